Context: an optimization exercise on an open-source flow, tuned for small area and a short achievable clock period. The choices shown serve that exercise and are no tape-out recipe.
At most, simulation tests tie the RTL to the original design; equivalence was not proved.
The runs stand in the order in which they began. Some may have run side by side, so a run need not build on the results above it, and the first need not be the original design.
The series may have gaps, and a smaller design here may also do less where the tests do not look.
For runs 4 to 8 and 10, only the layout was checked, not whether the RTL still works.
Power and IR drop assume default switching activity.

$ cat design/flow/design.v
package cpuPkg;
	localparam int dataWidth = 16;  
	localparam int addrWidth = 10;  
	localparam int regAddrWidth = 5;  
	localparam int opcodeWidth = 6;
	typedef logic [dataWidth-1:0] word_t;
	typedef logic [addrWidth-1:0] addr_t;
	typedef logic [regAddrWidth-1:0] regAddr_t;
	localparam regAddr_t resultReg = regAddr_t'(1);  
	typedef enum logic [opcodeWidth-1:0] {
		opNop = 6'h00,
		opLw = 6'h01,  
		opSw = 6'h02,  
		opMv = 6'h03,  
		opBgz = 6'h04,  
		opBez = 6'h05,  
		opJmp = 6'h06,
		opSlt = 6'h09,
		opSlti = 6'h0a,
		opSeq = 6'h0b,  
		opSeqi = 6'h0c,
		opLim = 6'h0d,  
		opSl = 6'h0e,
		opSr = 6'h0f,
		opAdd = 6'h10,
		opSub = 6'h11,
		opAddi = 6'h15,
		opSubi = 6'h16,
		opNot = 6'h1a,  
		opXor = 6'h1b,
		opOr = 6'h1c,
		opAnd = 6'h1d,
		opLwr = 6'h1e,  
		opSwr = 6'h1f,  
		opSi = 6'h20,  
		opSli = 6'h21,
		opSri = 6'h22
	} opcode_t;
	typedef enum logic [3:0] {
		aluAdd = 4'b0001,
		aluSub = 4'b0010,
		aluAnd = 4'b0011,
		aluOr = 4'b0100,
		aluXor = 4'b0101,
		aluNot = 4'b0110,  
		aluShiftLeft = 4'b1010,
		aluShiftRight = 4'b1011,
		aluPassA = 4'b1100,
		aluPassB = 4'b1101,
		aluSetNotEqual = 4'b1110,
		aluSetLess = 4'b1111  
	} aluOp_t;
	typedef enum logic [1:0] {srcAReg = 2'b00, srcAInBus = 2'b10} srcA_t;
	typedef enum logic [1:0] {srcBReg = 2'b00, srcBRam = 2'b01, srcBImm = 2'b10} srcB_t;
	typedef enum logic {ramAddrImm = 1'b0, ramAddrReg = 1'b1} ramAddrSel_t;
	typedef struct packed {
		regAddr_t regA;  
		regAddr_t regB;
	} regPair_t;
	typedef union packed {
		addr_t addr;
		regPair_t regs;
	} operand_u;
	typedef struct packed {
		opcode_t opcode;
		operand_u operand;
	} instr_t;
	typedef struct packed {
		logic ramWe;
		logic regWe;
		regAddr_t regWAddr;
		regAddr_t regAAddr;
		regAddr_t regBAddr;
		srcA_t srcA;
		srcB_t srcB;
		ramAddrSel_t ramAddrSel;
		aluOp_t aluOp;
		addr_t imm;  
	} ctrl_t;
endpackage
`timescale 1ns/1ns
import cpuPkg::*;
module alu (
	input cpuPkg::ctrl_t ctrl,  
	input cpuPkg::word_t a,
	input cpuPkg::word_t b,
	output cpuPkg::word_t result,
	output logic zero
);
	logic [3:0] shamt;  
	assign shamt = b[3:0];
	always_comb begin
		case (ctrl.aluOp)
			aluPassA: result = a;
			aluPassB: result = b;
			aluAdd: result = a + b;  
			aluSub: result = a - b;
			aluAnd: result = a & b;
			aluOr: result = a | b;
			aluXor: result = a ^ b;
			aluNot: result = ~a;
			aluShiftLeft: result = a << shamt;
			aluShiftRight: result = a >> shamt;  
			aluSetLess: result = {{(dataWidth-1){1'b0}}, a < b};  
			aluSetNotEqual: result = {{(dataWidth-1){1'b0}}, a != b};
			default: result = '0;  
		endcase
	end
	assign zero = (result == '0);  
endmodule
`timescale 1ns/1ns
import cpuPkg::*;
module ctrlUnit (
	input cpuPkg::instr_t instr,  
	input logic zero,  
	input logic rstN,
	output cpuPkg::ctrl_t ctrl,
	output logic branch,  
	output cpuPkg::addr_t target
);
	cpuPkg::aluOp_t aluMode;  
	cpuPkg::regAddr_t fieldA;
	cpuPkg::regAddr_t fieldB;
	assign fieldA = instr.operand.regs.regA;  
	assign fieldB = instr.operand.regs.regB;
	always_comb begin
		case (instr.opcode)
			opSlt, opSlti: aluMode = aluSetLess;
			opSeq, opSeqi: aluMode = aluSetNotEqual;
			opSl, opSli: aluMode = aluShiftLeft;
			opSr, opSri: aluMode = aluShiftRight;
			opAdd, opAddi: aluMode = aluAdd;
			opSub, opSubi: aluMode = aluSub;
			opAnd: aluMode = aluAnd;
			opOr: aluMode = aluOr;
			opXor: aluMode = aluXor;  
			default: aluMode = aluPassA;
		endcase
	end
	always_comb begin
		ctrl = '0;  
		case (instr.opcode)
			opLw: begin
				ctrl.regWe = 1'b1;
				ctrl.regWAddr = resultReg;
				ctrl.srcB = srcBRam;  
				ctrl.aluOp = aluPassB;
				ctrl.imm = instr.operand.addr;  
			end
			opSw: begin
				ctrl.ramWe = 1'b1;
				ctrl.regBAddr = resultReg;  
				ctrl.imm = instr.operand.addr;
			end
			opMv: begin
				ctrl.regWe = 1'b1;
				ctrl.regWAddr = fieldB;
				ctrl.regAAddr = fieldA;
				ctrl.aluOp = aluPassA;
			end
			opBgz, opBez: begin
				ctrl.regAAddr = resultReg;  
				ctrl.aluOp = aluPassA;
			end
			opLim: begin
				ctrl.regWe = 1'b1;
				ctrl.regWAddr = resultReg;
				ctrl.srcB = srcBImm;
				ctrl.aluOp = aluPassB;
				ctrl.imm = instr.operand.addr;  
			end
			opSlt, opSeq, opSl, opSr, opAdd, opSub, opAnd, opOr, opXor: begin
				ctrl.regWe = 1'b1;
				ctrl.regWAddr = resultReg;
				ctrl.regAAddr = fieldA;
				ctrl.regBAddr = fieldB;
				ctrl.aluOp = aluMode;
			end
			opSlti, opSeqi, opSli, opSri, opAddi, opSubi: begin
				ctrl.regWe = 1'b1;
				ctrl.regWAddr = resultReg;
				ctrl.regAAddr = fieldA;
				ctrl.srcB = srcBImm;
				ctrl.aluOp = aluMode;
				ctrl.imm = {{(addrWidth-regAddrWidth){1'b0}}, fieldB};  
			end
			opNot: begin
				ctrl.regWe = 1'b1;
				ctrl.regWAddr = fieldB;
				ctrl.regAAddr = fieldA;
				ctrl.aluOp = aluNot;
			end
			opLwr: begin
				ctrl.regWe = 1'b1;
				ctrl.regWAddr = fieldB;
				ctrl.regAAddr = fieldA;  
				ctrl.srcB = srcBRam;
				ctrl.ramAddrSel = ramAddrReg;
				ctrl.aluOp = aluPassB;
			end
			opSwr: begin
				ctrl.ramWe = 1'b1;
				ctrl.regAAddr = fieldB;  
				ctrl.regBAddr = fieldA;  
				ctrl.ramAddrSel = ramAddrReg;
			end
			opSi: begin
				ctrl.regWe = 1'b1;
				ctrl.regWAddr = fieldA;  
				ctrl.srcA = srcAInBus;
				ctrl.aluOp = aluPassA;
			end
			default: ;
		endcase
		ctrl.ramWe = ctrl.ramWe & rstN;  
		ctrl.regWe = ctrl.regWe & rstN;
	end
	always_comb begin
		case (instr.opcode)
			opJmp: branch = 1'b1;
			opBez: branch = zero;
			opBgz: branch = ~zero;  
			default: branch = 1'b0;
		endcase
	end
	assign target = instr.operand.addr;  
endmodule
`timescale 1ns/1ns
import cpuPkg::*;
module progCounter (
	input logic clk,
	input logic rstN,
	input logic branch,  
	input cpuPkg::addr_t target,
	output cpuPkg::addr_t pc
);
	always_ff @(posedge clk) begin
		if (!rstN) begin
			pc <= '0;
		end else if (branch) begin
			pc <= target;
		end else begin
			pc <= pc + 1'b1;  
		end
	end
endmodule
`timescale 1ns/1ns
import cpuPkg::*;
module regFile (
	input logic clk,
	input logic rstN,
	input cpuPkg::ctrl_t ctrl,  
	input cpuPkg::word_t wData,  
	output cpuPkg::word_t rdA,
	output cpuPkg::word_t rdB
);
	cpuPkg::word_t regs [2**regAddrWidth];  
	always_ff @(posedge clk) begin
		if (!rstN) begin
			for (int i = 0; i < 2**regAddrWidth; i++) begin
				regs[i] <= '0;  
			end
		end else if (ctrl.regWe) begin
			regs[ctrl.regWAddr] <= wData;
		end
	end
	assign rdA = regs[ctrl.regAAddr];
	assign rdB = regs[ctrl.regBAddr];  
endmodule
`timescale 1ns/1ns
import cpuPkg::*;
module operandSel (
	input cpuPkg::ctrl_t ctrl,
	input cpuPkg::word_t rdA,
	input cpuPkg::word_t rdB,
	input cpuPkg::word_t inBus,  
	input cpuPkg::word_t ramRData,  
	output cpuPkg::word_t aluA,
	output cpuPkg::word_t aluB,
	output cpuPkg::addr_t ramAddr
);
	always_comb begin
		case (ctrl.srcA)
			srcAInBus: aluA = inBus;  
			default: aluA = rdA;
		endcase
	end
	always_comb begin
		case (ctrl.srcB)
			srcBRam: aluB = ramRData;  
			srcBImm: aluB = {{(dataWidth-addrWidth){1'b0}}, ctrl.imm};  
			default: aluB = rdB;
		endcase
	end
	always_comb begin
		if (ctrl.ramAddrSel == ramAddrReg) begin
			ramAddr = rdA[addrWidth-1:0];
		end else begin
			ramAddr = ctrl.imm;
		end
	end
endmodule
`timescale 1ns/1ns
import cpuPkg::*;
module cpuTop (
	input logic clk,
	input logic rstN,
	input cpuPkg::instr_t instr,  
	input cpuPkg::word_t inBus,
	input cpuPkg::word_t ramRData,
	output cpuPkg::addr_t pc,
	output cpuPkg::addr_t ramAddr,
	output cpuPkg::word_t ramWData,
	output logic ramWe  
);
	cpuPkg::ctrl_t ctrl;
	logic branch;
	logic zero;
	cpuPkg::addr_t target;
	cpuPkg::word_t rdA;
	cpuPkg::word_t rdB;
	cpuPkg::word_t aluA;
	cpuPkg::word_t aluB;
	cpuPkg::word_t result;  
	assign ramWData = rdB;
	assign ramWe = ctrl.ramWe;
	ctrlUnit uCtrl (
		.instr(instr),
		.zero(zero),
		.rstN(rstN),
		.ctrl(ctrl),
		.branch(branch),
		.target(target)
	);
	progCounter uPc (
		.clk(clk),
		.rstN(rstN),
		.branch(branch),
		.target(target),
		.pc(pc)
	);
	regFile uRegs (
		.clk(clk),
		.rstN(rstN),
		.ctrl(ctrl),
		.wData(result),
		.rdA(rdA),
		.rdB(rdB)
	);
	operandSel uSel (
		.ctrl(ctrl),
		.rdA(rdA),
		.rdB(rdB),
		.inBus(inBus),
		.ramRData(ramRData),
		.aluA(aluA),
		.aluB(aluB),
		.ramAddr(ramAddr)
	);
	alu uAlu (
		.ctrl(ctrl),
		.a(aluA),
		.b(aluB),
		.result(result),
		.zero(zero)
	);
endmodule
$ cat design/flow/run.sh
#!/bin/bash
# synth_recipe.tcl (not shown) runs the flow's synth.tcl, then flattens the netlist and writes it again
# the make line also repeats each setting of config.mk as NAME=value (left out here)
make -C /OpenROAD-flow-scripts/flow DESIGN_CONFIG=/design/flow/config.mk WORK_HOME=/design/flow/orfs CLKGATE_MAP_FILE= SYNTH_SCRIPT=/design/flow/synth_recipe.tcl finish
$ cat design/flow/config.mk
export PLATFORM = sky130hd
export DESIGN_NAME = cpuTop
export DESIGN_NICKNAME = cpuTop
export VERILOG_FILES = /design/flow/design.v
export SDC_FILE = /design/flow/constraint.sdc
export NUM_CORES = 4
export LEC_CHECK = 0
export CAP_MARGIN = 20
export CORE_MARGIN = 2
export CORE_UTILIZATION = 40
export SETUP_SLACK_MARGIN = 0.3
export SLEW_MARGIN = 20
$ cat design/flow/constraint.sdc
create_clock -name core_clock -period 10.5 [get_ports {clk}]
set_input_delay 2.1000 -clock core_clock [delete_from_list [all_inputs] [get_ports {clk}]]
set_output_delay 2.1000 -clock core_clock [all_outputs]
set_load 0.01 [all_outputs]
==> impl_results.md, run 1 <==
- WHS Path Cells: 2
- Clk slew on worst S/H paths: 0.06 ns
- Int Pwr: 0.004511 W
- Area growth, synth to finish: 27.43%
- Sw frac: 39.17%
- WP data arrival: 10.64 ns
- Met1 global-route usage: 57.24%
- Largest area contributor in the netlist: edfxtp_1
- Drt initial violations: 6295
- Slew @ Worst Pin: 1.163 ns
- Routed length per instance: 35.71 um
- Netlist cell types: 113
- CP required: 11.02 ns
- Setup tns final: 0 ns
- Placed cells: 5579
- Mapped Avg Cell Area: 8.985 sq um
- Final Skew: 0.06115 ns
- Most frequent CP cell: buf_4
- Complex-gate fraction of the synthesized area: 21.65%
- Slowest cell on crit path: a221oi_1
- CP Class: input pin to flip-flop
- Met3 usage: 10.28%
- Power density over cell area: 163.7 mW/mm^2
- LEAKAGE: 17.12 nW
- Root buf cell: clkbuf_16
- Final cell count without fillers: 5703
- Main combinational cell family by area after synthesis: compound AO/OA/AOI/OAI gates
- Share of the synthesized area in the top cell type: 43.23%
- Flops & latches, synth: 522
- Largest cells by area after synthesis: edfxtp_1 43%, nor2_1 6.9%, nand2_1 5.8%, a211oi_1 4.0%, and3_1 3.0%
- Worst-Skew Late Latency: 0.69 ns
- Rows: 109
- Status: complete, no violations
- Post-synth top cells: 655 x nor2_1, 548 x nand2_1, 512 x edfxtp_1, 239 x clkbuf_1, 188 x a211oi_1
- Final Slew Violations: 0
- I/O Buffers: 86
- Max VDD drop: 0.1467 mV
- Detail Route Antenna Nets: 0
- Sequential fraction of the synthesis area: 43.80%
- Ports: 87
- Sequential share of power: 32.7%
- Starting density of the core: 40.30%
- Initial DRT Pass Iterations: 6
- RSZ-0062 raised after global routing: no
- Number of hold violations in the final report: 0
- Synth Instances: 3958
- Clk pwr share: 27.9%
- Crit path launch type: input pin
- Final global-route overflow total: 0
- Initial antenna violation count: 12
- Psw: 0.002905 W
- HP Class: flip-flop to flip-flop
- Mux cell area share after synthesis: 4.975%
- Layout cell share with drive strength beyond 1: 23.20%
- Tot Pwr: 0.007417 W
- Cell area after synthesis: 0.03556 sq mm
- Worst-path fanout max: 8
- EDFF count, synth: 512
- Top_reg_cell synth: edfxtp_1
- Most common cell in the synthesized netlist: nor2_1
- Vias in the first global route: 35550
- Drt total wl: 203700 um
- Maximum buffer depth of the clock tree: 3
- Vias per cell: 6.744
- CTS Hold Bufs: 0
- Max cap viols: 0
- Async set-reset flop share out of synthesis: 0%
- DPL Wire Length: 151900 um
- Adder-cell share of the synthesized area: 2.153%
- F_max: 98.84 MHz
- Period utilization: 96.36%
- Critical Path Max Stage Delay: 0.51 ns
- CTS buffer count: 60
- Reg2reg path depth: 27
- NumNets Final: 4597
- Vias: 38460
- CTS HTree Levels: 2
- Tmin final: 10.12 ns
- Horiz. Die Dim: 302.2 um
- Final setup viols: 0
- Setup crit end kind: flip-flop
- Clk sinks: 522
- Gr busiest metal: met2
- Slew HR: 22.26%
- XOR/XNOR Fraction of Synth Area: 0.3694%
- GP Congestion: 1.072
- Total track usage: 43.65%
- Met2 Track Usage GR: 65.68%
- Die Height: 302.2 um
- DRC violations left: 0
- Largest net degree at the start of global routing: 46
- Global-route wire length before repair: 280200 um
- CTS tree: built
- Simple-gate portion of the synthesized area: 21.63%
- Comb power frac: 39.5%
- Core Area: 0.08824 sq mm
- Die area: 0.09130 sq mm
- Synth warn: 5
## sequential cells by signal, indices dropped and copies added, names as in the netlist
signal      flops
uPc.pc         10
uRegs.regs    512
## power groups by stage
stage	clock [W]	sequential, W	combinational [W]
finish	0.00207	0.00242	0.00293
global route	0.00214	0.00243	0.00299
CTS	0.00206	0.00242	0.00276
detailed placement	0	0.00246	0.00272
global placement	0	0.00246	0.00274
floorplan	0	0.00243	0.00127
## what timing repair did
| item | CTS | global route |
|---|---|---|
| gates cloned | 0 | 1 |
| setup endpoints to repair | 10 | 10 |
| resized for setup | 36 | 89 |
| setup buffers | 3 | 6 |
| pin swaps | 4 | 19 |
## final timing paths
| path | start | to | slack (ns) |
|---|---|---|---|
| setup / recovery | instr[10] | uPc.pc[9]$_SDFF_PN0_ | 0.38 |
| hold / removal | uPc.pc[0]$_SDFF_PN0_ | uPc.pc[0]$_SDFF_PN0_ | 0.62 |
| setup reg to reg | uRegs.regs[20][4]$_SDFFCE_PN0P_ | uPc.pc[9]$_SDFF_PN0_ | 3.70 |
| hold reg to reg | uPc.pc[0]$_SDFF_PN0_ | uPc.pc[0]$_SDFF_PN0_ | 0.62 |
## layer usage
| layer | wire [um] | up-vias | share of wire, % |
|---|---|---|---|
| li1 | - | 15940 | - |
| met1 | 75930 | 18670 | 37 |
| met2 | 86480 | 3156 | 42 |
| met3 | 25600 | 682 | 13 |
| met4 | 15610 | 8 | 7.7 |
| met5 | 59 | - | 0.029 |
## metrics by stage
step	hold WS [ns]	utilization (%)	setup WS [ns]	cell area, sq um
after floorplan	0.6068	-	0.9870	35560
after global placement	0.6174	48.44	-0.8422	42740
after detailed placement	0.6076	48.46	-0.8879	42760
after CTS	0.6288	50.80	0.3019	44830
after global routing	0.6457	51.35	0.2253	45310
final	0.6221	51.36	0.3825	45320
## worst max-delay path, delay by kind of cell
| family | cells | cell delay (ns) |
|---|---|---|
| AO/OA/AOI/OAI | 14 | 3.04 |
| buffers and inverters | 14 | 2.76 |
| AND/OR/NAND/NOR | 9 | 1.96 |
| adder cells (fa/ha/maj) | 2 | 0.53 |
| multiplexers | 2 | 0.20 |
## layout make-up
type                       instances  area, sq um
clock buffer                      71         1564
antenna                            4        10.01
sequential                       522        15570
tap                             1165         1458
inverter                          78        292.8
clock inverter                    38        320.3
timing repair buffer             846         7248
multi-input combinational       2979        18850
fill                            8313        42920
## kinds of logic (layout without fill, tap and decap cells)
| family | Yosys count | in the layout |
|---|---|---|
| simple gates | 1724 | 1724 |
| compound gates | 1032 | 1032 |
| flops | 522 | 522 |
| buf+inv | 457 | 1033 |
| mux | 148 | 148 |
| fa+ha+maj | 60 | 60 |
| xor+xnor | 15 | 15 |
| other cells | 0 | 4 |
## placed cells by master, fill, tap and decap left out, types with 14 or more instances in the layout
| master | instances |
|---|---|
| buf_4 | 696 |
| nor2_1 | 649 |
| nand2_1 | 545 |
| edfxtp_1 | 512 |
| a211oi_1 | 178 |
| and3_1 | 167 |
| o21ai_0 | 136 |
| nand3_1 | 134 |
| a21oi_1 | 127 |
| mux2i_1 | 105 |
| clkdlybuf4s50_1 | 84 |
| inv_1 | 67 |
| a31oi_1 | 61 |
| clkbuf_16 | 61 |
| nor3_1 | 58 |
| ha_1 | 53 |
| a311oi_1 | 52 |
| buf_12 | 49 |
| a221oi_1 | 32 |
| o211ai_1 | 28 |
| a22oi_1 | 28 |
| nand4_1 | 25 |
| a32oi_1 | 23 |
| a22o_1 | 22 |
| o22ai_1 | 22 |
| mux2_2 | 20 |
| mux4_2 | 20 |
| a221o_1 | 17 |
| a2111oi_0 | 17 |
| o21a_1 | 16 |
| o221ai_1 | 15 |
| a211o_1 | 15 |
| nand2b_1 | 14 |
| o32ai_1 | 14 |
| clkinv_2 | 14 |
==> inputs of run 2 (changes only) <==
==> design/flow/design.v (replaced) <==
package cpuPkg;
	localparam int dataWidth = 16;  
	localparam int addrWidth = 10;  
	localparam int regAddrWidth = 5;  
	localparam int opcodeWidth = 6;
	typedef logic [dataWidth-1:0] word_t;
	typedef logic [addrWidth-1:0] addr_t;
	typedef logic [regAddrWidth-1:0] regAddr_t;
	localparam logic [opcodeWidth-1:0]
		opNop = 6'h00, opLw = 6'h01, opSw = 6'h02, opMv = 6'h03, opBgz = 6'h04,
		opBez = 6'h05, opJmp = 6'h06, opSlt = 6'h09, opSlti = 6'h0a, opSeq = 6'h0b,
		opSeqi = 6'h0c, opLim = 6'h0d, opSl = 6'h0e, opSr = 6'h0f, opAdd = 6'h10,
		opSub = 6'h11, opAddi = 6'h15, opSubi = 6'h16, opNot = 6'h1a, opXor = 6'h1b,
		opOr = 6'h1c, opAnd = 6'h1d, opLwr = 6'h1e, opSwr = 6'h1f, opSi = 6'h20,
		opSli = 6'h21, opSri = 6'h22;
	typedef enum logic [1:0] {wrNone = 2'd0, wrR1 = 2'd1, wrRB = 2'd2, wrRA = 2'd3} wrSel_t;
	typedef enum logic [3:0] {
		resSum = 4'd0, resLt = 4'd1, resNe = 4'd2, resShl = 4'd3, resShr = 4'd4,
		resAnd = 4'd5, resOr = 4'd6, resXor = 4'd7, resNot = 4'd8, resA = 4'd9,
		resRam = 4'd10, resIn = 4'd11, resImm = 4'd12
	} resSel_t;
endpackage
`timescale 1ns/1ns
import cpuPkg::*;
module alu (
	input cpuPkg::resSel_t resSel,
	input logic sub,
	input cpuPkg::word_t a,
	input cpuPkg::word_t b,
	input cpuPkg::word_t ramRData,
	input cpuPkg::word_t inBus,
	input cpuPkg::addr_t imm,
	output cpuPkg::word_t result
);
	logic [16:0] sum;
	logic [3:0] shamt;
	assign sum = {1'b0, a} + {1'b0, b ^ {16{sub}}} + {16'd0, sub};
	assign shamt = b[3:0];
	always_comb begin
		case (resSel)
			resSum: result = sum[15:0];
			resLt: result = {15'd0, ~sum[16]};  
			resNe: result = {15'd0, |(a ^ b)};
			resShl: result = a << shamt;
			resShr: result = a >> shamt;
			resAnd: result = a & b;
			resOr: result = a | b;
			resXor: result = a ^ b;
			resNot: result = ~a;
			resA: result = a;
			resRam: result = ramRData;
			resIn: result = inBus;
			default: result = {6'd0, imm};
		endcase
	end
endmodule
`timescale 1ns/1ns
import cpuPkg::*;
module ctrlUnit (
	input logic [5:0] opcode,
	input logic rstN,
	output cpuPkg::wrSel_t wrSel,  
	output cpuPkg::resSel_t resSel,  
	output logic immB,  
	output logic sub,  
	output logic ramWe,
	output logic isJmp,
	output logic isBgz,
	output logic isBez
);
	always_comb begin
		wrSel = wrNone;
		resSel = resSum;
		immB = 1'b0;
		sub = 1'b0;
		case (opcode)
			opLw: begin wrSel = wrR1; resSel = resRam; end
			opMv: begin wrSel = wrRB; resSel = resA; end
			opSlt: begin wrSel = wrR1; resSel = resLt; sub = 1'b1; end
			opSlti: begin wrSel = wrR1; resSel = resLt; sub = 1'b1; immB = 1'b1; end
			opSeq: begin wrSel = wrR1; resSel = resNe; end
			opSeqi: begin wrSel = wrR1; resSel = resNe; immB = 1'b1; end
			opLim: begin wrSel = wrR1; resSel = resImm; end
			opSl: begin wrSel = wrR1; resSel = resShl; end
			opSr: begin wrSel = wrR1; resSel = resShr; end
			opAdd: begin wrSel = wrR1; resSel = resSum; end
			opSub: begin wrSel = wrR1; resSel = resSum; sub = 1'b1; end
			opAddi: begin wrSel = wrR1; resSel = resSum; immB = 1'b1; end
			opSubi: begin wrSel = wrR1; resSel = resSum; sub = 1'b1; immB = 1'b1; end
			opNot: begin wrSel = wrRB; resSel = resNot; end
			opXor: begin wrSel = wrR1; resSel = resXor; end
			opOr: begin wrSel = wrR1; resSel = resOr; end
			opAnd: begin wrSel = wrR1; resSel = resAnd; end
			opLwr: begin wrSel = wrRB; resSel = resRam; end
			opSi: begin wrSel = wrRA; resSel = resIn; end
			opSli: begin wrSel = wrR1; resSel = resShl; immB = 1'b1; end
			opSri: begin wrSel = wrR1; resSel = resShr; immB = 1'b1; end
			default: ;
		endcase
		if (!rstN) wrSel = wrNone;
	end
	assign ramWe = rstN & ((opcode == opSw) | (opcode == opSwr));  
	assign isJmp = (opcode == opJmp);
	assign isBgz = (opcode == opBgz);
	assign isBez = (opcode == opBez);
endmodule
`timescale 1ns/1ns
import cpuPkg::*;
module progCounter (
	input logic clk,
	input logic rstN,
	input logic branch,  
	input cpuPkg::addr_t target,
	output cpuPkg::addr_t pc
);
	always_ff @(posedge clk) begin
		if (!rstN) begin
			pc <= '0;
		end else if (branch) begin
			pc <= target;
		end else begin
			pc <= pc + 1'b1;  
		end
	end
endmodule
`timescale 1ns/1ns
import cpuPkg::*;
module regFile (
	input logic clk,
	input logic rstN,
	input cpuPkg::wrSel_t wrSel,
	input cpuPkg::regAddr_t fieldA,
	input cpuPkg::regAddr_t fieldB,
	input cpuPkg::word_t wData,
	output cpuPkg::word_t rdA,  
	output cpuPkg::word_t rdB,  
	output cpuPkg::word_t r1
);
	cpuPkg::word_t regs [32];
	cpuPkg::regAddr_t wAddr;
	always_comb begin
		case (wrSel)
			wrRB: wAddr = fieldB;
			wrRA: wAddr = fieldA;
			default: wAddr = 5'd1;
		endcase
	end
	always_ff @(posedge clk) begin
		if (!rstN) begin
			for (int i = 0; i < 32; i++) begin
				regs[i] <= '0;  
			end
		end else if (wrSel != wrNone) begin
			regs[wAddr] <= wData;
		end
	end
	assign rdA = regs[fieldA];
	assign rdB = regs[fieldB];
	assign r1 = regs[1];
endmodule
`timescale 1ns/1ns
import cpuPkg::*;
module operandSel (
	input logic [5:0] opcode,
	input logic immB,
	input cpuPkg::addr_t operand,
	input cpuPkg::word_t rdA,
	input cpuPkg::word_t rdB,
	input cpuPkg::word_t r1,
	output cpuPkg::word_t aluB,
	output cpuPkg::addr_t ramAddr,
	output cpuPkg::word_t ramWData
);
	assign aluB = immB ? {11'd0, operand[4:0]} : rdB;
	always_comb begin
		if (!opcode[4]) begin
			ramAddr = operand;  
		end else if (opcode[0]) begin
			ramAddr = rdB[9:0];  
		end else begin
			ramAddr = rdA[9:0];  
		end
	end
	assign ramWData = opcode[0] ? rdA : r1;
endmodule
`timescale 1ns/1ns
import cpuPkg::*;
module cpuTop (
	input logic clk,
	input logic rstN,
	input logic [15:0] instr,  
	input cpuPkg::word_t inBus,
	input cpuPkg::word_t ramRData,
	output cpuPkg::addr_t pc,
	output cpuPkg::addr_t ramAddr,
	output cpuPkg::word_t ramWData,
	output logic ramWe  
);
	logic [5:0] opcode;
	cpuPkg::addr_t operand;
	cpuPkg::wrSel_t wrSel;
	cpuPkg::resSel_t resSel;
	logic immB, sub, isJmp, isBgz, isBez;
	logic r1Zero, branch;
	cpuPkg::word_t rdA, rdB, r1, aluB, result;
	assign opcode = instr[15:10];
	assign operand = instr[9:0];
	ctrlUnit uCtrl (
		.opcode(opcode),
		.rstN(rstN),
		.wrSel(wrSel),
		.resSel(resSel),
		.immB(immB),
		.sub(sub),
		.ramWe(ramWe),
		.isJmp(isJmp),
		.isBgz(isBgz),
		.isBez(isBez)
	);
	regFile uRegs (
		.clk(clk),
		.rstN(rstN),
		.wrSel(wrSel),
		.fieldA(operand[9:5]),
		.fieldB(operand[4:0]),
		.wData(result),
		.rdA(rdA),
		.rdB(rdB),
		.r1(r1)
	);
	operandSel uSel (
		.opcode(opcode),
		.immB(immB),
		.operand(operand),
		.rdA(rdA),
		.rdB(rdB),
		.r1(r1),
		.aluB(aluB),
		.ramAddr(ramAddr),
		.ramWData(ramWData)
	);
	alu uAlu (
		.resSel(resSel),
		.sub(sub),
		.a(rdA),
		.b(aluB),
		.ramRData(ramRData),
		.inBus(inBus),
		.imm(operand),
		.result(result)
	);
	assign r1Zero = (r1 == '0);
	assign branch = isJmp | (isBgz & ~r1Zero) | (isBez & r1Zero);
	progCounter uPc (
		.clk(clk),
		.rstN(rstN),
		.branch(branch),
		.target(operand),
		.pc(pc)
	);
endmodule
==> run 2 against run 1 <==
Still clean on timing, DRC and antenna. Global-route usage shrank 14 points. Wire length shrank 38%. Synthesized cell count shrank 31%. Critical path depth shrank 30. Critical path type is now input pin to primary output. Largest cell class is now registers.
==> impl_results.md, run 2 <==
- Status: complete, no violations
- Delay-heaviest family, CP: buffers and inverters
- Initial antenna violation count: 2 (-10)
- Power density over cell area: 164.6 mW/mm^2 (+0.57%)
- Ports: 87 (unchanged)
- Horiz. Die Dim: 288.2 um (-4.6%)
- Global-route wire length before repair: 178900 um (-36%)
- Drt initial violations: 4128 (-34%)
- Clk slew on worst S/H paths: 0.06 ns (about the same)
- Mapped Avg Cell Area: 11.81 sq um (+31%)
- Largest net degree at the start of global routing: 61 (+33%)
- RSZ-0062 raised after global routing: no
- Slew @ Worst Pin: 1.160 ns (-0.003327 ns)
- Setup WS post-layout: 2.245 ns (+1.863 ns)
- Final global-route overflow total: 0 (unchanged)
- Buf/Inv on CP: 4 (-10)
- Post-synth top cells: 552 x nor2_1, 512 x edfxtp_1, 213 x mux2i_1, 202 x mux4_2, 132 x nand2_1
- Biggest regs: uRegs.regs: 512 flops, uPc.pc: 10 flops
- CTS-repair resized insts: 0 (-100%)
- Vias: 25360 (-34%)
- Final setup viols: 0 (unchanged)
- CTS buffer count: 54 (-10%)
- CP cell instances: clkdlybuf4s50_1 -> buf_4 -> nand2b_1 -> a21oi_1 -> nand3_1 -> and4_1 -> buf_4 -> o21ai_0 -> nand2_1 -> o21ai_0 -> clkdlybuf4s50_1
- CTS Hold Bufs: 0 (unchanged)
- Max FFs per register: 512 (unchanged)
- Setup crit end kind: primary output
- Async set-reset flop share out of synthesis: 0% (unchanged)
- Worst slack, placed: 1.969 ns (+2.857 ns)
- Worst-Skew Late Latency: 0.61 ns (-0.08 ns)
- Core Area: 0.08029 sq mm (-9.0%)
- CP Class: input pin to primary output
- Die Height: 288.2 um (-4.6%)
- Slew HR: 22.51% (+0.25 points)
- Area growth, synth to finish: 11.17%
- Root buf cell: clkbuf_16
- I/O Buffers: 86 (unchanged)
- Largest Register: uRegs.regs
- Vias per cell: 6.622 (-1.8%)
- Sequential fraction of the synthesis area: 48.22% (+4.4 points)
- DPL Wire Length: 88430 um (-42%)
- Final Slew Violations: 0 (unchanged)
- Largest area contributor in the netlist: edfxtp_1
- Starting density of the core: 40.23% (-0.070 points)
- Share of the synthesized area in the top cell type: 47.60% (+4.4 points)
- Critical Path Max Stage Delay: 0.96 ns (+0.45 ns)
- CTS tree: built
- Max cap viols: 0 (unchanged)
- DRC violations left: 0 (unchanged)
- Maximum buffer depth of the clock tree: 3 (unchanged)
- Tmin final: 8.255 ns (-1.863 ns)
- Commonest cells after routing, fill and taps aside: 550 x nor2_1, 512 x edfxtp_1, 212 x mux2i_1
- Number of hold violations in the final report: 0 (unchanged)
- Synth Instances: 2734 (-31%)
- Cell area after synthesis: 0.03230 sq mm (-9.2%)
- Slowest cell on crit path: clkdlybuf4s50_1
- Detail Route Antenna Nets: 0 (unchanged)
- Crit path launch type: input pin
- Netlist cell types: 93 (-18%)
- Most common cell after layout, fill and taps aside: nor2_1
- CTS HTree Levels: 2 (unchanged)
- Post-CTS Repair Setup Buffers: 0 (-3)
- F_max: 121.1 MHz (+23%)
- Max VDD drop: 0.1200 mV (-18%)
- Period utilization: 78.61% (-18 points)
- Top_reg_cell synth: edfxtp_1
- Total track usage: 30.14% (-14 points)
- CP required: 8.40 ns (-2.62 ns)
- Drt total wl: 127000 um (-38%)
- Vias in the first global route: 24290 (-32%)
- GP Congestion: 0.9809 (-8.5%)
- Die area: 0.08304 sq mm (-9.0%)
- WP data arrival: 6.15 ns (-4.49 ns)
- Layout cell share with drive strength beyond 1: 17.62% (-5.6 points)
- Flops & latches, synth: 522 (unchanged)
- LEAKAGE: 12.96 nW (-24%)
- Setup tns final: 0 ns (unchanged)
- NumNets Final: 2834 (-38%)
- Initial DRT Pass Iterations: 5 (-1)
- Rows: 104 (-4.6%)
- Clk sinks: 522 (unchanged)
- Synth warn: 5 (unchanged)
- Final core area utilization: 44.73% (-6.6 points)
- HP Class: flip-flop to flip-flop
- EDFF count, synth: 512 (unchanged)
- Worst-path fanout max: 12 (+4)
- Hold Worst Slack: 0.6611 ns (+0.03903 ns)
- Routed length per instance: 33.15 um (-7.2%)
- Final Skew: 0.02493 ns (-0.03623 ns)
- Largest cells by area after synthesis: edfxtp_1 48%, mux4_2 14%, mux2i_1 6.6%, nor2_1 6.4%, ha_1 2.1%
- Most common cell in the synthesized netlist: nor2_1
==> run 2: logic make-up after synthesis <==
group / synth area share (%)
compound gates: 10.11
xor+xnor: 0.8406
fa+ha+maj: 2.154
buf+inv: 4.497
flops: 48.22
mux: 21.43
simple gates: 12.75
==> run 2: routing by layer <==
metal	track usage [%]	vias up	part of all wire, %
met5	0	-	0.014
met4	13.64	2	5.3
met3	5.648	287	11
met2	47.00	1738	45
met1	41.07	12920	38
li1	-	10420	-
==> run 2: tightest hold or removal path: stages (launching register included) <==
cell	delay [ns]
dfxtp_1	0.34
xnor2_1	0.13
nor2_1	0.08
a211oi_1	0.05
==> run 2: final cells by class <==
cell class,instances,area (sq um)
multi-input cells,1911,15480
diodes,1,2.502
well taps,1060,1326
clock inverters,22,203.9
inverters,47,176.4
clock buffers,74,1468
fillers,7324,44380
repair buffers,193,1679
flip-flops and latches,522,15570
==> run 2: path summary, 6_finish.rpt <==
kind | startpoint | end | slack, ns | depth (start not counted)
min | uPc.pc[3]$_SDFF_PN0_ | uPc.pc[3]$_SDFF_PN0_ | 0.66 | 3
max reg2reg | uRegs.regs[30][0]$_SDFFCE_PN0P_ | uRegs.regs[4][8]$_SDFFCE_PN0P_ | 4.69 | 18
min reg2reg | uPc.pc[3]$_SDFF_PN0_ | uPc.pc[3]$_SDFF_PN0_ | 0.66 | 3
max | instr[8] | ramAddr[3] | 2.25 | 11
==> run 2: where the power goes <==
part           switching [W]  leakage, nW  internal, W
clock network       0.000811        0.815      0.00107
logic                0.00111         6.77     0.000502
registers          0.0000502         5.38      0.00237
total                0.00197         13.0      0.00394
==> run 2: through the flow <==
| step | total power (W) | area [sq um] | instances |
|---|---|---|---|
| floorplan | 0.003396 | 32300 | 2734 |
| detailed placement | 0.004025 | 34240 | 3733 |
| global route | 0.006063 | 35910 | 3829 |
| finish | 0.005911 | 35910 | 3830 |
| global placement | 0.004002 | 34200 | 3732 |
| CTS | 0.005882 | 35910 | 3829 |
==> inputs of run 3 (changes only) <==
==> design/flow/design.v (replaced) <==
package cpuPkg;
	localparam int dataWidth = 16;  
	localparam int addrWidth = 10;  
	localparam int regAddrWidth = 5;  
	localparam int opcodeWidth = 6;
	typedef logic [dataWidth-1:0] word_t;
	typedef logic [addrWidth-1:0] addr_t;
	typedef logic [regAddrWidth-1:0] regAddr_t;
	localparam logic [opcodeWidth-1:0]
		opNop = 6'h00, opLw = 6'h01, opSw = 6'h02, opMv = 6'h03, opBgz = 6'h04,
		opBez = 6'h05, opJmp = 6'h06, opSlt = 6'h09, opSlti = 6'h0a, opSeq = 6'h0b,
		opSeqi = 6'h0c, opLim = 6'h0d, opSl = 6'h0e, opSr = 6'h0f, opAdd = 6'h10,
		opSub = 6'h11, opAddi = 6'h15, opSubi = 6'h16, opNot = 6'h1a, opXor = 6'h1b,
		opOr = 6'h1c, opAnd = 6'h1d, opLwr = 6'h1e, opSwr = 6'h1f, opSi = 6'h20,
		opSli = 6'h21, opSri = 6'h22;
	typedef enum logic [1:0] {wrNone = 2'd0, wrR1 = 2'd1, wrRB = 2'd2, wrRA = 2'd3} wrSel_t;
	typedef enum logic [1:0] {bImm = 2'd0, bRam = 2'd1, bIn = 2'd2} bSrc_t;
	localparam logic [3:0] ttAnd = 4'b1000, ttOr = 4'b1110, ttXor = 4'b0110,
		ttNotA = 4'b0011, ttA = 4'b1100, ttB = 4'b1010;
	typedef struct packed {
		wrSel_t wrSel;
		logic bReg;  
		bSrc_t bSrc;  
		logic immLong;  
		logic sub;  
		logic shRight;  
		logic [3:0] tt;  
		logic selLogic;
		logic selSum;
		logic selShl;
		logic selShr;
		logic selLt;
		logic selNe;
	} ctrl_t;
endpackage
`timescale 1ns/1ns
import cpuPkg::*;
module alu (
	input cpuPkg::ctrl_t ctrl,
	input cpuPkg::word_t a,
	input cpuPkg::word_t b,
	output cpuPkg::word_t result
);
	logic [16:0] sum;
	cpuPkg::word_t bits;  
	cpuPkg::word_t shIn;
	cpuPkg::word_t shl;
	cpuPkg::word_t shr;
	logic lt;
	logic ne;
	assign sum = {1'b0, a} + {1'b0, b ^ {16{ctrl.sub}}} + {16'd0, ctrl.sub};
	assign lt = ~sum[16];  
	always_comb begin
		for (int i = 0; i < 16; i++) begin
			bits[i] = ctrl.tt[{a[i], b[i]}];
		end
	end
	assign ne = |bits;  
	always_comb begin
		for (int i = 0; i < 16; i++) begin
			shIn[i] = ctrl.shRight ? a[15-i] : a[i];
		end
	end
	assign shl = shIn << b[3:0];
	always_comb begin
		for (int i = 0; i < 16; i++) begin
			shr[i] = shl[15-i];
		end
	end
	always_comb begin
		result = (bits & {16{ctrl.selLogic}}) | (sum[15:0] & {16{ctrl.selSum}})
			| (shl & {16{ctrl.selShl}}) | (shr & {16{ctrl.selShr}});
		result[0] = result[0] | (lt & ctrl.selLt) | (ne & ctrl.selNe);
	end
endmodule
`timescale 1ns/1ns
import cpuPkg::*;
module ctrlUnit (
	input logic [5:0] opcode,
	input logic rstN,
	output cpuPkg::ctrl_t ctrl,
	output logic ramWe,
	output logic isJmp,
	output logic isBgz,
	output logic isBez
);
	always_comb begin
		ctrl = '0;
		ctrl.bReg = 1'b1;
		case (opcode)
			opLw: begin ctrl.wrSel = wrR1; ctrl.bReg = 1'b0; ctrl.bSrc = bRam; ctrl.tt = ttB; ctrl.selLogic = 1'b1; end
			opMv: begin ctrl.wrSel = wrRB; ctrl.tt = ttA; ctrl.selLogic = 1'b1; end
			opSlt: begin ctrl.wrSel = wrR1; ctrl.sub = 1'b1; ctrl.selLt = 1'b1; end
			opSlti: begin ctrl.wrSel = wrR1; ctrl.bReg = 1'b0; ctrl.sub = 1'b1; ctrl.selLt = 1'b1; end
			opSeq: begin ctrl.wrSel = wrR1; ctrl.tt = ttXor; ctrl.selNe = 1'b1; end
			opSeqi: begin ctrl.wrSel = wrR1; ctrl.bReg = 1'b0; ctrl.tt = ttXor; ctrl.selNe = 1'b1; end
			opLim: begin ctrl.wrSel = wrR1; ctrl.bReg = 1'b0; ctrl.immLong = 1'b1; ctrl.tt = ttB; ctrl.selLogic = 1'b1; end
			opSl: begin ctrl.wrSel = wrR1; ctrl.selShl = 1'b1; end
			opSr: begin ctrl.wrSel = wrR1; ctrl.shRight = 1'b1; ctrl.selShr = 1'b1; end
			opAdd: begin ctrl.wrSel = wrR1; ctrl.selSum = 1'b1; end
			opSub: begin ctrl.wrSel = wrR1; ctrl.sub = 1'b1; ctrl.selSum = 1'b1; end
			opAddi: begin ctrl.wrSel = wrR1; ctrl.bReg = 1'b0; ctrl.selSum = 1'b1; end
			opSubi: begin ctrl.wrSel = wrR1; ctrl.bReg = 1'b0; ctrl.sub = 1'b1; ctrl.selSum = 1'b1; end
			opNot: begin ctrl.wrSel = wrRB; ctrl.tt = ttNotA; ctrl.selLogic = 1'b1; end
			opXor: begin ctrl.wrSel = wrR1; ctrl.tt = ttXor; ctrl.selLogic = 1'b1; end
			opOr: begin ctrl.wrSel = wrR1; ctrl.tt = ttOr; ctrl.selLogic = 1'b1; end
			opAnd: begin ctrl.wrSel = wrR1; ctrl.tt = ttAnd; ctrl.selLogic = 1'b1; end
			opLwr: begin ctrl.wrSel = wrRB; ctrl.bReg = 1'b0; ctrl.bSrc = bRam; ctrl.tt = ttB; ctrl.selLogic = 1'b1; end
			opSi: begin ctrl.wrSel = wrRA; ctrl.bReg = 1'b0; ctrl.bSrc = bIn; ctrl.tt = ttB; ctrl.selLogic = 1'b1; end
			opSli: begin ctrl.wrSel = wrR1; ctrl.bReg = 1'b0; ctrl.selShl = 1'b1; end
			opSri: begin ctrl.wrSel = wrR1; ctrl.bReg = 1'b0; ctrl.shRight = 1'b1; ctrl.selShr = 1'b1; end
			default: ;
		endcase
		if (!rstN) ctrl.wrSel = wrNone;
	end
	assign ramWe = rstN & ((opcode == opSw) | (opcode == opSwr));  
	assign isJmp = (opcode == opJmp);
	assign isBgz = (opcode == opBgz);
	assign isBez = (opcode == opBez);
endmodule
`timescale 1ns/1ns
import cpuPkg::*;
module progCounter (
	input logic clk,
	input logic rstN,
	input logic branch,  
	input cpuPkg::addr_t target,
	output cpuPkg::addr_t pc
);
	always_ff @(posedge clk) begin
		if (!rstN) begin
			pc <= '0;
		end else if (branch) begin
			pc <= target;
		end else begin
			pc <= pc + 1'b1;  
		end
	end
endmodule
`timescale 1ns/1ns
import cpuPkg::*;
module regDecode (
	input cpuPkg::regAddr_t idx,
	output logic [31:0] hot
);
	always_comb begin
		for (int i = 0; i < 32; i++) begin
			hot[i] = (idx == 5'(i));
		end
	end
endmodule
module readTerm3 (
	input logic d0, s0, d1, s1, d2, s2,
	output logic yN
);
	assign yN = ~((d0 & s0) | (d1 & s1) | (d2 & s2));
endmodule
module readTerm2 (
	input logic d0, s0, d1, s1,
	output logic yN
);
	assign yN = ~((d0 & s0) | (d1 & s1));
endmodule
module readJoin (
	input logic [10:0] tN,
	output logic y
);
	assign y = ~(&tN);
endmodule
module readBit (
	input logic [31:0] d,
	input logic [31:0] hot,
	output logic y
);
	logic [10:0] tN;
	for (genvar k = 0; k < 10; k++) begin : gTerm
		readTerm3 uTerm (
			.d0(d[3*k]), .s0(hot[3*k]),
			.d1(d[3*k+1]), .s1(hot[3*k+1]),
			.d2(d[3*k+2]), .s2(hot[3*k+2]),
			.yN(tN[k])
		);
	end
	readTerm2 uTerm2 (.d0(d[30]), .s0(hot[30]), .d1(d[31]), .s1(hot[31]), .yN(tN[10]));
	readJoin uJoin (.tN(tN), .y(y));
endmodule
module regFile (
	input logic clk,
	input logic rstN,
	input cpuPkg::wrSel_t wrSel,
	input cpuPkg::regAddr_t fieldA,
	input cpuPkg::regAddr_t fieldB,
	input cpuPkg::word_t wData,
	output cpuPkg::word_t rdA,  
	output cpuPkg::word_t rdB,  
	output cpuPkg::word_t r1
);
	cpuPkg::word_t regs [32];
	logic [31:0] hotA;
	logic [31:0] hotB;
	cpuPkg::word_t wDataG;  
	logic [31:0] load;
	regDecode uDecA (.idx(fieldA), .hot(hotA));
	regDecode uDecB (.idx(fieldB), .hot(hotB));
	assign wDataG = wData & {16{rstN}};
	always_comb begin
		for (int i = 0; i < 32; i++) begin
			case (wrSel)
				wrR1: load[i] = (i == 1);
				wrRB: load[i] = hotB[i];
				wrRA: load[i] = hotA[i];
				default: load[i] = 1'b0;
			endcase
			load[i] = load[i] | !rstN;
		end
	end
	always_ff @(posedge clk) begin
		for (int i = 0; i < 32; i++) begin
			if (load[i]) regs[i] <= wDataG;
		end
	end
	for (genvar b = 0; b < 16; b++) begin : gRead
		logic [31:0] col;
		for (genvar i = 0; i < 32; i++) begin : gCol
			assign col[i] = regs[i][b];
		end
		readBit uReadA (.d(col), .hot(hotA), .y(rdA[b]));
		readBit uReadB (.d(col), .hot(hotB), .y(rdB[b]));
	end
	assign r1 = regs[1];
endmodule
`timescale 1ns/1ns
import cpuPkg::*;
module operandSel (
	input logic [5:0] opcode,
	input cpuPkg::ctrl_t ctrl,
	input cpuPkg::addr_t operand,
	input cpuPkg::word_t rdA,
	input cpuPkg::word_t rdB,
	input cpuPkg::word_t r1,
	input cpuPkg::word_t ramRData,
	input cpuPkg::word_t inBus,
	output cpuPkg::word_t aluB,
	output cpuPkg::addr_t ramAddr,
	output cpuPkg::word_t ramWData
);
	cpuPkg::word_t other;  
	always_comb begin
		case (ctrl.bSrc)
			bRam: other = ramRData;  
			bIn: other = inBus;  
			default: other = {6'd0, operand[9:5] & {5{ctrl.immLong}}, operand[4:0]};  
		endcase
	end
	assign aluB = ctrl.bReg ? rdB : other;
	always_comb begin
		if (!opcode[4]) begin
			ramAddr = operand;  
		end else if (opcode[0]) begin
			ramAddr = rdB[9:0];  
		end else begin
			ramAddr = rdA[9:0];  
		end
	end
	assign ramWData = opcode[0] ? rdA : r1;
endmodule
`timescale 1ns/1ns
import cpuPkg::*;
module cpuTop (
	input logic clk,
	input logic rstN,
	input logic [15:0] instr,  
	input cpuPkg::word_t inBus,
	input cpuPkg::word_t ramRData,
	output cpuPkg::addr_t pc,
	output cpuPkg::addr_t ramAddr,
	output cpuPkg::word_t ramWData,
	output logic ramWe  
);
	logic [5:0] opcode;
	cpuPkg::addr_t operand;
	cpuPkg::ctrl_t ctrl;
	logic isJmp, isBgz, isBez;
	logic r1Zero, branch;
	cpuPkg::word_t rdA, rdB, r1, aluB, result;
	assign opcode = instr[15:10];
	assign operand = instr[9:0];
	ctrlUnit uCtrl (
		.opcode(opcode),
		.rstN(rstN),
		.ctrl(ctrl),
		.ramWe(ramWe),
		.isJmp(isJmp),
		.isBgz(isBgz),
		.isBez(isBez)
	);
	regFile uRegs (
		.clk(clk),
		.rstN(rstN),
		.wrSel(ctrl.wrSel),
		.fieldA(operand[9:5]),
		.fieldB(operand[4:0]),
		.wData(result),
		.rdA(rdA),
		.rdB(rdB),
		.r1(r1)
	);
	operandSel uSel (
		.opcode(opcode),
		.ctrl(ctrl),
		.operand(operand),
		.rdA(rdA),
		.rdB(rdB),
		.r1(r1),
		.ramRData(ramRData),
		.inBus(inBus),
		.aluB(aluB),
		.ramAddr(ramAddr),
		.ramWData(ramWData)
	);
	alu uAlu (
		.ctrl(ctrl),
		.a(rdA),
		.b(aluB),
		.result(result)
	);
	assign r1Zero = (r1 == '0);
	assign branch = isJmp | (isBgz & ~r1Zero) | (isBez & r1Zero);
	progCounter uPc (
		.clk(clk),
		.rstN(rstN),
		.branch(branch),
		.target(operand),
		.pc(pc)
	);
endmodule
--- a/design/flow/config.mk
+++ b/design/flow/config.mk
@@ -12 +12,2 @@
 export SLEW_MARGIN = 20
+export SYNTH_HIERARCHICAL = 1
==> run 3 against run 2 <==
Critical path depth is 2 lower. Clock-buffer cell count down 2. Global-route usage down 2.5 points. Sequential power rose by 4%. Combinational power down 51%. Design area decreased by 18%.
==> impl_results.md, run 3 <==
- Setup tns final: 0 ns (unchanged)
- Die area: 0.06580 sq mm (-21%)
- Comb power frac: 15.3% (-12 points)
- Most common cell after layout, fill and taps aside: edfxtp_1
- HP Class: flip-flop to flip-flop
- Tmin final: 8.172 ns (-0.08259 ns)
- Mapped Avg Cell Area: 14.62 sq um (+24%)
- Worst R2R End: uRegs.regs[6][0]$_DFFE_PP_
- Vias: 20160 (-20%)
- Final cell count without fillers: 2841 (-26%)
- WP data arrival: 6.07 ns (-0.08 ns)
- Final core area utilization: 46.95% (+2.2 points)
- Commonest cells after routing, fill and taps aside: 512 x edfxtp_1, 325 x a222oi_1, 127 x buf_4
- Clk slew on worst S/H paths: 0.06 ns (about the same)
- Max FFs per register: 512 (unchanged)
- Drt initial violations: 4197 (+1.7%)
- Post-CTS Repair Setup Buffers: 0 (unchanged)
- Area growth, synth to finish: 16.13%
- Detail Route Antenna Nets: 0 (unchanged)
- Synth warn: 13 (+8)
- Power density over cell area: 172.8 mW/mm^2 (+5.0%)
- Crit. path cell count: 9 (-2)
- Critical Path Max Stage Delay: 0.73 ns (-0.23 ns)
- Top_reg_cell synth: edfxtp_1
- Flops & latches, synth: 522 (unchanged)
- Cell area after synthesis: 0.02550 sq mm (-21%)
- Slew @ Worst Pin: 1.037 ns (-0.1232 ns)
- Starting density of the core: 40.43% (+0.20 points)
- Biggest regs: uRegs.regs: 512 flops, uPc.pc: 10 flops
- Initial antenna violation count: 3 (+1)
- Root buf cell: clkbuf_16
- Slowest cell on crit path: or3_1
- Final global-route overflow total: 0 (unchanged)
- DPL Wire Length: 66210 um (-25%)
- Max VDD drop: 0.1190 mV (-0.84%)
- Flop2flop setup slack: 5.19 ns (+0.50 ns)
- Status: complete, no violations
- Ports: 87 (unchanged)
- Core Area: 0.06308 sq mm (-21%)
- F_max: 122.4 MHz (+1.0%)
- Sequential share of power: 49.1% (+8.1 points)
- Slew HR: 30.41% (+7.9 points)
- Post-synth top cells: 512 x edfxtp_1, 325 x a222oi_1, 98 x nor2_1, 67 x nand4_1, 56 x nand2_1
- Reg2reg path depth: 16 (-2)
- Vias per cell: 7.098 (+7.2%)
- Synth Instances: 1744 (-36%)
- Largest net degree at the start of global routing: 62 (+1.6%)
- Final Slew Violations: 0 (unchanged)
- Register area: 0.01557 sq mm (unchanged)
- Worst-Skew Late Latency: 0.62 ns (about the same)
- CTS buffer count: 53 (-1.9%)
- CTS tree: built
- RSZ-0062 raised after global routing: no
- Maximum buffer depth of the clock tree: 3 (unchanged)
- Setup crit end kind: primary output
- Sequential fraction of the synthesis area: 61.07% (+13 points)
- Largest cells by area after synthesis: edfxtp_1 60%, a222oi_1 13%, mux2i_1 2.0%, mux4_2 1.9%, nand4_1 1.6%
- CTS Hold Bufs: 0 (unchanged)
- NumNets Final: 2024 (-29%)
- Delay-heaviest family, CP: simple AND/OR/NAND/NOR gates
- Worst reg2reg path startpoint: uRegs.regs[12][1]$_DFFE_PP_
- Placed cells: 2737 (-27%)
- Final setup viols: 0 (unchanged)
- CP cell instances: clkdlybuf4s50_1 -> nand2_1 -> nor2_1 -> buf_4 -> a222oi_1 -> nand4_1 -> or3_1 -> mux2_2 -> clkdlybuf4s50_1
- Share of the synthesized area in the top cell type: 60.28% (+13 points)
- Drt total wl: 94210 um (-26%)
- Most frequent CP cell: clkdlybuf4s50_1
- Tot Pwr: 0.005117 W (-13%)
- DRC violations left: 0 (unchanged)
- CP required: 8.40 ns (about the same)
- CTS HTree Levels: 2 (unchanged)
- Multi-input gate area: 0.009432 sq mm (-39%)
- Number of hold violations in the final report: 0 (unchanged)
- Async set-reset flop share out of synthesis: 0% (unchanged)
- EDFF count, synth: 512 (unchanged)
- Max cap viols: 0 (unchanged)
- Clk pwr share: 35.6% (+3.8 points)
- LEAKAGE: 10.25 nW (-21%)
- Die Height: 256.5 um (-11%)
- Psw: 0.001393 W (-29%)
- I/O Buffers: 86 (unchanged)
- Initial DRT Pass Iterations: 15 (+10)
- Buf/Inv on CP: 3 (-1)
- Netlist cell types: 83 (-11%)
- Placed Area: 0.02793 sq mm (-18%)
- GP Congestion: 1.006 (+2.5%)
- Vias in the first global route: 18950 (-22%)
- Final Skew: 0.02359 ns (-0.001335 ns)
- Global-route wire length before repair: 133900 um (-25%)
- Routed length per instance: 33.16 um (about the same)
- Period utilization: 77.83% (-0.79 points)
- Clk sinks: 522 (unchanged)
- CP Class: input pin to primary output
- Most common cell in the synthesized netlist: edfxtp_1
- Design area: 0.02962 sq mm (-18%)
- Sw frac: 27.21% (-6.1 points)
- Largest Register: uRegs.regs
- Largest area contributor in the netlist: edfxtp_1
- Critical Path Source: instr[9]
- Horiz. Die Dim: 256.5 um (-11%)
- Layout cell share with drive strength beyond 1: 16.32% (-1.3 points)
- Crit path launch type: input pin
- Worst-path fanout max: 17 (+5)
- CTS-repair resized insts: 0 (unchanged)
- # fillers: 5650 (-23%)
- Rows: 92 (-12%)
- Int Pwr: 0.003724 W (-5.5%)
- Setup crit end: ramWData[4]
- Total track usage: 27.60% (-2.5 points)
## run 3: how the worst min path moves through the flow
stage,to,start,cells after the start
final,uPc.pc[9]$_SDFF_PN0_,uPc.pc[9]$_SDFF_PN0_,2
after global routing,uPc.pc[9]$_SDFF_PN0_,uPc.pc[9]$_SDFF_PN0_,2
after CTS,uPc.pc[9]$_SDFF_PN0_,uPc.pc[9]$_SDFF_PN0_,2
after detailed placement,uPc.pc[9]$_SDFF_PN0_,uPc.pc[9]$_SDFF_PN0_,2
after global placement,uPc.pc[9]$_SDFF_PN0_,uPc.pc[9]$_SDFF_PN0_,2
after floorplan,uPc.pc[9]$_SDFF_PN0_,uPc.pc[9]$_SDFF_PN0_,2
## run 3: power groups by stage
stage | sequential (W) | clock [W] | combinational, W
finish | 0.00251 | 0.00182 | 0.000783
global route | 0.00252 | 0.00193 | 0.000815
CTS | 0.00251 | 0.00185 | 0.000764
detailed placement | 0.00255 | 0 | 0.000761
global placement | 0.00254 | 0 | 0.000765
floorplan | 0.00253 | 0 | 0.000453
## run 3: cells by family after synthesis
kind of cell | count (synthesis) | share of synthesized area (%)
AND/OR/NAND/NOR | 406 | 8.570
buffers and inverters | 82 | 2.119
XOR/XNOR | 33 | 1.133
adder cells (fa/ha/maj) | 27 | 1.354
AO/OA/AOI/OAI | 566 | 19.71
multiplexers | 108 | 6.049
flip-flops | 522 | 61.07
## run 3: layout make-up
type,count,area share (%)
multi-input combinational,1140,31.84
timing repair buffer,213,6.109
clock inverter,28,0.7858
inverter,17,0.2155
tap,846,3.574
sequential,522,52.59
clock buffer,72,4.858
antenna,3,0.02535
## run 3: per-module statistics from Yosys, one instance, submodules excluded, excerpt
module | flip-flops and latches | times used
regDecode | 0 | 2
ctrlUnit | 0 | 1
readTerm2 | 0 | 32
alu | 0 | 1
regFile | 512 | 1
readJoin | 0 | 32
cpuTop | 0 | 1
operandSel | 0 | 1
progCounter | 10 | 1
readTerm3 | 0 | 320
## run 3: worst register-to-register path, delay by kind of cell (launching register included)
| kind | cells | cell delay, ns |
|---|---|---|
| fa+ha+maj | 1 | 0.50 |
| flops | 1 | 0.39 |
| compound gates | 6 | 1.46 |
| buf+inv | 2 | 0.51 |
| xor+xnor | 1 | 0.19 |
| simple gates | 6 | 2.00 |
## run 3: through the flow
step	setup WS (ns)	hold slack (ns)
after floorplan	3.820	0.5131
after global placement	2.143	0.5179
after detailed placement	2.117	0.5226
after CTS	2.493	0.5305
after global routing	2.252	0.5689
final	2.328	0.5187
## run 3: metal layers
| layer | part of all wire, % | vias up | track usage, % |
|---|---|---|---|
| li1 | - | 8345 | - |
| met1 | 39 | 10100 | 38.63 |
| met2 | 45 | 1530 | 41.79 |
| met3 | 12 | 188 | 6.248 |
| met4 | 4.3 | 2 | 10.76 |
| met5 | 0.012 | - | 0 |
==> inputs of run 4 (changes only) <==
--- a/design/flow/design.v
+++ b/design/flow/design.v
@@ -16,3 +16,2 @@
 	typedef enum logic [1:0] {wrNone = 2'd0, wrR1 = 2'd1, wrRB = 2'd2, wrRA = 2'd3} wrSel_t;
-	typedef enum logic [1:0] {bImm = 2'd0, bRam = 2'd1, bIn = 2'd2} bSrc_t;
 	localparam logic [3:0] ttAnd = 4'b1000, ttOr = 4'b1110, ttXor = 4'b0110,
@@ -22,4 +21,7 @@
 		logic bReg;  
-		bSrc_t bSrc;  
+		logic bImm;  
+		logic bRam;  
+		logic bIn;  
 		logic immLong;  
+		logic aR1;  
 		logic sub;  
@@ -90,9 +92,9 @@
 		case (opcode)
-			opLw: begin ctrl.wrSel = wrR1; ctrl.bReg = 1'b0; ctrl.bSrc = bRam; ctrl.tt = ttB; ctrl.selLogic = 1'b1; end
+			opLw: begin ctrl.wrSel = wrR1; ctrl.bReg = 1'b0; ctrl.bRam = 1'b1; ctrl.tt = ttB; ctrl.selLogic = 1'b1; end
 			opMv: begin ctrl.wrSel = wrRB; ctrl.tt = ttA; ctrl.selLogic = 1'b1; end
 			opSlt: begin ctrl.wrSel = wrR1; ctrl.sub = 1'b1; ctrl.selLt = 1'b1; end
-			opSlti: begin ctrl.wrSel = wrR1; ctrl.bReg = 1'b0; ctrl.sub = 1'b1; ctrl.selLt = 1'b1; end
+			opSlti: begin ctrl.wrSel = wrR1; ctrl.bReg = 1'b0; ctrl.bImm = 1'b1; ctrl.sub = 1'b1; ctrl.selLt = 1'b1; end
 			opSeq: begin ctrl.wrSel = wrR1; ctrl.tt = ttXor; ctrl.selNe = 1'b1; end
-			opSeqi: begin ctrl.wrSel = wrR1; ctrl.bReg = 1'b0; ctrl.tt = ttXor; ctrl.selNe = 1'b1; end
-			opLim: begin ctrl.wrSel = wrR1; ctrl.bReg = 1'b0; ctrl.immLong = 1'b1; ctrl.tt = ttB; ctrl.selLogic = 1'b1; end
+			opSeqi: begin ctrl.wrSel = wrR1; ctrl.bReg = 1'b0; ctrl.bImm = 1'b1; ctrl.tt = ttXor; ctrl.selNe = 1'b1; end
+			opLim: begin ctrl.wrSel = wrR1; ctrl.bReg = 1'b0; ctrl.bImm = 1'b1; ctrl.immLong = 1'b1; ctrl.tt = ttB; ctrl.selLogic = 1'b1; end
 			opSl: begin ctrl.wrSel = wrR1; ctrl.selShl = 1'b1; end
@@ -101,4 +103,4 @@
 			opSub: begin ctrl.wrSel = wrR1; ctrl.sub = 1'b1; ctrl.selSum = 1'b1; end
-			opAddi: begin ctrl.wrSel = wrR1; ctrl.bReg = 1'b0; ctrl.selSum = 1'b1; end
-			opSubi: begin ctrl.wrSel = wrR1; ctrl.bReg = 1'b0; ctrl.sub = 1'b1; ctrl.selSum = 1'b1; end
+			opAddi: begin ctrl.wrSel = wrR1; ctrl.bReg = 1'b0; ctrl.bImm = 1'b1; ctrl.selSum = 1'b1; end
+			opSubi: begin ctrl.wrSel = wrR1; ctrl.bReg = 1'b0; ctrl.bImm = 1'b1; ctrl.sub = 1'b1; ctrl.selSum = 1'b1; end
 			opNot: begin ctrl.wrSel = wrRB; ctrl.tt = ttNotA; ctrl.selLogic = 1'b1; end
@@ -107,9 +109,18 @@
 			opAnd: begin ctrl.wrSel = wrR1; ctrl.tt = ttAnd; ctrl.selLogic = 1'b1; end
-			opLwr: begin ctrl.wrSel = wrRB; ctrl.bReg = 1'b0; ctrl.bSrc = bRam; ctrl.tt = ttB; ctrl.selLogic = 1'b1; end
-			opSi: begin ctrl.wrSel = wrRA; ctrl.bReg = 1'b0; ctrl.bSrc = bIn; ctrl.tt = ttB; ctrl.selLogic = 1'b1; end
-			opSli: begin ctrl.wrSel = wrR1; ctrl.bReg = 1'b0; ctrl.selShl = 1'b1; end
-			opSri: begin ctrl.wrSel = wrR1; ctrl.bReg = 1'b0; ctrl.shRight = 1'b1; ctrl.selShr = 1'b1; end
+			opLwr: begin ctrl.wrSel = wrRB; ctrl.bReg = 1'b0; ctrl.bRam = 1'b1; ctrl.tt = ttB; ctrl.selLogic = 1'b1; end
+			opSi: begin ctrl.wrSel = wrRA; ctrl.bReg = 1'b0; ctrl.bIn = 1'b1; ctrl.tt = ttB; ctrl.selLogic = 1'b1; end
+			opSli: begin ctrl.wrSel = wrR1; ctrl.bReg = 1'b0; ctrl.bImm = 1'b1; ctrl.selShl = 1'b1; end
+			opSri: begin ctrl.wrSel = wrR1; ctrl.bReg = 1'b0; ctrl.bImm = 1'b1; ctrl.shRight = 1'b1; ctrl.selShr = 1'b1; end
+			opSw: ctrl.aR1 = 1'b1;
 			default: ;
 		endcase
-		if (!rstN) ctrl.wrSel = wrNone;
+		if (!rstN) begin
+			ctrl.wrSel = wrNone;
+			ctrl.selLogic = 1'b0;
+			ctrl.selSum = 1'b0;
+			ctrl.selShl = 1'b0;
+			ctrl.selShr = 1'b0;
+			ctrl.selLt = 1'b0;
+			ctrl.selNe = 1'b0;
+		end
 	end
@@ -142,4 +153,9 @@
 module regDecode (
-	input cpuPkg::regAddr_t idx,
-	output logic [31:0] hot
+	input cpuPkg::regAddr_t fieldA,
+	input cpuPkg::regAddr_t fieldB,
+	input logic aR1,
+	input logic bReg,
+	output logic [31:0] hotA,
+	output logic [31:0] hotB,
+	output logic [31:0] hotW
 );
@@ -147,3 +163,5 @@
 		for (int i = 0; i < 32; i++) begin
-			hot[i] = (idx == 5'(i));
+			hotA[i] = aR1 ? (i == 1) : (fieldA == 5'(i));
+			hotW[i] = (fieldB == 5'(i));
+			hotB[i] = hotW[i] & bReg;
 		end
@@ -169,5 +187,14 @@
 endmodule
-module readBit (
+module readJoinX (
+	input logic [10:0] tN,
+	input logic xN,
+	output logic y
+);
+	assign y = ~((&tN) & xN);
+endmodule
+module readBit #(parameter bit extra = 1'b0) (
 	input logic [31:0] d,
 	input logic [31:0] hot,
+	input logic [2:0] xd,
+	input logic [2:0] xs,
 	output logic y
@@ -184,3 +211,12 @@
 	readTerm2 uTerm2 (.d0(d[30]), .s0(hot[30]), .d1(d[31]), .s1(hot[31]), .yN(tN[10]));
-	readJoin uJoin (.tN(tN), .y(y));
+	if (extra) begin : gExtra
+		logic xN;
+		readTerm3 uTermX (
+			.d0(xd[0]), .s0(xs[0]), .d1(xd[1]), .s1(xs[1]), .d2(xd[2]), .s2(xs[2]),
+			.yN(xN)
+		);
+		readJoinX uJoin (.tN(tN), .xN(xN), .y(y));
+	end else begin : gPlain
+		readJoin uJoin (.tN(tN), .y(y));
+	end
 endmodule
@@ -190,2 +226,6 @@
 	input cpuPkg::wrSel_t wrSel,
+	input logic aR1,  
+	input logic bReg,  
+	input logic [2:0][15:0] xData,  
+	input logic [2:0] xSel,
 	input cpuPkg::regAddr_t fieldA,
@@ -200,7 +240,10 @@
 	logic [31:0] hotB;
-	cpuPkg::word_t wDataG;  
+	logic [31:0] hotW;
+	cpuPkg::word_t wDataG;
 	logic [31:0] load;
-	regDecode uDecA (.idx(fieldA), .hot(hotA));
-	regDecode uDecB (.idx(fieldB), .hot(hotB));
-	assign wDataG = wData & {16{rstN}};
+	regDecode uDec (
+		.fieldA(fieldA), .fieldB(fieldB), .aR1(aR1), .bReg(bReg),
+		.hotA(hotA), .hotB(hotB), .hotW(hotW)
+	);
+	assign wDataG = wData;  
 	always_comb begin
@@ -209,3 +252,3 @@
 				wrR1: load[i] = (i == 1);
-				wrRB: load[i] = hotB[i];
+				wrRB: load[i] = hotW[i];
 				wrRA: load[i] = hotA[i];
@@ -226,4 +269,8 @@
 		end
-		readBit uReadA (.d(col), .hot(hotA), .y(rdA[b]));
-		readBit uReadB (.d(col), .hot(hotB), .y(rdB[b]));
+		logic [2:0] xd;
+		for (genvar k = 0; k < 3; k++) begin : gX
+			assign xd[k] = xData[k][b];
+		end
+		readBit #(.extra(1'b0)) uReadA (.d(col), .hot(hotA), .xd(3'b000), .xs(3'b000), .y(rdA[b]));
+		readBit #(.extra(1'b1)) uReadB (.d(col), .hot(hotB), .xd(xd), .xs(xSel), .y(rdB[b]));
 	end
@@ -239,6 +286,6 @@
 	input cpuPkg::word_t rdB,
-	input cpuPkg::word_t r1,
 	input cpuPkg::word_t ramRData,
 	input cpuPkg::word_t inBus,
-	output cpuPkg::word_t aluB,
+	output logic [2:0][15:0] xData,  
+	output logic [2:0] xSel,
 	output cpuPkg::addr_t ramAddr,
@@ -246,11 +293,6 @@
 );
-	cpuPkg::word_t other;  
-	always_comb begin
-		case (ctrl.bSrc)
-			bRam: other = ramRData;  
-			bIn: other = inBus;  
-			default: other = {6'd0, operand[9:5] & {5{ctrl.immLong}}, operand[4:0]};  
-		endcase
-	end
-	assign aluB = ctrl.bReg ? rdB : other;
+	assign xData[0] = {6'd0, operand[9:5] & {5{ctrl.immLong}}, operand[4:0]};  
+	assign xData[1] = ramRData;  
+	assign xData[2] = inBus;  
+	assign xSel = {ctrl.bIn, ctrl.bRam, ctrl.bImm};
 	always_comb begin
@@ -264,3 +306,3 @@
 	end
-	assign ramWData = opcode[0] ? rdA : r1;
+	assign ramWData = rdA;
 endmodule
@@ -284,3 +326,5 @@
 	logic r1Zero, branch;
-	cpuPkg::word_t rdA, rdB, r1, aluB, result;
+	cpuPkg::word_t rdA, rdB, r1, result;
+	logic [2:0][15:0] xData;
+	logic [2:0] xSel;
 	assign opcode = instr[15:10];
@@ -300,2 +344,6 @@
 		.wrSel(ctrl.wrSel),
+		.aR1(ctrl.aR1),
+		.bReg(ctrl.bReg),
+		.xData(xData),
+		.xSel(xSel),
 		.fieldA(operand[9:5]),
@@ -313,6 +361,6 @@
 		.rdB(rdB),
-		.r1(r1),
 		.ramRData(ramRData),
 		.inBus(inBus),
-		.aluB(aluB),
+		.xData(xData),
+		.xSel(xSel),
 		.ramAddr(ramAddr),
@@ -323,3 +371,3 @@
 		.a(rdA),
-		.b(aluB),
+		.b(rdB),
 		.result(result)
==> run 4 against run 3 <==
Area after synthesis grew 0.63%. Clock skew rose by 0.035 ns. Utilization fell by 0.064 points. Highest routed layer unchanged. Sequential share of layout area down 0.12 points. Synthesized cell count rose by 2.0%. Critical endpoint is now ramAddr[0]. Fmax down 16%. Clock power hardly changed. First-iteration DRC count increased by 11%.
==> impl_results.md, run 4 <==
- Status: complete, no violations
- M1 WL: 38530 um (+4.9%)
- # fillers: 5572 (-1.4%)
- Slew @ Worst Pin: 1.204 ns (+0.1669 ns)
- GP Congestion: 1.061 (+5.5%)
- Largest net degree at the start of global routing: 44 (-29%)
- Slew HR: 19.75% (-11 points)
- Biggest regs: uRegs.regs: 512 flops, uPc.pc: 10 flops
- Cell area after synthesis: 0.02567 sq mm (+0.63%)
- Drt initial violations: 4667 (+11%)
- WP data arrival: 7.57 ns (+1.50 ns)
- Starting density of the core: 40.54% (+0.11 points)
- Detail Route Antenna Nets: 0 (unchanged)
- Largest Register: uRegs.regs
- CTS tree: built
- CP required: 8.40 ns (about the same)
- Root buf cell: clkbuf_16
- Synth Instances: 1779 (+2.0%)
- Initial antenna violation count: 6 (+3)
- Final global-route overflow total: 0 (unchanged)
- CTS HTree Levels: 2 (unchanged)
- WL met2: 43710 um (+4.2%)
- Final Slew Violations: 0 (unchanged)
- Crit path launch type: input pin
- DPL Wire Length: 69320 um (+4.7%)
- Layout cell share with drive strength beyond 1: 16.21% (-0.10 points)
- Number of hold violations in the final report: 0 (unchanged)
- Setup crit end kind: primary output
- Vias: 20420 (+1.3%)
- Top Metal Used: met5
- Clk slew on worst S/H paths: 0.06 ns (about the same)
- Placed cells: 2741 (+0.15%)
- RSZ-0062 raised after global routing: no
- Total track usage: 28.88% (+1.3 points)
- Period utilization: 92.12% (+14 points)
- Worst-Skew Late Latency: 0.64 ns (+0.02 ns)
- Final Skew: 0.05873 ns (+0.03514 ns)
- Final cell count without fillers: 2844 (+0.11%)
- Max VDD drop: 0.1493 mV (+25%)
- Max FFs per register: 512 (unchanged)
- Final core area utilization: 46.89% (-0.064 points)
- I/O Buffers: 86 (unchanged)
- Die Height: 257.3 um (+0.31%)
- Max cap viols: 0 (unchanged)
- Rows: 92 (unchanged)
- CTS Hold Bufs: 0 (unchanged)
- Design area: 0.02968 sq mm (+0.23%)
- Die area: 0.06621 sq mm (+0.62%)
- Core Area: 0.06331 sq mm (+0.36%)
- F_max: 103.4 MHz (-16%)
- Setup tns final: 0 ns (unchanged)
- Horiz. Die Dim: 257.3 um (+0.31%)
- Synth warn: 13 (unchanged)
- Global-route wire length before repair: 139500 um (+4.2%)
- Area growth, synth to finish: 15.66%
- Commonest cells after routing, fill and taps aside: 512 x edfxtp_1, 340 x a222oi_1, 143 x buf_4
- Mapped Avg Cell Area: 14.43 sq um (-1.3%)
- Power density over cell area: 175.2 mW/mm^2 (+1.4%)
- Vias per cell: 7.180 (+1.2%)
- LEAKAGE: 10.20 nW (-0.48%)
- DRC violations left: 0 (unchanged)
- WL met3: 11960 um (+4.2%)
- Placed Area: 0.02795 sq mm (about the same)
- Final setup viols: 0 (unchanged)
- Vias in the first global route: 19100 (+0.80%)
- NumNets Final: 2028 (+0.20%)
- CP Class: input pin to primary output
- HP Class: flip-flop to flip-flop
- Worst-path fanout max: 21 (+4)
- Initial DRT Pass Iterations: 17 (+2)
- CTS buffer count: 54 (+1.9%)
- Drt total wl: 98860 um (+4.9%)
- Clk sinks: 522 (unchanged)
- Most common cell after layout, fill and taps aside: edfxtp_1
- CTS-repair resized insts: 0 (unchanged)
- Ports: 87 (unchanged)
- Routed length per instance: 34.76 um (+4.8%)
- Tmin final: 9.673 ns (+1.501 ns)
- Maximum buffer depth of the clock tree: 3 (unchanged)
- Post-CTS Repair Setup Buffers: 0 (unchanged)
==> run 4: cell count changes in the layout (fill, tap and decap cells not counted), moves of 10 or more <==
cell | previous run | this run
nor2_1 | 94 | 128
mux2_2 | 23 | 6
nand4_1 | 67 | 84
and2_1 | 20 | 9
a22oi_1 | 14 | 4
buf_4 | 127 | 143
a222oi_1 | 325 | 340
nand3_1 | 50 | 31
==> run 4: final timing paths <==
path                                  to                        from  slack (ns)  cells after the start
max                           ramAddr[0]                   instr[11]        0.83                     14
min                 uPc.pc[8]$_SDFF_PN0_        uPc.pc[8]$_SDFF_PN0_        0.54                      2
max reg2reg  uRegs.regs[2][15]$_DFFE_PP_  uRegs.regs[3][2]$_DFFE_PP_        5.10                     12
min reg2reg         uPc.pc[8]$_SDFF_PN0_        uPc.pc[8]$_SDFF_PN0_        0.54                      2
==> run 4: stage by stage <==
step | hold slack, ns | setup slack [ns] | power [W]
2_1_floorplan | 0.5131 | 2.365 | 0.003040
3_3_place_gp | 0.4948 | 1.130 | 0.003357
3_5_place_dp | 0.5239 | 1.001 | 0.003364
4_1_cts | 0.5387 | 1.060 | 0.005202
5_1_grt | 0.5737 | 0.5871 | 0.005347
6_report | 0.5387 | 0.8274 | 0.005201
==> run 4: area by class of cell <==
| cell class | count | area (sq um) | share of cell area, % |
|---|---|---|---|
| Antenna cell | 6 | 15.01 | 0.05058 |
| Clock buffer | 61 | 1378 | 4.641 |
| Clock inverter | 34 | 320.3 | 1.079 |
| Inverter | 17 | 63.81 | 0.2150 |
| Multi-Input combinational cell | 1126 | 9308 | 31.36 |
| Sequential cell | 522 | 15570 | 52.47 |
| Tap cell | 846 | 1059 | 3.566 |
| Timing Repair Buffer | 232 | 1967 | 6.626 |
==> run 4: per-layer routing <==
layer | vias to the layer above | global-route usage [%]
li1 | 8360 | -
met1 | 10320 | 40.11
met2 | 1543 | 43.88
met3 | 200 | 5.989
met4 | 2 | 12.51
met5 | - | 0
==> run 4: power breakdown <==
| part | leakage (nW) | switching, W | internal, W |
|---|---|---|---|
| logic | 4.02 | 0.000535 | 0.000275 |
| registers | 5.36 | 0.0000808 | 0.00246 |
| clock network | 0.817 | 0.000811 | 0.00104 |
| total | 10.2 | 0.00143 | 0.00377 |
==> run 4: worst max-delay path: stages <==
cell and delay (ns):
clkdlybuf4s50_1 0.64, inv_1 0.14, ha_1 0.32, nor2b_1 0.19
nor3b_1 0.25, o221a_2 0.47, nand4b_1 0.25, nor2_1 0.96
a222oi_1 0.32, nand4_1 0.19, or3_1 0.79, mux2i_1 0.17
a21oi_1 0.20, clkdlybuf4s50_1 0.55
==> inputs of run 5 (changes only) <==
--- a/design/flow/config.mk
+++ b/design/flow/config.mk
@@ -9,4 +9,5 @@
 export CORE_MARGIN = 2
-export CORE_UTILIZATION = 40
-export SETUP_SLACK_MARGIN = 0.3
+export CORE_UTILIZATION = 60
+export CTS_BUF_LIST = sky130_fd_sc_hd__clkbuf_8
+export SETUP_SLACK_MARGIN = 3.0
 export SLEW_MARGIN = 20
==> run 5 against run 4 <==
Clock power is 16% lower. Non-clock buffer count rose by 79. Sequential cell count did not move. Die area decreased by 33%. Via count rose by 6.7%. Synthesized cell count unchanged. Sequential power is essentially flat. Sequential share of layout area is 1.1 points lower. Utilization up 25 points. Fmax up 23%.
==> impl_results.md, run 5 <==
- Status: complete, no violations
- Detail Route Antenna Nets: 0 (unchanged)
- HP Class: flip-flop to flip-flop
- RSZ-0062 raised after global routing: yes
- Final setup viols: 0 (unchanged)
- Root buf cell: clkbuf_8
- LEAKAGE: 10.90 nW (+6.8%)
- GP Congestion: 1.061 (about the same)
- Slew @ Worst Pin: 1.170 ns (-0.03352 ns)
- Sequential share of power: 50.5% (+1.7 points)
- CTS HTree Levels: 3 (+1)
- Final cell count without fillers: 2664 (-6.3%)
- Sw frac: 29.21% (+1.8 points)
- Rows: 75 (-18%)
- Clk pwr share: 30.9% (-4.7 points)
- Largest Register: uRegs.regs
- Largest net degree at the start of global routing: 44 (unchanged)
- Placed Area: 0.02746 sq mm (-1.8%)
- CP required: 8.40 ns (about the same)
- CTS Hold Bufs: 0 (unchanged)
- Die area: 0.04445 sq mm (-33%)
- Starting density of the core: 61.05% (+21 points)
- I/O Buffers: 86 (unchanged)
- Placed cells: 2422 (-12%)
- Total track usage: 43.76% (+15 points)
- CP cell instances: buf_6 -> buf_8 -> clkinvlp_4 -> ha_4 -> nand2_4 -> nor3b_4 -> o221a_4 -> buf_4 -> nand4b_1 -> buf_4 -> nor2_4 -> buf_6 -> buf_12 -> a222oi_1 -> nand4_1 -> or3_4 -> mux2i_1 -> a21oi_1 -> buf_2
- Max VDD drop: 0.1371 mV (-8.2%)
- Global-route wire length before repair: 138500 um (-0.77%)
- Ports: 87 (unchanged)
- Core Area: 0.04204 sq mm (-34%)
- Comb power frac: 18.6% (+3.0 points)
- Critical Path Max Stage Delay: 0.56 ns (-0.40 ns)
- Cell area after synthesis: 0.02567 sq mm (unchanged)
- WP data arrival: 5.78 ns (-1.79 ns)
- Delay-heaviest family, CP: simple AND/OR/NAND/NOR gates
- Final global-route overflow total: 0 (unchanged)
- Period utilization: 75.06% (-17 points)
- # fillers: 2830 (-49%)
- Horiz. Die Dim: 210.8 um (-18%)
- Slew HR: 21.99% (+2.2 points)
- Tot Pwr: 0.005040 W (-3.1%)
- Worst-path fanout max: 7 (-67%)
- Crit path launch type: input pin
- Vias per cell: 8.176 (+14%)
- Die Height: 210.8 um (-18%)
- Drt total wl: 99910 um (+1.1%)
- Power density over cell area: 166.2 mW/mm^2 (-5.1%)
- Slowest cell on crit path: a222oi_1
- NumNets Final: 2138 (+5.4%)
- Initial antenna violation count: 4 (-2)
- Synth Instances: 1779 (unchanged)
- Multi-input gate area: 0.009905 sq mm (+6.4%)
- Clk slew on worst S/H paths: 0.06 ns (about the same)
- Register area: 0.01557 sq mm (unchanged)
- Area growth, synth to finish: 18.15%
- Mapped Avg Cell Area: 14.43 sq um (unchanged)
- Final Slew Violations: 0 (unchanged)
- Tmin final: 7.881 ns (-1.791 ns)
- Vias in the first global route: 20030 (+4.9%)
- Buf/Inv on CP: 8 (+5)
- Final Skew: 0.04188 ns (-0.01685 ns)
- DPL Wire Length: 66140 um (-4.6%)
- F_max: 126.9 MHz (+23%)
- Synth warn: 13 (unchanged)
- Int Pwr: 0.003568 W (-5.4%)
- CP Class: input pin to primary output
- Biggest regs: uRegs.regs: 512 flops, uPc.pc: 10 flops
- Routed length per instance: 37.50 um (+7.9%)
- Maximum buffer depth of the clock tree: 3 (unchanged)
- Layout cell share with drive strength beyond 1: 24.63% (+8.4 points)
- Number of hold violations in the final report: 0 (unchanged)
- Vias: 21780 (+6.7%)
- Max cap viols: 0 (unchanged)
- Setup tns final: 0 ns (unchanged)
- Psw: 0.001472 W (+3.2%)
- Commonest cells after routing, fill and taps aside: 512 x edfxtp_1, 340 x a222oi_1, 191 x buf_4
- Max FFs per register: 512 (unchanged)
- Most common cell after layout, fill and taps aside: edfxtp_1
- Clk sinks: 522 (unchanged)
- CTS buffer count: 81 (+50%)
- Setup crit end kind: primary output
- Drt initial violations: 5668 (+21%)
- Initial DRT Pass Iterations: 17 (unchanged)
- Design area: 0.03033 sq mm (+2.2%)
- Worst-Skew Late Latency: 0.66 ns (+0.02 ns)
- CTS tree: built
- DRC violations left: 0 (unchanged)
## run 5: cell type report
class / instances / share of cell area (%)
Clock buffer: 85 / 3.858
Antenna cell: 2 / 0.01650
Multi-Input combinational cell: 1130 / 32.66
Timing Repair Buffer: 311 / 8.735
Inverter: 17 / 0.2311
Tap cell: 539 / 2.224
Sequential cell: 522 / 51.36
Clock inverter: 58 / 0.9160
## run 5: path summary, 6_finish.rpt
check	start	end	slack [ns]	cells after the start
min reg2reg	uPc.pc[9]$_SDFF_PN0_	uPc.pc[9]$_SDFF_PN0_	0.51	2
max	instr[10]	ramAddr[2]	2.62	19
min	uPc.pc[9]$_SDFF_PN0_	uPc.pc[9]$_SDFF_PN0_	0.51	2
max reg2reg	uRegs.regs[21][0]$_DFFE_PP_	uRegs.regs[9][3]$_DFFE_PP_	5.48	11
## run 5: per-stage QoR
step | hold slack [ns] | worst slack, ns | utilization [%]
after floorplan | 0.5131 | 3.064 | -
after global placement | 0.4868 | 1.174 | 65.31
after detailed placement | 0.5115 | 1.084 | 65.31
after CTS | 0.5200 | 2.866 | 70.61
after global routing | 0.5381 | 2.607 | 72.12
final | 0.5146 | 2.619 | 72.13
## run 5: power by group through the flow
| stage | clock, W | combinational [W] | sequential (W) |
|---|---|---|---|
| after floorplan | 0 | 0.000485 | 0.00256 |
| after global placement | 0 | 0.000781 | 0.00257 |
| after detailed placement | 0 | 0.000784 | 0.00258 |
| after CTS | 0.00156 | 0.000836 | 0.00254 |
| after global routing | 0.00165 | 0.000968 | 0.00255 |
| final | 0.00156 | 0.000938 | 0.00254 |
## run 5: layer usage
metal	vias to the layer above	GRT usage, %	wire length (um)
met1	10540	57.92	33230
met5	-	0	9
met2	2257	65.90	43590
met3	388	12.37	16080
met4	2	24.02	7002
li1	8599	-	-
## run 5: timing repair
item	in CTS	in global routing
setup endpoints to repair	538	342
resized for setup	170	70
gates cloned	1	6
pin swaps	88	104
setup buffers	53	36
## run 5: worst min-delay path, cell delays in order, from the launching register on
cell     delay, ns
dfxtp_1       0.32
o31ai_1       0.07
a31oi_1       0.07
==> inputs of run 6 (changes only) <==
--- a/design/flow/design.v
+++ b/design/flow/design.v
@@ -16,2 +16,3 @@
 	typedef enum logic [1:0] {wrNone = 2'd0, wrR1 = 2'd1, wrRB = 2'd2, wrRA = 2'd3} wrSel_t;
+	typedef enum logic [1:0] {bImm = 2'd0, bRam = 2'd1, bIn = 2'd2} bSrc_t;
 	localparam logic [3:0] ttAnd = 4'b1000, ttOr = 4'b1110, ttXor = 4'b0110,
@@ -21,7 +22,4 @@
 		logic bReg;  
-		logic bImm;  
-		logic bRam;  
-		logic bIn;  
+		bSrc_t bSrc;  
 		logic immLong;  
-		logic aR1;  
 		logic sub;  
@@ -92,9 +90,9 @@
 		case (opcode)
-			opLw: begin ctrl.wrSel = wrR1; ctrl.bReg = 1'b0; ctrl.bRam = 1'b1; ctrl.tt = ttB; ctrl.selLogic = 1'b1; end
+			opLw: begin ctrl.wrSel = wrR1; ctrl.bReg = 1'b0; ctrl.bSrc = bRam; ctrl.tt = ttB; ctrl.selLogic = 1'b1; end
 			opMv: begin ctrl.wrSel = wrRB; ctrl.tt = ttA; ctrl.selLogic = 1'b1; end
 			opSlt: begin ctrl.wrSel = wrR1; ctrl.sub = 1'b1; ctrl.selLt = 1'b1; end
-			opSlti: begin ctrl.wrSel = wrR1; ctrl.bReg = 1'b0; ctrl.bImm = 1'b1; ctrl.sub = 1'b1; ctrl.selLt = 1'b1; end
+			opSlti: begin ctrl.wrSel = wrR1; ctrl.bReg = 1'b0; ctrl.sub = 1'b1; ctrl.selLt = 1'b1; end
 			opSeq: begin ctrl.wrSel = wrR1; ctrl.tt = ttXor; ctrl.selNe = 1'b1; end
-			opSeqi: begin ctrl.wrSel = wrR1; ctrl.bReg = 1'b0; ctrl.bImm = 1'b1; ctrl.tt = ttXor; ctrl.selNe = 1'b1; end
-			opLim: begin ctrl.wrSel = wrR1; ctrl.bReg = 1'b0; ctrl.bImm = 1'b1; ctrl.immLong = 1'b1; ctrl.tt = ttB; ctrl.selLogic = 1'b1; end
+			opSeqi: begin ctrl.wrSel = wrR1; ctrl.bReg = 1'b0; ctrl.tt = ttXor; ctrl.selNe = 1'b1; end
+			opLim: begin ctrl.wrSel = wrR1; ctrl.bReg = 1'b0; ctrl.immLong = 1'b1; ctrl.tt = ttB; ctrl.selLogic = 1'b1; end
 			opSl: begin ctrl.wrSel = wrR1; ctrl.selShl = 1'b1; end
@@ -103,4 +101,4 @@
 			opSub: begin ctrl.wrSel = wrR1; ctrl.sub = 1'b1; ctrl.selSum = 1'b1; end
-			opAddi: begin ctrl.wrSel = wrR1; ctrl.bReg = 1'b0; ctrl.bImm = 1'b1; ctrl.selSum = 1'b1; end
-			opSubi: begin ctrl.wrSel = wrR1; ctrl.bReg = 1'b0; ctrl.bImm = 1'b1; ctrl.sub = 1'b1; ctrl.selSum = 1'b1; end
+			opAddi: begin ctrl.wrSel = wrR1; ctrl.bReg = 1'b0; ctrl.selSum = 1'b1; end
+			opSubi: begin ctrl.wrSel = wrR1; ctrl.bReg = 1'b0; ctrl.sub = 1'b1; ctrl.selSum = 1'b1; end
 			opNot: begin ctrl.wrSel = wrRB; ctrl.tt = ttNotA; ctrl.selLogic = 1'b1; end
@@ -109,7 +107,6 @@
 			opAnd: begin ctrl.wrSel = wrR1; ctrl.tt = ttAnd; ctrl.selLogic = 1'b1; end
-			opLwr: begin ctrl.wrSel = wrRB; ctrl.bReg = 1'b0; ctrl.bRam = 1'b1; ctrl.tt = ttB; ctrl.selLogic = 1'b1; end
-			opSi: begin ctrl.wrSel = wrRA; ctrl.bReg = 1'b0; ctrl.bIn = 1'b1; ctrl.tt = ttB; ctrl.selLogic = 1'b1; end
-			opSli: begin ctrl.wrSel = wrR1; ctrl.bReg = 1'b0; ctrl.bImm = 1'b1; ctrl.selShl = 1'b1; end
-			opSri: begin ctrl.wrSel = wrR1; ctrl.bReg = 1'b0; ctrl.bImm = 1'b1; ctrl.shRight = 1'b1; ctrl.selShr = 1'b1; end
-			opSw: ctrl.aR1 = 1'b1;
+			opLwr: begin ctrl.wrSel = wrRB; ctrl.bReg = 1'b0; ctrl.bSrc = bRam; ctrl.tt = ttB; ctrl.selLogic = 1'b1; end
+			opSi: begin ctrl.wrSel = wrRA; ctrl.bReg = 1'b0; ctrl.bSrc = bIn; ctrl.tt = ttB; ctrl.selLogic = 1'b1; end
+			opSli: begin ctrl.wrSel = wrR1; ctrl.bReg = 1'b0; ctrl.selShl = 1'b1; end
+			opSri: begin ctrl.wrSel = wrR1; ctrl.bReg = 1'b0; ctrl.shRight = 1'b1; ctrl.selShr = 1'b1; end
 			default: ;
@@ -153,9 +150,4 @@
 module regDecode (
-	input cpuPkg::regAddr_t fieldA,
-	input cpuPkg::regAddr_t fieldB,
-	input logic aR1,
-	input logic bReg,
-	output logic [31:0] hotA,
-	output logic [31:0] hotB,
-	output logic [31:0] hotW
+	input cpuPkg::regAddr_t idx,
+	output logic [31:0] hot
 );
@@ -163,5 +155,3 @@
 		for (int i = 0; i < 32; i++) begin
-			hotA[i] = aR1 ? (i == 1) : (fieldA == 5'(i));
-			hotW[i] = (fieldB == 5'(i));
-			hotB[i] = hotW[i] & bReg;
+			hot[i] = (idx == 5'(i));
 		end
@@ -187,14 +177,5 @@
 endmodule
-module readJoinX (
-	input logic [10:0] tN,
-	input logic xN,
-	output logic y
-);
-	assign y = ~((&tN) & xN);
-endmodule
-module readBit #(parameter bit extra = 1'b0) (
+module readBit (
 	input logic [31:0] d,
 	input logic [31:0] hot,
-	input logic [2:0] xd,
-	input logic [2:0] xs,
 	output logic y
@@ -211,12 +192,3 @@
 	readTerm2 uTerm2 (.d0(d[30]), .s0(hot[30]), .d1(d[31]), .s1(hot[31]), .yN(tN[10]));
-	if (extra) begin : gExtra
-		logic xN;
-		readTerm3 uTermX (
-			.d0(xd[0]), .s0(xs[0]), .d1(xd[1]), .s1(xs[1]), .d2(xd[2]), .s2(xs[2]),
-			.yN(xN)
-		);
-		readJoinX uJoin (.tN(tN), .xN(xN), .y(y));
-	end else begin : gPlain
-		readJoin uJoin (.tN(tN), .y(y));
-	end
+	readJoin uJoin (.tN(tN), .y(y));
 endmodule
@@ -226,6 +198,2 @@
 	input cpuPkg::wrSel_t wrSel,
-	input logic aR1,  
-	input logic bReg,  
-	input logic [2:0][15:0] xData,  
-	input logic [2:0] xSel,
 	input cpuPkg::regAddr_t fieldA,
@@ -240,9 +208,6 @@
 	logic [31:0] hotB;
-	logic [31:0] hotW;
 	cpuPkg::word_t wDataG;
 	logic [31:0] load;
-	regDecode uDec (
-		.fieldA(fieldA), .fieldB(fieldB), .aR1(aR1), .bReg(bReg),
-		.hotA(hotA), .hotB(hotB), .hotW(hotW)
-	);
+	regDecode uDecA (.idx(fieldA), .hot(hotA));
+	regDecode uDecB (.idx(fieldB), .hot(hotB));
 	assign wDataG = wData;  
@@ -252,3 +217,3 @@
 				wrR1: load[i] = (i == 1);
-				wrRB: load[i] = hotW[i];
+				wrRB: load[i] = hotB[i];
 				wrRA: load[i] = hotA[i];
@@ -269,8 +234,4 @@
 		end
-		logic [2:0] xd;
-		for (genvar k = 0; k < 3; k++) begin : gX
-			assign xd[k] = xData[k][b];
-		end
-		readBit #(.extra(1'b0)) uReadA (.d(col), .hot(hotA), .xd(3'b000), .xs(3'b000), .y(rdA[b]));
-		readBit #(.extra(1'b1)) uReadB (.d(col), .hot(hotB), .xd(xd), .xs(xSel), .y(rdB[b]));
+		readBit uReadA (.d(col), .hot(hotA), .y(rdA[b]));
+		readBit uReadB (.d(col), .hot(hotB), .y(rdB[b]));
 	end
@@ -286,6 +247,6 @@
 	input cpuPkg::word_t rdB,
+	input cpuPkg::word_t r1,
 	input cpuPkg::word_t ramRData,
 	input cpuPkg::word_t inBus,
-	output logic [2:0][15:0] xData,  
-	output logic [2:0] xSel,
+	output cpuPkg::word_t aluB,
 	output cpuPkg::addr_t ramAddr,
@@ -293,6 +254,11 @@
 );
-	assign xData[0] = {6'd0, operand[9:5] & {5{ctrl.immLong}}, operand[4:0]};  
-	assign xData[1] = ramRData;  
-	assign xData[2] = inBus;  
-	assign xSel = {ctrl.bIn, ctrl.bRam, ctrl.bImm};
+	cpuPkg::word_t other;  
+	always_comb begin
+		case (ctrl.bSrc)
+			bRam: other = ramRData;  
+			bIn: other = inBus;  
+			default: other = {6'd0, operand[9:5] & {5{ctrl.immLong}}, operand[4:0]};  
+		endcase
+	end
+	assign aluB = ctrl.bReg ? rdB : other;
 	always_comb begin
@@ -306,3 +272,3 @@
 	end
-	assign ramWData = rdA;
+	assign ramWData = opcode[0] ? rdA : r1;
 endmodule
@@ -326,5 +292,3 @@
 	logic r1Zero, branch;
-	cpuPkg::word_t rdA, rdB, r1, result;
-	logic [2:0][15:0] xData;
-	logic [2:0] xSel;
+	cpuPkg::word_t rdA, rdB, r1, aluB, result;
 	assign opcode = instr[15:10];
@@ -344,6 +308,2 @@
 		.wrSel(ctrl.wrSel),
-		.aR1(ctrl.aR1),
-		.bReg(ctrl.bReg),
-		.xData(xData),
-		.xSel(xSel),
 		.fieldA(operand[9:5]),
@@ -361,6 +321,6 @@
 		.rdB(rdB),
+		.r1(r1),
 		.ramRData(ramRData),
 		.inBus(inBus),
-		.xData(xData),
-		.xSel(xSel),
+		.aluB(aluB),
 		.ramAddr(ramAddr),
@@ -371,3 +331,3 @@
 		.a(rdA),
-		.b(rdB),
+		.b(aluB),
 		.result(result)
--- a/design/flow/config.mk
+++ b/design/flow/config.mk
@@ -9,5 +9,4 @@
 export CORE_MARGIN = 2
-export CORE_UTILIZATION = 60
-export CTS_BUF_LIST = sky130_fd_sc_hd__clkbuf_8
-export SETUP_SLACK_MARGIN = 3.0
+export CORE_UTILIZATION = 55
+export SETUP_SLACK_MARGIN = 2.5
 export SLEW_MARGIN = 20
==> run 6 against run 5 <==
Critical path depth down 9. Fmax down 1.9%. Utilization down 7.1 points. Power up 4.0%. Worst hold slack better by 0.0038 ns. Sequential share of layout area up 1.5 points. First-iteration DRC count down 5.0%. Clock power up 23%. Global-route usage down 3.7 points. Non-clock buffer count down 100.
==> impl_results.md, run 6 <==
- Commonest cells after routing, fill and taps aside: 512 x edfxtp_1, 324 x a222oi_1, 125 x buf_4
- CTS buffer count: 53 (-35%)
- Clk sinks: 522 (unchanged)
- Final Slew Violations: 0 (unchanged)
- Mapped Avg Cell Area: 14.63 sq um (+1.4%)
- WP data arrival: 5.93 ns (+0.15 ns)
- HP Class: flip-flop to flip-flop
- EDFF count, synth: 512
- Maximum buffer depth of the clock tree: 3 (unchanged)
- RSZ-0062 raised after global routing: no
- Most common cell in the synthesized netlist: edfxtp_1
- Die area: 0.04776 sq mm (+7.5%)
- Netlist cell types: 77
- Number of hold violations in the final report: 0 (unchanged)
- Starting density of the core: 55.79% (-5.3 points)
- Ports: 87 (unchanged)
- Status: complete, no violations
- Core Area: 0.04538 sq mm (+7.9%)
- Drt initial violations: 5384 (-5.0%)
- Area growth, synth to finish: 16.49%
- Synth warn: 13 (unchanged)
- Rows: 78 (+4.0%)
- Power density over cell area: 177.7 mW/mm^2 (+6.9%)
- Crit path launch type: input pin
- Largest net degree at the start of global routing: 51 (+16%)
- Vias: 20550 (-5.7%)
- Horiz. Die Dim: 218.5 um (+3.7%)
- Top_reg_cell synth: edfxtp_1
- # diodes: 0 (-2)
- Hold Worst Slack: 0.5184 ns (+0.003835 ns)
- CTS Hold Bufs: 0 (unchanged)
- Period utilization: 76.51% (+1.5 points)
- # fillers: 3353 (+18%)
- Tmin final: 8.034 ns (+0.1524 ns)
- Worst-path fanout max: 17 (+10)
- NumNets Final: 2013 (-5.8%)
- GP Congestion: 0.9958 (-6.1%)
- Slew @ Worst Pin: 1.045 ns (-0.1256 ns)
- Most common cell after layout, fill and taps aside: edfxtp_1
- Setup crit end kind: primary output
- Root buf cell: clkbuf_16
- CTS HTree Levels: 2 (-1)
- Tot Pwr: 0.005241 W (+4.0%)
- LEAKAGE: 10.25 nW (-5.9%)
- Vias per cell: 7.970 (-2.5%)
- Total track usage: 40.05% (-3.7 points)
- Async set-reset flop share out of synthesis: 0%
- Initial antenna violation count: 8 (+4)
- Post-synth top cells: 512 x edfxtp_1, 324 x a222oi_1, 101 x nor2_1, 67 x nand4_1, 64 x nand2_1
- Vias in the first global route: 18850 (-5.9%)
- Detail Route Antenna Nets: 0 (unchanged)
- Largest cells by area after synthesis: edfxtp_1 61%, a222oi_1 13%, mux4_2 2.3%, mux2i_1 2.1%, nand4_1 1.7%
- I/O Buffers: 86 (unchanged)
- Share of the synthesized area in the top cell type: 60.73%
- Die Height: 218.5 um (+3.7%)
- Cell area after synthesis: 0.02532 sq mm (-1.4%)
- DPL Wire Length: 64900 um (-1.9%)
- Routed length per instance: 37.55 um (+0.11%)
- Final global-route overflow total: 0 (unchanged)
- Synth Instances: 1731 (-2.7%)
- Max cap viols: 0 (unchanged)
- Drt total wl: 96790 um (-3.1%)
- Max FFs per register: 512 (unchanged)
- DRC violations left: 0 (unchanged)
- Slew HR: 30.29% (+8.3 points)
- Worst-Skew Late Latency: 0.62 ns (-0.04 ns)
- Setup tns final: 0 ns (unchanged)
- Global-route wire length before repair: 135700 um (-2.0%)
- Initial DRT Pass Iterations: 12 (-5)
- CP Class: input pin to primary output
- Biggest regs: uRegs.regs: 512 flops, uPc.pc: 10 flops
- Max VDD drop: 0.1672 mV (+22%)
- F_max: 124.5 MHz (-1.9%)
- CP required: 8.40 ns (about the same)
- Final setup viols: 0 (unchanged)
- Clk slew on worst S/H paths: 0.06 ns (about the same)
- Largest area contributor in the netlist: edfxtp_1
- Sequential fraction of the synthesis area: 61.52%
- Final Skew: 0.03460 ns (-0.007284 ns)
- Flops & latches, synth: 522
- CTS tree: built
- Largest Register: uRegs.regs
- Layout cell share with drive strength beyond 1: 18.10% (-6.5 points)
-- run 6: where the power goes --
| group | switching, W | internal [W] | leakage [nW] | total, W |
|---|---|---|---|---|
| clock | 0.000816 | 0.00110 | 0.840 | 0.00192 |
| combinational | 0.000533 | 0.000278 | 4.05 | 0.000810 |
| sequential | 0.0000756 | 0.00244 | 5.36 | 0.00251 |
| total | 0.00142 | 0.00382 | 10.3 | 0.00524 |
-- run 6: kinds of logic after synthesis --
| logic type | Yosys count | share of synthesized area, % |
|---|---|---|
| DFF | 522 | 61.52 |
| AOI/OAI and AO/OA | 565 | 19.78 |
| xor gates and xnor gates | 32 | 1.107 |
| and+or+nand+nor | 398 | 8.382 |
| adders and majority gates | 27 | 1.364 |
| muxes | 108 | 6.069 |
| buffers and inverters | 79 | 1.774 |
-- run 6: worst paths after layout --
| check | startpoint | endpoint | slack [ns] | depth (start not counted) |
|---|---|---|---|---|
| max | instr[6] | ramAddr[7] | 2.47 | 10 |
| min | uPc.pc[9]$_SDFF_PN0_ | uPc.pc[9]$_SDFF_PN0_ | 0.52 | 2 |
| max reg2reg | uRegs.regs[12][3]$_DFFE_PP_ | uRegs.regs[1][8]$_DFFE_PP_ | 4.81 | 15 |
| min reg2reg | uPc.pc[9]$_SDFF_PN0_ | uPc.pc[9]$_SDFF_PN0_ | 0.52 | 2 |
-- run 6: worst max-delay path: stages --
cell             delay, ns
dlygate4sd2_1         0.56
nand3b_1              0.39
nor2_2                0.77
a222oi_1              0.32
nand4_1               0.29
or3_1                 0.16
buf_4                 0.24
mux2i_1               0.10
a21oi_1               0.35
clkdlybuf4s50_1       0.63
-- run 6: routing by layer --
layer | part of all wire [%] | up-vias | GRT usage [%]
met5 | 0.10 | - | 0
met4 | 4.9 | 14 | 18.12
met3 | 16 | 222 | 12.99
met2 | 43 | 1825 | 56.68
met1 | 36 | 10180 | 56.37
li1 | - | 8310 | -
-- run 6: through the flow --
stage / instance area [sq um] / worst slack (ns) / util, % / instances
floorplan: 25320 / 3.205 / - / 1731
global placement: 27500 / 1.889 / 60.59 / 2474
detailed placement: 27510 / 1.793 / 60.61 / 2474
CTS: 29390 / 2.442 / 64.77 / 2574
global route: 29490 / 2.543 / 64.99 / 2578
finish: 29490 / 2.466 / 64.99 / 2578
-- run 6: Yosys stat by module (local to each module, per instance), a selection --
module | cells | cell area (sq um)
alu | 287 | 2494
cpuTop | 8 | 55.05
ctrlUnit | 93 | 609.3
operandSel | 123 | 890.9
progCounter | 58 | 501.7
readJoin | 4 | 23.77
readTerm2 | 1 | 12.51
readTerm3 | 1 | 10.01
regDecode | 47 | 221.5
regFile | 588 | 15960
-- run 6: final cells by class --
cell class              instances  area (sq um)  share of cell area [%]
repair buffers                211          1810                   6.139
inverters                      18         67.56                  0.2291
multi-input cells            1130          9530                   32.32
well taps                     600         750.7                   2.546
flip-flops and latches        522         15570                   52.81
clock buffers                  60          1353                   4.586
clock inverters                37         405.4                   1.375
-- run 6: repair_timing --
| action | in CTS | in global routing |
|---|---|---|
| pin swaps | 12 | 12 |
| resized for setup | 28 | 19 |
| endpoints found under the setup margin | 56 | 151 |
| endpoints found under the hold margin | 0 | 0 |
| cloned | 0 | 0 |
| setup buffers | 3 | 4 |
==> inputs of run 7 (changes only) <==
==> design/flow/flow/run.sh (new file) <==
#!/bin/bash
# The standard layout, except that the ports get plain buffers (buf_2) and
# timing repair may not use delay cells. Synthesis runs unchanged first.
set -euo pipefail

PLATFORM_DONT_USE="sky130_fd_sc_hd__probe_p_8 sky130_fd_sc_hd__probec_p_8 sky130_fd_sc_hd__lpflow_bleeder_1 sky130_fd_sc_hd__lpflow_clkbufkapwr_1 sky130_fd_sc_hd__lpflow_clkbufkapwr_16 sky130_fd_sc_hd__lpflow_clkbufkapwr_2 sky130_fd_sc_hd__lpflow_clkbufkapwr_4 sky130_fd_sc_hd__lpflow_clkbufkapwr_8 sky130_fd_sc_hd__lpflow_clkinvkapwr_1 sky130_fd_sc_hd__lpflow_clkinvkapwr_16 sky130_fd_sc_hd__lpflow_clkinvkapwr_2 sky130_fd_sc_hd__lpflow_clkinvkapwr_4 sky130_fd_sc_hd__lpflow_clkinvkapwr_8 sky130_fd_sc_hd__lpflow_decapkapwr_12 sky130_fd_sc_hd__lpflow_decapkapwr_3 sky130_fd_sc_hd__lpflow_decapkapwr_4 sky130_fd_sc_hd__lpflow_decapkapwr_6 sky130_fd_sc_hd__lpflow_decapkapwr_8 sky130_fd_sc_hd__lpflow_inputiso0n_1 sky130_fd_sc_hd__lpflow_inputiso0p_1 sky130_fd_sc_hd__lpflow_inputiso1n_1 sky130_fd_sc_hd__lpflow_inputiso1p_1 sky130_fd_sc_hd__lpflow_inputisolatch_1 sky130_fd_sc_hd__lpflow_isobufsrc_1 sky130_fd_sc_hd__lpflow_isobufsrc_16 sky130_fd_sc_hd__lpflow_isobufsrc_2 sky130_fd_sc_hd__lpflow_isobufsrc_4 sky130_fd_sc_hd__lpflow_isobufsrc_8 sky130_fd_sc_hd__lpflow_isobufsrckapwr_16 sky130_fd_sc_hd__lpflow_lsbuf_lh_hl_isowell_tap_1 sky130_fd_sc_hd__lpflow_lsbuf_lh_hl_isowell_tap_2 sky130_fd_sc_hd__lpflow_lsbuf_lh_hl_isowell_tap_4 sky130_fd_sc_hd__lpflow_lsbuf_lh_isowell_4 sky130_fd_sc_hd__lpflow_lsbuf_lh_isowell_tap_1 sky130_fd_sc_hd__lpflow_lsbuf_lh_isowell_tap_2 sky130_fd_sc_hd__lpflow_lsbuf_lh_isowell_tap_4"
DELAY_CELLS="sky130_fd_sc_hd__clkdlybuf4s15_1 sky130_fd_sc_hd__clkdlybuf4s15_2 sky130_fd_sc_hd__clkdlybuf4s18_1 sky130_fd_sc_hd__clkdlybuf4s18_2 sky130_fd_sc_hd__clkdlybuf4s25_1 sky130_fd_sc_hd__clkdlybuf4s25_2 sky130_fd_sc_hd__clkdlybuf4s50_1 sky130_fd_sc_hd__clkdlybuf4s50_2 sky130_fd_sc_hd__dlygate4sd1_1 sky130_fd_sc_hd__dlygate4sd2_1 sky130_fd_sc_hd__dlygate4sd3_1 sky130_fd_sc_hd__dlymetal6s2s_1 sky130_fd_sc_hd__dlymetal6s4s_1 sky130_fd_sc_hd__dlymetal6s6s_1"

bash standard.sh synth > run_synth.log 2>&1
bash standard.sh "DONT_USE_CELLS=$PLATFORM_DONT_USE $DELAY_CELLS" \
	"BUFFER_PORTS_ARGS=-buffer_cell sky130_fd_sc_hd__buf_2" finish > run_layout.log 2>&1
==> design/flow/standard.sh (new file) <==
#!/bin/bash
# synth_recipe.tcl (not shown) runs the flow's synth.tcl, then flattens the netlist and writes it again
# the make line also repeats each setting of config.mk as NAME=value (left out here)
make -C /OpenROAD-flow-scripts/flow DESIGN_CONFIG=/design/flow/config.mk WORK_HOME=/design/flow/orfs CLKGATE_MAP_FILE= SYNTH_SCRIPT=/design/flow/synth_recipe.tcl "${@:-finish}"
removed: design/flow/run.sh
==> run 7 against run 6 <==
Non-clock buffer count up 7. Register-to-register slack better by 0.40 ns. Sequential power about the same. Design area down 3.1%. Clock-buffer cell count down 1. Cell count up 0.27%. Clock power about the same. Critical endpoint is now ramAddr[6].
==> impl_results.md, run 7 <==
- CTS HTree Levels: 2 (unchanged)
- LEAKAGE: 9.978 nW (-2.7%)
- Most frequent CP cell: buf_2
- Final global-route overflow total: 0 (unchanged)
- Placed Area: 0.02678 sq mm (-2.6%)
- Power density over cell area: 182.1 mW/mm^2 (+2.5%)
- CP cell instances: buf_2 -> or3b_4 -> nor2_1 -> buf_1 -> a222oi_1 -> nand3_1 -> or3_1 -> mux2i_1 -> a21oi_1 -> buf_2
- Hold_sp: uPc.pc[9]$_SDFF_PN0_
- Setup tns final: 0 ns (unchanged)
- Vias in the first global route: 19670 (+4.3%)
- Simple-gate portion of the synthesized area: 8.382% (unchanged)
- Int Pwr: 0.003787 W (-0.78%)
- Flops & latches, synth: 522 (unchanged)
- Largest area contributor in the netlist: edfxtp_1
- Setup WS post-layout: 2.407 ns (-0.05945 ns)
- Drt total wl: 100200 um (+3.5%)
- Period utilization: 77.08% (+0.57 points)
- Most common cell in the synthesized netlist: edfxtp_1
- F_max: 123.6 MHz (-0.73%)
- Register area: 0.01557 sq mm (unchanged)
- Synth Instances: 1731 (unchanged)
- Starting density of the core: 55.79% (unchanged)
- Synth warn: 13 (unchanged)
- Mapped Avg Cell Area: 14.63 sq um (unchanged)
- CTS Hold Bufs: 0 (unchanged)
- Die area: 0.04776 sq mm (unchanged)
- Async set-reset flop share out of synthesis: 0% (unchanged)
- Max FFs per register: 512 (unchanged)
- Horiz. Die Dim: 218.5 um (unchanged)
- DPL Wire Length: 69070 um (+6.4%)
- Area growth, synth to finish: 12.90%
- Core Area: 0.04538 sq mm (unchanged)
- Max VDD drop: 0.1516 mV (-9.4%)
- Psw: 0.001419 W (-0.35%)
- Die Height: 218.5 um (unchanged)
- Most common cell after layout, fill and taps aside: edfxtp_1
- Slew HR: 16.68% (-14 points)
- Worst-Skew Late Latency: 0.63 ns (about the same)
- End of the worst hold path: uPc.pc[9]$_SDFF_PN0_
- Worst-path fanout max: 11 (-6)
- Met2 Track Usage GR: 61.51% (+4.8 points)
- EDFF count, synth: 512 (unchanged)
- Slowest cell on crit path: nor2_1
- CTS buffer count: 52 (-1.9%)
- Status: complete, no violations
- Largest Register: uRegs.regs
- Netlist cell types: 77 (unchanged)
- NumNets Final: 2019 (+0.30%)
- Final Skew: 0.05980 ns (+0.02520 ns)
- Reg2reg path depth: 14 (-1)
- HP Class: flip-flop to flip-flop
- WHS Path Cells: 2 (unchanged)
- Top_reg_cell synth: edfxtp_1
- Rows: 78 (unchanged)
- Total track usage: 41.56% (+1.5 points)
- Critical Path Max Stage Delay: 0.79 ns (+0.02 ns)
- Final Slew Violations: 0 (unchanged)
- GP Congestion: 0.9963 (about the same)
- Initial DRT Pass Iterations: 14 (+2)
- Max cap viols: 0 (unchanged)
- Cell area after synthesis: 0.02532 sq mm (unchanged)
- WP data arrival: 5.99 ns (+0.06 ns)
- Final setup viols: 0 (unchanged)
- CP required: 8.40 ns (about the same)
- # fillers: 3424 (+2.1%)
- Design area: 0.02858 sq mm (-3.1%)
- Root buf cell: clkbuf_16
- CTS tree: built
- Biggest regs: uRegs.regs: 512 flops, uPc.pc: 10 flops
- Main combinational cell family by area after synthesis: compound AO/OA/AOI/OAI gates
- Post-synth top cells: 512 x edfxtp_1, 324 x a222oi_1, 101 x nor2_1, 67 x nand4_1, 64 x nand2_1
- Setup crit end kind: primary output
- Routed length per instance: 38.77 um (+3.3%)
- Clk slew on worst S/H paths: 0.06 ns (about the same)
- Clk pwr share: 36.7% (about the same)
- DRC violations left: 0 (unchanged)
- I/O Buffers: 86 (unchanged)
- Number of hold violations in the final report: 0 (unchanged)
- CP Class: input pin to primary output
- Largest cells by area after synthesis: edfxtp_1 61%, a222oi_1 13%, mux4_2 2.3%, mux2i_1 2.1%, nand4_1 1.7%
- RSZ-0062 raised after global routing: no
- Share of the synthesized area in the top cell type: 60.73% (unchanged)
- Global-route wire length before repair: 140400 um (+3.5%)
- Vias per cell: 8.147 (+2.2%)
- Sequential share of power: 48.5% (+0.6 points)
- Tmin final: 8.093 ns (+0.05945 ns)
- Maximum buffer depth of the clock tree: 3 (unchanged)
- Complex-gate fraction of the synthesized area: 19.78% (unchanged)
- Worst reg2reg path startpoint: uRegs.regs[24][2]$_DFFE_PP_
- Largest net degree at the start of global routing: 42 (-18%)
- Worst R2R End: uRegs.regs[9][5]$_DFFE_PP_
- Met3 usage: 11.43% (-1.6 points)
- Multi-input gate area: 0.009402 sq mm (-1.4%)
- Sw frac: 27.26% (+0.085 points)
- Sequential fraction of the synthesis area: 61.52% (unchanged)
- Slew @ Worst Pin: 1.245 ns (+0.2006 ns)
- Initial antenna violation count: 13 (+5)
- Crit path launch type: input pin
- Gr busiest metal: met2
- Drt initial violations: 6476 (+20%)
- Clk sinks: 522 (unchanged)
- Worst slack, placed: 1.888 ns (+0.09540 ns)
- Mux cell area share after synthesis: 6.069% (unchanged)
- Commonest cells after routing, fill and taps aside: 512 x edfxtp_1, 324 x a222oi_1, 129 x buf_2
- Comb power frac: 14.8% (-0.7 points)
- Vias: 21060 (+2.5%)
- Adder-cell share of the synthesized area: 1.364% (unchanged)
- Flop2flop setup slack: 5.21 ns (+0.40 ns)
- Post-CTS Repair Setup Buffers: 0 (-3)
- XOR/XNOR Fraction of Synth Area: 1.107% (unchanged)
- Layout cell share with drive strength beyond 1: 18.30% (+0.20 points)
- Met1 global-route usage: 56.23% (-0.14 points)
- Detail Route Antenna Nets: 0 (unchanged)
- Ports: 87 (unchanged)
run 7: cell counts after synthesis:
No cell type changed its count.
run 7: final cells by class:
type	count	area share, %
antenna	1	0.008755
clock buffer	59	4.719
clock inverter	37	1.423
inverter	18	0.2364
multi-input combinational	1130	32.89
sequential	522	54.49
tap	600	2.626
timing repair buffer	218	3.607
run 7: metal layers:
| metal | up-vias | part of all wire [%] |
|---|---|---|
| li1 | 8334 | - |
| met1 | 10330 | 35 |
| met2 | 2043 | 43 |
| met3 | 349 | 16 |
| met4 | 10 | 6.4 |
| met5 | - | 0.067 |
run 7: how the worst max path moves through the flow:
stage,start,endpoint,cells past startpoint
2_1_floorplan,instr[0],uRegs.regs[0][9]$_DFFE_PP_,16
3_3_place_gp,instr[10],uRegs.regs[30][8]$_DFFE_PP_,19
3_5_place_dp,instr[10],uRegs.regs[30][8]$_DFFE_PP_,19
4_1_cts,instr[10],uRegs.regs[24][8]$_DFFE_PP_,19
5_1_grt,instr[8],ramAddr[8],10
6_report,instr[8],ramAddr[6],10
run 7: cells by family after synthesis:
| kind of cell | Yosys count |
|---|---|
| xor gates and xnor gates | 32 |
| adders and majority gates | 27 |
| DFF | 522 |
| and+or+nand+nor | 398 |
| buffers and inverters | 79 |
| AOI/OAI and AO/OA | 565 |
| muxes | 108 |
run 7: critical path: cells and delay by family:
kind,cells,cell delay (ns)
simple gates,4,2.18
buf+inv,3,0.96
compound gates,2,0.47
mux,1,0.26
run 7: stage by stage:
stage	std cells	power [W]	hold WS, ns	utilization [%]
after floorplan	1731	0.002972	0.5131	-
after global placement	2486	0.003286	0.4909	58.94
after detailed placement	2487	0.003295	0.5096	59.01
after CTS	2583	0.005174	0.5196	62.89
after global routing	2584	0.005328	0.5731	62.98
final	2585	0.005206	0.5169	62.99
run 7: per-module statistics from Yosys, one instance, submodules excluded, a selection:
module	cells	flops+latches	times used	cell area, sq um
regFile	588	512	1	15960
operandSel	123	0	1	890.9
readJoin	4	0	32	23.77
progCounter	58	10	1	501.7
readTerm2	1	0	32	12.51
alu	287	0	1	2494
readTerm3	1	0	320	10.01
cpuTop	8	0	1	55.05
ctrlUnit	93	0	1	609.3
regDecode	47	0	2	221.5
run 7: timing repair:
item / CTS / global route
gates cloned: 0 / 0
resized for setup: 1 / 7
setup endpoints to repair: 11 / 248
run 7: power by group through the flow:
stage	combinational, W	sequential (W)	clock [W]
4_1_cts	0.000738	0.00252	0.00192
6_report	0.000771	0.00252	0.00191
3_3_place_gp	0.000733	0.00255	0
5_1_grt	0.000797	0.00253	0.00200
3_5_place_dp	0.000736	0.00256	0
2_1_floorplan	0.000439	0.00253	0
==> inputs of run 8 (changes only) <==
--- a/design/flow/design.v
+++ b/design/flow/design.v
@@ -16,3 +16,2 @@
 	typedef enum logic [1:0] {wrNone = 2'd0, wrR1 = 2'd1, wrRB = 2'd2, wrRA = 2'd3} wrSel_t;
-	typedef enum logic [1:0] {bImm = 2'd0, bRam = 2'd1, bIn = 2'd2} bSrc_t;
 	localparam logic [3:0] ttAnd = 4'b1000, ttOr = 4'b1110, ttXor = 4'b0110,
@@ -22,3 +21,5 @@
 		logic bReg;  
-		bSrc_t bSrc;  
+		logic bRam;  
+		logic bIn;  
+		logic bImm;  
 		logic immLong;  
@@ -86,39 +87,40 @@
 );
+	logic [5:0] op;
+	logic selLogic, selSum, selShl, selShr, selLt, selNe;
+	assign op = opcode;
 	always_comb begin
-		ctrl = '0;
-		ctrl.bReg = 1'b1;
 		case (opcode)
-			opLw: begin ctrl.wrSel = wrR1; ctrl.bReg = 1'b0; ctrl.bSrc = bRam; ctrl.tt = ttB; ctrl.selLogic = 1'b1; end
-			opMv: begin ctrl.wrSel = wrRB; ctrl.tt = ttA; ctrl.selLogic = 1'b1; end
-			opSlt: begin ctrl.wrSel = wrR1; ctrl.sub = 1'b1; ctrl.selLt = 1'b1; end
-			opSlti: begin ctrl.wrSel = wrR1; ctrl.bReg = 1'b0; ctrl.sub = 1'b1; ctrl.selLt = 1'b1; end
-			opSeq: begin ctrl.wrSel = wrR1; ctrl.tt = ttXor; ctrl.selNe = 1'b1; end
-			opSeqi: begin ctrl.wrSel = wrR1; ctrl.bReg = 1'b0; ctrl.tt = ttXor; ctrl.selNe = 1'b1; end
-			opLim: begin ctrl.wrSel = wrR1; ctrl.bReg = 1'b0; ctrl.immLong = 1'b1; ctrl.tt = ttB; ctrl.selLogic = 1'b1; end
-			opSl: begin ctrl.wrSel = wrR1; ctrl.selShl = 1'b1; end
-			opSr: begin ctrl.wrSel = wrR1; ctrl.shRight = 1'b1; ctrl.selShr = 1'b1; end
-			opAdd: begin ctrl.wrSel = wrR1; ctrl.selSum = 1'b1; end
-			opSub: begin ctrl.wrSel = wrR1; ctrl.sub = 1'b1; ctrl.selSum = 1'b1; end
-			opAddi: begin ctrl.wrSel = wrR1; ctrl.bReg = 1'b0; ctrl.selSum = 1'b1; end
-			opSubi: begin ctrl.wrSel = wrR1; ctrl.bReg = 1'b0; ctrl.sub = 1'b1; ctrl.selSum = 1'b1; end
-			opNot: begin ctrl.wrSel = wrRB; ctrl.tt = ttNotA; ctrl.selLogic = 1'b1; end
-			opXor: begin ctrl.wrSel = wrR1; ctrl.tt = ttXor; ctrl.selLogic = 1'b1; end
-			opOr: begin ctrl.wrSel = wrR1; ctrl.tt = ttOr; ctrl.selLogic = 1'b1; end
-			opAnd: begin ctrl.wrSel = wrR1; ctrl.tt = ttAnd; ctrl.selLogic = 1'b1; end
-			opLwr: begin ctrl.wrSel = wrRB; ctrl.bReg = 1'b0; ctrl.bSrc = bRam; ctrl.tt = ttB; ctrl.selLogic = 1'b1; end
-			opSi: begin ctrl.wrSel = wrRA; ctrl.bReg = 1'b0; ctrl.bSrc = bIn; ctrl.tt = ttB; ctrl.selLogic = 1'b1; end
-			opSli: begin ctrl.wrSel = wrR1; ctrl.bReg = 1'b0; ctrl.selShl = 1'b1; end
-			opSri: begin ctrl.wrSel = wrR1; ctrl.bReg = 1'b0; ctrl.shRight = 1'b1; ctrl.selShr = 1'b1; end
-			default: ;
+			opLw, opSlt, opSlti, opSeq, opSeqi, opLim, opSl, opSr, opAdd, opSub,
+			opAddi, opSubi, opXor, opOr, opAnd, opSli, opSri: ctrl.wrSel = wrR1;
+			opMv, opNot, opLwr: ctrl.wrSel = wrRB;
+			opSi: ctrl.wrSel = wrRA;
+			default: ctrl.wrSel = wrNone;
 		endcase
-		if (!rstN) begin
-			ctrl.wrSel = wrNone;
-			ctrl.selLogic = 1'b0;
-			ctrl.selSum = 1'b0;
-			ctrl.selShl = 1'b0;
-			ctrl.selShr = 1'b0;
-			ctrl.selLt = 1'b0;
-			ctrl.selNe = 1'b0;
-		end
+		if (!rstN) ctrl.wrSel = wrNone;
 	end
+	assign ctrl.bReg = (~op[4] & op[2] & op[1]) | (op[4] & op[3] & ~op[1])
+		| (op[4] & ~op[2]) | (op[3] & ~op[2] & op[0]);
+	assign ctrl.bRam = (~op[5] & ~op[4] & ~op[3]) | (op[4] & op[3]);
+	assign ctrl.bIn = op[5] & ~op[1] & ~op[0];
+	assign ctrl.bImm = 1'b0;  
+	assign ctrl.immLong = ~op[4] & op[0];  
+	assign ctrl.sub = (~op[2] & op[0]) | op[1];  
+	assign ctrl.shRight = (~op[5] & op[0]) | (op[5] & op[1]);  
+	assign ctrl.tt[0] = ~op[5] & ~op[2] & ~op[0];
+	assign ctrl.tt[1] = (~op[4] & ~op[1]) | (op[3] & ~op[2]) | ~op[0];
+	assign ctrl.tt[2] = (~op[5] & ~op[1] & ~op[0]) | (op[1] & op[0]);
+	assign ctrl.tt[3] = (op[4] & op[2]) | ~op[3] | (op[2] & op[0]);
+	assign selLogic = (~op[5] & ~op[4] & ~op[3]) | (op[5] & ~op[1] & ~op[0])
+		| (~op[4] & op[2] & ~op[1] & op[0]) | (op[4] & op[3]);
+	assign selSum = op[4] & ~op[3];
+	assign selShl = (op[5] & op[0]) | (~op[4] & op[2] & op[1] & ~op[0]);
+	assign selShr = (op[5] & op[1]) | (op[2] & op[1] & op[0]);
+	assign selLt = (~op[5] & ~op[4] & ~op[2] & ~op[0]) | (op[3] & ~op[2] & ~op[1]);
+	assign selNe = (~op[5] & ~op[4] & ~op[1] & ~op[0]) | (~op[4] & op[3] & ~op[2] & op[1] & op[0]);
+	assign ctrl.selLogic = selLogic & rstN;
+	assign ctrl.selSum = selSum & rstN;
+	assign ctrl.selShl = selShl & rstN;
+	assign ctrl.selShr = selShr & rstN;
+	assign ctrl.selLt = selLt & rstN;
+	assign ctrl.selNe = selNe & rstN;
 	assign ramWe = rstN & ((opcode == opSw) | (opcode == opSwr));  
@@ -256,7 +258,9 @@
 	always_comb begin
-		case (ctrl.bSrc)
-			bRam: other = ramRData;  
-			bIn: other = inBus;  
-			default: other = {6'd0, operand[9:5] & {5{ctrl.immLong}}, operand[4:0]};  
-		endcase
+		if (ctrl.bRam) begin
+			other = ramRData;  
+		end else if (ctrl.bIn) begin
+			other = inBus;  
+		end else begin
+			other = {6'd0, operand[9:5] & {5{ctrl.immLong}}, operand[4:0]};  
+		end
 	end
==> run 8 against run 7 <==
Cell count is 0.74% lower. First-iteration DRC count down 12%. Combinational power grew 84%. Largest power group unchanged. Wire length is 0.40% lower. Register-to-register slack got worse by 0.49 ns. Fmax rose by 0.19%. Global-route usage hardly changed. Sequential share of layout area grew 0.24 points. Critical path depth is the same. Clock-buffer cell count grew 5. Via count fell by 1.4%. Critical endpoint is now ramAddr[7].
==> impl_results.md, run 8 <==
- Comb power frac: 21.5% (+6.7 points)
- Final cell count without fillers: 2566 (-0.74%)
- Vias: 20760 (-1.4%)
- Crit path launch type: input pin
- Most common cell after layout, fill and taps aside: edfxtp_1
- Number of hold violations in the final report: 0 (unchanged)
- Delay-heaviest family, CP: simple AND/OR/NAND/NOR gates
- CP Class: input pin to primary output
- Final Slew Violations: 0 (unchanged)
- NumNets Final: 1992 (-1.3%)
- Setup tns final: 0 ns (unchanged)
- HP Class: flip-flop to flip-flop
- Final Skew: 0.02016 ns (-0.03965 ns)
- Placed cells: 2462 (-1.0%)
- DPL Wire Length: 68620 um (-0.65%)
- I/O Buffers: 86 (unchanged)
- Worst slack, placed: 1.786 ns (-0.1018 ns)
- Int Pwr: 0.004476 W (+18%)
- # fillers: 3465 (+1.2%)
- CTS tree: built
- Period utilization: 76.93% (-0.15 points)
- Setup crit end kind: primary output
- Worst-path fanout max: 11 (unchanged)
- Slew @ Worst Pin: 1.323 ns (+0.07767 ns)
- WHS Path Cells: 2 (unchanged)
- Worst reg2reg path startpoint: uRegs.regs[3][6]$_DFFE_PP_
- Sequential share of power: 48.9% (+0.4 points)
- Reg2reg path depth: 14 (unchanged)
- Mapped Avg Cell Area: 14.66 sq um (+0.26%)
- Slew HR: 11.81% (-4.9 points)
- Starting density of the core: 55.54% (-0.25 points)
- Design area: 0.02846 sq mm (-0.43%)
- Biggest regs: uRegs.regs: 512 flops, uPc.pc: 10 flops
- Die area: 0.04745 sq mm (-0.65%)
- Sw frac: 32.07% (+4.8 points)
- Hold_sp: uPc.pc[9]$_SDFF_PN0_
- Tmin final: 8.078 ns (-0.01546 ns)
- CP cell instances: buf_2 -> nand2b_1 -> nor2_1 -> buf_1 -> a222oi_1 -> nand4_1 -> or3_1 -> mux2i_1 -> a21oi_1 -> buf_2
- GP Congestion: 1.015 (+1.9%)
- F_max: 123.8 MHz (+0.19%)
- Clk pwr share: 29.6% (-7.1 points)
- Flop2flop setup slack: 4.72 ns (-0.49 ns)
- Drt total wl: 99820 um (-0.40%)
- Drt initial violations: 5724 (-12%)
- Clk slew on worst S/H paths: 0.06 ns (about the same)
- Final setup viols: 0 (unchanged)
- Vias per cell: 8.092 (-0.68%)
- WP data arrival: 5.98 ns (about the same)
- Worst R2R End: uRegs.regs[27][9]$_DFFE_PP_
- Final core area utilization: 62.85% (-0.14 points)
- Worst-Skew Late Latency: 0.63 ns (about the same)
- Root buf cell: clkbuf_16
- Buf/Inv on CP: 3 (unchanged)
- CP required: 8.40 ns (about the same)
- Total track usage: 41.60% (about the same)
- Max FFs per register: 512 (unchanged)
- Detail Route Antenna Nets: 0 (unchanged)
- Setup WS post-layout: 2.422 ns (+0.01546 ns)
- Die Height: 217.8 um (-0.32%)
- Status: complete, no violations
- CTS Hold Bufs: 0 (unchanged)
- Largest Register: uRegs.regs
- Synth Instances: 1715 (-0.92%)
- Final global-route overflow total: 0 (unchanged)
- Placed Area: 0.02661 sq mm (-0.63%)
- Most frequent CP cell: buf_2
- Horiz. Die Dim: 217.8 um (-0.32%)
- CTS buffer count: 53 (+1.9%)
- Synth warn: 30 (+17)
- Core Area: 0.04528 sq mm (-0.22%)
- Max VDD drop: 0.1694 mV (+12%)
- DRC violations left: 0 (unchanged)
- End of the worst hold path: uPc.pc[9]$_SDFF_PN0_
- Routed length per instance: 38.90 um (+0.33%)
- RSZ-0062 raised after global routing: no
- Global-route wire length before repair: 139100 um (-0.88%)
- Initial DRT Pass Iterations: 13 (-1)
- Area growth, synth to finish: 13.16%
- Largest net degree at the start of global routing: 41 (-2.4%)
- Critical Path Source: instr[4]
- Power density over cell area: 231.5 mW/mm^2 (+27%)
- Critical Path Max Stage Delay: 0.78 ns (about the same)
- Commonest cells after routing, fill and taps aside: 512 x edfxtp_1, 327 x a222oi_1, 121 x buf_2
- CTS HTree Levels: 2 (unchanged)
- Maximum buffer depth of the clock tree: 3 (unchanged)
- LEAKAGE: 9.839 nW (-1.4%)
- Initial antenna violation count: 12 (-1)
- Psw: 0.002113 W (+49%)
- Slowest cell on crit path: a222oi_1
- Rows: 78 (unchanged)
- Clk sinks: 522 (unchanged)
- Layout cell share with drive strength beyond 1: 18.26% (-0.040 points)
- Ports: 87 (unchanged)
- Cell area after synthesis: 0.02515 sq mm (-0.66%)
- Max cap viols: 0 (unchanged)
- Vias in the first global route: 19200 (-2.4%)
[run 8: worst min-delay path, cell delays in order, from the launching register on]
cell     delay (ns)
dfxtp_1        0.33
o31ai_1        0.09
a31oi_1        0.08
[run 8: power groups by stage]
stage,logic (W),clock network (W),registers (W)
global placement,0.00134,0,0.00323
CTS,0.00135,0.00196,0.00321
detailed placement,0.00135,0,0.00324
finish,0.00142,0.00195,0.00322
floorplan,0.000765,0,0.00315
global route,0.00145,0.00204,0.00326
[run 8: worst max-delay path by stage]
stage	end	cells past startpoint
2_1_floorplan	uRegs.regs[0][10]$_DFFE_PP_	17
6_report	ramAddr[7]	10
4_1_cts	ramAddr[7]	10
5_1_grt	ramAddr[7]	10
3_3_place_gp	uRegs.regs[21][15]$_DFFE_PP_	17
3_5_place_dp	uRegs.regs[21][15]$_DFFE_PP_	17
[run 8: layout make-up]
| type | instances | area [sq um] | share of cell area, % |
|---|---|---|---|
| multi-input combinational | 1112 | 9299 | 32.67 |
| inverter | 24 | 90.09 | 0.3165 |
| antenna | 5 | 12.51 | 0.04396 |
| clock buffer | 64 | 1368 | 4.805 |
| sequential | 522 | 15570 | 54.73 |
| clock inverter | 35 | 417.9 | 1.468 |
| timing repair buffer | 204 | 947.2 | 3.328 |
| tap | 600 | 750.7 | 2.638 |
[run 8: what timing repair did]
action / in CTS / in global routing
gates resized for setup: 1 / 8
setup buffers: 0 / 0
setup endpoints to repair: 19 / 121
[run 8: per-stage QoR]
stage	hold WS (ns)	total power [W]
after floorplan	0.5131	0.003918
after global placement	0.4871	0.004572
after detailed placement	0.5218	0.004591
after CTS	0.5304	0.006513
after global routing	0.5445	0.006749
final	0.5454	0.006589
[run 8: per-layer routing]
layer	global-route usage [%]	wire length, um	vias up
met2	61.96	43850	1977
met1	55.35	34460	10190
met4	23.65	6752	6
met3	11.35	14720	379
li1	-	-	8210
met5	0	41	-
==> inputs of run 9 (changes only) <==
--- a/design/flow/design.v
+++ b/design/flow/design.v
@@ -101,3 +101,3 @@
 	assign ctrl.bReg = (~op[4] & op[2] & op[1]) | (op[4] & op[3] & ~op[1])
-		| (op[4] & ~op[2]) | (op[3] & ~op[2] & op[0]);
+		| (op[4] & ~op[2]) | (op[3] & ~op[2] & ~op[1]) | (op[1] & op[0]);
 	assign ctrl.bRam = (~op[5] & ~op[4] & ~op[3]) | (op[4] & op[3]);
@@ -173,11 +173,34 @@
 endmodule
+module readGroup4 (
+	input logic [3:0] tN,
+	output logic p
+);
+	assign p = ~(&tN);
+endmodule
+module readGroup3 (
+	input logic [2:0] tN,
+	output logic p
+);
+	assign p = ~(&tN);
+endmodule
 module readJoin (
-	input logic [10:0] tN,
+	input logic [2:0] p,
+	output logic y
+);
+	assign y = |p;
+endmodule
+module readJoinB (
+	input logic [2:0] p,
+	input logic bReg,
+	input logic other,  
 	output logic y
 );
-	assign y = ~(&tN);
+	assign y = ((|p) & bReg) | other;
 endmodule
-module readBit (
+module readBit #(parameter bit portB = 1'b0) (
 	input logic [31:0] d,
 	input logic [31:0] hot,
+	input logic bReg,
+	input logic other,
+	output logic [2:0] p,
 	output logic y
@@ -194,3 +217,10 @@
 	readTerm2 uTerm2 (.d0(d[30]), .s0(hot[30]), .d1(d[31]), .s1(hot[31]), .yN(tN[10]));
-	readJoin uJoin (.tN(tN), .y(y));
+	readGroup4 uGroup0 (.tN(tN[3:0]), .p(p[0]));
+	readGroup4 uGroup1 (.tN(tN[7:4]), .p(p[1]));
+	readGroup3 uGroup2 (.tN(tN[10:8]), .p(p[2]));
+	if (portB) begin : gB
+		readJoinB uJoin (.p(p), .bReg(bReg), .other(other), .y(y));
+	end else begin : gA
+		readJoin uJoin (.p(p), .y(y));
+	end
 endmodule
@@ -200,2 +230,4 @@
 	input cpuPkg::wrSel_t wrSel,
+	input logic bReg,  
+	input cpuPkg::word_t otherB,  
 	input cpuPkg::regAddr_t fieldA,
@@ -205,2 +237,4 @@
 	output cpuPkg::word_t rdB,  
+	output logic [15:0][2:0] pA,  
+	output logic [15:0][2:0] pB,  
 	output cpuPkg::word_t r1
@@ -236,4 +270,8 @@
 		end
-		readBit uReadA (.d(col), .hot(hotA), .y(rdA[b]));
-		readBit uReadB (.d(col), .hot(hotB), .y(rdB[b]));
+		readBit #(.portB(1'b0)) uReadA (
+			.d(col), .hot(hotA), .bReg(1'b0), .other(1'b0), .p(pA[b]), .y(rdA[b])
+		);
+		readBit #(.portB(1'b1)) uReadB (
+			.d(col), .hot(hotB), .bReg(bReg), .other(otherB[b]), .p(pB[b]), .y(rdB[b])
+		);
 	end
@@ -243,2 +281,22 @@
 import cpuPkg::*;
+module addrBit (
+	input logic [2:0] pA,
+	input logic [2:0] pB,
+	input logic selA,
+	input logic selB,
+	input logic selI,
+	input logic imm,
+	output logic y
+);
+	assign y = (selA & (|pA)) | (selB & (|pB)) | (selI & imm);
+endmodule
+module wDataBit (
+	input logic [2:0] pA,
+	input logic selA,
+	input logic selR1,
+	input logic r1,
+	output logic y
+);
+	assign y = (selA & (|pA)) | (selR1 & r1);
+endmodule
 module operandSel (
@@ -247,4 +305,4 @@
 	input cpuPkg::addr_t operand,
-	input cpuPkg::word_t rdA,
-	input cpuPkg::word_t rdB,
+	input logic [15:0][2:0] pA,
+	input logic [15:0][2:0] pB,
 	input cpuPkg::word_t r1,
@@ -252,3 +310,3 @@
 	input cpuPkg::word_t inBus,
-	output cpuPkg::word_t aluB,
+	output cpuPkg::word_t otherB,  
 	output cpuPkg::addr_t ramAddr,
@@ -266,13 +324,22 @@
 	end
-	assign aluB = ctrl.bReg ? rdB : other;
-	always_comb begin
-		if (!opcode[4]) begin
-			ramAddr = operand;  
-		end else if (opcode[0]) begin
-			ramAddr = rdB[9:0];  
-		end else begin
-			ramAddr = rdA[9:0];  
-		end
+	assign otherB = other & {16{~ctrl.bReg}};
+	for (genvar b = 0; b < 10; b++) begin : gAddr
+		addrBit uAddr (
+			.pA(pA[b]), .pB(pB[b]),
+			.selA(opcode[4] & ~opcode[0]),  
+			.selB(opcode[4] & opcode[0]),  
+			.selI(~opcode[4]),  
+			.imm(operand[b]),
+			.y(ramAddr[b])
+		);
+	end
+	for (genvar b = 0; b < 16; b++) begin : gWData
+		wDataBit uWData (
+			.pA(pA[b]),
+			.selA(opcode[0]),
+			.selR1(~opcode[0]),
+			.r1(r1[b]),
+			.y(ramWData[b])
+		);
 	end
-	assign ramWData = opcode[0] ? rdA : r1;
 endmodule
@@ -296,3 +363,4 @@
 	logic r1Zero, branch;
-	cpuPkg::word_t rdA, rdB, r1, aluB, result;
+	cpuPkg::word_t rdA, rdB, r1, otherB, result;
+	logic [15:0][2:0] pA, pB;
 	assign opcode = instr[15:10];
@@ -312,2 +380,4 @@
 		.wrSel(ctrl.wrSel),
+		.bReg(ctrl.bReg),
+		.otherB(otherB),
 		.fieldA(operand[9:5]),
@@ -317,2 +387,4 @@
 		.rdB(rdB),
+		.pA(pA),
+		.pB(pB),
 		.r1(r1)
@@ -323,4 +395,4 @@
 		.operand(operand),
-		.rdA(rdA),
-		.rdB(rdB),
+		.pA(pA),
+		.pB(pB),
 		.r1(r1),
@@ -328,3 +400,3 @@
 		.inBus(inBus),
-		.aluB(aluB),
+		.otherB(otherB),
 		.ramAddr(ramAddr),
@@ -335,3 +407,3 @@
 		.a(rdA),
-		.b(aluB),
+		.b(rdB),
 		.result(result)
--- a/design/flow/config.mk
+++ b/design/flow/config.mk
@@ -9,5 +9,6 @@
 export CORE_MARGIN = 2
-export CORE_UTILIZATION = 55
-export SETUP_SLACK_MARGIN = 2.5
+export CORE_UTILIZATION = 45
+export SETUP_SLACK_MARGIN = 4.0
 export SLEW_MARGIN = 20
 export SYNTH_HIERARCHICAL = 1
+export TNS_END_PERCENT = 5
==> run 9 against run 8 <==
Non-clock buffer count rose by 68. Synthesized cell count rose by 3.6%. Sequential cell count did not move. Global-route usage fell by 6.3 points. Critical path type unchanged. Fmax rose by 18%. Via count rose by 3.6%. Wire length rose by 4.4%. Register-to-register slack improved by 1.1 ns. Cell count rose by 11%. Clock skew rose by 0.022 ns.
==> impl_results.md, run 9 <==
- RSZ-0062 raised after global routing: yes
- Max VDD drop: 0.1291 mV (-24%)
- Drt total wl: 104200 um (+4.4%)
- CTS buffer count: 53 (unchanged)
- Ports: 87 (unchanged)
- Sw frac: 33.21% (+1.1 points)
- Worst-path fanout max: 17 (+6)
- Initial antenna violation count: 0 (-12)
- CP cell instances: buf_2 -> nand2b_4 -> nor2_1 -> buf_2 -> a222oi_1 -> nand4_1 -> buf_2 -> o31ai_1 -> nand3_1 -> buf_2
- Int Pwr: 0.004573 W (+2.2%)
- Detail Route Antenna Nets: 0 (unchanged)
- Drt initial violations: 5422 (-5.3%)
- Max FFs per register: 512 (unchanged)
- Reg2reg path depth: 13 (-1)
- Starting density of the core: 45.73% (-9.8 points)
- Psw: 0.002274 W (+7.6%)
- NumNets Final: 2127 (+6.8%)
- Final core area utilization: 53.92% (-8.9 points)
- Total track usage: 35.31% (-6.3 points)
- Die Height: 241.3 um (+11%)
- Slew @ Worst Pin: 1.248 ns (-0.07516 ns)
- Number of hold violations in the final report: 0 (unchanged)
- CP Class: input pin to primary output
- Initial DRT Pass Iterations: 14 (+1)
- Maximum buffer depth of the clock tree: 3 (unchanged)
- DPL Wire Length: 70790 um (+3.2%)
- HP Class: flip-flop to flip-flop
- Clk sinks: 522 (unchanged)
- Worst-Skew Late Latency: 0.64 ns (about the same)
- Multi-input gate area: 0.01001 sq mm (+7.7%)
- LEAKAGE: 10.38 nW (+5.5%)
- # diodes: 0 (-5)
- I/O Buffers: 86 (unchanged)
- Final setup viols: 0 (unchanged)
- CTS HTree Levels: 2 (unchanged)
- F_max: 146.6 MHz (+18%)
- Comb power frac: 23.7% (+2.2 points)
- Synth Instances: 1777 (+3.6%)
- Largest net degree at the start of global routing: 33 (-20%)
- Final Skew: 0.04198 ns (+0.02182 ns)
- Period utilization: 64.98% (-12 points)
- Worst reg2reg path startpoint: uRegs.regs[21][0]$_DFFE_PP_
- Crit path launch type: input pin
- Worst slack, placed: 2.288 ns (+0.5021 ns)
- Design area: 0.02988 sq mm (+5.0%)
- Status: complete, no violations
- Slew HR: 16.26% (+4.5 points)
- Clk slew on worst S/H paths: 0.07 ns (about the same)
- Synth warn: 30 (unchanged)
- Worst R2R End: uRegs.regs[16][14]$_DFFE_PP_
- Register area: 0.01557 sq mm (unchanged)
- Area growth, synth to finish: 17.92%
- Commonest cells after routing, fill and taps aside: 512 x edfxtp_1, 325 x a222oi_1, 144 x buf_2
- Setup WS post-layout: 3.677 ns (+1.255 ns)
- WP data arrival: 4.72 ns (-1.26 ns)
- Die area: 0.05823 sq mm (+23%)
- Buf/Inv on CP: 4 (+1)
- Mapped Avg Cell Area: 14.26 sq um (-2.8%)
- GP Congestion: 1.025 (+0.94%)
- Hold_sp: uPc.pc[9]$_SDFF_PN0_
- Clk pwr share: 27.5% (-2.1 points)
- Vias in the first global route: 20270 (+5.6%)
- Horiz. Die Dim: 241.3 um (+11%)
- Most common cell after layout, fill and taps aside: edfxtp_1
- Setup crit end kind: primary output
- Final global-route overflow total: 0 (unchanged)
- Vias per cell: 7.577 (-6.4%)
- End of the worst hold path: uPc.pc[9]$_SDFF_PN0_
- CTS tree: built
- Layout cell share with drive strength beyond 1: 22.28% (+4.0 points)
- Placed Area: 0.02698 sq mm (+1.4%)
- CP required: 8.40 ns (about the same)
- Vias: 21520 (+3.6%)
- Power density over cell area: 229.1 mW/mm^2 (-1.0%)
- Final Slew Violations: 0 (unchanged)
- Most frequent CP cell: buf_2
- Setup tns final: 0 ns (unchanged)
- Critical Path Max Stage Delay: 0.58 ns (-0.20 ns)
- Rows: 86 (+10%)
- Sequential share of power: 48.8% (about the same)
- Largest Register: uRegs.regs
- DRC violations left: 0 (unchanged)
- Core Area: 0.05542 sq mm (+22%)
- Slowest cell on crit path: a222oi_1
- Tmin final: 6.823 ns (-1.255 ns)
- # fillers: 4555 (+31%)
- Max cap viols: 0 (unchanged)
- WHS Path Cells: 2 (unchanged)
- Flop2flop setup slack: 5.83 ns (+1.11 ns)
- Routed length per instance: 36.68 um (-5.7%)
- Biggest regs: uRegs.regs: 512 flops, uPc.pc: 10 flops
- Root buf cell: clkbuf_16
- Cell area after synthesis: 0.02534 sq mm (+0.76%)
- Global-route wire length before repair: 145700 um (+4.7%)
- Delay-heaviest family, CP: compound AO/OA/AOI/OAI gates
-- run 9: cell count changes in the layout (fill, tap and decap cells not counted), moves of 9 or more --
cell and change:
mux2i_1 -16, o31ai_1 +31, nor2_4 +35, buf_2 +23, buf_4 +11, buf_6 +27, nor2_2 -9, nand2_1 +33
nor4_1 +15, or3_1 -26, mux2_2 -22, or3_4 +10
-- run 9: what timing repair did --
action,in CTS,in global routing
endpoints found under the setup margin,538,662
resized for setup,134,32
cloned,2,0
pin swaps,37,12
endpoints found under the hold margin,0,0
setup buffers,55,16
hold buffers,0,0
-- run 9: final cells by class --
type / instances / area share (%)
Clock inverter: 32 / 1.143
Multi-Input combinational cell: 1176 / 33.51
Inverter: 27 / 0.3392
Timing Repair Buffer: 272 / 5.192
Sequential cell: 522 / 52.12
Tap cell: 748 / 3.132
Clock buffer: 63 / 4.564
-- run 9: power groups by stage --
stage               combinational, W  sequential [W]  clock (W)
floorplan                   0.000837         0.00326          0
global placement             0.00142         0.00333          0
detailed placement           0.00143         0.00336          0
CTS                          0.00153         0.00332    0.00190
global route                 0.00169         0.00338    0.00198
finish                       0.00162         0.00334    0.00188
-- run 9: worst max-delay path by stage --
stage	end	depth (start not counted)	start
after floorplan	uRegs.regs[0][10]$_DFFE_PP_	17	instr[4]
after global placement	uRegs.regs[21][15]$_DFFE_PP_	15	instr[4]
after detailed placement	uRegs.regs[23][15]$_DFFE_PP_	15	instr[4]
after CTS	ramWData[15]	10	instr[5]
after global routing	ramAddr[3]	10	instr[0]
final	ramAddr[2]	10	instr[4]
-- run 9: stage by stage --
step,hold slack [ns],total power (W),std cells
4_1_cts,0.5009,0.006747,2823
5_1_grt,0.5235,0.007043,2840
3_5_place_dp,0.4905,0.004790,2671
3_3_place_gp,0.4828,0.004756,2671
6_report,0.4995,0.006847,2840
2_1_floorplan,0.5131,0.004098,1777
-- run 9: layer usage --
layer  global-route usage (%)  up-vias  part of all wire, %
li1                         -     8630                    -
met1                    45.83    10580                   35
met2                    53.12     1929                   43
met3                    11.03      376                   15
met4                    18.82        0                  6.4
met5                        0        -                    0
-- run 9: worst reg2reg max path: stages (launching register included) --
cell and delay (ns):
edfxtp_1 0.42, a222oi_1 0.40, nand4_1 0.38, or3_1 0.64, mux2i_2 0.28, inv_1 0.09, fa_1 0.44, a211oi_1 0.32
o21ai_1 0.19, o2111ai_1 0.33, o21ai_0 0.21, xnor2_1 0.18, o221ai_2 0.22, clkbuf_8 0.34
==> inputs of run 10 (changes only) <==
--- a/design/flow/design.v
+++ b/design/flow/design.v
@@ -161,28 +161,11 @@
 endmodule
-module readTerm3 (
-	input logic d0, s0, d1, s1, d2, s2,
-	output logic yN
-);
-	assign yN = ~((d0 & s0) | (d1 & s1) | (d2 & s2));
-endmodule
-module readTerm2 (
-	input logic d0, s0, d1, s1,
-	output logic yN
-);
-	assign yN = ~((d0 & s0) | (d1 & s1));
-endmodule
-module readGroup4 (
-	input logic [3:0] tN,
+module readGroup8 (
+	input logic [7:0] d,
+	input logic [7:0] s,
 	output logic p
 );
-	assign p = ~(&tN);
-endmodule
-module readGroup3 (
-	input logic [2:0] tN,
-	output logic p
-);
-	assign p = ~(&tN);
+	assign p = |(d & s);
 endmodule
 module readJoin (
-	input logic [2:0] p,
+	input logic [3:0] p,
 	output logic y
@@ -192,3 +175,3 @@
 module readJoinB (
-	input logic [2:0] p,
+	input logic [3:0] p,
 	input logic bReg,
@@ -204,18 +187,8 @@
 	input logic other,
-	output logic [2:0] p,
+	output logic [3:0] p,
 	output logic y
 );
-	logic [10:0] tN;
-	for (genvar k = 0; k < 10; k++) begin : gTerm
-		readTerm3 uTerm (
-			.d0(d[3*k]), .s0(hot[3*k]),
-			.d1(d[3*k+1]), .s1(hot[3*k+1]),
-			.d2(d[3*k+2]), .s2(hot[3*k+2]),
-			.yN(tN[k])
-		);
+	for (genvar g = 0; g < 4; g++) begin : gGroup
+		readGroup8 uGroup (.d(d[8*g +: 8]), .s(hot[8*g +: 8]), .p(p[g]));
 	end
-	readTerm2 uTerm2 (.d0(d[30]), .s0(hot[30]), .d1(d[31]), .s1(hot[31]), .yN(tN[10]));
-	readGroup4 uGroup0 (.tN(tN[3:0]), .p(p[0]));
-	readGroup4 uGroup1 (.tN(tN[7:4]), .p(p[1]));
-	readGroup3 uGroup2 (.tN(tN[10:8]), .p(p[2]));
 	if (portB) begin : gB
@@ -237,4 +210,4 @@
 	output cpuPkg::word_t rdB,  
-	output logic [15:0][2:0] pA,  
-	output logic [15:0][2:0] pB,  
+	output logic [15:0][3:0] pA,  
+	output logic [15:0][3:0] pB,  
 	output cpuPkg::word_t r1
@@ -282,4 +255,4 @@
 module addrBit (
-	input logic [2:0] pA,
-	input logic [2:0] pB,
+	input logic [3:0] pA,
+	input logic [3:0] pB,
 	input logic selA,
@@ -293,3 +266,3 @@
 module wDataBit (
-	input logic [2:0] pA,
+	input logic [3:0] pA,
 	input logic selA,
@@ -305,4 +278,4 @@
 	input cpuPkg::addr_t operand,
-	input logic [15:0][2:0] pA,
-	input logic [15:0][2:0] pB,
+	input logic [15:0][3:0] pA,
+	input logic [15:0][3:0] pB,
 	input cpuPkg::word_t r1,
@@ -364,3 +337,3 @@
 	cpuPkg::word_t rdA, rdB, r1, otherB, result;
-	logic [15:0][2:0] pA, pB;
+	logic [15:0][3:0] pA, pB;
 	assign opcode = instr[15:10];
--- a/design/flow/config.mk
+++ b/design/flow/config.mk
@@ -10,2 +10,5 @@
 export CORE_UTILIZATION = 45
+export CTS_BUF_LIST = sky130_fd_sc_hd__clkbuf_8
+export CTS_CLUSTER_DIAMETER = 60
+export CTS_CLUSTER_SIZE = 20
 export SETUP_SLACK_MARGIN = 4.0
==> run 10 against run 9 <==
Worst setup slack better by 0.11 ns. Still clean on timing, DRC and antenna. Design area shrank 0.18%. Die area rose by 2.2%. Fmax grew 1.7%. Utilization shrank 1.2 points. Critical endpoint is now ramAddr[3]. Critical path type unchanged. Worst hold slack improved by 0.018 ns. Area after synthesis increased by 2.2%. Cell count up 4.4%. First-iteration DRC count decreased by 31%. Synthesized cell count increased by 9.6%. Critical path depth is the same. Combinational power is 4% lower.
==> impl_results.md, run 10 <==
- Status: complete, no violations
- DPL Wire Length: 72170 um (+1.9%)
- Vias: 21560 (+0.17%)
- Drt total wl: 103500 um (-0.63%)
- End of the worst hold path: uPc.pc[9]$_SDFF_PN0_
- Int Pwr: 0.004011 W (-12%)
- Number of hold violations in the final report: 0 (unchanged)
- Rows: 87 (+1.2%)
- Sequential share of power: 53.4% (+4.6 points)
- Hold_sp: uPc.pc[9]$_SDFF_PN0_
- Initial DRT Pass Iterations: 9 (-5)
- RSZ-0062 raised after global routing: yes
- HP Class: flip-flop to flip-flop
- Detail Route Antenna Nets: 0 (unchanged)
- Flop2flop setup slack: 5.75 ns (-0.08 ns)
- Cell area after synthesis: 0.02590 sq mm (+2.2%)
- Vias per cell: 7.267 (-4.1%)
- Setup crit end kind: primary output
- Period utilization: 63.92% (-1.1 points)
- Power density over cell area: 206.1 mW/mm^2 (-10%)
- Sw frac: 34.77% (+1.6 points)
- Biggest regs: uRegs.regs: 512 flops, uPc.pc: 10 flops
- Worst-Skew Late Latency: 0.68 ns (+0.04 ns)
- Clk slew on worst S/H paths: 0.10 ns (+0.03 ns)
- Clk pwr share: 21.5% (-6.0 points)
- Delay-heaviest family, CP: simple AND/OR/NAND/NOR gates
- Clk sinks: 522 (unchanged)
- Largest net degree at the start of global routing: 33 (unchanged)
- Synth Instances: 1948 (+9.6%)
- Critical Path Source: instr[7]
- Max cap viols: 0 (unchanged)
- CTS HTree Levels: 2 (unchanged)
- NumNets Final: 2256 (+6.1%)
- Most common cell after layout, fill and taps aside: edfxtp_1
- F_max: 149.0 MHz (+1.7%)
- I/O Buffers: 86 (unchanged)
- Final setup viols: 0 (unchanged)
- GP Congestion: 0.9855 (-3.8%)
- Initial antenna violation count: 1 (+1)
- Worst reg2reg path startpoint: uRegs.regs[1][2]$_DFFE_PP_
- Crit path launch type: input pin
- Largest Register: uRegs.regs
- Worst-path fanout max: 11 (-6)
- Worst R2R End: uRegs.regs[19][9]$_DFFE_PP_
- Commonest cells after routing, fill and taps aside: 512 x edfxtp_1, 508 x a22oi_1, 157 x buf_2
- Reg2reg path depth: 13 (unchanged)
- CTS tree: built
- Core Area: 0.05660 sq mm (+2.1%)
- Maximum buffer depth of the clock tree: 3 (unchanged)
- Comb power frac: 25.2% (+1.5 points)
- # fillers: 4804 (+5.5%)
- Total track usage: 33.83% (-1.5 points)
- Critical Path Max Stage Delay: 0.43 ns (-0.15 ns)
- Synth warn: 30 (unchanged)
- CTS Hold Bufs: 0 (unchanged)
- WP data arrival: 4.61 ns (-0.11 ns)
- Root buf cell: clkbuf_8
- Slew HR: 10.54% (-5.7 points)
- Area growth, synth to finish: 15.19%
- Mapped Avg Cell Area: 13.29 sq um (-6.8%)
- CTS buffer count: 40 (-25%)
- Final global-route overflow total: 0 (unchanged)
- Max VDD drop: 0.1459 mV (+13%)
- Horiz. Die Dim: 243.9 um (+1.1%)
- Placed cells: 2839 (+6.3%)
- Ports: 87 (unchanged)
- Final Slew Violations: 0 (unchanged)
- Buf/Inv on CP: 4 (unchanged)
- Vias in the first global route: 19870 (-2.0%)
- DRC violations left: 0 (unchanged)
- WHS Path Cells: 2 (unchanged)
- Slew @ Worst Pin: 1.337 ns (+0.08929 ns)
- Psw: 0.002138 W (-6.0%)
- Max FFs per register: 512 (unchanged)
- Slowest cell on crit path: o41ai_1
- Tmin final: 6.712 ns (-0.1112 ns)
- Global-route wire length before repair: 145400 um (-0.19%)
- CP required: 8.40 ns (about the same)
- Die Height: 243.9 um (+1.1%)
- Most frequent CP cell: buf_2
- Layout cell share with drive strength beyond 1: 20.64% (-1.6 points)
- Die area: 0.05948 sq mm (+2.2%)
- LEAKAGE: 10.13 nW (-2.4%)
- Final cell count without fillers: 2966 (+4.4%)
- Starting density of the core: 45.75% (about the same)
- CP Class: input pin to primary output
- Final Skew: 0.04813 ns (+0.006155 ns)
- CP cell instances: buf_2 -> or2_4 -> nor2_2 -> buf_2 -> a22oi_2 -> nand4_1 -> buf_2 -> o41ai_1 -> nand3_1 -> buf_2
- Drt initial violations: 3721 (-31%)
- Setup tns final: 0 ns (unchanged)
- Routed length per instance: 34.90 um (-4.9%)
## run 10: area by class of cell
type	count	area (sq um)	share of cell area (%)
clock buffer	41	564.3	1.892
multi-input combinational	1347	10810	36.25
tap	756	945.9	3.171
antenna	1	2.502	0.008389
inverter	26	101.3	0.3398
clock inverter	29	415.4	1.393
sequential	522	15570	52.21
timing repair buffer	244	1410	4.727
## run 10: power by group through the flow
stage | registers, W | clock network (W) | logic (W)
2_1_floorplan | 0.00321 | 0 | 0.000794
3_3_place_gp | 0.00330 | 0 | 0.00137
3_5_place_dp | 0.00331 | 0 | 0.00139
4_1_cts | 0.00326 | 0.00133 | 0.00146
5_1_grt | 0.00332 | 0.00140 | 0.00161
6_report | 0.00328 | 0.00132 | 0.00155
## run 10: metrics by stage
step / worst slack, ns / utilization, % / hold slack (ns) / total power [W] / cell area [sq um]
3_5_place_dp: 1.931 / 48.69 / 0.4987 / 0.004696 / 27560
6_report: 3.788 / 52.70 / 0.5172 / 0.006149 / 29830
2_1_floorplan: 3.654 / - / 0.5131 / 0.003999 / 25930
5_1_grt: 3.782 / 52.70 / 0.5343 / 0.006332 / 29830
3_3_place_gp: 2.141 / 48.67 / 0.4877 / 0.004674 / 27550
4_1_cts: 3.891 / 51.94 / 0.5128 / 0.006050 / 29400
## run 10: worst max path at each step
stage / slack, ns / cells past startpoint / to
after floorplan: 3.65 / 15 / uRegs.regs[0][5]$_DFFE_PP_
after global placement: 2.14 / 16 / uRegs.regs[13][12]$_DFFE_PP_
after detailed placement: 1.93 / 17 / uRegs.regs[10][12]$_DFFE_PP_
after CTS: 3.89 / 9 / ramAddr[6]
after global routing: 3.78 / 10 / ramAddr[7]
final: 3.79 / 10 / ramAddr[3]
## run 10: what timing repair did
action	4_1_cts	5_1_grt
setup endpoints to repair	538	472
pin swaps	32	16
setup buffers	39	15
gates resized for setup	132	49
## run 10: routing by layer
layer	GRT usage (%)	routed length [um]
met1	46.55	39840
met2	51.60	45430
met3	7.876	12720
met4	14.20	5534
met5	0	0
## run 10: worst register-to-register path, cell delays in order, from the launching register on
cell      delay [ns]
edfxtp_1        0.53
a22oi_1         0.32
nand4_1         0.30
o41ai_2         0.47
nand2b_1        0.27
xor2_1          0.21
ha_1            0.40
a21o_1          0.22
a221o_1         0.38
a21oi_2         0.24
o221ai_2        0.16
xor2_1          0.18
a221o_4         0.54
buf_1           0.26
==> inputs of run 11 (changes only) <==
--- a/design/flow/design.v
+++ b/design/flow/design.v
@@ -151,2 +151,27 @@
 import cpuPkg::*;
+module fieldInv (
+	input cpuPkg::regAddr_t f,
+	output cpuPkg::regAddr_t fN
+);
+	assign fN = ~f;
+endmodule
+module decLo (
+	input logic [1:0] f,
+	input logic [1:0] fN,
+	output logic [3:0] preN
+);
+	for (genvar j = 0; j < 4; j++) begin : gLine
+		assign preN[j] = ~((j % 2 == 1 ? f[0] : fN[0]) & (j / 2 == 1 ? f[1] : fN[1]));
+	end
+endmodule
+module decHi (
+	input logic [2:0] f,
+	input logic [2:0] fN,
+	output logic [7:0] preN
+);
+	for (genvar k = 0; k < 8; k++) begin : gLine
+		assign preN[k] = ~((k % 2 == 1 ? f[0] : fN[0]) & ((k / 2) % 2 == 1 ? f[1] : fN[1])
+			& (k / 4 == 1 ? f[2] : fN[2]));
+	end
+endmodule
 module regDecode (
@@ -155,8 +180,18 @@
 );
-	always_comb begin
-		for (int i = 0; i < 32; i++) begin
-			hot[i] = (idx == 5'(i));
-		end
+	cpuPkg::regAddr_t idxN;
+	logic [3:0] loN;
+	logic [7:0] hiN;
+	fieldInv uInv (.f(idx), .fN(idxN));
+	decLo uLo (.f(idx[1:0]), .fN(idxN[1:0]), .preN(loN));
+	decHi uHi (.f(idx[4:2]), .fN(idxN[4:2]), .preN(hiN));
+	for (genvar i = 0; i < 32; i++) begin : gHot
+		assign hot[i] = ~(loN[i % 4] | hiN[i / 4]);
 	end
 endmodule
+module readTerm3 (
+	input logic d0, s0, d1, s1, d2, s2,
+	output logic yN
+);
+	assign yN = ~((d0 & s0) | (d1 & s1) | (d2 & s2));
+endmodule
 module readGroup8 (
@@ -168,4 +203,10 @@
 endmodule
+module readGroup4 (
+	input logic [3:0] tN,
+	output logic p
+);
+	assign p = ~(&tN);
+endmodule
 module readJoin (
-	input logic [3:0] p,
+	input logic [2:0] p,
 	output logic y
@@ -175,3 +216,3 @@
 module readJoinB (
-	input logic [3:0] p,
+	input logic [2:0] p,
 	input logic bReg,
@@ -187,8 +228,17 @@
 	input logic other,
-	output logic [3:0] p,
+	output logic [2:0] p,
 	output logic y
 );
-	for (genvar g = 0; g < 4; g++) begin : gGroup
-		readGroup8 uGroup (.d(d[8*g +: 8]), .s(hot[8*g +: 8]), .p(p[g]));
+	logic [7:0] tN;
+	for (genvar k = 0; k < 8; k++) begin : gTerm
+		readTerm3 uTerm (
+			.d0(d[3*k]), .s0(hot[3*k]),
+			.d1(d[3*k+1]), .s1(hot[3*k+1]),
+			.d2(d[3*k+2]), .s2(hot[3*k+2]),
+			.yN(tN[k])
+		);
 	end
+	readGroup4 uGroup0 (.tN(tN[3:0]), .p(p[0]));
+	readGroup4 uGroup1 (.tN(tN[7:4]), .p(p[1]));
+	readGroup8 uGroup2 (.d(d[31:24]), .s(hot[31:24]), .p(p[2]));
 	if (portB) begin : gB
@@ -210,4 +260,4 @@
 	output cpuPkg::word_t rdB,  
-	output logic [15:0][3:0] pA,  
-	output logic [15:0][3:0] pB,  
+	output logic [15:0][2:0] pA,  
+	output logic [15:0][2:0] pB,  
 	output cpuPkg::word_t r1
@@ -255,4 +305,4 @@
 module addrBit (
-	input logic [3:0] pA,
-	input logic [3:0] pB,
+	input logic [2:0] pA,
+	input logic [2:0] pB,
 	input logic selA,
@@ -266,3 +316,3 @@
 module wDataBit (
-	input logic [3:0] pA,
+	input logic [2:0] pA,
 	input logic selA,
@@ -278,4 +328,4 @@
 	input cpuPkg::addr_t operand,
-	input logic [15:0][3:0] pA,
-	input logic [15:0][3:0] pB,
+	input logic [15:0][2:0] pA,
+	input logic [15:0][2:0] pB,
 	input cpuPkg::word_t r1,
@@ -337,3 +387,3 @@
 	cpuPkg::word_t rdA, rdB, r1, otherB, result;
-	logic [15:0][3:0] pA, pB;
+	logic [15:0][2:0] pA, pB;
 	assign opcode = instr[15:10];
--- a/design/flow/config.mk
+++ b/design/flow/config.mk
@@ -11,5 +11,5 @@
 export CTS_BUF_LIST = sky130_fd_sc_hd__clkbuf_8
-export CTS_CLUSTER_DIAMETER = 60
-export CTS_CLUSTER_SIZE = 20
-export SETUP_SLACK_MARGIN = 4.0
+export CTS_CLUSTER_DIAMETER = 50
+export CTS_CLUSTER_SIZE = 16
+export SETUP_SLACK_MARGIN = 5.0
 export SLEW_MARGIN = 20
==> run 11 against run 10 <==
Fmax rose by 4.9%. Die area fell by 2.3%. Global-route usage increased by 4.2 points. Synthesized cell count shrank 6.6%. Power grew 11%. Sequential power is 1% higher. Clock power grew 7%. Critical path depth is 2 higher. First-iteration DRC count grew 68%. Combinational power up 34%. Register-to-register slack gained 0.05 ns. Sequential cell count unchanged. Critical endpoint is now ramAddr[6].
==> impl_results.md, run 11 <==
- Status: complete, no violations
- Root buf cell: clkbuf_8
- CTS tree: built
- Initial DRT Pass Iterations: 15 (+6)
- Max VDD drop: 0.1168 mV (-20%)
- CP Class: input pin to primary output
- Rows: 86 (-1.1%)
- CTS Hold Bufs: 0 (unchanged)
- Final global-route overflow total: 0 (unchanged)
- Vias: 23400 (+8.6%)
- Setup crit end kind: primary output
- Die Height: 241.0 um (-1.2%)
- Setup tns final: 0 ns (unchanged)
- Final setup viols: 0 (unchanged)
- Number of hold violations in the final report: 0 (unchanged)
- Mapped Avg Cell Area: 13.89 sq um (+4.5%)
- Int Pwr: 0.004311 W (+7.5%)
- Clk pwr share: 20.7% (-0.8 points)
- Delay-heaviest family, CP: buffers and inverters
- Largest net degree at the start of global routing: 34 (+3.0%)
- Slew HR: 7.473% (-3.1 points)
- Total track usage: 38.07% (+4.2 points)
- Sequential share of power: 48.8% (-4.6 points)
- Max FFs per register: 512 (unchanged)
- Tmin final: 6.399 ns (-0.3131 ns)
- NumNets Final: 2378 (+5.4%)
- Horiz. Die Dim: 241.0 um (-1.2%)
- Crit path launch type: input pin
- Period utilization: 60.94% (-3.0 points)
- Setup WS post-layout: 4.101 ns (+0.3131 ns)
- Commonest cells after routing, fill and taps aside: 512 x edfxtp_1, 263 x a222oi_1, 190 x buf_2
- Clk slew on worst S/H paths: 0.10 ns (about the same)
- CP required: 8.40 ns (about the same)
- Clk sinks: 522 (unchanged)
- Buf/Inv on CP: 6 (+2)
- Global-route wire length before repair: 155900 um (+7.2%)
- Final Skew: 0.04269 ns (-0.005444 ns)
- HP Class: flip-flop to flip-flop
- Worst slack, placed: 2.247 ns (+0.3165 ns)
- Final Slew Violations: 0 (unchanged)
- Core Area: 0.05531 sq mm (-2.3%)
- Critical Path Max Stage Delay: 0.39 ns (-0.04 ns)
- Largest Register: uRegs.regs
- Ports: 87 (unchanged)
- Routed length per instance: 37.06 um (+6.2%)
- Psw: 0.002491 W (+17%)
- GP Congestion: 0.9991 (+1.4%)
- Maximum buffer depth of the clock tree: 3 (unchanged)
- Worst-path fanout max: 6 (-5)
- LEAKAGE: 11.15 nW (+10%)
- CP cell instances: buf_6 -> inv_2 -> nand2_4 -> buf_8 -> nor2_4 -> buf_6 -> buf_2 -> a222oi_1 -> nand4_1 -> o31ai_1 -> nand3_1 -> buf_2
- Synth warn: 29 (-3.3%)
- Comb power frac: 30.4% (+5.2 points)
- Power density over cell area: 212.6 mW/mm^2 (+3.1%)
- Most common cell after layout, fill and taps aside: edfxtp_1
- Drt total wl: 114500 um (+11%)
- WP data arrival: 4.30 ns (-0.31 ns)
- Slew @ Worst Pin: 1.388 ns (+0.05095 ns)
- Starting density of the core: 45.70% (about the same)
- F_max: 156.3 MHz (+4.9%)
- RSZ-0062 raised after global routing: yes
- Synth Instances: 1820 (-6.6%)
- Detail Route Antenna Nets: 0 (unchanged)
- CTS HTree Levels: 2 (unchanged)
- Area growth, synth to finish: 26.60%
- Slowest cell on crit path: a222oi_1
- DPL Wire Length: 73310 um (+1.6%)
- Initial antenna violation count: 5 (+4)
- Sw frac: 36.63% (+1.9 points)
- Die area: 0.05809 sq mm (-2.3%)
- I/O Buffers: 86 (unchanged)
- Vias per cell: 7.574 (+4.2%)
- Biggest regs: uRegs.regs: 512 flops, uPc.pc: 10 flops
- Drt initial violations: 6259 (+68%)
- CTS buffer count: 51 (+28%)
- Max cap viols: 0 (unchanged)
- Cell area after synthesis: 0.02528 sq mm (-2.4%)
- Worst-Skew Late Latency: 0.70 ns (+0.02 ns)
- Vias in the first global route: 21510 (+8.2%)
- DRC violations left: 0 (unchanged)
- Layout cell share with drive strength beyond 1: 30.26% (+9.6 points)
==> run 11: cell types whose count changed in the layout (fill, tap and decap cells not counted), moves of 17 or more <==
| cell | change |
|---|---|
| a222oi_1 | +258 |
| a22oi_1 | -381 |
| buf_1 | +96 |
| buf_2 | +33 |
| buf_4 | +30 |
| buf_6 | +52 |
| nand4_1 | -31 |
| nor2_4 | +39 |
| o31ai_1 | +17 |
| o41ai_1 | -22 |
| o41ai_2 | -21 |
==> run 11: final cells by class <==
class,count,area [sq um]
Antenna cell,2,5.005
Clock buffer,53,729.5
Clock inverter,37,405.4
Fill cell,4426,23300
Inverter,38,171.4
Multi-Input combinational cell,1218,11090
Sequential cell,522,15570
Tap cell,748,935.9
Timing Repair Buffer,472,3087
==> run 11: layer usage <==
metal	wire length (um)	share of wire, %	up-vias	track usage, %
met3	17770	16	559	12.66
li1	-	-	9142	-
met1	37700	33	11390	46.84
met4	10270	9.0	6	25.79
met2	48720	43	2308	57.05
met5	43	0.038	-	0
==> run 11: worst paths after layout <==
check,start,to,slack (ns),cells past startpoint
hold / removal,uPc.pc[8]$_SDFF_PN0_,uPc.pc[8]$_SDFF_PN0_,0.54,2
hold reg to reg,uPc.pc[8]$_SDFF_PN0_,uPc.pc[8]$_SDFF_PN0_,0.54,2
setup / recovery,instr[1],ramAddr[6],4.10,12
setup reg to reg,uRegs.regs[15][12]$_DFFE_PP_,uRegs.regs[29][14]$_DFFE_PP_,5.80,12
==> run 11: power groups by stage <==
| stage | logic (W) | registers (W) | clock network [W] |
|---|---|---|---|
| global route | 0.00212 | 0.00335 | 0.00149 |
| detailed placement | 0.00144 | 0.00334 | 0 |
| finish | 0.00207 | 0.00332 | 0.00141 |
| CTS | 0.00182 | 0.00330 | 0.00142 |
| floorplan | 0.000855 | 0.00323 | 0 |
| global placement | 0.00143 | 0.00333 | 0 |
==> run 11: worst register-to-register path, delay by kind of cell (launching register included) <==
| kind | cells | cell delay [ns] |
|---|---|---|
| xor+xnor | 2 | 0.34 |
| compound gates | 3 | 1.51 |
| simple gates | 6 | 1.54 |
| fa+ha+maj | 1 | 0.47 |
| flops | 1 | 0.46 |
==> run 11: what timing repair did <==
item	4_1_cts	5_1_grt
gates cloned	9	3
resized for setup	360	117
pin swaps	138	92
setup buffers	174	87
setup endpoints to repair	780	814
==> run 11: metrics by stage <==
stage	instances	hold slack, ns	power [W]	instance area [sq um]	utilization [%]
global route	3089	0.5589	0.006965	32000	57.86
floorplan	1820	0.5131	0.004088	25540	-
finish	3090	0.5433	0.006802	32000	57.86
CTS	2996	0.5441	0.006530	30970	55.99
global placement	2722	0.5068	0.004758	27050	48.91
detailed placement	2723	0.5235	0.004788	27090	48.98
==> inputs of run 12 (changes only) <==
--- a/design/flow/config.mk
+++ b/design/flow/config.mk
@@ -13,3 +13,3 @@
 export CTS_CLUSTER_SIZE = 16
-export SETUP_SLACK_MARGIN = 5.0
+export SETUP_SLACK_MARGIN = 3.5
 export SLEW_MARGIN = 20
==> run 12 against run 11 <==
Die area unchanged. Worst hold slack worse by 0.029 ns. Cell count down 8.5%. Fmax is 11% lower. Still clean. Largest power group unchanged. Clock skew up 0.010 ns.
==> impl_results.md, run 12 <==
- Status: complete, no violations
- Largest net degree at the start of global routing: 34 (unchanged)
- Psw: 0.002254 W (-9.5%)
- Cell area after synthesis: 0.02528 sq mm (unchanged)
- CP cell instances: buf_2 -> nand2_1 -> nor2_2 -> buf_1 -> a222oi_1 -> nand4_1 -> buf_2 -> o31ai_1 -> nand3_1 -> buf_2
- DPL Wire Length: 71610 um (-2.3%)
- NumNets Final: 2116 (-11%)
- Most frequent CP cell: buf_2
- Placed Area: 0.02694 sq mm (-0.54%)
- CTS tree: built
- Tot Pwr: 0.006389 W (-6.1%)
- Die area: 0.05809 sq mm (unchanged)
- Crit path launch type: input pin
- Met1 global-route usage: 45.78% (-1.1 points)
- HP Class: flip-flop to flip-flop
- Routed length per instance: 36.34 um (-1.9%)
- Maximum buffer depth of the clock tree: 3 (unchanged)
- Max VDD drop: 0.1033 mV (-12%)
- Layout cell share with drive strength beyond 1: 18.61% (-12 points)
- Sequential share of power: 51.9% (+3.1 points)
- Root buf cell: clkbuf_8
- Vias: 21340 (-8.8%)
- CTS buffer count: 52 (+2.0%)
- GP Congestion: 0.9994 (about the same)
- LEAKAGE: 9.919 nW (-11%)
- Number of hold violations in the final report: 0 (unchanged)
- Most common cell after layout, fill and taps aside: edfxtp_1
- CP required: 8.40 ns (about the same)
- Total track usage: 34.55% (-3.5 points)
- Global-route wire length before repair: 142300 um (-8.7%)
- Gr busiest metal: met2
- Synth warn: 29 (unchanged)
- Initial antenna violation count: 2 (-3)
- Final setup viols: 0 (unchanged)
- Clk sinks: 522 (unchanged)
- Final Skew: 0.05267 ns (+0.009982 ns)
- Setup WS post-layout: 3.291 ns (-0.8105 ns)
- Core Area: 0.05531 sq mm (unchanged)
- Slew @ Worst Pin: 1.239 ns (-0.1484 ns)
- Vias in the first global route: 19660 (-8.6%)
- Tmin final: 7.209 ns (+0.8105 ns)
- Clk slew on worst S/H paths: 0.10 ns (about the same)
- Critical Path Max Stage Delay: 0.59 ns (+0.20 ns)
- Area growth, synth to finish: 13.19%
- Delay-heaviest family, CP: simple AND/OR/NAND/NOR gates
- Largest Register: uRegs.regs
- Max FFs per register: 512 (unchanged)
- Slowest cell on crit path: nor2_2
- Starting density of the core: 45.70% (unchanged)
- Setup crit end kind: primary output
- Multi-input gate area: 0.009613 sq mm (-13%)
- Slew HR: 17.36% (+9.9 points)
- RSZ-0062 raised after global routing: yes
- Period utilization: 68.66% (+7.7 points)
- Horiz. Die Dim: 241.0 um (unchanged)
- CP Class: input pin to primary output
- # diodes: 0 (-2)
- Detail Route Antenna Nets: 0 (unchanged)
- Ports: 87 (unchanged)
- Drt total wl: 102800 um (-10%)
- DRC violations left: 0 (unchanged)
- F_max: 138.7 MHz (-11%)
- Synth Instances: 1820 (unchanged)
- Design area: 0.02861 sq mm (-11%)
- Worst slack, placed: 1.935 ns (-0.3124 ns)
- Vias per cell: 7.547 (-0.35%)
- Final global-route overflow total: 0 (unchanged)
- Power density over cell area: 223.3 mW/mm^2 (+5.1%)
- Met3 usage: 9.493% (-3.2 points)
- Drt initial violations: 5016 (-20%)
- Initial DRT Pass Iterations: 15 (unchanged)
- Max cap viols: 0 (unchanged)
- Buf/Inv on CP: 4 (-2)
- Rows: 86 (unchanged)
- Int Pwr: 0.004136 W (-4.1%)
- Hold Worst Slack: 0.5143 ns (-0.02902 ns)
- Sw frac: 35.27% (-1.4 points)
- CTS HTree Levels: 2 (unchanged)
- I/O Buffers: 86 (unchanged)
- Comb power frac: 25.1% (-5.3 points)
- Worst-path fanout max: 10 (+4)
- Commonest cells after routing, fill and taps aside: 512 x edfxtp_1, 263 x a222oi_1, 134 x buf_2
- Clk pwr share: 22.9% (+2.2 points)
- Die Height: 241.0 um (unchanged)
- WP data arrival: 5.11 ns (+0.81 ns)
- Worst-Skew Late Latency: 0.71 ns (about the same)
- Met2 Track Usage GR: 52.12% (-4.9 points)
- Final Slew Violations: 0 (unchanged)
- Biggest regs: uRegs.regs: 512 flops, uPc.pc: 10 flops
- Register area: 0.01557 sq mm (unchanged)
- # fillers: 4763 (+7.6%)
- Setup tns final: 0 ns (unchanged)
- Mapped Avg Cell Area: 13.89 sq um (unchanged)
-- run 12: timing repair --
action                                  4_1_cts  5_1_grt
gates resized for setup                      18       55
hold buffers                                  0        0
setup buffers                                 0       29
endpoints found under the setup margin      469      481
cloned                                        0        2
pin swaps                                     0       35
-- run 12: area by class of cell --
class	count	share of cell area, %
inverters	38	0.5029
clock inverters	41	1.754
well taps	748	3.271
multi-input cells	1210	33.60
repair buffers	217	3.936
flip-flops and latches	522	54.44
clock buffers	52	2.501
-- run 12: power by group through the flow --
stage                     Combinational, W  Clock [W]  Sequential [W]
after CTS                          0.00148    0.00148         0.00330
after global routing               0.00168    0.00156         0.00336
after global placement             0.00146          0         0.00334
final                              0.00161    0.00147         0.00332
after floorplan                   0.000833          0         0.00324
after detailed placement           0.00147          0         0.00335
-- run 12: per-layer routing --
metal	wire length, um	up-vias
li1	-	8575
met5	11	-
met4	6120	2
met2	44680	1881
met1	37460	10590
met3	14500	299
-- run 12: worst reg2reg max path: stages, from the launching register on --
cell and delay [ns]:
edfxtp_1 0.40, a222oi_1 0.43, nand4_1 0.23, nor4_1 0.56, nor2_2 0.21, clkbuf_4 0.29, mux4_2 0.33, and2_4 0.18
or2_4 0.24, mux2_2 0.30, a221o_1 0.41, a221o_1 0.63, buf_2 0.39
-- run 12: stage by stage --
stage          util [%]  instances
6_report          51.73       2828
5_1_grt           51.73       2828
4_1_cts           51.00       2797
3_5_place_dp      48.71       2704
3_3_place_gp      48.59       2703
2_1_floorplan         -       1820
-- run 12: worst paths after layout --
kind / startpoint / end / slack (ns) / cells past startpoint
worst max-delay path: instr[6] / ramAddr[4] / 3.29 / 10
worst max register to register: uRegs.regs[20][0]$_DFFE_PP_ / uRegs.regs[8][1]$_DFFE_PP_ / 5.54 / 12
worst min register to register: uPc.pc[9]$_SDFF_PN0_ / uPc.pc[9]$_SDFF_PN0_ / 0.51 / 2
worst min-delay path: uPc.pc[9]$_SDFF_PN0_ / uPc.pc[9]$_SDFF_PN0_ / 0.51 / 2
==> inputs of run 13 (changes only) <==
--- a/design/flow/config.mk
+++ b/design/flow/config.mk
@@ -13,3 +13,3 @@
 export CTS_CLUSTER_SIZE = 16
-export SETUP_SLACK_MARGIN = 3.5
+export SETUP_SLACK_MARGIN = 4.0
 export SLEW_MARGIN = 20
==> run 13 against run 12 <==
Clock-buffer cell count is 1 higher. Design area is 5.2% higher. Clock skew rose by 0.022 ns. Worst setup slack better by 0.54 ns. Die area stayed put. Critical path type unchanged. Largest power group unchanged.
==> impl_results.md, run 13 <==
- Drt total wl: 110200 um (+7.2%)
- Initial DRT Pass Iterations: 15 (unchanged)
- Biggest regs: uRegs.regs: 512 flops, uPc.pc: 10 flops
- Crit path launch type: input pin
- Final Slew Violations: 0 (unchanged)
- HP Class: flip-flop to flip-flop
- Final Skew: 0.07509 ns (+0.02242 ns)
- Detail Route Antenna Nets: 0 (unchanged)
- Mapped Avg Cell Area: 13.89 sq um (unchanged)
- Commonest cells after routing, fill and taps aside: 512 x edfxtp_1, 263 x a222oi_1, 171 x buf_2
- DRC violations left: 0 (unchanged)
- Final cell count without fillers: 2954 (+4.5%)
- I/O Buffers: 86 (unchanged)
- RSZ-0062 raised after global routing: yes
- Layout cell share with drive strength beyond 1: 25.06% (+6.5 points)
- Slowest cell on crit path: a222oi_1
- # fillers: 4607 (-3.3%)
- Worst slack, placed: 1.946 ns (+0.01163 ns)
- Vias in the first global route: 20520 (+4.4%)
- CP Class: input pin to primary output
- Number of hold violations in the final report: 0 (unchanged)
- Ports: 87 (unchanged)
- Final core area utilization: 54.42% (+2.7 points)
- Rows: 86 (unchanged)
- Max VDD drop: 0.1625 mV (+57%)
- Drt initial violations: 5102 (+1.7%)
- Setup crit end kind: primary output
- Power density over cell area: 216.3 mW/mm^2 (-3.1%)
- Synth warn: 29 (unchanged)
- Tot Pwr: 0.006511 W (+1.9%)
- CP cell instances: clkbuf_4 -> inv_1 -> nand2_4 -> nor2_2 -> clkbuf_4 -> a222oi_1 -> nand4_1 -> buf_6 -> o31ai_1 -> nand3_1 -> buf_6
- Worst-Skew Late Latency: 0.72 ns (about the same)
- Flop2flop setup slack: 5.68 ns (+0.14 ns)
- CP required: 8.40 ns (about the same)
- Worst R2R End: uRegs.regs[16][15]$_DFFE_PP_
- Reg2reg path depth: 12 (unchanged)
- Multi-input gate area: 0.01031 sq mm (+7.3%)
- CTS HTree Levels: 2 (unchanged)
- Die area: 0.05809 sq mm (unchanged)
- Clk slew on worst S/H paths: 0.09 ns (about the same)
- Maximum buffer depth of the clock tree: 3 (unchanged)
- Synth Instances: 1820 (unchanged)
- Vias per cell: 7.596 (+0.66%)
- Core Area: 0.05531 sq mm (unchanged)
- Setup WS post-layout: 3.835 ns (+0.5439 ns)
- Slew HR: 17.43% (+0.070 points)
- Placed cells: 2729 (+0.92%)
- Cell area after synthesis: 0.02528 sq mm (unchanged)
- Area growth, synth to finish: 19.07%
- Setup tns final: 0 ns (unchanged)
- Hold_sp: uPc.pc[9]$_SDFF_PN0_
- Max cap viols: 0 (unchanged)
- LEAKAGE: 10.43 nW (+5.1%)
- Final setup viols: 0 (unchanged)
- Largest net degree at the start of global routing: 34 (unchanged)
- Vias: 22440 (+5.1%)
- DPL Wire Length: 74260 um (+3.7%)
- Die Height: 241.0 um (unchanged)
- Root buf cell: clkbuf_8
- CTS tree: built
- Horiz. Die Dim: 241.0 um (unchanged)
- Initial antenna violation count: 1 (-1)
- Most common cell after layout, fill and taps aside: edfxtp_1
- Final global-route overflow total: 0 (unchanged)
- WP data arrival: 4.57 ns (-0.54 ns)
- Critical Path Max Stage Delay: 0.54 ns (-0.05 ns)
- Register area: 0.01557 sq mm (unchanged)
- Total track usage: 36.59% (+2.0 points)
- GP Congestion: 1.037 (+3.7%)
- NumNets Final: 2241 (+5.9%)
- F_max: 150.0 MHz (+8.2%)
- Worst reg2reg path startpoint: uRegs.regs[18][5]$_DFFE_PP_
- Max FFs per register: 512 (unchanged)
- Routed length per instance: 37.30 um (+2.6%)
- Status: complete, no violations
- Tmin final: 6.665 ns (-0.5439 ns)
- CTS buffer count: 52 (unchanged)
- WHS Path Cells: 2 (unchanged)
- End of the worst hold path: uPc.pc[9]$_SDFF_PN0_
- Clk sinks: 522 (unchanged)
- Slew @ Worst Pin: 1.230 ns (-0.009137 ns)
- Global-route wire length before repair: 149600 um (+5.1%)
- Period utilization: 63.48% (-5.2 points)
- Worst-path fanout max: 10 (unchanged)
- Largest Register: uRegs.regs
- Starting density of the core: 45.70% (unchanged)
## run 13: routing by layer
layer	global-route usage (%)	part of all wire, %	up-vias
met1	46.94	34	10920
li1	-	-	8850
met4	22.58	7.9	0
met2	55.37	43	2181
met5	0	0	-
met3	9.939	15	491
## run 13: worst max-delay path: cells and delay by family
| kind | cells | cell delay [ns] |
|---|---|---|
| buf+inv | 5 | 0.95 |
| compound gates | 2 | 0.77 |
| simple gates | 4 | 0.73 |
## run 13: final cells by class
cell class / count / area share, %
multi-input cells: 1213 / 34.26
repair buffers: 339 / 6.460
inverters: 38 / 0.5321
diodes: 3 / 0.02494
flip-flops and latches: 522 / 51.75
clock inverters: 38 / 1.447
well taps: 748 / 3.109
clock buffers: 53 / 2.424
## run 13: how the worst max path moves through the flow
stage,cells after the start,endpoint,slack [ns],startpoint
finish,11,ramAddr[7],3.83,instr[1]
global route,18,uRegs.regs[11][9]$_DFFE_PP_,3.82,instr[4]
CTS,10,ramAddr[2],3.90,instr[3]
detailed placement,16,uRegs.regs[12][0]$_DFFE_PP_,1.95,instr[15]
global placement,16,uRegs.regs[23][0]$_DFFE_PP_,2.00,instr[15]
floorplan,17,uRegs.regs[0][7]$_DFFE_PP_,3.63,instr[11]
## run 13: stage by stage
stage               area (sq um)  hold WS [ns]
finish                     30100        0.5244
global route               30090        0.5542
CTS                        29170        0.5245
detailed placement         27000        0.5090
global placement           26940        0.4929
floorplan                  25280        0.5131
## run 13: what timing repair did
item	in CTS	in global routing
endpoints found under the setup margin	538	485
gates resized for setup	156	134
pin swaps	53	62
setup buffers	62	62
gates cloned	3	2
hold buffers	0	0
## run 13: power by group
group          switching, W  internal [W]  total [W]
clock network      0.000798      0.000633    0.00143
registers          0.000299       0.00301    0.00331
logic               0.00124      0.000523    0.00177
total               0.00234       0.00417    0.00651
==> inputs of run 14 (changes only) <==
--- a/design/flow/flow/run.sh
+++ b/design/flow/flow/run.sh
@@ -1,4 +1,5 @@
 #!/bin/bash
-# The standard layout, except that the ports get plain buffers (buf_2) and
-# timing repair may not use delay cells. Synthesis runs unchanged first.
+# The standard layout, except that the ports get plain buffers (buf_2),
+# timing repair may not use delay cells, and clock tree synthesis inserts no
+# dummy loads. Synthesis runs unchanged first.
 set -euo pipefail
@@ -10,2 +11,4 @@
 bash standard.sh "DONT_USE_CELLS=$PLATFORM_DONT_USE $DELAY_CELLS" \
-	"BUFFER_PORTS_ARGS=-buffer_cell sky130_fd_sc_hd__buf_2" finish > run_layout.log 2>&1
+	"BUFFER_PORTS_ARGS=-buffer_cell sky130_fd_sc_hd__buf_2" \
+	"CTS_ARGS=-sink_clustering_enable -repair_clock_nets -sink_clustering_size 16 -sink_clustering_max_diameter 50 -buf_list sky130_fd_sc_hd__clkbuf_8 -dont_use_dummy_load" \
+	finish > run_layout.log 2>&1
==> run 14 against run 13 <==
Still clean. Sequential share of layout area grew 0.22 points. Fmax shrank 1.3%. First-iteration DRC count grew 5.4%. Clock-buffer cell count shrank 1. Critical endpoint is now ramAddr[2].
==> impl_results.md, run 14 <==
- Worst R2R End: uRegs.regs[12][4]$_DFFE_PP_
- Final global-route overflow total: 0 (unchanged)
- Root buf cell: clkbuf_8
- Vias per cell: 7.674 (+1.0%)
- NumNets Final: 2251 (+0.45%)
- Multi-input gate area: 0.01048 sq mm (+1.7%)
- Slowest cell on crit path: a222oi_1
- Die Height: 241.0 um (unchanged)
- Die area: 0.05809 sq mm (unchanged)
- Global-route wire length before repair: 150200 um (+0.41%)
- Mapped Avg Cell Area: 13.89 sq um (unchanged)
- Max FFs per register: 512 (unchanged)
- Setup tns final: 0 ns (unchanged)
- Final Slew Violations: 0 (unchanged)
- Biggest regs: uRegs.regs: 512 flops, uPc.pc: 10 flops
- Clk sinks: 522 (unchanged)
- Slew @ Worst Pin: 1.252 ns (+0.02186 ns)
- Vias: 22460 (+0.10%)
- Worst-Skew Late Latency: 0.71 ns (about the same)
- Horiz. Die Dim: 241.0 um (unchanged)
- Ports: 87 (unchanged)
- Maximum buffer depth of the clock tree: 3 (unchanged)
- CP Class: input pin to primary output
- Worst reg2reg path startpoint: uRegs.regs[12][0]$_DFFE_PP_
- Core Area: 0.05531 sq mm (unchanged)
- Most common cell after layout, fill and taps aside: edfxtp_1
- CP required: 8.40 ns (about the same)
- Reg2reg path depth: 13 (+1)
- Total track usage: 36.81% (+0.21 points)
- Critical Path Max Stage Delay: 0.62 ns (+0.08 ns)
- Initial antenna violation count: 3 (+2)
- Routed length per instance: 38.03 um (+2.0%)
- Power density over cell area: 208.2 mW/mm^2 (-3.8%)
- # fillers: 4637 (+0.65%)
- Synth Instances: 1820 (unchanged)
- CTS Hold Bufs: 0 (unchanged)
- Layout cell share with drive strength beyond 1: 25.57% (+0.52 points)
- Slew HR: 16.43% (-1.0 points)
- Worst-path fanout max: 8 (-2)
- LEAKAGE: 10.32 nW (-0.99%)
- Final Skew: 0.1374 ns (+0.06234 ns)
- WP data arrival: 4.66 ns (+0.09 ns)
- Detail Route Antenna Nets: 0 (unchanged)
- Setup crit end: ramAddr[2]
- I/O Buffers: 86 (unchanged)
- Drt total wl: 111300 um (+1.0%)
- Drt initial violations: 5375 (+5.4%)
- Initial DRT Pass Iterations: 22 (+7)
- F_max: 148.0 MHz (-1.3%)
- Max VDD drop: 0.1340 mV (-18%)
- Max cap viols: 0 (unchanged)
- Number of hold violations in the final report: 0 (unchanged)
- Largest net degree at the start of global routing: 34 (unchanged)
- Largest Register: uRegs.regs
- Clk slew on worst S/H paths: 0.06 ns (-0.03 ns)
- Buf/Inv on CP: 5 (unchanged)
- Setup crit end kind: primary output
- Critical Path Source: instr[2]
- Setup WS post-layout: 3.744 ns (-0.09075 ns)
- Register area: 0.01557 sq mm (unchanged)
- Starting density of the core: 45.70% (unchanged)
- Worst slack, placed: 1.946 ns (unchanged)
- Period utilization: 64.34% (+0.86 points)
- Flop2flop setup slack: 5.71 ns (+0.03 ns)
- CTS HTree Levels: 2 (unchanged)
- Status: complete, no violations
- Crit. path cell count: 11 (unchanged)
- RSZ-0062 raised after global routing: yes
- Synth warn: 29 (unchanged)
- Delay-heaviest family, CP: buffers and inverters
- Vias in the first global route: 20460 (-0.30%)
- Crit path launch type: input pin
- CTS buffer count: 52 (unchanged)
- Tot Pwr: 0.006239 W (-4.2%)
- HP Class: flip-flop to flip-flop
- Area growth, synth to finish: 18.56%
- GP Congestion: 1.037 (unchanged)
- Commonest cells after routing, fill and taps aside: 512 x edfxtp_1, 263 x a222oi_1, 168 x buf_2
- CP cell instances: clkbuf_4 -> inv_2 -> nand3_4 -> nor2_4 -> buf_1 -> a222oi_1 -> nand4_1 -> buf_2 -> o31ai_2 -> nand3_2 -> buf_4
- DPL Wire Length: 74260 um (unchanged)
- Rows: 86 (unchanged)
- Cell area after synthesis: 0.02528 sq mm (unchanged)
- Final setup viols: 0 (unchanged)
- DRC violations left: 0 (unchanged)
- CTS tree: built
- Tmin final: 6.756 ns (+0.09075 ns)
-- run 14: cell types whose count changed in the layout (fill, tap and decap cells not counted), moves of 5 or more --
cell,delta
buf_6,+5
nor2_4,+7
clkbuf_2,+6
nor2_2,-6
buf_4,+7
clkinvlp_4,-7
inv_6,-6
bufinv_16,-5
inv_8,-6
buf_1,-7
-- run 14: repair_timing --
action / CTS / global route
setup buffers: 52 / 82
resized for setup: 143 / 203
endpoints found under the setup margin: 538 / 505
pin swaps: 47 / 88
gates cloned: 3 / 1
hold endpoints to repair: 0 / 0
-- run 14: worst min-delay path by stage --
stage                               startpoint                    to  slack [ns]  depth (start not counted)
final                     uPc.pc[9]$_SDFF_PN0_  uPc.pc[9]$_SDFF_PN0_        0.52                          2
after global routing      uPc.pc[9]$_SDFF_PN0_  uPc.pc[9]$_SDFF_PN0_        0.55                          2
after CTS                 uPc.pc[9]$_SDFF_PN0_  uPc.pc[9]$_SDFF_PN0_        0.52                          2
after detailed placement  uPc.pc[9]$_SDFF_PN0_  uPc.pc[9]$_SDFF_PN0_        0.51                          2
after global placement    uPc.pc[9]$_SDFF_PN0_  uPc.pc[9]$_SDFF_PN0_        0.49                          2
after floorplan           uPc.pc[9]$_SDFF_PN0_  uPc.pc[9]$_SDFF_PN0_        0.51                          2
-- run 14: stage by stage --
stage / utilization, % / instance area [sq um] / hold WS [ns] / std cells
after global routing: 54.17 / 29960 / 0.5460 / 2923
after CTS: 51.75 / 28620 / 0.5213 / 2836
after global placement: 48.71 / 26940 / 0.4929 / 2726
after floorplan: - / 25280 / 0.5131 / 1820
final: 54.19 / 29970 / 0.5250 / 2927
after detailed placement: 48.83 / 27000 / 0.5090 / 2729
-- run 14: final cells by class --
| type | count | area share [%] |
|---|---|---|
| Sequential cell | 522 | 51.97 |
| Multi-Input combinational cell | 1212 | 34.98 |
| Timing Repair Buffer | 350 | 6.964 |
| Tap cell | 748 | 3.123 |
| Clock buffer | 52 | 2.388 |
| Inverter | 38 | 0.5344 |
| Antenna cell | 5 | 0.04175 |
-- run 14: worst min-delay path, stage by stage, from the launching register on --
cell and delay [ns]:
dfxtp_1 0.33, o31ai_1 0.07, a31oi_1 0.08
-- run 14: layer usage --
layer	up-vias	part of all wire, %	global-route usage (%)
met3	498	15	10.60
met2	2165	44	55.56
met5	-	0.059	0
met1	10980	33	46.68
met4	2	7.8	23.33
li1	8819	-	-
-- run 14: power breakdown --
group	total, W	internal, W	switching, W
Sequential	0.00332	0.00302	0.000299
Clock	0.00109	0.000437	0.000654
Combinational	0.00183	0.000547	0.00129
Total	0.00624	0.00400	0.00224
==> inputs of run 15 (changes only) <==
--- a/design/flow/flow/run.sh
+++ b/design/flow/flow/run.sh
@@ -1,5 +1,4 @@
 #!/bin/bash
-# The standard layout, except that the ports get plain buffers (buf_2),
-# timing repair may not use delay cells, and clock tree synthesis inserts no
-# dummy loads. Synthesis runs unchanged first.
+# The standard layout, except that the ports get plain buffers (buf_2) and
+# timing repair may not use delay cells. Synthesis runs unchanged first.
 set -euo pipefail
@@ -11,4 +10,2 @@
 bash standard.sh "DONT_USE_CELLS=$PLATFORM_DONT_USE $DELAY_CELLS" \
-	"BUFFER_PORTS_ARGS=-buffer_cell sky130_fd_sc_hd__buf_2" \
-	"CTS_ARGS=-sink_clustering_enable -repair_clock_nets -sink_clustering_size 16 -sink_clustering_max_diameter 50 -buf_list sky130_fd_sc_hd__clkbuf_8 -dont_use_dummy_load" \
-	finish > run_layout.log 2>&1
+	"BUFFER_PORTS_ARGS=-buffer_cell sky130_fd_sc_hd__buf_2" finish > run_layout.log 2>&1
--- a/design/flow/config.mk
+++ b/design/flow/config.mk
@@ -9,3 +9,3 @@
 export CORE_MARGIN = 2
-export CORE_UTILIZATION = 45
+export CORE_UTILIZATION = 58
 export CTS_BUF_LIST = sky130_fd_sc_hd__clkbuf_8
==> run 15 against run 14 <==
Non-clock buffer count down 71. Synthesized cell count unchanged. Critical path type unchanged. Power down 0.27%. Worst hold slack better by 0.00073 ns. Fmax down 1.3%. Combinational power down 7%. Sequential cell count unchanged. Sequential share of layout area up 2.0 points. Global-route usage up 8.7 points. Area after synthesis unchanged.
==> impl_results.md, run 15 <==
- Max VDD drop: 0.1592 mV (+19%)
- DPL Wire Length: 70590 um (-4.9%)
- Biggest regs: uRegs.regs: 512 flops, uPc.pc: 10 flops
- Starting density of the core: 58.68% (+13 points)
- Int Pwr: 0.004011 W (+0.26%)
- Worst-Skew Late Latency: 0.69 ns (-0.02 ns)
- Ports: 87 (unchanged)
- Comb power frac: 27.5% (-1.9 points)
- Period utilization: 65.18% (+0.84 points)
- Final setup viols: 0 (unchanged)
- Design area: 0.02887 sq mm (-3.7%)
- Worst reg2reg path startpoint: uRegs.regs[1][12]$_DFFE_PP_
- Sequential share of power: 53.4% (+0.3 points)
- Vias in the first global route: 20510 (+0.26%)
- Sw frac: 35.54% (-0.34 points)
- Core Area: 0.04308 sq mm (-22%)
- Drt total wl: 104500 um (-6.1%)
- Worst-path fanout max: 17 (+9)
- Slew @ Worst Pin: 1.404 ns (+0.1517 ns)
- Layout cell share with drive strength beyond 1: 21.81% (-3.8 points)
- Clk slew on worst S/H paths: 0.09 ns (+0.03 ns)
- End of the worst hold path: uPc.pc[9]$_SDFF_PN0_
- Rows: 76 (-12%)
- CP Class: input pin to primary output
- Maximum buffer depth of the clock tree: 3 (unchanged)
- Power density over cell area: 215.5 mW/mm^2 (+3.5%)
- CP cell instances: buf_2 -> inv_1 -> nor2_1 -> o31ai_1 -> nand3_1 -> buf_2
- Initial antenna violation count: 3 (unchanged)
- CTS tree: built
- Final global-route overflow total: 0 (unchanged)
- Max FFs per register: 512 (unchanged)
- Total track usage: 45.48% (+8.7 points)
- Critical Path Max Stage Delay: 1.16 ns (+0.54 ns)
- Synth warn: 29 (unchanged)
- Global-route wire length before repair: 144500 um (-3.9%)
- HP Class: flip-flop to flip-flop
- Clk pwr share: 19.1% (+1.6 points)
- Vias: 22400 (-0.27%)
- RSZ-0062 raised after global routing: yes
- Cell area after synthesis: 0.02528 sq mm (unchanged)
- Setup crit end kind: primary output
- Final core area utilization: 67.03% (+13 points)
- Number of hold violations in the final report: 0 (unchanged)
- Drt initial violations: 6761 (+26%)
- Die Height: 212.8 um (-12%)
- Final cell count without fillers: 2706 (-7.6%)
- Final Slew Violations: 0 (unchanged)
- Routed length per instance: 38.61 um (+1.5%)
- Mapped Avg Cell Area: 13.89 sq um (unchanged)
- Final Skew: 0.05346 ns (-0.08397 ns)
- I/O Buffers: 86 (unchanged)
- # fillers: 3115 (-33%)
- CP required: 8.40 ns (about the same)
- LEAKAGE: 10.01 nW (-3.1%)
- Tmin final: 6.844 ns (+0.08786 ns)
- Hold Worst Slack: 0.5257 ns (+0.0007300 ns)
- Vias per cell: 8.279 (+7.9%)
- Placed Area: 0.02677 sq mm (-0.88%)
- Most common cell after layout, fill and taps aside: edfxtp_1
- Setup tns final: 0 ns (unchanged)
- Largest Register: uRegs.regs
- Slew HR: 6.061% (-10 points)
- Commonest cells after routing, fill and taps aside: 512 x edfxtp_1, 263 x a222oi_1, 156 x buf_2
- Area growth, synth to finish: 14.23%
- CTS buffer count: 44 (-15%)
- Hold_sp: uPc.pc[9]$_SDFF_PN0_
- Horiz. Die Dim: 212.8 um (-12%)
- F_max: 146.1 MHz (-1.3%)
- Slowest cell on crit path: nor2_1
- Synth Instances: 1820 (unchanged)
- WP data arrival: 4.74 ns (+0.08 ns)
- Largest net degree at the start of global routing: 36 (+5.9%)
- CTS HTree Levels: 2 (unchanged)
- Psw: 0.002212 W (-1.2%)
- Max cap viols: 0 (unchanged)
- Root buf cell: clkbuf_8
- Most frequent CP cell: buf_2
- Clk sinks: 522 (unchanged)
- Initial DRT Pass Iterations: 22 (unchanged)
- DRC violations left: 0 (unchanged)
- Detail Route Antenna Nets: 0 (unchanged)
- Status: complete, no violations
- Crit path launch type: input pin
- WHS Path Cells: 2 (unchanged)
- Placed cells: 2570 (-5.8%)
- Die area: 0.04527 sq mm (-22%)
- NumNets Final: 2170 (-3.6%)
- GP Congestion: 1.031 (-0.51%)
- Flop2flop setup slack: 5.75 ns (+0.04 ns)
- Worst R2R End: uRegs.regs[17][5]$_DFFE_PP_
- Reg2reg path depth: 10 (-3)
run 15: cell count changes in the layout (fill, tap and decap cells not counted), sizes merged:
| cell | change |
|---|---|
| nand2 | -1 |
| buf | -57 |
| clkinvlp | -1 |
| clkinv | +14 |
| clkbuf | -22 |
| bufinv | +3 |
| inv | +9 |
| nand4 | -1 |
| diode | -2 |
run 15: layout make-up:
cell class	count	area, sq um	area share (%)
timing repair buffer	279	1533	5.308
multi-input combinational	1210	10030	34.74
inverter	38	143.9	0.4983
sequential	522	15570	53.94
tap	585	732.0	2.535
clock buffer	44	605.6	2.097
clock inverter	25	246.5	0.8537
antenna	3	7.507	0.02600
run 15: worst max path at each step:
stage	startpoint	end	slack [ns]	depth (start not counted)
CTS	instr[2]	ramAddr[8]	3.89	10
floorplan	instr[11]	uRegs.regs[0][7]$_DFFE_PP_	3.63	17
global route	instr[3]	ramAddr[9]	3.72	11
detailed placement	instr[10]	uRegs.regs[18][1]$_DFFE_PP_	2.09	13
global placement	instr[10]	uRegs.regs[19][1]$_DFFE_PP_	2.09	13
finish	instr[10]	ramAddr[9]	3.66	6
run 15: power by group through the flow:
stage          Combinational, W  Clock [W]  Sequential, W
6_report                0.00171    0.00119        0.00332
3_5_place_dp            0.00143          0        0.00335
5_1_grt                 0.00175    0.00125        0.00335
3_3_place_gp            0.00142          0        0.00332
2_1_floorplan          0.000835          0        0.00324
4_1_cts                 0.00152    0.00118        0.00329
run 15: metal layers:
metal | share of wire (%) | vias to the layer above | routed length (um) | track usage, %
li1 | - | 8664 | - | -
met1 | 33 | 10700 | 34040 | 58.52
met2 | 42 | 2472 | 43780 | 66.79
met3 | 17 | 560 | 17550 | 15.65
met4 | 8.7 | 4 | 9046 | 27.66
met5 | 0.053 | - | 55 | 0
run 15: timing repair:
item                       in CTS  in global routing
hold buffers                    0                  0
gates cloned                    1                  1
setup buffers                  35                 26
pin swaps                      42                 30
setup endpoints to repair     538                500
gates resized for setup       125                 61
run 15: through the flow:
| step | power, W | setup slack, ns |
|---|---|---|
| 6_report | 0.006223 | 3.656 |
| 3_3_place_gp | 0.004749 | 2.089 |
| 3_5_place_dp | 0.004773 | 2.087 |
| 5_1_grt | 0.006357 | 3.722 |
| 2_1_floorplan | 0.004071 | 3.628 |
| 4_1_cts | 0.005995 | 3.885 |
run 15: worst max-delay path: cells and delay by family:
kind / cells / cell delay (ns)
AND/OR/NAND/NOR: 2 / 1.45
buffers and inverters: 3 / 0.93
AO/OA/AOI/OAI: 1 / 0.25
==> inputs of run 16 (changes only) <==
--- a/design/flow/flow/run.sh
+++ b/design/flow/flow/run.sh
@@ -1,4 +1,5 @@
 #!/bin/bash
-# The standard layout, except that the ports get plain buffers (buf_2) and
-# timing repair may not use delay cells. Synthesis runs unchanged first.
+# The standard layout, except that the ports get plain buffers (buf_2),
+# timing repair may not use delay cells, and clock tree synthesis inserts no
+# dummy loads. Synthesis runs unchanged first.
 set -euo pipefail
@@ -10,2 +11,4 @@
 bash standard.sh "DONT_USE_CELLS=$PLATFORM_DONT_USE $DELAY_CELLS" \
-	"BUFFER_PORTS_ARGS=-buffer_cell sky130_fd_sc_hd__buf_2" finish > run_layout.log 2>&1
+	"BUFFER_PORTS_ARGS=-buffer_cell sky130_fd_sc_hd__buf_2" \
+	"CTS_ARGS=-sink_clustering_enable -repair_clock_nets -sink_clustering_size 16 -sink_clustering_max_diameter 50 -buf_list sky130_fd_sc_hd__clkbuf_8 -dont_use_dummy_load" \
+	finish > run_layout.log 2>&1
--- a/design/flow/config.mk
+++ b/design/flow/config.mk
@@ -13,3 +13,3 @@
 export CTS_CLUSTER_SIZE = 16
-export SETUP_SLACK_MARGIN = 4.0
+export SETUP_SLACK_MARGIN = 4.25
 export SLEW_MARGIN = 20
==> run 16 against run 15 <==
Still clean. Utilization increased by 2.8 points. Sequential power about the same. Register-to-register slack improved by 0.09 ns. Design area increased by 4.2%. Clock power decreased by 15%. Clock-buffer cell count increased by 1. Clock skew increased by 0.098 ns. Wire length decreased by 1.3%. Non-clock buffer count increased by 91. Worst setup slack improved by 0.20 ns. First-iteration DRC count decreased by 6.8%. Sequential share of layout area decreased by 2.2 points. Critical endpoint is now ramAddr[3].
==> impl_results.md, run 16 <==
- I/O Buffers: 86 (unchanged)
- NumNets Final: 2264 (+4.3%)
- Initial DRT Pass Iterations: 15 (-32%)
- Largest Register: uRegs.regs
- Die area: 0.04527 sq mm (unchanged)
- Initial antenna violation count: 4 (+1)
- Final Skew: 0.1518 ns (+0.09833 ns)
- CP required: 8.40 ns (about the same)
- Status: complete, no violations
- WHS Path Cells: 2 (unchanged)
- Hold Worst Slack: 0.5156 ns (-0.01013 ns)
- Total track usage: 44.35% (-1.1 points)
- Clk sinks: 522 (unchanged)
- Global-route wire length before repair: 140800 um (-2.5%)
- Drt initial violations: 6299 (-6.8%)
- CTS Hold Bufs: 0 (unchanged)
- RSZ-0062 raised after global routing: yes
- CTS tree: built
- Largest net degree at the start of global routing: 33 (-8.3%)
- # fillers: 3030 (-2.7%)
- HP Class: flip-flop to flip-flop
- Horiz. Die Dim: 212.8 um (unchanged)
- WP data arrival: 4.54 ns (-0.20 ns)
- Worst-Skew Late Latency: 0.71 ns (+0.02 ns)
- Routed length per instance: 37.16 um (-3.8%)
- Final Slew Violations: 0 (unchanged)
- F_max: 150.5 MHz (+3.0%)
- Detail Route Antenna Nets: 0 (unchanged)
- Ports: 87 (unchanged)
- Mapped Avg Cell Area: 13.89 sq um (unchanged)
- DPL Wire Length: 68220 um (-3.3%)
- Max cap viols: 0 (unchanged)
- CTS buffer count: 45 (+2.3%)
- Final setup viols: 0 (unchanged)
- Critical Path Max Stage Delay: 0.50 ns (-0.66 ns)
- DRC violations left: 0 (unchanged)
- Drt total wl: 103100 um (-1.3%)
- Slowest cell on crit path: a222oi_1
- Reg2reg path depth: 12 (+2)
- GP Congestion: 1.044 (+1.3%)
- Maximum buffer depth of the clock tree: 3 (unchanged)
- Slew @ Worst Pin: 1.245 ns (-0.1590 ns)
- CP Class: input pin to primary output
- Setup tns final: 0 ns (unchanged)
- CP cell instances: buf_4 -> inv_2 -> nand2_4 -> buf_2 -> nor2_4 -> buf_4 -> a222oi_1 -> nand4_1 -> buf_6 -> o31ai_4 -> nand3_1 -> buf_2
- Final cell count without fillers: 2775 (+2.5%)
- Crit path launch type: input pin
- Vias in the first global route: 20120 (-1.9%)
- Synth warn: 29 (unchanged)
- Max FFs per register: 512 (unchanged)
- Final global-route overflow total: 0 (unchanged)
- Tmin final: 6.645 ns (-0.1992 ns)
- CTS HTree Levels: 2 (unchanged)
- Clk slew on worst S/H paths: 0.06 ns (-0.03 ns)
- Placed cells: 2561 (-0.35%)
- Vias: 22350 (-0.26%)
- Synth Instances: 1820 (unchanged)
- Number of hold violations in the final report: 0 (unchanged)
- Layout cell share with drive strength beyond 1: 25.93% (+4.1 points)
- Setup crit end kind: primary output
- Rows: 76 (unchanged)
- Slew HR: 16.92% (+11 points)
- Die Height: 212.8 um (unchanged)
- Root buf cell: clkbuf_8
- Starting density of the core: 58.68% (unchanged)
- Cell area after synthesis: 0.02528 sq mm (unchanged)
- Most common cell after layout, fill and taps aside: edfxtp_1
- Power density over cell area: 207.1 mW/mm^2 (-3.9%)
- Commonest cells after routing, fill and taps aside: 512 x edfxtp_1, 263 x a222oi_1, 160 x buf_2
- Period utilization: 63.28% (-1.9 points)
- Core Area: 0.04308 sq mm (unchanged)
- Vias per cell: 8.052 (-2.7%)
- Biggest regs: uRegs.regs: 512 flops, uPc.pc: 10 flops
- Area growth, synth to finish: 18.98%
- Worst-path fanout max: 11 (-6)
- LEAKAGE: 10.39 nW (+3.9%)
- Max VDD drop: 0.1785 mV (+12%)
-- run 16: per-stage QoR --
stage	setup slack [ns]	utilization, %	total power (W)	cell area [sq um]
floorplan	4.054	-	0.004070	25280
global placement	2.012	61.90	0.004722	26670
detailed placement	1.977	61.97	0.004754	26700
CTS	4.091	66.99	0.005919	28860
global route	3.881	69.80	0.006382	30070
finish	3.855	69.82	0.006229	30080
-- run 16: path summary, 6_finish.rpt --
path	start	to	slack, ns
worst min-delay path	uPc.pc[9]$_SDFF_PN0_	uPc.pc[9]$_SDFF_PN0_	0.52
worst max register to register	uRegs.regs[1][11]$_DFFE_PP_	uRegs.regs[24][14]$_DFFE_PP_	5.84
worst max-delay path	instr[6]	ramAddr[3]	3.86
worst min register to register	uPc.pc[9]$_SDFF_PN0_	uPc.pc[9]$_SDFF_PN0_	0.52
-- run 16: worst max-delay path, delay by kind of cell --
| kind | cells | cell delay (ns) |
|---|---|---|
| buf+inv | 6 | 1.04 |
| compound gates | 2 | 0.78 |
| simple gates | 4 | 0.59 |
-- run 16: power by group --
group	switching, W	internal, W	leakage (nW)
logic	0.00129	0.000615	4.75
registers	0.000299	0.00301	5.32
clock network	0.000627	0.000382	0.324
-- run 16: what timing repair did --
action,4_1_cts,5_1_grt
endpoints found under the setup margin,725,581
pin swaps,75,94
cloned,2,2
setup buffers,73,88
gates resized for setup,236,169
-- run 16: cell type report --
type / instances / area [sq um] / area share [%]
multi-input combinational: 1212 / 10580 / 35.18
sequential: 522 / 15570 / 51.78
tap: 585 / 732.0 / 2.434
inverter: 38 / 157.7 / 0.5242
antenna: 3 / 7.507 / 0.02496
timing repair buffer: 370 / 2405 / 7.996
clock buffer: 45 / 619.3 / 2.059
-- run 16: layer usage --
layer	vias up	part of all wire (%)	track usage (%)
met4	4	7.7	27.20
met1	10780	32	56.87
met5	-	0.12	1.446
met3	441	18	14.86
met2	2295	42	65.38
li1	8830	-	-
==> inputs of run 17 (changes only) <==
--- a/design/flow/flow/run.sh
+++ b/design/flow/flow/run.sh
@@ -1,5 +1,4 @@
 #!/bin/bash
-# The standard layout, except that the ports get plain buffers (buf_2),
-# timing repair may not use delay cells, and clock tree synthesis inserts no
-# dummy loads. Synthesis runs unchanged first.
+# The standard layout, except that the ports get plain buffers (buf_2) and
+# timing repair may not use delay cells. Synthesis runs unchanged first.
 set -euo pipefail
@@ -11,4 +10,2 @@
 bash standard.sh "DONT_USE_CELLS=$PLATFORM_DONT_USE $DELAY_CELLS" \
-	"BUFFER_PORTS_ARGS=-buffer_cell sky130_fd_sc_hd__buf_2" \
-	"CTS_ARGS=-sink_clustering_enable -repair_clock_nets -sink_clustering_size 16 -sink_clustering_max_diameter 50 -buf_list sky130_fd_sc_hd__clkbuf_8 -dont_use_dummy_load" \
-	finish > run_layout.log 2>&1
+	"BUFFER_PORTS_ARGS=-buffer_cell sky130_fd_sc_hd__buf_2" finish > run_layout.log 2>&1
--- a/design/flow/config.mk
+++ b/design/flow/config.mk
@@ -9,3 +9,3 @@
 export CORE_MARGIN = 2
-export CORE_UTILIZATION = 58
+export CORE_UTILIZATION = 66
 export CTS_BUF_LIST = sky130_fd_sc_hd__clkbuf_8
@@ -13,3 +13,3 @@
 export CTS_CLUSTER_SIZE = 16
-export SETUP_SLACK_MARGIN = 4.25
+export SETUP_SLACK_MARGIN = 4.0
 export SLEW_MARGIN = 20
==> run 17 against run 16 <==
Still clean on timing, DRC and antenna. Sequential power hardly changed. Utilization is 7.4 points higher. Area after synthesis stayed put. Synthesized cell count stayed put. Highest routed layer unchanged. Critical path depth stayed put. Fmax is 1.8% lower. First-iteration DRC count is 4.7% higher. Clock skew is 0.099 ns lower.
==> impl_results.md, run 17 <==
- GP Congestion: 1.036 (-0.84%)
- DRC violations left: 0 (unchanged)
- Horiz. Die Dim: 199.7 um (-6.1%)
- Layout cell share with drive strength beyond 1: 21.68% (-4.2 points)
- Number of hold violations in the final report: 0 (unchanged)
- CTS tree: built
- Routed length per instance: 38.25 um (+2.9%)
- Area growth, synth to finish: 15.07%
- Drt initial violations: 6598 (+4.7%)
- Buf/Inv on CP: 6 (unchanged)
- Sequential share of power: 53.2% (about the same)
- Initial DRT Pass Iterations: 14 (-1)
- Slew @ Worst Pin: 1.236 ns (-0.008999 ns)
- Worst-Skew Late Latency: 0.67 ns (-0.04 ns)
- Synth Instances: 1820 (unchanged)
- CP required: 8.40 ns (about the same)
- LEAKAGE: 10.12 nW (-2.6%)
- Setup crit end kind: primary output
- # fillers: 2232 (-26%)
- CP cell instances: buf_8 -> clkinvlp_4 -> nand3_4 -> buf_1 -> nor2_2 -> buf_2 -> a222oi_1 -> nand4_1 -> buf_2 -> o31ai_2 -> nand3_1 -> buf_2
- Starting density of the core: 67.11% (+8.4 points)
- Final Skew: 0.05275 ns (-0.09904 ns)
- Setup tns final: 0 ns (unchanged)
- Tmin final: 6.764 ns (+0.1190 ns)
- NumNets Final: 2196 (-3.0%)
- Total track usage: 49.07% (+4.7 points)
- Maximum buffer depth of the clock tree: 3 (unchanged)
- Slew HR: 17.06% (+0.14 points)
- Final setup viols: 0 (unchanged)
- I/O Buffers: 86 (unchanged)
- Critical Path Max Stage Delay: 0.41 ns (-0.09 ns)
- Biggest regs: uRegs.regs: 512 flops, uPc.pc: 10 flops
- Clk pwr share: 18.8% (+2.6 points)
- CP Class: input pin to primary output
- Placed cells: 2489 (-2.8%)
- Final Slew Violations: 0 (unchanged)
- Vias: 22710 (+1.6%)
- Status: complete, no violations
- Largest net degree at the start of global routing: 34 (+3.0%)
- Hold_sp: uPc.pc[9]$_SDFF_PN0_
- CTS HTree Levels: 2 (unchanged)
- Max cap viols: 0 (unchanged)
- Placed Area: 0.02662 sq mm (-0.28%)
- Final global-route overflow total: 0 (unchanged)
- Vias in the first global route: 20390 (+1.3%)
- Critical Path Source: instr[8]
- Max FFs per register: 512 (unchanged)
- Period utilization: 64.42% (+1.1 points)
- Ports: 87 (unchanged)
- Psw: 0.002215 W (about the same)
- HP Class: flip-flop to flip-flop
- Slowest cell on crit path: a222oi_1
- Largest Register: uRegs.regs
- Die area: 0.03988 sq mm (-12%)
- Detail Route Antenna Nets: 0 (unchanged)
- WP data arrival: 4.66 ns (+0.12 ns)
- Int Pwr: 0.004032 W (+0.52%)
- Core Area: 0.03767 sq mm (-13%)
- Mapped Avg Cell Area: 13.89 sq um (unchanged)
- RSZ-0062 raised after global routing: yes
- DPL Wire Length: 66410 um (-2.7%)
- Max VDD drop: 0.2237 mV (+25%)
- Rows: 71 (-6.6%)
- Commonest cells after routing, fill and taps aside: 512 x edfxtp_1, 263 x a222oi_1, 136 x buf_2
- Sw frac: 35.46% (-0.14 points)
- Most frequent CP cell: buf_2
- Drt total wl: 101400 um (-1.6%)
- Final cell count without fillers: 2652 (-4.4%)
- CTS buffer count: 43 (-4.4%)
- Initial antenna violation count: 2 (-2)
- Worst reg2reg path startpoint: uRegs.regs[18][5]$_DFFE_PP_
- Root buf cell: clkbuf_8
- Die Height: 199.7 um (-6.1%)
- F_max: 147.9 MHz (-1.8%)
- Synth warn: 29 (unchanged)
- Cell area after synthesis: 0.02528 sq mm (unchanged)
- Most common cell after layout, fill and taps aside: edfxtp_1
- Worst-path fanout max: 11 (unchanged)
- Global-route wire length before repair: 137800 um (-2.2%)
- Power density over cell area: 214.8 mW/mm^2 (+3.7%)
- Crit path launch type: input pin
- Clk slew on worst S/H paths: 0.09 ns (+0.03 ns)
- Comb power frac: 28.0% (-2.6 points)
- Vias per cell: 8.563 (+6.3%)
- Design area: 0.02909 sq mm (-3.3%)
- Delay-heaviest family, CP: buffers and inverters
- Clk sinks: 522 (unchanged)
==> run 17: worst min-delay path: stages, from the launching register on <==
cell and delay (ns):
dfxtp_1 0.33, o31ai_1 0.07, a31oi_1 0.08
==> run 17: per-stage QoR <==
step | hold WS [ns] | setup WS, ns | utilization, % | power, W
floorplan | 0.5131 | 3.628 | - | 0.004071
global placement | 0.4880 | 2.129 | 70.51 | 0.004679
detailed placement | 0.5040 | 2.129 | 70.68 | 0.004746
CTS | 0.5160 | 3.590 | 73.63 | 0.005915
global route | 0.5654 | 3.720 | 77.22 | 0.006370
finish | 0.5193 | 3.736 | 77.23 | 0.006248
==> run 17: final timing paths <==
kind,to,slack [ns],depth (start not counted)
max,ramAddr[3],3.74,12
min,uPc.pc[9]$_SDFF_PN0_,0.52,2
max reg2reg,uRegs.regs[4][2]$_DFFE_PP_,5.83,10
min reg2reg,uPc.pc[9]$_SDFF_PN0_,0.52,2
==> run 17: power by group through the flow <==
stage               combinational [W]  clock, W  sequential [W]
finish                        0.00175   0.00117         0.00333
global route                  0.00178   0.00123         0.00335
global placement              0.00139         0         0.00329
CTS                           0.00146   0.00116         0.00329
floorplan                    0.000835         0         0.00324
detailed placement            0.00141         0         0.00334
==> run 17: final cells by class <==
type / count / area [sq um] / share of cell area [%]
flip-flops and latches: 522 / 15570 / 53.54
multi-input cells: 1211 / 10060 / 34.60
repair buffers: 305 / 1818 / 6.250
well taps: 511 / 639.4 / 2.198
clock buffers: 43 / 591.8 / 2.035
clock inverters: 21 / 241.5 / 0.8302
inverters: 38 / 155.1 / 0.5334
diodes: 1 / 2.502 / 0.008603
==> run 17: timing repair <==
item | 4_1_cts | 5_1_grt
setup endpoints to repair | 538 | 530
resized for setup | 57 | 216
pin swaps | 14 | 75
hold buffers | 0 | 0
setup buffers | 12 | 82
gates cloned | 1 | 2
==> run 17: layer usage <==
metal  up-vias  global-route usage, %  routed length, um
li1       8717                      -                  -
met1     10530                  61.33              30130
met2      2762                  70.09              41520
met3       698                  20.69              19520
met4         6                  32.81              10190
met5         -                      0                 89
==> inputs of run 18 (changes only) <==
--- a/design/flow/flow/run.sh
+++ b/design/flow/flow/run.sh
@@ -1,4 +1,5 @@
 #!/bin/bash
-# The standard layout, except that the ports get plain buffers (buf_2) and
-# timing repair may not use delay cells. Synthesis runs unchanged first.
+# The standard layout, except that the ports get plain buffers (buf_2),
+# timing repair may not use delay cells, and clock tree synthesis inserts no
+# dummy loads. Synthesis runs unchanged first.
 set -euo pipefail
@@ -10,2 +11,4 @@
 bash standard.sh "DONT_USE_CELLS=$PLATFORM_DONT_USE $DELAY_CELLS" \
-	"BUFFER_PORTS_ARGS=-buffer_cell sky130_fd_sc_hd__buf_2" finish > run_layout.log 2>&1
+	"BUFFER_PORTS_ARGS=-buffer_cell sky130_fd_sc_hd__buf_2" \
+	"CTS_ARGS=-sink_clustering_enable -repair_clock_nets -sink_clustering_size 16 -sink_clustering_max_diameter 50 -buf_list sky130_fd_sc_hd__clkbuf_8 -dont_use_dummy_load" \
+	finish > run_layout.log 2>&1
--- a/design/flow/config.mk
+++ b/design/flow/config.mk
@@ -9,3 +9,3 @@
 export CORE_MARGIN = 2
-export CORE_UTILIZATION = 66
+export CORE_UTILIZATION = 58
 export CTS_BUF_LIST = sky130_fd_sc_hd__clkbuf_8
==> run 18 against run 17 <==
First-iteration DRC count hardly changed. Cell count is 1.2% higher. Synthesized cell count is the same. Worst hold slack better by 0.0020 ns. Clock skew up 0.064 ns. Utilization decreased by 11 points. Area after synthesis unchanged. Design area down 1.2%. Largest cell class unchanged.
==> impl_results.md, run 18 <==
- Status: complete, no violations
- Clk sinks: 522 (unchanged)
- Final cell count without fillers: 2685 (+1.2%)
- Hold Worst Slack: 0.5213 ns (+0.002005 ns)
- GP Congestion: 1.031 (-0.40%)
- Layout cell share with drive strength beyond 1: 21.52% (-0.16 points)
- Most common cell after layout, fill and taps aside: edfxtp_1
- Detail Route Antenna Nets: 0 (unchanged)
- Cell area after synthesis: 0.02528 sq mm (unchanged)
- Vias per cell: 8.313 (-2.9%)
- Routed length per instance: 38.86 um (+1.6%)
- Final core area utilization: 66.69% (-11 points)
- I/O Buffers: 86 (unchanged)
- Ports: 87 (unchanged)
- Horiz. Die Dim: 212.8 um (+6.5%)
- Rows: 76 (+7.0%)
- DPL Wire Length: 70590 um (+6.3%)
- Slew @ Worst Pin: 1.319 ns (+0.08270 ns)
- CP required: 8.40 ns (about the same)
- WHS Path Cells: 2 (unchanged)
- CTS tree: built
- Core Area: 0.04308 sq mm (+14%)
- Max VDD drop: 0.1581 mV (-29%)
- Critical Path Max Stage Delay: 0.52 ns (+0.11 ns)
- Die area: 0.04527 sq mm (+14%)
- # diodes: 0 (-1)
- Final Slew Violations: 0 (unchanged)
- Worst-path fanout max: 8 (-3)
- Slew HR: 11.51% (-5.6 points)
- Tmin final: 6.727 ns (-0.03673 ns)
- Maximum buffer depth of the clock tree: 3 (unchanged)
- Die Height: 212.8 um (+6.5%)
- HP Class: flip-flop to flip-flop
- Flop2flop setup slack: 5.70 ns (-0.13 ns)
- Drt initial violations: 6601 (+0.045%)
- Reg2reg path depth: 14 (+4)
- Biggest regs: uRegs.regs: 512 flops, uPc.pc: 10 flops
- LEAKAGE: 9.948 nW (-1.7%)
- Final setup viols: 0 (unchanged)
- Worst R2R End: uRegs.regs[19][15]$_DFFE_PP_
- Power density over cell area: 210.7 mW/mm^2 (-1.9%)
- Largest net degree at the start of global routing: 36 (+5.9%)
- DRC violations left: 0 (unchanged)
- Max cap viols: 0 (unchanged)
- Initial antenna violation count: 1 (-1)
- Drt total wl: 104300 um (+2.8%)
- RSZ-0062 raised after global routing: yes
- CTS Hold Bufs: 0 (unchanged)
- WP data arrival: 4.63 ns (-0.03 ns)
- Initial DRT Pass Iterations: 17 (+3)
- Clk slew on worst S/H paths: 0.06 ns (-0.03 ns)
- Mapped Avg Cell Area: 13.89 sq um (unchanged)
- Final Skew: 0.1164 ns (+0.06362 ns)
- Largest Register: uRegs.regs
- Worst reg2reg path startpoint: uRegs.regs[18][10]$_DFFE_PP_
- CTS HTree Levels: 2 (unchanged)
- CP cell instances: buf_2 -> inv_2 -> nand3_2 -> nor2_2 -> buf_2 -> a222oi_1 -> nand4_1 -> buf_6 -> o31ai_4 -> nand2_1 -> buf_2
- Synth warn: 29 (unchanged)
- Slowest cell on crit path: o31ai_4
- Hold_sp: uPc.pc[9]$_SDFF_PN0_
- Area growth, synth to finish: 13.65%
- Global-route wire length before repair: 144400 um (+4.8%)
- End of the worst hold path: uPc.pc[9]$_SDFF_PN0_
- Tot Pwr: 0.006053 W (-3.1%)
- Setup tns final: 0 ns (unchanged)
- Most frequent CP cell: buf_2
- Number of hold violations in the final report: 0 (unchanged)
- Worst-Skew Late Latency: 0.68 ns (about the same)
- Total track usage: 45.50% (-3.6 points)
- CTS buffer count: 44 (+2.3%)
- Placed cells: 2570 (+3.3%)
- Root buf cell: clkbuf_8
- Commonest cells after routing, fill and taps aside: 512 x edfxtp_1, 263 x a222oi_1, 156 x buf_2
- Max FFs per register: 512 (unchanged)
- Setup crit end kind: primary output
- F_max: 148.7 MHz (+0.55%)
- Crit path launch type: input pin
- Period utilization: 64.07% (-0.35 points)
- Synth Instances: 1820 (unchanged)
- Vias: 22320 (-1.7%)
- Vias in the first global route: 20600 (+1.1%)
- Final global-route overflow total: 0 (unchanged)
- Starting density of the core: 58.68% (-8.4 points)
- CP Class: input pin to primary output
- NumNets Final: 2177 (-0.87%)
## run 18: worst max path at each step
stage,start,to,depth (start not counted)
floorplan,instr[11],uRegs.regs[0][7]$_DFFE_PP_,17
global placement,instr[10],uRegs.regs[19][1]$_DFFE_PP_,13
detailed placement,instr[10],uRegs.regs[18][1]$_DFFE_PP_,13
CTS,instr[7],ramAddr[3],11
global route,instr[3],ramAddr[9],11
finish,instr[9],ramWData[3],11
## run 18: per-stage QoR
stage	setup slack [ns]	area, sq um
floorplan	3.628	25280
global placement	2.089	26730
detailed placement	2.087	26770
CTS	3.911	28190
global route	3.769	28730
finish	3.773	28730
## run 18: cell type report
cell class	instances	area [sq um]
well taps	585	732.0
fillers	3130	14350
clock buffers	44	605.6
multi-input cells	1211	10070
repair buffers	285	1600
inverters	38	147.6
flip-flops and latches	522	15570
## run 18: critical path, delay by kind of cell
family	cells	cell delay, ns
AND/OR/NAND/NOR	4	0.58
buffers and inverters	5	1.00
AO/OA/AOI/OAI	2	0.94
## run 18: repair_timing
| action | in CTS | in global routing |
|---|---|---|
| setup endpoints to repair | 538 | 476 |
| setup buffers | 38 | 29 |
| pin swaps | 44 | 37 |
| hold endpoints to repair | 0 | 0 |
| gates resized for setup | 138 | 68 |
| cloned | 1 | 2 |
## run 18: where the power goes
| group | switching (W) | leakage (nW) | total (W) | internal [W] |
|---|---|---|---|---|
| clock | 0.000631 | 0.316 | 0.00101 | 0.000375 |
| sequential | 0.000306 | 5.32 | 0.00332 | 0.00302 |
| combinational | 0.00121 | 4.31 | 0.00173 | 0.000518 |
## run 18: metal layers
layer	wire, um	global-route usage (%)
met2	44200	66.86
met4	8710	28.57
met1	34140	57.86
met3	17280	16.05
met5	0	0
==> inputs of run 19 (changes only) <==
--- a/design/flow/config.mk
+++ b/design/flow/config.mk
@@ -9,3 +9,3 @@
 export CORE_MARGIN = 2
-export CORE_UTILIZATION = 58
+export CORE_UTILIZATION = 66
 export CTS_BUF_LIST = sky130_fd_sc_hd__clkbuf_8
==> run 19 against run 18 <==
Worst setup slack better by 0.0013 ns. Utilization rose by 10 points. Global-route usage up 3.9 points. Wire length decreased by 2.9%. Sequential share of layout area down 0.34 points. Fmax barely moved. First-iteration DRC count decreased by 3.4%. Clock power hardly changed. Combinational power rose by 3%. Synthesized cell count unchanged. Sequential cell count did not move.
==> impl_results.md, run 19 <==
- Initial DRT Pass Iterations: 17 (unchanged)
- Largest Register: uRegs.regs
- Mapped Avg Cell Area: 13.89 sq um (unchanged)
- Final Skew: 0.09959 ns (-0.01678 ns)
- DPL Wire Length: 66410 um (-5.9%)
- Ports: 87 (unchanged)
- Root buf cell: clkbuf_8
- Max FFs per register: 512 (unchanged)
- Horiz. Die Dim: 199.7 um (-6.1%)
- Setup WS post-layout: 3.774 ns (+0.001340 ns)
- Period utilization: 64.05% (about the same)
- RSZ-0062 raised after global routing: yes
- Setup crit end kind: primary output
- Status: complete, no violations
- Hold Worst Slack: 0.5182 ns (-0.003118 ns)
- Reg2reg path depth: 10 (-4)
- Vias: 22880 (+2.5%)
- Met3 usage: 21.30% (+5.3 points)
- Max VDD drop: 0.2453 mV (+55%)
- CTS tree: built
- Layout cell share with drive strength beyond 1: 21.90% (+0.38 points)
- F_max: 148.7 MHz (about the same)
- CP Class: input pin to primary output
- Final Slew Violations: 0 (unchanged)
- I/O Buffers: 86 (unchanged)
- Vias in the first global route: 20710 (+0.49%)
- Total track usage: 49.42% (+3.9 points)
- HP Class: flip-flop to flip-flop
- Met1 global-route usage: 61.08% (+3.2 points)
- Tot Pwr: 0.006085 W (+0.53%)
- CTS buffer count: 43 (-2.3%)
- Clk sinks: 522 (unchanged)
- LEAKAGE: 10.01 nW (+0.58%)
- Starting density of the core: 67.11% (+8.4 points)
- Synth warn: 29 (unchanged)
- Most common cell after layout, fill and taps aside: edfxtp_1
- DRC violations left: 0 (unchanged)
- GP Congestion: 1.036 (+0.40%)
- Worst R2R End: uRegs.regs[18][14]$_DFFE_PP_
- NumNets Final: 2191 (+0.64%)
- WP data arrival: 4.63 ns (about the same)
- Cell area after synthesis: 0.02528 sq mm (unchanged)
- Met2 Track Usage GR: 70.42% (+3.6 points)
- Worst slack, placed: 2.129 ns (+0.04150 ns)
- Synth Instances: 1820 (unchanged)
- Slew HR: 11.39% (-0.12 points)
- CP required: 8.40 ns (about the same)
- CTS HTree Levels: 2 (unchanged)
- Die Height: 199.7 um (-6.1%)
- Routed length per instance: 38.58 um (-0.72%)
- Largest net degree at the start of global routing: 34 (-5.6%)
- Commonest cells after routing, fill and taps aside: 512 x edfxtp_1, 263 x a222oi_1, 137 x buf_2
- Number of hold violations in the final report: 0 (unchanged)
- Drt total wl: 101300 um (-2.9%)
- Max cap viols: 0 (unchanged)
- Initial antenna violation count: 3 (+2)
- Rows: 71 (-6.6%)
- # fillers: 2270 (-27%)
- Die area: 0.03988 sq mm (-12%)
- Global-route wire length before repair: 139100 um (-3.7%)
- Worst reg2reg path startpoint: uRegs.regs[3][2]$_DFFE_PP_
- Critical Path Source: instr[8]
- Tmin final: 6.726 ns (-0.001340 ns)
- Worst-path fanout max: 10 (+2)
- Drt initial violations: 6374 (-3.4%)
- Setup tns final: 0 ns (unchanged)
- Maximum buffer depth of the clock tree: 3 (unchanged)
- Setup crit end: ramWData[15]
- Biggest regs: uRegs.regs: 512 flops, uPc.pc: 10 flops
- CTS Hold Bufs: 0 (unchanged)
- Flop2flop setup slack: 5.84 ns (+0.14 ns)
- Area growth, synth to finish: 14.35%
- Crit path launch type: input pin
- Core Area: 0.03767 sq mm (-13%)
- Detail Route Antenna Nets: 0 (unchanged)
- Final global-route overflow total: 0 (unchanged)
- Slew @ Worst Pin: 1.320 ns (+0.001761 ns)
- Clk slew on worst S/H paths: 0.07 ns (about the same)
- Final core area utilization: 76.74% (+10 points)
- Vias per cell: 8.708 (+4.7%)
- Gr busiest metal: met2
- Power density over cell area: 210.5 mW/mm^2 (about the same)
- Final setup viols: 0 (unchanged)
- Worst-Skew Late Latency: 0.68 ns (about the same)
==> run 19: power breakdown <==
part / leakage, nW / switching, W / internal (W)
logic: 4.37 / 0.00124 / 0.000535
clock network: 0.309 / 0.000619 / 0.000366
registers: 5.32 / 0.000310 / 0.00301
total: 10.0 / 0.00217 / 0.00392
==> run 19: what timing repair did <==
action | CTS | global route
pin swaps | 38 | 65
setup buffers | 40 | 50
gates cloned | 1 | 2
setup endpoints to repair | 538 | 495
gates resized for setup | 118 | 161
==> run 19: layout make-up <==
class                   instances  area, sq um  area share (%)
diodes                          2        5.005         0.01731
repair buffers                300         1752           6.060
well taps                     511        639.4           2.212
multi-input cells            1211        10190           35.26
inverters                      38        151.4          0.5237
clock buffers                  43        591.8           2.047
flip-flops and latches        522        15570           53.88
==> run 19: how the worst min path moves through the flow <==
stage,from,to,depth (start not counted)
after floorplan,uPc.pc[9]$_SDFF_PN0_,uPc.pc[9]$_SDFF_PN0_,2
after global routing,uPc.pc[9]$_SDFF_PN0_,uPc.pc[9]$_SDFF_PN0_,2
after CTS,uPc.pc[9]$_SDFF_PN0_,uPc.pc[9]$_SDFF_PN0_,2
after global placement,uPc.pc[9]$_SDFF_PN0_,uPc.pc[9]$_SDFF_PN0_,2
final,uPc.pc[9]$_SDFF_PN0_,uPc.pc[9]$_SDFF_PN0_,2
after detailed placement,uPc.pc[9]$_SDFF_PN0_,uPc.pc[9]$_SDFF_PN0_,2
==> run 19: routing by layer <==
layer	share of wire, %	up-vias	wire, um
met5	0.11	-	115
met4	10	4	10400
met3	20	723	20030
met2	40	2904	40970
met1	29	10550	29830
li1	-	8691	-
==> run 19: through the flow <==
stage,instance area (sq um),std cells
after floorplan,25280,1820
after global routing,28900,2625
final,28910,2627
after global placement,26560,2486
after detailed placement,26620,2489
after CTS,27920,2573
==> run 19: critical path, stage by stage <==
cell and delay [ns]:
buf_6 0.15, clkinvlp_4 0.22, nand3_4 0.13, buf_1 0.17
nor2_4 0.11, buf_2 0.22, a222oi_1 0.40, nand4_1 0.30
o31ai_2 0.35, nand2_1 0.24, buf_2 0.21

-- re-timing with driven ports --
How much do the figures lean on ideal ports? The routed layouts below were timed once more, with nothing changed but the port constraints. Step 1 sets driving cells, clkbuf_16 on the clock port and buf_2 on the other inputs (assumed; they add their load-dependent delay and slew). Step 2 adds t to the input delays and takes it off the output delays; t is the mean of the earliest and latest rising clock arrival at the registers after step 1. Input paths then give back, and output paths get back, about the clock's delay inside the block. a / b / c = ideal ports / drivers / drivers and shift; a / b = the first two.
run	shift t [ns]	slack for setup (ns)	hold WS [ns]	worst slew at a driven data input, ns
run 1	0.732	0.382 / 0.430 / -0.302	0.622 / 0.622 / 0.622	0.06
run 2	0.663	2.245 / 2.213 / 1.854	0.661 / 0.661 / 0.661	0.08
run 3	0.667	2.328 / 2.299 / 2.024	0.519 / 0.519 / 0.519	0.05
run 4	0.672	0.827 / 0.801 / 0.728	0.539 / 0.539 / 0.539	0.07
run 5	0.695	2.619 / 2.586 / 2.064	0.515 / 0.515 / 0.515	0.06
run 6	0.666	2.466 / 2.445 / 2.128	0.518 / 0.518 / 0.518	0.06
run 7	0.666	2.407 / 2.383 / 2.109	0.517 / 0.517 / 0.517	0.04
run 8	0.685	2.422 / 2.395 / 1.922	0.545 / 0.545 / 0.545	0.04
run 9	0.681	3.677 / 3.646 / 3.177	0.499 / 0.499 / 0.499	0.05
run 10	0.719	3.788 / 3.761 / 3.233	0.517 / 0.517 / 0.517	0.06
run 11	0.736	4.101 / 4.007 / 3.419	0.543 / 0.543 / 0.543	0.09
run 12	0.738	3.291 / 3.267 / 2.606	0.514 / 0.514 / 0.514	0.09
run 13	0.734	3.835 / 3.799 / 3.185	0.524 / 0.524 / 0.524	0.06
run 14	0.698	3.744 / 3.705 / 3.180	0.525 / 0.525 / 0.525	0.06
run 15	0.718	3.656 / 3.635 / 3.105	0.526 / 0.526 / 0.526	0.05
run 16	0.692	3.855 / 3.806 / 3.372	0.516 / 0.516 / 0.516	0.08
run 17	0.699	3.736 / 3.682 / 3.183	0.519 / 0.519 / 0.519	0.06
run 18	0.675	3.773 / 3.744 / 3.195	0.521 / 0.521 / 0.521	0.05
run 19	0.690	3.774 / 3.734 / 3.215	0.518 / 0.518 / 0.518	0.05
With both steps, setup timing fails in run 1, where it was met with ideal ports. The setup slack of run 12, which loses most, moves by -0.024 ns with the drivers and by -0.685 ns with both steps.
